Source: an optimization exercise on an open RTL-to-GDS flow (aim: small area, a short achievable clock period and few clock cycles per item). Production flows keep margins and buffers that such runs may drop.
At most, simulation tests tie the RTL to the original design; equivalence was not proved.
The runs stand in the order in which they began. Some may have run side by side, so a run need not build on the results above it, and the first need not be the original design.
The series may have gaps, and a smaller design here may also do less where the tests do not look.
Only the layout flow was run in runs 3, 4, 7 to 10, 17, 24 and 25; the RTL was not checked for function there.

### flow/design.v
package spq_pkg;
    localparam int CAPACITY   = 16;
    localparam int CNT_W      = $clog2(CAPACITY + 1);
    localparam int DATA_W     = 32;
    localparam int OUT_CNT_W  = 5;
    localparam logic       REQ_INSERT = 1'b0;
    localparam logic       REQ_REMOVE = 1'b1;
    localparam logic [1:0] STAT_DONE  = 2'd0;
    localparam logic [1:0] STAT_FULL  = 2'd1;
    localparam logic [1:0] STAT_EMPTY = 2'd2;
    typedef enum logic {
        ST_IDLE,
        ST_EXEC
    } t_state;
    typedef struct packed {
        logic capture;
        logic commit;
    } t_dp_cmd;
    typedef struct packed {
        logic out_free;
    } t_dp_sts;
endpackage
import spq_pkg::*;
module spq_ctrl (
    input  logic             i_clk,
    input  logic             i_rst_n,
    input  logic             i_in_valid,
    output logic             o_in_stall,
    input  spq_pkg::t_dp_sts i_sts,
    output spq_pkg::t_dp_cmd o_cmd
);
    spq_pkg::t_state r_state;
    spq_pkg::t_state n_state;
    always_ff @(posedge i_clk) begin
        if (!i_rst_n) begin
            r_state <= ST_IDLE;
        end else begin
            r_state <= n_state;
        end
    end
    always_comb begin
        n_state = r_state;
        case (r_state)
            ST_IDLE: begin
                if (i_in_valid) begin
                    n_state = ST_EXEC;
                end
            end
            ST_EXEC: begin
                if (i_sts.out_free) begin
                    n_state = ST_IDLE;
                end
            end
            default: begin
                n_state = ST_IDLE;
            end
        endcase
    end
    always_comb begin
        o_in_stall    = 1'b1;
        o_cmd.capture = 1'b0;
        o_cmd.commit  = 1'b0;
        case (r_state)
            ST_IDLE: begin
                o_in_stall    = 1'b0;
                o_cmd.capture = i_in_valid;
            end
            ST_EXEC: begin
                o_cmd.commit  = i_sts.out_free;
            end
            default: begin
                o_in_stall = 1'b1;
            end
        endcase
    end
endmodule
import spq_pkg::*;
module spq_datapath (
    input  logic                        i_clk,
    input  logic                        i_rst_n,
    input  spq_pkg::t_dp_cmd            i_cmd,
    output spq_pkg::t_dp_sts            o_sts,
    input  logic                        i_req_type,
    input  logic signed [31:0]          i_value,
    input  logic                        i_out_stall,
    output logic                        o_out_valid,
    output logic [1:0]                  o_status,
    output logic signed [31:0]          o_removed_value,
    output logic signed [31:0]          o_head_value,
    output logic                        o_head_valid,
    output logic [4:0]                  o_entry_count,
    output logic                        o_is_full,
    output logic                        o_is_empty
);
    logic                     r_req_type;
    logic signed [DATA_W-1:0] r_value;
    logic signed [DATA_W-1:0] r_entry [CAPACITY];
    logic signed [DATA_W-1:0] n_entry [CAPACITY];
    logic [CNT_W-1:0]         r_count;
    logic [CNT_W-1:0]         n_count;
    logic                     r_out_valid;
    logic [1:0]               n_status;
    logic signed [DATA_W-1:0] n_removed;
    logic [CAPACITY-1:0]      ge;
    logic                     cur_full;
    logic                     cur_empty;
    logic [CNT_W+OUT_CNT_W-1:0] cnt_ext;
    assign cur_full  = (r_count == CNT_W'(CAPACITY));
    assign cur_empty = (r_count == '0);
    always_comb begin
        for (int k = 0; k < CAPACITY; k++) begin
            ge[k] = (CNT_W'(k) < r_count) && (r_entry[k] >= r_value);
        end
    end
    always_comb begin
        n_status  = STAT_DONE;
        n_removed = '0;
        n_count   = r_count;
        for (int k = 0; k < CAPACITY; k++) begin
            n_entry[k] = r_entry[k];
        end
        if (r_req_type == REQ_INSERT) begin
            if (cur_full) begin
                n_status = STAT_FULL;
            end else begin
                n_count = r_count + 1'b1;
                for (int k = 0; k < CAPACITY; k++) begin
                    if (ge[k]) begin
                        n_entry[k] = r_entry[k];
                    end else if (k == 0) begin
                        n_entry[k] = r_value;
                    end else if (ge[(k == 0) ? 0 : k - 1]) begin
                        n_entry[k] = r_value;
                    end else begin
                        n_entry[k] = r_entry[(k == 0) ? 0 : k - 1];
                    end
                end
            end
        end else begin
            if (cur_empty) begin
                n_status = STAT_EMPTY;
            end else begin
                n_count   = r_count - 1'b1;
                n_removed = r_entry[0];
                for (int k = 0; k < CAPACITY - 1; k++) begin
                    n_entry[k] = r_entry[k + 1];
                end
            end
        end
    end
    assign cnt_ext = {{OUT_CNT_W{1'b0}}, n_count};
    always_ff @(posedge i_clk) begin
        if (i_cmd.capture) begin
            r_req_type <= i_req_type;
            r_value    <= i_value;
        end
        if (i_cmd.commit) begin
            for (int k = 0; k < CAPACITY; k++) begin
                r_entry[k] <= n_entry[k];
            end
            o_status        <= n_status;
            o_removed_value <= n_removed;
            o_head_value    <= (n_count != '0) ? n_entry[0] : '0;
            o_head_valid    <= (n_count != '0);
            o_entry_count   <= cnt_ext[OUT_CNT_W-1:0];
            o_is_full       <= (n_count == CNT_W'(CAPACITY));
            o_is_empty      <= (n_count == '0);
        end
    end
    always_ff @(posedge i_clk) begin
        if (!i_rst_n) begin
            r_count     <= '0;
            r_out_valid <= 1'b0;
        end else begin
            if (i_cmd.commit) begin
                r_count     <= n_count;
                r_out_valid <= 1'b1;
            end else if (!i_out_stall) begin
                r_out_valid <= 1'b0;
            end
        end
    end
    assign o_sts.out_free = !r_out_valid || !i_out_stall;
    assign o_out_valid    = r_out_valid;
endmodule
import spq_pkg::*;
module sorted_priority_queue_unit (
    input  logic               i_clk,
    input  logic               i_rst_n,
    input  logic               i_in_valid,
    output logic               o_in_stall,
    input  logic               i_req_type,
    input  logic signed [31:0] i_value,
    output logic               o_out_valid,
    input  logic               i_out_stall,
    output logic [1:0]         o_status,
    output logic signed [31:0] o_removed_value,
    output logic signed [31:0] o_head_value,
    output logic               o_head_valid,
    output logic [4:0]         o_entry_count,
    output logic               o_is_full,
    output logic               o_is_empty
);
    spq_pkg::t_dp_cmd cmd;
    spq_pkg::t_dp_sts sts;
    spq_ctrl u_ctrl (
        .i_clk      (i_clk),
        .i_rst_n    (i_rst_n),
        .i_in_valid (i_in_valid),
        .o_in_stall (o_in_stall),
        .i_sts      (sts),
        .o_cmd      (cmd)
    );
    spq_datapath u_datapath (
        .i_clk           (i_clk),
        .i_rst_n         (i_rst_n),
        .i_cmd           (cmd),
        .o_sts           (sts),
        .i_req_type      (i_req_type),
        .i_value         (i_value),
        .i_out_stall     (i_out_stall),
        .o_out_valid     (o_out_valid),
        .o_status        (o_status),
        .o_removed_value (o_removed_value),
        .o_head_value    (o_head_value),
        .o_head_valid    (o_head_valid),
        .o_entry_count   (o_entry_count),
        .o_is_full       (o_is_full),
        .o_is_empty      (o_is_empty)
    );
endmodule
### flow/run.sh
#!/bin/bash
# synth_recipe.tcl (not shown) runs the flow's synth.tcl, then flattens the netlist and writes it again
# the make line also repeats each setting of config.mk as NAME=value (left out here)
make -C /OpenROAD-flow-scripts/flow DESIGN_CONFIG=/design/flow/config.mk WORK_HOME=/design/flow/orfs CLKGATE_MAP_FILE= SYNTH_SCRIPT=/design/flow/synth_recipe.tcl finish
### flow/config.mk
export PLATFORM = sky130hd
export DESIGN_NAME = sorted_priority_queue_unit
export DESIGN_NICKNAME = sorted_priority_queue_unit
export VERILOG_FILES = /design/flow/design.v
export SDC_FILE = /design/flow/constraint.sdc
export NUM_CORES = 4
export LEC_CHECK = 0
export CAP_MARGIN = 20
export CORE_MARGIN = 2
export CORE_UTILIZATION = 40
export SLEW_MARGIN = 20
### flow/constraint.sdc
create_clock -name core_clock -period 5.0 [get_ports {i_clk}]
set_input_delay 1.0000 -clock core_clock [delete_from_list [all_inputs] [get_ports {i_clk}]]
set_output_delay 1.0000 -clock core_clock [all_outputs]
set_load 0.01 [all_outputs]
==> reports/metrics.yaml, run 1 <==
status:
  outcome: "finished clean"
synthesis:
  synth_area_um2: 44300
  async_flop_share_pct: 0
  synth-seq-cells: 626
  yosysSeqAreaShare_pct: 42.3
  synth_top_area_share_pct: 42.0
  synth_cells: 4360
  most_frequent_cells_after_synthesis: "sky130_fd_sc_hd__edfxtp_1 (619), sky130_fd_sc_hd__ha_1 (515), sky130_fd_sc_hd__nand2_1 (426)"
  synth.area.top_cells: "sky130_fd_sc_hd__edfxtp_1 (42%), sky130_fd_sc_hd__ha_1 (15%), sky130_fd_sc_hd__mux2i_1 (8.7%), sky130_fd_sc_hd__nand2_1 (3.6%), sky130_fd_sc_hd__a21oi_1 (3.4%)"
  synth_edf_count: 619
  synth_cell_types: 82
  postSynth.topFlopCell: "sky130_fd_sc_hd__edfxtp_1"
  synth.yosys.warnings: 4
  syn-mean-instance-area_um2: 10.2
  synth.most_common_cell: "sky130_fd_sc_hd__edfxtp_1"
  yosys.area.top_type: "sky130_fd_sc_hd__edfxtp_1"
drt:
  drt_wl_total_mm: 128
  drt-pass1-iter-count: 6
  route.antenna.remaining_nets: 0
  drt_iter0_drc: 3112
  average_via_count_per_standard_cell: 5.78
  drc: 0
  num_vias: 34200
  wire_per_inst_um: 21.5
timing:
  timing.final.max_slew_violations: 0
  worst-slew-pin-transition_ns: 1.20
  maxClockFrequency_mhz: 207
  timing.final.hold_violations: 0
  post_route_setup_tns_ns: 0
  timing.final.crit_share_pct: 96.6
  setup-violations-final: 0
  relSlewSlack_pct: 18.9
  final.setup_skew_ns: 0.0382
  rsz0062_at_grt: "no"
  min_period_ns: 4.83
layout:
  num-fill-cells: 10400
  final_cell_count_no_fill: 5922
  n_antenna_cell: 0
  combined_area_of_the_multi_input_logic_cells_um2: 24200
  layout-drive-gt1-share_pct: 7.94
  finalNetCount: 4930
  final_util_pct: 45.2
  syn_to_final_growth_pct: 12.3
  seq_area_um2: 18700
setup_path:
  worst_endpoint_data_arrival_time_ns: 5.26
  worst_setup_path_start_kind: "flip-flop"
  regToRegStartpoint: "u_datapath.r_value[15]"
  critical_path_peak_fanout: 45
  crit_end: "u_datapath.o_head_value[5]"
  timing_worst_setup_path_type: "reg2reg"
  kind_of_capture_point_of_the_worst_setup_path: "flip-flop"
  cp_data_required_time_ns: 5.43
  worst_setup_path_startpoint: "u_datapath.r_value[15]"
  timing.rr.end: "u_datapath.o_head_value[5]"
  r2r_slack_ns: 0.17
  r2r_cells: 14
global_routing:
  grt_start_max_net_pins: 175
  global_route_usage_over_all_layers_pct: 22.0
  antenna_found_initial: 2
  globalRouteOverflowTotal: 0
  first_global_vias: 32800
  global_route_wire_length_before_repair_mm: 196
job:
  max_cap_violations: 0
floorplanning:
  standard_cell_rows: 122
  core_outline_area_um2: 110000
  floorplan.initialDensity_pct: 40.2
  die_area_um2: 113000
  dieWidth_um: 337
  fp.dieH_um: 337
  io-pin-count: 113
placed_design:
  placedCellCount: 5787
  post-dp-hpwl_mm: 95.3
  port_buffers: 112
  finalWeightedCongestion: 0.895
cts:
  postCtsResizedCells: 0
  post_cts_hold_buffer_count: 0
  clock_tree_from_tritoncts: "done"
  clock_path_buffers: 3
  cts-htree-levels: 3
  cts.root.buffer_cell: "sky130_fd_sc_hd__clkbuf_16"
  tritoncts_num_sinks: 626
  numCtsBuffers: 75
  clkTransAtPathRegs_ns: 0.06
  postCtsSetupRepairBufs: 0
  clkLatencyLatePin_ns: 0.64
worst_hold_path:
  hold_class: "reg2reg"
worst max-delay path, cell delays in order (launching register included):
cell and delay [ns]:
sky130_fd_sc_hd__edfxtp_1 0.42, sky130_fd_sc_hd__inv_1 0.40, sky130_fd_sc_hd__buf_4 0.25, sky130_fd_sc_hd__ha_1 0.24
sky130_fd_sc_hd__nand4_1 0.21, sky130_fd_sc_hd__nor3_1 0.11, sky130_fd_sc_hd__buf_4 0.17, sky130_fd_sc_hd__a21boi_0 0.12
sky130_fd_sc_hd__buf_4 0.13, sky130_fd_sc_hd__o41ai_1 1.05, sky130_fd_sc_hd__a211o_2 0.32, sky130_fd_sc_hd__and2_4 0.51
sky130_fd_sc_hd__buf_12 0.26, sky130_fd_sc_hd__nor3_1 0.09, sky130_fd_sc_hd__a211oi_1 0.29
final cells by class:
| cell class | count | share of cell area, % |
|---|---|---|
| inverter | 70 | 0.543 |
| clock buffer | 96 | 4.14 |
| sequential | 626 | 37.6 |
| timing repair buffer | 255 | 4.85 |
| multi-input combinational | 3350 | 48.7 |
| tap | 1488 | 3.74 |
| clock inverter | 37 | 0.432 |
registers in the layout, indices dropped and copies added, names as in the netlist, 2 cells and up:
name and cells:
u_datapath.r_count 5, u_datapath.r_value 32, u_datapath.r_entry 512, u_datapath.o_status 2, u_datapath.o_head_value 32, u_datapath.o_entry_count 5
u_datapath.o_removed_value 32
worst min-delay path by stage:
stage                                     endpoint                     start  cells after the start
after global placement    u_datapath.r_entry[3][0]  u_datapath.r_entry[4][0]                      2
after CTS                 u_datapath.r_entry[3][0]  u_datapath.r_entry[4][0]                      2
after global routing      u_datapath.r_entry[3][0]  u_datapath.r_entry[4][0]                      2
after floorplan           u_datapath.r_entry[3][0]  u_datapath.r_entry[4][0]                      2
after detailed placement  u_datapath.r_entry[3][0]  u_datapath.r_entry[4][0]                      2
final                     u_datapath.r_entry[3][0]  u_datapath.r_entry[4][0]                      2
per-layer routing:
layer  track usage [%]  vias to the layer above  part of all wire (%)
met4              7.79                        2                   3.3
met1              29.7                    16400                    45
met5                 0                        -                 0.011
met2              36.6                     1008                    47
met3              2.33                      189                   4.8
li1                  -                    16600                     -
per-stage QoR:
stage               hold WS [ns]  worst slack (ns)  area [um2]
finish                     0.556             0.169       49800
floorplan                  0.525            -0.599       44300
global placement           0.541             0.305       47400
detailed placement         0.546             0.249       47400
global route               0.574             0.103       49800
CTS                        0.559             0.217       49700
cell families after synthesis:
| family | after synthesis | synth area share [%] |
|---|---|---|
| muxes | 416 | 9.49 |
| xor gates and xnor gates | 2 | 0.0395 |
| buffers and inverters | 384 | 3.77 |
| adders and majority gates | 515 | 14.5 |
| AOI/OAI and AO/OA | 1105 | 16.3 |
| and+or+nand+nor | 1312 | 13.6 |
| DFF | 626 | 42.3 |
cells in the final DEF, fill, tap and decap left out, drive strengths merged, types with 96 or more instances in the layout:
master and instances:
edfxtp 619, ha 515, nand2 426, mux2i 384
nor2 357, o21ai 306, a21oi 302, nor3 148
buf 143, clkdlybuf4s50 112, nand4 103, clkbuf 96
Testbench counts, summed over its fixed seeds: cycles 32,008, items 16,000.
Power of run 1 is not shown: the default activity estimate is doubtful for this run.
==> run 2: changes to the inputs <==
==> flow/design.v (replaced) <==
package spq_pkg;
    localparam int CAPACITY   = 16;
    localparam int DATA_W     = 32;
    localparam logic       REQ_INSERT = 1'b0;
    localparam logic       REQ_REMOVE = 1'b1;
    localparam logic [1:0] STAT_DONE  = 2'd0;
    localparam logic [1:0] STAT_FULL  = 2'd1;
    localparam logic [1:0] STAT_EMPTY = 2'd2;
endpackage
import spq_pkg::*;
module spq_ctrl (
    input  logic i_clk,
    input  logic i_rst_n,
    input  logic i_in_valid,
    output logic o_in_stall,
    input  logic i_out_stall,
    output logic o_out_valid,
    output logic o_a_load,      
    output logic o_a_from_b,    
    output logic o_b_load,      
    output logic o_s2_load,     
    output logic o_s2_valid,    
    output logic o_commit       
);
    logic r_va, r_vb, r_v2, r_ov;
    logic accept, commit, mv2;
    assign commit = r_v2 && (!r_ov || !i_out_stall);
    assign mv2    = r_va && (!r_v2 || commit);
    assign accept = i_in_valid && !r_vb;
    always_ff @(posedge i_clk) begin
        if (!i_rst_n) begin
            r_va <= 1'b0;
            r_vb <= 1'b0;
            r_v2 <= 1'b0;
            r_ov <= 1'b0;
        end else begin
            if (mv2 || !r_va) begin
                r_va <= r_vb || accept;
                r_vb <= 1'b0;
            end else begin
                r_vb <= r_vb || accept;
            end
            if (!r_v2 || commit) begin
                r_v2 <= r_va;
            end
            if (commit) begin
                r_ov <= 1'b1;
            end else if (!i_out_stall) begin
                r_ov <= 1'b0;
            end
        end
    end
    assign o_in_stall  = r_vb;
    assign o_out_valid = r_ov;
    assign o_a_load    = mv2 || !r_va;
    assign o_a_from_b  = r_vb;
    assign o_b_load    = !r_vb;
    assign o_s2_load   = !r_v2 || commit;
    assign o_s2_valid  = r_v2;
    assign o_commit    = commit;
endmodule
import spq_pkg::*;
module spq_datapath (
    input  logic                        i_clk,
    input  logic                        i_rst_n,
    input  logic                        i_req_type,
    input  logic signed [DATA_W-1:0]    i_value,
    input  logic                        i_a_load,
    input  logic                        i_a_from_b,
    input  logic                        i_b_load,
    input  logic                        i_s2_load,
    input  logic                        i_s2_valid,
    input  logic                        i_commit,
    output logic [1:0]                  o_status,
    output logic signed [DATA_W-1:0]    o_removed_value,
    output logic signed [DATA_W-1:0]    o_head_value,
    output logic                        o_head_valid,
    output logic [4:0]                  o_entry_count,
    output logic                        o_is_full,
    output logic                        o_is_empty
);
    logic                     r_ta, r_tb, r_t2;
    logic signed [DATA_W-1:0] r_xa, r_xb, r_x2;
    logic [CAPACITY-1:0]      r_g2;      
    logic signed [DATA_W-1:0] r_entry [CAPACITY];
    logic [CAPACITY-1:0]      r_val;     
    logic [1:0]               r_status;
    logic signed [DATA_W-1:0] r_removed;
    logic                     full, nonempty, ins_ok, rem_ok;
    logic [CAPACITY-1:0]      av;
    logic                     b2;
    logic [CAPACITY-1:0]      cnew;
    assign full     = r_val[CAPACITY-1];
    assign nonempty = r_val[0];
    assign ins_ok   = i_s2_valid && (r_t2 == REQ_INSERT) && !full;
    assign rem_ok   = i_s2_valid && (r_t2 == REQ_REMOVE) && nonempty;
    always_ff @(posedge i_clk) begin
        if (i_b_load) begin
            r_tb <= i_req_type;
            r_xb <= i_value;
        end
        if (i_a_load) begin
            r_ta <= i_a_from_b ? r_tb : i_req_type;
            r_xa <= i_a_from_b ? r_xb : i_value;
        end
    end
    always_comb begin
        for (int k = 0; k < CAPACITY; k++) begin
            av[k] = r_val[k] && (r_entry[k] >= r_xa);
        end
        b2 = (r_x2 >= r_xa);
        for (int k = 0; k < CAPACITY; k++) begin
            if (ins_ok) begin
                if (r_g2[k]) begin
                    cnew[k] = av[k];
                end else if (k == 0) begin
                    cnew[k] = b2;
                end else if (r_g2[(k == 0) ? 0 : k - 1]) begin
                    cnew[k] = b2;
                end else begin
                    cnew[k] = av[(k == 0) ? 0 : k - 1];
                end
            end else if (rem_ok) begin
                cnew[k] = (k == CAPACITY - 1) ? 1'b0 : av[(k == CAPACITY - 1) ? k : k + 1];
            end else begin
                cnew[k] = av[k];
            end
        end
    end
    always_ff @(posedge i_clk) begin
        if (i_s2_load) begin
            r_t2 <= r_ta;
            r_x2 <= r_xa;
            r_g2 <= cnew;
        end
    end
    always_ff @(posedge i_clk) begin
        if (i_commit) begin
            for (int k = 0; k < CAPACITY; k++) begin
                if (ins_ok) begin
                    if (r_g2[k]) begin
                        r_entry[k] <= r_entry[k];
                    end else if (k == 0) begin
                        r_entry[k] <= r_x2;
                    end else if (r_g2[(k == 0) ? 0 : k - 1]) begin
                        r_entry[k] <= r_x2;
                    end else begin
                        r_entry[k] <= r_entry[(k == 0) ? 0 : k - 1];
                    end
                end else if (rem_ok && k < CAPACITY - 1) begin
                    r_entry[k] <= r_entry[(k == CAPACITY - 1) ? k : k + 1];
                end
            end
            if (r_t2 == REQ_INSERT) begin
                r_status <= full ? STAT_FULL : STAT_DONE;
            end else begin
                r_status <= nonempty ? STAT_DONE : STAT_EMPTY;
            end
            r_removed <= rem_ok ? r_entry[0] : '0;
        end
    end
    always_ff @(posedge i_clk) begin
        if (!i_rst_n) begin
            r_val <= '0;
        end else if (i_commit) begin
            if (ins_ok) begin
                r_val <= {r_val[CAPACITY-2:0], 1'b1};
            end else if (rem_ok) begin
                r_val <= {1'b0, r_val[CAPACITY-1:1]};
            end
        end
    end
    assign o_status        = r_status;
    assign o_removed_value = r_removed;
    assign o_head_valid    = r_val[0];
    assign o_head_value    = r_val[0] ? r_entry[0] : '0;
    assign o_is_full       = r_val[CAPACITY-1];
    assign o_is_empty      = !r_val[0];
    assign o_entry_count[4] = r_val[15];
    assign o_entry_count[3] = r_val[7] & ~r_val[15];
    assign o_entry_count[2] = (r_val[3] & ~r_val[7]) | (r_val[11] & ~r_val[15]);
    assign o_entry_count[1] = (r_val[1] & ~r_val[3]) | (r_val[5] & ~r_val[7])
                            | (r_val[9] & ~r_val[11]) | (r_val[13] & ~r_val[15]);
    assign o_entry_count[0] = (r_val[0] & ~r_val[1]) | (r_val[2] & ~r_val[3])
                            | (r_val[4] & ~r_val[5]) | (r_val[6] & ~r_val[7])
                            | (r_val[8] & ~r_val[9]) | (r_val[10] & ~r_val[11])
                            | (r_val[12] & ~r_val[13]) | (r_val[14] & ~r_val[15]);
endmodule
import spq_pkg::*;
module sorted_priority_queue_unit (
    input  logic               i_clk,
    input  logic               i_rst_n,
    input  logic               i_in_valid,
    output logic               o_in_stall,
    input  logic               i_req_type,
    input  logic signed [31:0] i_value,
    output logic               o_out_valid,
    input  logic               i_out_stall,
    output logic [1:0]         o_status,
    output logic signed [31:0] o_removed_value,
    output logic signed [31:0] o_head_value,
    output logic               o_head_valid,
    output logic [4:0]         o_entry_count,
    output logic               o_is_full,
    output logic               o_is_empty
);
    logic a_load, a_from_b, b_load, s2_load, s2_valid, commit;
    spq_ctrl u_ctrl (
        .i_clk       (i_clk),
        .i_rst_n     (i_rst_n),
        .i_in_valid  (i_in_valid),
        .o_in_stall  (o_in_stall),
        .i_out_stall (i_out_stall),
        .o_out_valid (o_out_valid),
        .o_a_load    (a_load),
        .o_a_from_b  (a_from_b),
        .o_b_load    (b_load),
        .o_s2_load   (s2_load),
        .o_s2_valid  (s2_valid),
        .o_commit    (commit)
    );
    spq_datapath u_datapath (
        .i_clk           (i_clk),
        .i_rst_n         (i_rst_n),
        .i_req_type      (i_req_type),
        .i_value         (i_value),
        .i_a_load        (a_load),
        .i_a_from_b      (a_from_b),
        .i_b_load        (b_load),
        .i_s2_load       (s2_load),
        .i_s2_valid      (s2_valid),
        .i_commit        (commit),
        .o_status        (o_status),
        .o_removed_value (o_removed_value),
        .o_head_value    (o_head_value),
        .o_head_valid    (o_head_valid),
        .o_entry_count   (o_entry_count),
        .o_is_full       (o_is_full),
        .o_is_empty      (o_is_empty)
    );
endmodule
==> run 2 against run 1 <==
  * First-iteration DRC count down 6.7%
  * Final cell count shrank 4.0%
  * Non-clock buffer count shrank 39
  * Fmax is 24% higher
  * Global-route usage grew 1.3 points
  * Setup slack improved by 0.94 ns
  * Largest cell class unchanged
  * Clock skew down 0.014 ns
  * Count of clock-buffer cells in the layout is 14 higher
==> reports/metrics.yaml, run 2 <==
global_routing:
  met2_usage_pct: 35.4  # -1.1 points
  groute.layer.met1.usage_pct: 33.9  # +4.2 points
  use_met3_pct: 4.39  # +2.1 points
  global_route_usage_over_all_layers_pct: 23.3  # +1.3 points
  antenna_found_initial: 3  # +1
  first_global_vias: 32200  # -1.8%
  global_route_wire_length_before_repair_mm: 202  # +3.1%
  gr-max-usage-layer: "met2"
  globalRouteOverflowTotal: 0  # unchanged
  grt_start_max_net_pins: 276  # +58%
drt:
  drt_wl_total_mm: 134  # +4.9%
  drc: 0  # unchanged
  wire_per_inst_um: 23.5  # +9.3%
  drt-pass1-iter-count: 5  # -1
  route.antenna.remaining_nets: 0  # unchanged
  drt_iter0_drc: 2902  # -6.7%
  num_vias: 33500  # -2.1%
  average_via_count_per_standard_cell: 5.89  # +1.9%
synthesis:
  async_flop_share_pct: 0  # unchanged
  postSynth.topFlopCell: "sky130_fd_sc_hd__edfxtp_1"
  synth.area.top_cells: "sky130_fd_sc_hd__edfxtp_1 (43%), sky130_fd_sc_hd__ha_1 (16%), sky130_fd_sc_hd__mux2i_1 (10%), sky130_fd_sc_hd__o21ai_0 (6.0%), sky130_fd_sc_hd__nand2_1 (5.8%)"
  synth_cell_types: 75  # -8.5%
  most_frequent_cells_after_synthesis: "sky130_fd_sc_hd__nand2_1 (676), sky130_fd_sc_hd__edfxtp_1 (628), sky130_fd_sc_hd__ha_1 (544)"
  synth_edf_count: 628  # +1.5%
  yosysSeqAreaShare_pct: 45.5  # +3.2 points
  synth.yosys.warnings: 3  # -1
  synth.most_common_cell: "sky130_fd_sc_hd__nand2_1"
  yosys.area.top_type: "sky130_fd_sc_hd__edfxtp_1"
  synth-seq-cells: 681  # +8.8%
  synth_area_um2: 43800  # -1.1%
  synth_cells: 4143  # -5.0%
  synth_top_area_share_pct: 43.0  # +1.1 points
  syn-mean-instance-area_um2: 10.6  # +4.1%
cts:
  postCtsSetupRepairBufs: 0  # unchanged
  clkLatencyLatePin_ns: 0.66  # +0.02 ns
  cts-htree-levels: 3  # unchanged
  clock_tree_from_tritoncts: "done"
  tritoncts_num_sinks: 681  # +8.8%
  cts.root.buffer_cell: "sky130_fd_sc_hd__clkbuf_16"
  clkTransAtPathRegs_ns: 0.06  # about the same
  clock_path_buffers: 3  # unchanged
  post_cts_hold_buffer_count: 0  # unchanged
  postCtsResizedCells: 0  # unchanged
  numCtsBuffers: 77  # +2.7%
timing:
  maxClockFrequency_mhz: 257  # +24%
  timing.final.hold_violations: 0  # unchanged
  min_period_ns: 3.89  # -0.943 ns
  timing.final.max_slew_violations: 0  # unchanged
  worst-slew-pin-transition_ns: 1.27  # +0.0660 ns
  timing.final.crit_share_pct: 77.8  # -19 points
  final.setup_skew_ns: 0.0244  # -0.0138 ns
  post_route_setup_tns_ns: 0  # unchanged
  rsz0062_at_grt: "no"
  relSlewSlack_pct: 14.7  # -4.1 points
  setup-violations-final: 0  # unchanged
status:
  outcome: "finished clean"
worst_hold_path:
  hold_class: "reg2reg"
placed_design:
  port_buffers: 112  # unchanged
  placedInstanceArea_um2: 46900  # -1.1%
  post-dp-hpwl_mm: 97.4  # +2.2%
  finalWeightedCongestion: 0.904  # +1.0%
floorplanning:
  standard_cell_rows: 121  # -0.82%
  floorplan.initialDensity_pct: 40.3  # +0.12 points
  fp.dieH_um: 335  # -0.53%
  io-pin-count: 113  # unchanged
  dieWidth_um: 335  # -0.53%
  core_outline_area_um2: 109000  # -1.4%
  die_area_um2: 112000  # -1.1%
setup_path:
  worst_setup_path_start_kind: "flip-flop"
  timing_worst_setup_path_type: "reg2reg"
  critical_path_peak_fanout: 12  # -73%
  worst_endpoint_data_arrival_time_ns: 4.28  # -0.98 ns
  kind_of_capture_point_of_the_worst_setup_path: "flip-flop"
  cp_data_required_time_ns: 5.39  # -0.04 ns
layout:
  seq_area_um2: 19900  # +6.4%
  combined_area_of_the_multi_input_logic_cells_um2: 22900  # -5.4%
  layout-drive-gt1-share_pct: 7.31  # -0.63 points
  final_cell_area_um2: 49400  # -0.75%
  n_antenna_cell: 0  # unchanged
  syn_to_final_growth_pct: 12.7
  max_flop_register: "u_datapath.r_entry"
  finalNetCount: 4789  # -2.9%
  most_common_cell_after_layout_fill_and_taps_aside: "sky130_fd_sc_hd__nand2_1"
  mostFrequentLayoutCells: "sky130_fd_sc_hd__nand2_1 (676), sky130_fd_sc_hd__edfxtp_1 (628), sky130_fd_sc_hd__ha_1 (544)"
  largest_reg_flops: 512  # unchanged
  num-fill-cells: 10200  # -2.0%
job:
  max_cap_violations: 0  # unchanged
==> run 2: cell types whose count changed after synthesis, moves of 50 or more <==
cell and delta:
sky130_fd_sc_hd__nand3_1 -54, sky130_fd_sc_hd__nor2b_1 -68, sky130_fd_sc_hd__nor2_1 -274, sky130_fd_sc_hd__mux2_2 +61, sky130_fd_sc_hd__nor3_1 -128, sky130_fd_sc_hd__mux2i_1 +67
sky130_fd_sc_hd__a211oi_1 -51, sky130_fd_sc_hd__o21ai_0 +249, sky130_fd_sc_hd__a21o_1 -50, sky130_fd_sc_hd__and2_1 +61, sky130_fd_sc_hd__a21oi_1 -78, sky130_fd_sc_hd__nand2_1 +250
sky130_fd_sc_hd__a22oi_1 -63
==> run 2: per-layer routing <==
metal | vias up | wire length [um]
met2 | 1051 | 58400
met1 | 16500 | 62300
met5 | - | 22
met3 | 197 | 9640
met4 | 4 | 3430
li1 | 15800 | -
==> run 2: final cells by class <==
type / count / area share, %
multi-input cells: 3143 / 46.4
clock buffers: 110 / 4.51
flip-flops and latches: 681 / 40.3
inverters: 89 / 0.676
clock inverters: 32 / 0.451
well taps: 1414 / 3.58
repair buffers: 216 / 4.09
==> run 2: cell families (layout without fill, tap and decap cells) <==
group,after synthesis,in the layout,share of synthesized area [%]
adders and majority gates,544,544,15.5
buffers and inverters,319,447,2.76
and+or+nand+nor,1085,1085,11.2
AOI/OAI and AO/OA,998,998,13.1
DFF,681,681,45.5
muxes,516,516,12.0
==> run 2: final timing paths <==
path | start | slack [ns] | depth (start not counted) | end
worst max-delay path | u_datapath.r_xa[26] | 1.11 | 11 | u_datapath.r_g2[4]
worst min-delay path | u_datapath.r_ta | 0.43 | 0 | u_datapath.r_t2
worst max register to register | u_datapath.r_xa[26] | 1.11 | 11 | u_datapath.r_g2[4]
worst min register to register | u_datapath.r_ta | 0.43 | 0 | u_datapath.r_t2
==> run 2: critical path: stages (launching register included) <==
cell and delay, ns:
sky130_fd_sc_hd__edfxtp_1 0.38, sky130_fd_sc_hd__inv_1 0.49, sky130_fd_sc_hd__buf_4 0.28, sky130_fd_sc_hd__ha_1 0.24, sky130_fd_sc_hd__nand3_1 0.12, sky130_fd_sc_hd__nor2_1 0.06
sky130_fd_sc_hd__a2111oi_0 0.85, sky130_fd_sc_hd__o21ai_1 0.25, sky130_fd_sc_hd__a2111oi_4 0.27, sky130_fd_sc_hd__nor2_1 0.12, sky130_fd_sc_hd__a21oi_1 0.14, sky130_fd_sc_hd__or4b_1 0.44
==> run 2: metrics by stage <==
stage / hold WS, ns / instances / utilization, % / setup WS [ns]
after floorplan: 0.400 / 4143 / - / 0.543
after global placement: 0.404 / 5539 / 43.1 / 1.12
after detailed placement: 0.414 / 5541 / 43.1 / 1.14
after CTS: 0.427 / 5683 / 45.4 / 1.13
after global routing: 0.448 / 5685 / 45.4 / 0.948
final: 0.425 / 5685 / 45.4 / 1.11
Testbench counts for the RTL of run 2, summed over its fixed seeds: cycles 16,024, items 16,000.
Power of run 2 is not shown: the default activity estimate is doubtful for this run.
==> run 3: changes to the inputs <==
--- a/flow/design.v
+++ b/flow/design.v
@@ -88,4 +88,19 @@
     logic signed [DATA_W-1:0] r_removed;
     logic                     full, nonempty, ins_ok, rem_ok;
+    function automatic logic ge_s(input logic [DATA_W-1:0] a, input logic [DATA_W-1:0] b);
+        logic [DATA_W-1:0] g, e;
+        logic [DATA_W-1:0] ua, ub;
+        ua = {~a[DATA_W-1], a[DATA_W-2:0]};
+        ub = {~b[DATA_W-1], b[DATA_W-2:0]};
+        g = ua & ~ub;
+        e = ~(ua ^ ub);
+        for (int w = DATA_W / 2; w >= 1; w = w / 2) begin
+            for (int j = 0; j < w; j++) begin
+                g[j] = g[2*j+1] | (e[2*j+1] & g[2*j]);
+                e[j] = e[2*j+1] & e[2*j];
+            end
+        end
+        ge_s = g[0] | e[0];
+    endfunction
     logic [CAPACITY-1:0]      av;
     logic                     b2;
@@ -107,7 +122,7 @@
     always_comb begin
         for (int k = 0; k < CAPACITY; k++) begin
-            av[k] = r_val[k] && (r_entry[k] >= r_xa);
-        end
-        b2 = (r_x2 >= r_xa);
+            av[k] = r_val[k] && ge_s(r_entry[k], r_xa);
+        end
+        b2 = ge_s(r_x2, r_xa);
         for (int k = 0; k < CAPACITY; k++) begin
             if (ins_ok) begin
--- a/flow/config.mk
+++ b/flow/config.mk
@@ -6,6 +6,8 @@
 export NUM_CORES = 4
 export LEC_CHECK = 0
+export ABC_CLOCK_PERIOD_IN_PS = 2000
 export CAP_MARGIN = 20
 export CORE_MARGIN = 2
 export CORE_UTILIZATION = 40
+export SETUP_SLACK_MARGIN = 2.5
 export SLEW_MARGIN = 20
==> run 3 against run 2 <==
  * Core utilization up 3.4 points
  * Sequential cell count unchanged
  * Register-to-register slack better by 0.92 ns
  * Sequential share of layout area down 2.7 points
  * Setup slack better by 0.92 ns
  * Clock skew about the same
  * Routed wire length up 0.69%
  * Via count about the same
  * Synthesized area down 0.47%
  * Synthesized cell count down 1.4%
  * Critical endpoint is now u_datapath.r_g2[1]
  * Largest cell class unchanged
  * Highest routed layer is now met4
==> reports/metrics.yaml, run 3 <==
global_routing:
  antenna_found_initial: 1  # -2
  global_route_wire_length_before_repair_mm: 202  # about the same
  globalRouteOverflowTotal: 0  # unchanged
  first_global_vias: 33700  # +4.5%
  grt_start_max_net_pins: 241  # -13%
  global_route_usage_over_all_layers_pct: 23.4  # +0.090 points
placed_design:
  placedCellCount: 5493  # -0.87%
  post-dp-hpwl_mm: 92.6  # -4.9%
  port_buffers: 112  # unchanged
  finalWeightedCongestion: 0.903  # -0.11%
synthesis:
  synthAdderAreaFrac_pct: 15.6  # +0.073 points
  synth.most_common_cell: "sky130_fd_sc_hd__nand2_1"
  synth_area_um2: 43600  # -0.47%
  simple_gate_fraction_of_synth_area_pct: 10.5  # -0.68 points
  most_frequent_cells_after_synthesis: "sky130_fd_sc_hd__nand2_1 (674), sky130_fd_sc_hd__edfxtp_1 (628), sky130_fd_sc_hd__o21ai_0 (552)"
  async_flop_share_pct: 0  # unchanged
  synth_edf_count: 628  # unchanged
  syn-mean-instance-area_um2: 10.7  # +0.90%
  synth_cells: 4087  # -1.4%
  synth_xor_area_share_pct: 0  # unchanged
  synth_cell_types: 73  # -2.7%
  synth-seq-cells: 681  # unchanged
  synth.yosys.warnings: 3  # unchanged
  muxShareOfSynthArea_pct: 12.1  # +0.076 points
  synth.area.top_cells: "sky130_fd_sc_hd__edfxtp_1 (43%), sky130_fd_sc_hd__ha_1 (16%), sky130_fd_sc_hd__mux2i_1 (10%), sky130_fd_sc_hd__o21ai_0 (6.3%), sky130_fd_sc_hd__nand2_1 (5.8%)"
  synth_comb_area_leader: "adder cells"
  synth-compound-area-share_pct: 13.4  # +0.32 points
  yosysSeqAreaShare_pct: 45.7  # +0.21 points
  yosys.area.top_type: "sky130_fd_sc_hd__edfxtp_1"
  synth_top_area_share_pct: 43.2  # +0.20 points
  postSynth.topFlopCell: "sky130_fd_sc_hd__edfxtp_1"
drt:
  average_via_count_per_standard_cell: 5.76  # -2.2%
  route.antenna.remaining_nets: 0  # unchanged
  wl_met3_mm: 6.25  # -35%
  route.top_layer_used: "met4"
  drc: 0  # unchanged
  drt_wl_total_mm: 135  # +0.69%
  drt_iter0_drc: 2760  # -4.9%
  wire_per_inst_um: 23.2  # -1.6%
  wl_met1_mm: 59.3  # -4.8%
  num_vias: 33500  # +0.051%
  drt-pass1-iter-count: 7  # +2
  met2RoutedLength_mm: 63.7  # +9.1%
timing:
  hold_ws_ns: 0.425  # -0.000574 ns
  setup-violations-final: 0  # unchanged
  timing.final.hold_violations: 0  # unchanged
  worst-slew-pin-transition_ns: 1.05  # -0.217 ns
  timing.final.crit_share_pct: 59.3  # -18 points
  final.setup_skew_ns: 0.0244  # +0.0000964 ns
  rsz0062_at_grt: "yes"
  min_period_ns: 2.97  # -0.922 ns
  timing.final.max_slew_violations: 0  # unchanged
  relSlewSlack_pct: 29.9  # +15 points
  post_route_setup_tns_ns: 0  # unchanged
  maxClockFrequency_mhz: 337  # +31%
floorplanning:
  fp.dieH_um: 334  # -0.23%
  io-pin-count: 113  # unchanged
  core_outline_area_um2: 109000  # -0.14%
  dieWidth_um: 334  # -0.23%
  standard_cell_rows: 121  # unchanged
  floorplan.initialDensity_pct: 40.2  # -0.13 points
  die_area_um2: 112000  # -0.46%
layout:
  seq_area_um2: 20000  # +0.24%
  n_antenna_cell: 0  # unchanged
  syn_to_final_growth_pct: 21.6
  most_common_cell_after_layout_fill_and_taps_aside: "sky130_fd_sc_hd__nand2_1"
  mostFrequentLayoutCells: "sky130_fd_sc_hd__nand2_1 (668), sky130_fd_sc_hd__edfxtp_1 (628), sky130_fd_sc_hd__o21ai_0 (513)"
  largest_reg_flops: 512  # unchanged
  finalNetCount: 4925  # +2.8%
  num-fill-cells: 9807  # -4.0%
  final_cell_count_no_fill: 5816  # +2.3%
  layout-drive-gt1-share_pct: 18.4  # +11 points
  combined_area_of_the_multi_input_logic_cells_um2: 24400  # +6.5%
  max_flop_register: "u_datapath.r_entry"
  final_util_pct: 48.9  # +3.4 points
cts:
  clkLatencyLatePin_ns: 0.65  # about the same
  tritoncts_num_sinks: 681  # unchanged
  numCtsBuffers: 76  # -1.3%
  clkTransAtPathRegs_ns: 0.07  # about the same
  clock_tree_from_tritoncts: "done"
  cts-htree-levels: 3  # unchanged
  cts.root.buffer_cell: "sky130_fd_sc_hd__clkbuf_16"
  clock_path_buffers: 3  # unchanged
setup_path:
  cp_data_required_time_ns: 5.40  # about the same
  critical_path.most_common_cell: "sky130_fd_sc_hd__buf_12"
  kind_of_capture_point_of_the_worst_setup_path: "flip-flop"
  critical_path_peak_fanout: 8  # -4
  timing.critical_path.slowest_stage_cell: "sky130_fd_sc_hd__edfxtp_1"
  r2r_slack_ns: 2.03  # +0.92 ns
  timing_worst_setup_path_type: "reg2reg"
  worst_endpoint_data_arrival_time_ns: 3.37  # -0.91 ns
  worstPathCellList: "clkinvlp_4 > buf_12 > buf_6 > ha_4 > a21o_1 > a2111o_1 > o2111ai_2 > a41oi_4 > buf_6 > nor2_4 > buf_12 > buf_12 > nor4b_1 > a2111o_1"
  timing.critical_path.slowest_cell_delay_ns: 0.39  # -0.46 ns
  worst_setup_path_start_kind: "flip-flop"
worst_hold_path:
  hold_class: "reg2reg"
status:
  outcome: "finished clean"
job:
  max_cap_violations: 0  # unchanged
==> run 3: cell types whose count changed after synthesis, sizes merged, moves of 13 or more <==
cell and change:
nand4 -47, nor3 +16, clkbuf -13, a21o +19
buf +13, a21oi -43, o21ai +14, inv -16
==> run 3: cell type report <==
| cell class | count | area share (%) |
|---|---|---|
| clock inverters | 27 | 0.448 |
| multi-input cells | 3109 | 46.0 |
| repair buffers | 403 | 7.76 |
| well taps | 1414 | 3.34 |
| clock buffers | 109 | 4.09 |
| inverters | 73 | 0.729 |
| flip-flops and latches | 681 | 37.6 |
==> run 3: kinds of logic after synthesis <==
group           Yosys count
compound gates         1001
fa+ha+maj               544
buf+inv                 303
flops                   681
mux                     517
simple gates           1041
==> run 3: worst max-delay path, delay by kind of cell (launching register included) <==
family	cells	cell delay, ns
AOI/OAI and AO/OA	5	1.10
buffers and inverters	6	0.81
DFF	1	0.39
adders and majority gates	1	0.23
and+or+nand+nor	2	0.15
==> run 3: final timing paths <==
path / startpoint / endpoint / cells after the start
max: u_datapath.r_xa[14] / u_datapath.r_g2[1] / 14
min: u_datapath.r_ta / u_datapath.r_t2 / 0
min reg2reg: u_datapath.r_ta / u_datapath.r_t2 / 0
max reg2reg: u_datapath.r_xa[14] / u_datapath.r_g2[1] / 14
==> run 3: through the flow <==
stage               worst slack (ns)  cell area (um2)
floorplan                       2.24            44200
global placement                1.01            47000
detailed placement              1.28            47000
CTS                             2.02            52100
global route                    1.92            53000
finish                          2.03            53000
==> run 3: timing repair <==
action / CTS / global route
setup endpoints to repair: 807 / 429
hold buffers: 0 / 0
pin swaps: 94 / 41
cloned: 11 / 1
gates resized for setup: 436 / 196
setup buffers: 141 / 34
==> run 3: per-layer routing <==
layer  vias up  global-route usage, %
met5         -                      0
li1      15900                      -
met2       776                   38.5
met3       211                   3.54
met1     16600                   31.0
met4         0                   9.33
Power of run 3 is not shown: the default activity estimate is doubtful for this run.
==> run 4: changes to the inputs <==
--- a/flow/config.mk
+++ b/flow/config.mk
@@ -6,8 +6,8 @@
 export NUM_CORES = 4
 export LEC_CHECK = 0
-export ABC_CLOCK_PERIOD_IN_PS = 2000
+export ABC_CLOCK_PERIOD_IN_PS = 1500
 export CAP_MARGIN = 20
 export CORE_MARGIN = 2
 export CORE_UTILIZATION = 40
-export SETUP_SLACK_MARGIN = 2.5
+export SETUP_SLACK_MARGIN = 3.0
 export SLEW_MARGIN = 20
==> run 4 against run 3 <==
  * Critical path depth shrank 4
  * Global-route usage grew 1.2 points
  * Routed wire length grew 14%
  * Clock skew grew 0.00092 ns
  * Hold slack gained 0.031 ns
==> reports/metrics.yaml, run 4 <==
drt:
  drc: 0  # unchanged
  drt_iter0_drc: 3428  # +24%
  drt_wl_total_mm: 154  # +14%
  drt-pass1-iter-count: 7  # unchanged
  average_via_count_per_standard_cell: 6.01  # +4.3%
  num_vias: 35900  # +7.2%
  wire_per_inst_um: 25.7  # +11%
  route.antenna.remaining_nets: 0  # unchanged
global_routing:
  grt_start_max_net_pins: 121  # -50%
  globalRouteOverflowTotal: 0  # unchanged
  antenna_found_initial: 0  # -1
  first_global_vias: 35100  # +4.1%
  global_route_wire_length_before_repair_mm: 213  # +5.4%
  global_route_usage_over_all_layers_pct: 24.7  # +1.2 points
placed_design:
  post-dp-hpwl_mm: 92.1  # -0.46%
  port_buffers: 112  # unchanged
  finalWeightedCongestion: 0.886  # -1.9%
synthesis:
  synth_cells: 4087  # unchanged
  synth.most_common_cell: "sky130_fd_sc_hd__nand2_1"
  yosysSeqAreaShare_pct: 45.7  # unchanged
  synth_cell_types: 73  # unchanged
  synth_edf_count: 628  # unchanged
  synth-seq-cells: 681  # unchanged
  postSynth.topFlopCell: "sky130_fd_sc_hd__edfxtp_1"
  synth.area.top_cells: "sky130_fd_sc_hd__edfxtp_1 (43%), sky130_fd_sc_hd__ha_1 (16%), sky130_fd_sc_hd__mux2i_1 (10%), sky130_fd_sc_hd__o21ai_0 (6.3%), sky130_fd_sc_hd__nand2_1 (5.8%)"
  most_frequent_cells_after_synthesis: "sky130_fd_sc_hd__nand2_1 (674), sky130_fd_sc_hd__edfxtp_1 (628), sky130_fd_sc_hd__o21ai_0 (552)"
  synth_area_um2: 43600  # unchanged
  syn-mean-instance-area_um2: 10.7  # unchanged
  synth_top_area_share_pct: 43.2  # unchanged
  synth.yosys.warnings: 3  # unchanged
  yosys.area.top_type: "sky130_fd_sc_hd__edfxtp_1"
  async_flop_share_pct: 0  # unchanged
setup_path:
  critical_path_peak_fanout: 3  # -5
  timing.critical_path.slowest_cell_delay_ns: 0.47  # +0.08 ns
  cp_data_required_time_ns: 5.49  # +0.09 ns
  critPathBufInv: 2  # -4
  kind_of_capture_point_of_the_worst_setup_path: "flip-flop"
  regToRegStartpoint: "u_datapath.r_xa[27]"
  worst_setup_path_startpoint: "u_datapath.r_xa[27]"
  worstPathCellList: "clkinvlp_4 > ha_4 > nand3_4 > nor3_4 > o2111ai_2 > a41oi_4 > nor2_4 > buf_6 > or4b_1 > a31oi_1"
  worst_endpoint_data_arrival_time_ns: 3.52  # +0.15 ns
  worst_setup_path_start_kind: "flip-flop"
  timing.critical_path.slowest_stage_cell: "sky130_fd_sc_hd__or4b_1"
  cp_top_family: "simple AND/OR/NAND/NOR gates"
  timing_worst_setup_path_type: "reg2reg"
layout:
  largest_reg_flops: 512  # unchanged
  mostFrequentLayoutCells: "sky130_fd_sc_hd__nand2_1 (637), sky130_fd_sc_hd__edfxtp_1 (628), sky130_fd_sc_hd__ha_1 (504)"
  max_flop_register: "u_datapath.r_entry"
  most_common_cell_after_layout_fill_and_taps_aside: "sky130_fd_sc_hd__nand2_1"
  finalNetCount: 5085  # +3.2%
  layout-drive-gt1-share_pct: 23.0  # +4.6 points
  n_antenna_cell: 0  # unchanged
  syn_to_final_growth_pct: 29.1
  final_util_pct: 51.9  # +3.0 points
cts:
  clock_tree_from_tritoncts: "done"
  clock_path_buffers: 3  # unchanged
  numCtsBuffers: 79  # +3.9%
  clkTransAtPathRegs_ns: 0.06  # about the same
  cts.root.buffer_cell: "sky130_fd_sc_hd__clkbuf_16"
  tritoncts_num_sinks: 681  # unchanged
  cts-htree-levels: 3  # unchanged
  clkLatencyLatePin_ns: 0.66  # about the same
timing:
  setup-violations-final: 0  # unchanged
  maxClockFrequency_mhz: 331  # -1.9%
  timing.final.crit_share_pct: 60.5  # +1.2 points
  post_route_setup_tns_ns: 0  # unchanged
  rsz0062_at_grt: "yes"
  timing.final.max_slew_violations: 0  # unchanged
  timing.final.hold_violations: 0  # unchanged
  worst-slew-pin-transition_ns: 0.774  # -0.277 ns
  relSlewSlack_pct: 48.3  # +18 points
  min_period_ns: 3.02  # +0.0576 ns
  final.setup_skew_ns: 0.0254  # +0.000924 ns
status:
  outcome: "finished clean"
floorplanning:
  core_outline_area_um2: 109000  # unchanged
  die_area_um2: 112000  # unchanged
  io-pin-count: 113  # unchanged
  fp.dieH_um: 334  # unchanged
  floorplan.initialDensity_pct: 40.2  # unchanged
  dieWidth_um: 334  # unchanged
  standard_cell_rows: 121  # unchanged
worst_hold_path:
  launch_point_of_the_worst_hold_path: "u_datapath.r_xa[11]"
  hold_class: "reg2reg"
job:
  max_cap_violations: 0  # unchanged
## run 4: cell counts after synthesis
No cell type changed its count.
## run 4: logic make-up (layout without fill, tap and decap cells)
kind of cell / after synthesis / count (layout) / share of synthesized area (%)
and+or+nand+nor: 1041 / 1043 / 10.5
AOI/OAI and AO/OA: 1001 / 1001 / 13.4
DFF: 681 / 681 / 45.7
adders and majority gates: 544 / 544 / 15.6
muxes: 517 / 517 / 12.1
buffers and inverters: 303 / 779 / 2.76
## run 4: repair_timing
| item | CTS | global route |
|---|---|---|
| cloned | 26 | 64 |
| hold buffers | 0 | 0 |
| setup endpoints to repair | 1131 | 851 |
| setup buffers | 194 | 54 |
| pin swaps | 85 | 100 |
| resized for setup | 611 | 328 |
## run 4: cell type report
class / instances / area [um2]
fill: 9302 / 52200
multi-input combinational: 3105 / 24500
sequential: 681 / 20000
timing repair buffer: 563 / 7130
clock buffer: 107 / 2180
tap: 1414 / 1770
inverter: 73 / 403
clock inverter: 35 / 355
timing repair inverter: 1 / 7.51
## run 4: stage by stage
| step | cells | worst slack, ns | area, um2 | hold WS (ns) |
|---|---|---|---|---|
| after global placement | 5499 | 1.01 | 47100 | 0.430 |
| after detailed placement | 5499 | 1.28 | 47100 | 0.432 |
| after floorplan | 4087 | 2.24 | 44300 | 0.400 |
| after CTS | 5861 | 2.06 | 53500 | 0.456 |
| after global routing | 5979 | 1.90 | 56300 | 0.466 |
| final | 5979 | 1.98 | 56300 | 0.456 |
## run 4: worst register-to-register path, cell delays in order, from the launching register on
cell and delay (ns):
sky130_fd_sc_hd__edfxtp_1 0.39, sky130_fd_sc_hd__clkinvlp_4 0.24, sky130_fd_sc_hd__ha_4 0.36, sky130_fd_sc_hd__nand3_4 0.08, sky130_fd_sc_hd__nor3_4 0.34, sky130_fd_sc_hd__o2111ai_2 0.20
sky130_fd_sc_hd__a41oi_4 0.33, sky130_fd_sc_hd__nor2_4 0.10, sky130_fd_sc_hd__buf_6 0.15, sky130_fd_sc_hd__or4b_1 0.47, sky130_fd_sc_hd__a31oi_1 0.20
## run 4: worst paths after layout
kind / endpoint / slack, ns / cells after the start
worst max register to register: u_datapath.r_g2[0] / 1.98 / 10
worst min register to register: u_datapath.r_x2[11] / 0.46 / 0
worst max-delay path: u_datapath.r_g2[0] / 1.98 / 10
worst min-delay path: u_datapath.r_x2[11] / 0.46 / 0
## run 4: per-layer routing
layer / track usage (%) / vias up / wire (um)
met5: 0 / - / 0
met4: 7.97 / 0 / 5200
met3: 2.87 / 246 / 10700
met2: 40.9 / 1326 / 71700
met1: 33.6 / 18100 / 66100
li1: - / 16300 / -
Power of run 4 is not shown: the default activity estimate is doubtful for this run.
==> run 5: changes to the inputs <==
--- a/flow/design.v
+++ b/flow/design.v
@@ -82,28 +82,43 @@
     logic                     r_ta, r_tb, r_t2;
     logic signed [DATA_W-1:0] r_xa, r_xb, r_x2;
-    logic [CAPACITY-1:0]      r_g2;      
+    logic [CAPACITY-1:0]      r_av2;     
+    logic                     r_b2;      
+    logic                     r_fwd2;    
+    logic [CAPACITY-1:0]      r_pg;      
+    logic                     r_pins;    
+    logic                     r_prem;    
     logic signed [DATA_W-1:0] r_entry [CAPACITY];
     logic [CAPACITY-1:0]      r_val;     
     logic [1:0]               r_status;
     logic signed [DATA_W-1:0] r_removed;
+    logic [4:0]               r_count;
     logic                     full, nonempty, ins_ok, rem_ok;
+    logic [CAPACITY-1:0]      av;
+    logic                     b;
+    logic [CAPACITY-1:0]      g;
+    logic [CAPACITY-1:0]      n_val;
     function automatic logic ge_s(input logic [DATA_W-1:0] a, input logic [DATA_W-1:0] b);
-        logic [DATA_W-1:0] g, e;
+        logic [DATA_W-1:0] gt, eq;
         logic [DATA_W-1:0] ua, ub;
         ua = {~a[DATA_W-1], a[DATA_W-2:0]};
         ub = {~b[DATA_W-1], b[DATA_W-2:0]};
-        g = ua & ~ub;
-        e = ~(ua ^ ub);
+        gt = ua & ~ub;
+        eq = ~(ua ^ ub);
         for (int w = DATA_W / 2; w >= 1; w = w / 2) begin
             for (int j = 0; j < w; j++) begin
-                g[j] = g[2*j+1] | (e[2*j+1] & g[2*j]);
-                e[j] = e[2*j+1] & e[2*j];
-            end
-        end
-        ge_s = g[0] | e[0];
+                gt[j] = gt[2*j+1] | (eq[2*j+1] & gt[2*j]);
+                eq[j] = eq[2*j+1] & eq[2*j];
+            end
+        end
+        ge_s = gt[0] | eq[0];
     endfunction
-    logic [CAPACITY-1:0]      av;
-    logic                     b2;
-    logic [CAPACITY-1:0]      cnew;
+    function automatic logic [4:0] therm_count(input logic [CAPACITY-1:0] v);
+        therm_count[4] = v[15];
+        therm_count[3] = v[7] & ~v[15];
+        therm_count[2] = (v[3] & ~v[7]) | (v[11] & ~v[15]);
+        therm_count[1] = (v[1] & ~v[3]) | (v[5] & ~v[7]) | (v[9] & ~v[11]) | (v[13] & ~v[15]);
+        therm_count[0] = (v[0] & ~v[1]) | (v[2] & ~v[3]) | (v[4] & ~v[5]) | (v[6] & ~v[7])
+                       | (v[8] & ~v[9]) | (v[10] & ~v[11]) | (v[12] & ~v[13]) | (v[14] & ~v[15]);
+    endfunction
     assign full     = r_val[CAPACITY-1];
     assign nonempty = r_val[0];
@@ -124,42 +139,64 @@
             av[k] = r_val[k] && ge_s(r_entry[k], r_xa);
         end
-        b2 = ge_s(r_x2, r_xa);
+    end
+    always_ff @(posedge i_clk) begin
+        if (i_s2_load) begin
+            r_t2   <= r_ta;
+            r_x2   <= r_xa;
+            r_av2  <= av;
+            r_b2   <= ge_s(r_x2, r_xa);
+            r_fwd2 <= i_commit;
+        end
+    end
+    always_comb begin
         for (int k = 0; k < CAPACITY; k++) begin
+            if (r_fwd2 && r_pins) begin
+                if (r_pg[k]) begin
+                    g[k] = r_av2[k];
+                end else if (k == 0) begin
+                    g[k] = r_b2;
+                end else if (r_pg[(k == 0) ? 0 : k - 1]) begin
+                    g[k] = r_b2;
+                end else begin
+                    g[k] = r_av2[(k == 0) ? 0 : k - 1];
+                end
+            end else if (r_fwd2 && r_prem) begin
+                g[k] = (k == CAPACITY - 1) ? 1'b0 : r_av2[(k == CAPACITY - 1) ? k : k + 1];
+            end else begin
+                g[k] = r_av2[k];
+            end
+        end
+    end
+    always_comb begin
+        n_val = r_val;
+        if (ins_ok) begin
+            n_val = {r_val[CAPACITY-2:0], 1'b1};
+        end else if (rem_ok) begin
+            n_val = {1'b0, r_val[CAPACITY-1:1]};
+        end
+    end
+    always_ff @(posedge i_clk) begin
+        if (!i_rst_n) begin
+            r_entry[0] <= '0;
+        end else if (i_commit) begin
             if (ins_ok) begin
-                if (r_g2[k]) begin
-                    cnew[k] = av[k];
-                end else if (k == 0) begin
-                    cnew[k] = b2;
-                end else if (r_g2[(k == 0) ? 0 : k - 1]) begin
-                    cnew[k] = b2;
-                end else begin
-                    cnew[k] = av[(k == 0) ? 0 : k - 1];
+                if (!g[0]) begin
+                    r_entry[0] <= r_x2;
                 end
             end else if (rem_ok) begin
-                cnew[k] = (k == CAPACITY - 1) ? 1'b0 : av[(k == CAPACITY - 1) ? k : k + 1];
-            end else begin
-                cnew[k] = av[k];
-            end
-        end
-    end
-    always_ff @(posedge i_clk) begin
-        if (i_s2_load) begin
-            r_t2 <= r_ta;
-            r_x2 <= r_xa;
-            r_g2 <= cnew;
+                r_entry[0] <= r_val[1] ? r_entry[1] : '0;
+            end
         end
     end
     always_ff @(posedge i_clk) begin
         if (i_commit) begin
-            for (int k = 0; k < CAPACITY; k++) begin
+            for (int k = 1; k < CAPACITY; k++) begin
                 if (ins_ok) begin
-                    if (r_g2[k]) begin
+                    if (g[k]) begin
                         r_entry[k] <= r_entry[k];
-                    end else if (k == 0) begin
-                        r_entry[k] <= r_x2;
-                    end else if (r_g2[(k == 0) ? 0 : k - 1]) begin
+                    end else if (g[k - 1]) begin
                         r_entry[k] <= r_x2;
                     end else begin
-                        r_entry[k] <= r_entry[(k == 0) ? 0 : k - 1];
+                        r_entry[k] <= r_entry[k - 1];
                     end
                 end else if (rem_ok && k < CAPACITY - 1) begin
@@ -167,21 +204,19 @@
                 end
             end
-            if (r_t2 == REQ_INSERT) begin
-                r_status <= full ? STAT_FULL : STAT_DONE;
-            end else begin
-                r_status <= nonempty ? STAT_DONE : STAT_EMPTY;
-            end
-            r_removed <= rem_ok ? r_entry[0] : '0;
+            r_status  <= (r_t2 == REQ_INSERT) ? (full ? STAT_FULL : STAT_DONE)
+                                              : (nonempty ? STAT_DONE : STAT_EMPTY);
+            r_removed <= (r_t2 == REQ_REMOVE) ? r_entry[0] : '0;
+            r_pg      <= g;
+            r_pins    <= ins_ok;
+            r_prem    <= rem_ok;
         end
     end
     always_ff @(posedge i_clk) begin
         if (!i_rst_n) begin
-            r_val <= '0;
+            r_val   <= '0;
+            r_count <= '0;
         end else if (i_commit) begin
-            if (ins_ok) begin
-                r_val <= {r_val[CAPACITY-2:0], 1'b1};
-            end else if (rem_ok) begin
-                r_val <= {1'b0, r_val[CAPACITY-1:1]};
-            end
+            r_val   <= n_val;
+            r_count <= therm_count(n_val);
         end
     end
@@ -189,16 +224,8 @@
     assign o_removed_value = r_removed;
     assign o_head_valid    = r_val[0];
-    assign o_head_value    = r_val[0] ? r_entry[0] : '0;
+    assign o_head_value    = r_entry[0];
     assign o_is_full       = r_val[CAPACITY-1];
     assign o_is_empty      = !r_val[0];
-    assign o_entry_count[4] = r_val[15];
-    assign o_entry_count[3] = r_val[7] & ~r_val[15];
-    assign o_entry_count[2] = (r_val[3] & ~r_val[7]) | (r_val[11] & ~r_val[15]);
-    assign o_entry_count[1] = (r_val[1] & ~r_val[3]) | (r_val[5] & ~r_val[7])
-                            | (r_val[9] & ~r_val[11]) | (r_val[13] & ~r_val[15]);
-    assign o_entry_count[0] = (r_val[0] & ~r_val[1]) | (r_val[2] & ~r_val[3])
-                            | (r_val[4] & ~r_val[5]) | (r_val[6] & ~r_val[7])
-                            | (r_val[8] & ~r_val[9]) | (r_val[10] & ~r_val[11])
-                            | (r_val[12] & ~r_val[13]) | (r_val[14] & ~r_val[15]);
+    assign o_entry_count   = r_count;
 endmodule
 import spq_pkg::*;
--- a/flow/config.mk
+++ b/flow/config.mk
@@ -6,8 +6,8 @@
 export NUM_CORES = 4
 export LEC_CHECK = 0
-export ABC_CLOCK_PERIOD_IN_PS = 1500
+export ABC_CLOCK_PERIOD_IN_PS = 2500
 export CAP_MARGIN = 20
 export CORE_MARGIN = 2
-export CORE_UTILIZATION = 40
-export SETUP_SLACK_MARGIN = 3.0
+export CORE_UTILIZATION = 55
+export SETUP_SLACK_MARGIN = 2.0
 export SLEW_MARGIN = 20
==> run 5 against run 4 <==
  * Still clean
  * Sequential share of layout area grew 4.9 points
  * Final cell count shrank 10%
  * Fmax grew 2.5%
  * Non-clock buffer count shrank 333
  * Via count shrank 8.8%
  * Die area shrank 25%
  * Core utilization grew 11 points
  * Largest cell class unchanged
  * Highest routed layer unchanged
==> reports/metrics.yaml, run 5 <==
status:
  outcome: "finished clean"
setup_path:
  timing_worst_setup_path_type: "reg2reg"
  worst_setup_path_start_kind: "flip-flop"
  kind_of_capture_point_of_the_worst_setup_path: "flip-flop"
  critical_path_peak_fanout: 16  # +13
  cp_data_required_time_ns: 5.43  # -0.06 ns
  worst_endpoint_data_arrival_time_ns: 3.38  # -0.14 ns
floorplanning:
  standard_cell_rows: 104  # -14%
  floorplan.initialDensity_pct: 55.6  # +15 points
  core_outline_area_um2: 80500  # -26%
  die_area_um2: 83700  # -25%
  fp.dieH_um: 289  # -13%
  io-pin-count: 113  # unchanged
  dieWidth_um: 289  # -13%
synthesis:
  yosys.area.top_type: "sky130_fd_sc_hd__edfxtp_1"
  synth_cell_types: 64  # -12%
  synth.most_common_cell: "sky130_fd_sc_hd__edfxtp_1"
  most_frequent_cells_after_synthesis: "sky130_fd_sc_hd__edfxtp_1 (616), sky130_fd_sc_hd__nand2_1 (581), sky130_fd_sc_hd__ha_1 (544)"
  synth_top_area_share_pct: 41.3  # -1.9 points
  postSynth.topFlopCell: "sky130_fd_sc_hd__edfxtp_1"
  synth_area_um2: 44700  # +2.6%
  synth.yosys.warnings: 3  # unchanged
  yosysSeqAreaShare_pct: 45.3  # -0.34 points
  synth-seq-cells: 705  # +3.5%
  synth.area.top_cells: "sky130_fd_sc_hd__edfxtp_1 (41%), sky130_fd_sc_hd__ha_1 (15%), sky130_fd_sc_hd__mux2i_1 (10%), sky130_fd_sc_hd__nand2_1 (4.9%), sky130_fd_sc_hd__o21ai_0 (4.6%)"
  synth_cells: 4155  # +1.7%
  synth_edf_count: 616  # -1.9%
  async_flop_share_pct: 0  # unchanged
  syn-mean-instance-area_um2: 10.8  # +0.89%
timing:
  maxClockFrequency_mhz: 339  # +2.5%
  worst-slew-pin-transition_ns: 1.09  # +0.314 ns
  timing.final.hold_violations: 0  # unchanged
  min_period_ns: 2.95  # -0.0738 ns
  final.setup_skew_ns: 0.0215  # -0.00389 ns
  timing.final.max_slew_violations: 0  # unchanged
  timing.final.crit_share_pct: 59.0  # -1.5 points
  rsz0062_at_grt: "yes"
  post_route_setup_tns_ns: 0  # unchanged
  relSlewSlack_pct: 27.5  # -21 points
  setup-violations-final: 0  # unchanged
drt:
  route.antenna.remaining_nets: 0  # unchanged
  drc: 0  # unchanged
  wire_per_inst_um: 23.0  # -11%
  drt_iter0_drc: 2261  # -34%
  average_via_count_per_standard_cell: 6.11  # +1.6%
  drt-pass1-iter-count: 5  # -2
  drt_wl_total_mm: 123  # -20%
  num_vias: 32800  # -8.8%
cts:
  clkTransAtPathRegs_ns: 0.06  # about the same
  numCtsBuffers: 82  # +3.8%
  clock_path_buffers: 3  # unchanged
  tritoncts_num_sinks: 705  # +3.5%
  post_cts_hold_buffer_count: 0  # unchanged
  cts-htree-levels: 3  # unchanged
  clkLatencyLatePin_ns: 0.64  # -0.02 ns
  clock_tree_from_tritoncts: "done"
  cts.root.buffer_cell: "sky130_fd_sc_hd__clkbuf_16"
placed_design:
  post-dp-hpwl_mm: 88.6  # -3.8%
  finalWeightedCongestion: 0.872  # -1.5%
  port_buffers: 112  # unchanged
  placedCellCount: 5180  # -5.8%
global_routing:
  first_global_vias: 32700  # -6.9%
  global_route_wire_length_before_repair_mm: 189  # -11%
  global_route_usage_over_all_layers_pct: 28.9  # +4.2 points
  antenna_found_initial: 1  # +1
  grt_start_max_net_pins: 233  # +93%
  globalRouteOverflowTotal: 0  # unchanged
layout:
  most_common_cell_after_layout_fill_and_taps_aside: "sky130_fd_sc_hd__edfxtp_1"
  largest_reg_flops: 512  # unchanged
  max_flop_register: "u_datapath.r_entry"
  syn_to_final_growth_pct: 12.3
  final_cell_count_no_fill: 5366  # -10%
  n_antenna_cell: 0  # unchanged
  finalNetCount: 4821  # -5.2%
  mostFrequentLayoutCells: "sky130_fd_sc_hd__edfxtp_1 (616), sky130_fd_sc_hd__nand2_1 (579), sky130_fd_sc_hd__ha_1 (544)"
  layout-drive-gt1-share_pct: 9.41  # -14 points
worst_hold_path:
  hold_class: "reg2reg"
job:
  max_cap_violations: 0  # unchanged
-- run 5: cell types whose count changed after synthesis, moves of 17 or more --
| cell | change |
|---|---|
| sky130_fd_sc_hd__o211a_1 | +20 |
| sky130_fd_sc_hd__a21oi_1 | +27 |
| sky130_fd_sc_hd__buf_4 | +22 |
| sky130_fd_sc_hd__dfxtp_1 | +36 |
| sky130_fd_sc_hd__o21ai_0 | -139 |
| sky130_fd_sc_hd__clkbuf_1 | -56 |
| sky130_fd_sc_hd__buf_6 | +24 |
| sky130_fd_sc_hd__and2_1 | -29 |
| sky130_fd_sc_hd__buf_2 | +24 |
| sky130_fd_sc_hd__o211ai_1 | -17 |
| sky130_fd_sc_hd__o21ai_1 | +177 |
| sky130_fd_sc_hd__nand3_1 | +68 |
| sky130_fd_sc_hd__nand2_1 | -93 |
-- run 5: what timing repair did --
item	4_1_cts	5_1_grt
endpoints found under the setup margin	614	668
gates resized for setup	23	32
cloned	3	3
pin swaps	3	1
setup buffers	13	17
-- run 5: per-stage QoR --
step	hold WS (ns)	area (um2)	utilization, %	setup slack [ns]
2_1_floorplan	0.400	44700	-	1.47
3_3_place_gp	0.405	46900	58.2	1.72
3_5_place_dp	0.407	46900	58.2	1.67
4_1_cts	0.421	49900	62.0	1.93
5_1_grt	0.417	50300	62.4	2.00
6_report	0.419	50300	62.4	2.05
-- run 5: path summary, 6_finish.rpt --
path                            from                    to  slack [ns]  depth (start not counted)
setup / recovery  u_datapath.r_xa[6]  u_datapath.r_av2[12]        2.05                          9
hold / removal       u_datapath.r_ta       u_datapath.r_t2        0.42                          0
setup reg to reg  u_datapath.r_xa[6]  u_datapath.r_av2[12]        2.05                          9
hold reg to reg      u_datapath.r_ta       u_datapath.r_t2        0.42                          0
-- run 5: routing by layer --
metal  up-vias  track usage, %  wire length [um]
met1     16000            39.0             55300
li1      15900               -                 -
met2       685            48.9             59500
met5         -               0                 0
met4         0            9.48              3620
met3       183            2.91              4760
-- run 5: cells by family after synthesis --
kind of cell / Yosys count / share of synthesized area (%)
buf+inv: 310 / 3.31
compound gates: 1087 / 14.2
mux: 529 / 12.1
flops: 705 / 45.3
fa+ha+maj: 544 / 15.2
simple gates: 980 / 9.87
-- run 5: layout make-up --
class	instances	area (um2)
clock inverter	41	493
inverter	77	343
fill	6759	30300
multi-input combinational	3144	23300
tap	1060	1330
clock buffer	109	2270
sequential	705	20300
timing repair buffer	230	2220
-- run 5: critical path, stage by stage, from the launching register on --
cell and delay [ns]:
sky130_fd_sc_hd__edfxtp_1 0.41, sky130_fd_sc_hd__inv_2 0.20, sky130_fd_sc_hd__buf_4 0.30, sky130_fd_sc_hd__ha_1 0.18, sky130_fd_sc_hd__nand4_1 0.11, sky130_fd_sc_hd__a211oi_1 0.36
sky130_fd_sc_hd__o2111ai_1 0.18, sky130_fd_sc_hd__a21boi_0 0.33, sky130_fd_sc_hd__o22ai_1 0.25, sky130_fd_sc_hd__a311oi_1 0.39
Testbench counts for the RTL of run 5, summed over its fixed seeds: cycles 16,024, items 16,000.
Power of run 5 is not shown: the default activity estimate is doubtful for this run.
==> run 6: changes to the inputs <==
--- a/flow/config.mk
+++ b/flow/config.mk
@@ -6,8 +6,8 @@
 export NUM_CORES = 4
 export LEC_CHECK = 0
-export ABC_CLOCK_PERIOD_IN_PS = 2500
+export ABC_CLOCK_PERIOD_IN_PS = 2000
 export CAP_MARGIN = 20
 export CORE_MARGIN = 2
-export CORE_UTILIZATION = 55
-export SETUP_SLACK_MARGIN = 2.0
+export CORE_UTILIZATION = 40
+export SETUP_SLACK_MARGIN = 2.5
 export SLEW_MARGIN = 20
==> run 6 against run 5 <==
  * Still clean on timing, DRC and antenna
  * Die area rose by 37%
  * Core utilization decreased by 14 points
  * Final cell count rose by 11%
  * Sequential share of layout area shrank 2.3 points
  * Hold slack improved by 0.050 ns
  * Count of clock-buffer cells in the layout decreased by 3
  * Via count is 4.5% higher
  * Critical path depth grew 1
  * Sequential cell count unchanged
  * Non-clock buffer count up 142
  * Synthesized area did not move
  * Routed wire length grew 8.1%
==> reports/metrics.yaml, run 6 <==
status:
  outcome: "finished clean"
synthesis:
  yosys.area.top_type: "sky130_fd_sc_hd__edfxtp_1"
  synth-seq-cells: 705  # unchanged
  synth.yosys.warnings: 3  # unchanged
  synth_top_area_share_pct: 41.3  # unchanged
  syn-mean-instance-area_um2: 10.8  # unchanged
  yosysSeqAreaShare_pct: 45.3  # unchanged
  synth_area_um2: 44700  # unchanged
  most_frequent_cells_after_synthesis: "sky130_fd_sc_hd__edfxtp_1 (616), sky130_fd_sc_hd__nand2_1 (581), sky130_fd_sc_hd__ha_1 (544)"
  synth.area.top_cells: "sky130_fd_sc_hd__edfxtp_1 (41%), sky130_fd_sc_hd__ha_1 (15%), sky130_fd_sc_hd__mux2i_1 (10%), sky130_fd_sc_hd__nand2_1 (4.9%), sky130_fd_sc_hd__o21ai_0 (4.6%)"
  synth_cells: 4155  # unchanged
  synth_edf_count: 616  # unchanged
  postSynth.topFlopCell: "sky130_fd_sc_hd__edfxtp_1"
  synth_cell_types: 64  # unchanged
  synth.most_common_cell: "sky130_fd_sc_hd__edfxtp_1"
  async_flop_share_pct: 0  # unchanged
timing:
  worst-slew-pin-transition_ns: 1.13  # +0.0438 ns
  timing.final.hold_violations: 0  # unchanged
  rsz0062_at_grt: "yes"
  post_route_setup_tns_ns: 0  # unchanged
  final.setup_skew_ns: 0.0371  # +0.0157 ns
  setup-violations-final: 0  # unchanged
  min_period_ns: 2.59  # -0.360 ns
  timing.final.max_slew_violations: 0  # unchanged
  relSlewSlack_pct: 24.6  # -2.9 points
  hold_ws_ns: 0.469  # +0.0496 ns
  maxClockFrequency_mhz: 386  # +14%
  timing.final.crit_share_pct: 51.8  # -7.2 points
drt:
  drt_wl_total_mm: 133  # +8.1%
  average_via_count_per_standard_cell: 5.76  # -5.6%
  drc: 0  # unchanged
  num_vias: 34200  # +4.5%
  wire_per_inst_um: 22.4  # -2.4%
  drt-pass1-iter-count: 6  # +1
  route.antenna.remaining_nets: 0  # unchanged
  drt_iter0_drc: 2874  # +27%
setup_path:
  timing_worst_setup_path_type: "reg2reg"
  worstPathCellList: "clkinvlp_4 > buf_12 > buf_6 > ha_1 > a211oi_1 > a211oi_4 > o2111ai_2 > a21boi_2 > o22ai_4 > a311oi_2"
  worst_setup_path_startpoint: "u_datapath.r_xa[1]"
  worst_endpoint_data_arrival_time_ns: 2.94  # -0.44 ns
  regToRegStartpoint: "u_datapath.r_xa[1]"
  timing.critical_path.slowest_stage_cell: "sky130_fd_sc_hd__edfxtp_1"
  cp_data_required_time_ns: 5.35  # -0.08 ns
  timing.critical_path.slowest_cell_delay_ns: 0.40  # about the same
  worst_setup_path_start_kind: "flip-flop"
  kind_of_capture_point_of_the_worst_setup_path: "flip-flop"
  critical_path_peak_fanout: 5  # -11
floorplanning:
  dieWidth_um: 338  # +17%
  fp.dieH_um: 338  # +17%
  standard_cell_rows: 122  # +17%
  floorplan.initialDensity_pct: 40.4  # -15 points
  die_area_um2: 115000  # +37%
  io-pin-count: 113  # unchanged
  core_outline_area_um2: 111000  # +38%
global_routing:
  first_global_vias: 34300  # +5.1%
  grt_start_max_net_pins: 211  # -9.4%
  global_route_wire_length_before_repair_mm: 204  # +7.6%
  global_route_usage_over_all_layers_pct: 22.6  # -6.3 points
  antenna_found_initial: 2  # +1
  globalRouteOverflowTotal: 0  # unchanged
worst_hold_path:
  launch_point_of_the_worst_hold_path: "u_datapath.r_xb[2]"
  hold_class: "reg2reg"
layout:
  largest_reg_flops: 512  # unchanged
  max_flop_register: "u_datapath.r_entry"
  seq_area_um2: 20300  # +0.20%
  combined_area_of_the_multi_input_logic_cells_um2: 24300  # +4.4%
  syn_to_final_growth_pct: 19.2
  layout-drive-gt1-share_pct: 16.2  # +6.8 points
  n_antenna_cell: 0  # unchanged
  final_cell_count_no_fill: 5940  # +11%
  num-fill-cells: 10200  # +52%
  mostFrequentLayoutCells: "sky130_fd_sc_hd__edfxtp_1 (616), sky130_fd_sc_hd__nand2_1 (577), sky130_fd_sc_hd__ha_1 (529)"
  most_common_cell_after_layout_fill_and_taps_aside: "sky130_fd_sc_hd__edfxtp_1"
  finalNetCount: 4968  # +3.0%
  final_util_pct: 48.1  # -14 points
placed_design:
  placedCellCount: 5597  # +8.1%
  post-dp-hpwl_mm: 89.8  # +1.3%
  port_buffers: 112  # unchanged
  finalWeightedCongestion: 0.847  # -2.9%
cts:
  clock_path_buffers: 3  # unchanged
  post_cts_hold_buffer_count: 0  # unchanged
  clock_tree_from_tritoncts: "done"
  cts.root.buffer_cell: "sky130_fd_sc_hd__clkbuf_16"
  tritoncts_num_sinks: 705  # unchanged
  cts-htree-levels: 3  # unchanged
  clkTransAtPathRegs_ns: 0.06  # about the same
  clkLatencyLatePin_ns: 0.66  # +0.02 ns
  numCtsBuffers: 79  # -3.7%
job:
  max_cap_violations: 0  # unchanged
## run 6: area by class of cell
class | count | share of cell area (%)
multi-input combinational | 3152 | 45.6
sequential | 705 | 38.1
timing repair buffer | 372 | 7.10
clock buffer | 106 | 4.19
tap | 1488 | 3.49
inverter | 77 | 0.741
clock inverter | 40 | 0.739
## run 6: metal layers
metal | up-vias | routed length, um | GRT usage (%)
li1 | 16200 | - | -
met1 | 17100 | 59600 | 31.0
met2 | 830 | 63300 | 37.4
met3 | 150 | 7130 | 3.38
met4 | 2 | 3000 | 5.41
met5 | - | 11 | 0
## run 6: per-stage QoR
stage / cell area (um2) / worst slack (ns)
floorplan: 44900 / 2.24
global placement: 47300 / 1.60
detailed placement: 47300 / 1.54
CTS: 52400 / 2.35
global route: 53300 / 2.30
finish: 53300 / 2.41
## run 6: path summary, 6_finish.rpt
check	end	slack, ns	cells past startpoint
worst max-delay path	u_datapath.r_av2[12]	2.41	10
worst min-delay path	u_datapath.r_xb[2]	0.47	1
worst max register to register	u_datapath.r_av2[12]	2.41	10
worst min register to register	u_datapath.r_xb[2]	0.47	1
## run 6: logic make-up after synthesis
logic type      after synthesis  share of synthesized area (%)
simple gates                980                           9.87
flops                       705                           45.3
buf+inv                     310                           3.31
mux                         529                           12.1
fa+ha+maj                   544                           15.2
compound gates             1087                           14.2
## run 6: timing repair
action	4_1_cts	5_1_grt
setup buffers	146	38
gates cloned	13	0
pin swaps	41	68
endpoints found under the setup margin	1056	577
resized for setup	291	141
## run 6: critical path: cells and delay by family, from the launching register on
family | cells | cell delay (ns)
fa+ha+maj | 1 | 0.17
buf+inv | 3 | 0.49
compound gates | 6 | 1.23
flops | 1 | 0.40
Power of run 6 is not shown: the default activity estimate is doubtful for this run.
==> run 7: changes to the inputs <==
--- a/flow/design.v
+++ b/flow/design.v
@@ -81,5 +81,6 @@
 );
     logic                     r_ta, r_tb, r_t2;
-    logic signed [DATA_W-1:0] r_xa, r_xb, r_x2;
+    logic [DATA_W-1:0]        r_xa, r_xb, r_x2;
+    logic [DATA_W-1:0]        r_x2n;     
     logic [CAPACITY-1:0]      r_av2;     
     logic                     r_b2;      
@@ -88,5 +89,5 @@
     logic                     r_pins;    
     logic                     r_prem;    
-    logic signed [DATA_W-1:0] r_entry [CAPACITY];
+    logic [DATA_W-1:0]        r_entry [CAPACITY];
     logic [CAPACITY-1:0]      r_val;     
     logic [1:0]               r_status;
@@ -137,5 +138,9 @@
     always_comb begin
         for (int k = 0; k < CAPACITY; k++) begin
-            av[k] = r_val[k] && ge_s(r_entry[k], r_xa);
+            if (k % 2 == 1) begin
+                av[k] = r_val[k] && ge_s(~r_xa, r_entry[k]);
+            end else begin
+                av[k] = r_val[k] && ge_s(r_entry[k], r_xa);
+            end
         end
     end
@@ -144,4 +149,5 @@
             r_t2   <= r_ta;
             r_x2   <= r_xa;
+            r_x2n  <= ~r_xa;
             r_av2  <= av;
             r_b2   <= ge_s(r_x2, r_xa);
@@ -176,14 +182,40 @@
         end
     end
+    logic [CAPACITY-1:0] en, s_prev, s_x, s_next;
+    always_comb begin
+        for (int k = 0; k < CAPACITY; k++) begin
+            s_x[k]    = ins_ok && !g[k] && ((k == 0) || g[(k == 0) ? 0 : k - 1]);
+            s_prev[k] = ins_ok && !g[k] && (k != 0) && !g[(k == 0) ? 0 : k - 1];
+            s_next[k] = rem_ok && (k != CAPACITY - 1);
+            en[k]     = i_commit && ((ins_ok && !g[k]) || s_next[k]);
+        end
+    end
     always_ff @(posedge i_clk) begin
         if (!i_rst_n) begin
             r_entry[0] <= '0;
-        end else if (i_commit) begin
-            if (ins_ok) begin
-                if (!g[0]) begin
-                    r_entry[0] <= r_x2;
-                end
-            end else if (rem_ok) begin
-                r_entry[0] <= r_val[1] ? r_entry[1] : '0;
+        end else if (en[0]) begin
+            r_entry[0] <= ({DATA_W{s_x[0]}} & r_x2)
+                        | ({DATA_W{s_next[0] && r_val[1]}} & ~r_entry[1]);
+        end
+    end
+    logic [DATA_W-1:0] d_entry [CAPACITY];
+    assign d_entry[0] = '0;
+    for (genvar k = 1; k < CAPACITY; k++) begin : g_row
+        logic [DATA_W-1:0] x_pol;
+        assign x_pol = (k % 2 == 1) ? r_x2 : r_x2n;
+        spq_aoi_row #(.W(DATA_W)) u_row (
+            .i_sa (s_prev[k]),
+            .i_a  (r_entry[k - 1]),
+            .i_sb (s_x[k]),
+            .i_b  (x_pol),
+            .i_sc (s_next[k]),
+            .i_c  (r_entry[(k == CAPACITY - 1) ? k : k + 1]),
+            .o_y  (d_entry[k])
+        );
+    end
+    always_ff @(posedge i_clk) begin
+        for (int k = 1; k < CAPACITY; k++) begin
+            if (en[k]) begin
+                r_entry[k] <= d_entry[k];
             end
         end
@@ -191,17 +223,4 @@
     always_ff @(posedge i_clk) begin
         if (i_commit) begin
-            for (int k = 1; k < CAPACITY; k++) begin
-                if (ins_ok) begin
-                    if (g[k]) begin
-                        r_entry[k] <= r_entry[k];
-                    end else if (g[k - 1]) begin
-                        r_entry[k] <= r_x2;
-                    end else begin
-                        r_entry[k] <= r_entry[k - 1];
-                    end
-                end else if (rem_ok && k < CAPACITY - 1) begin
-                    r_entry[k] <= r_entry[(k == CAPACITY - 1) ? k : k + 1];
-                end
-            end
             r_status  <= (r_t2 == REQ_INSERT) ? (full ? STAT_FULL : STAT_DONE)
                                               : (nonempty ? STAT_DONE : STAT_EMPTY);
@@ -228,4 +247,17 @@
     assign o_is_empty      = !r_val[0];
     assign o_entry_count   = r_count;
+endmodule
+module spq_aoi_row #(
+    parameter int W = 32
+) (
+    input  logic         i_sa,
+    input  logic [W-1:0] i_a,
+    input  logic         i_sb,
+    input  logic [W-1:0] i_b,
+    input  logic         i_sc,
+    input  logic [W-1:0] i_c,
+    output logic [W-1:0] o_y
+);
+    assign o_y = ~(({W{i_sa}} & i_a) | ({W{i_sb}} & i_b) | ({W{i_sc}} & i_c));
 endmodule
 import spq_pkg::*;
--- a/flow/config.mk
+++ b/flow/config.mk
@@ -12,2 +12,3 @@
 export SETUP_SLACK_MARGIN = 2.5
 export SLEW_MARGIN = 20
+export SYNTH_HIERARCHICAL = 1
==> run 7 against run 6 <==
  * Still clean
  * Non-clock buffer count shrank 18
  * Synthesized area is 4.0% lower
  * Core utilization is 0.84 points higher
  * Design area is 2.0% lower
  * Setup slack improved by 0.043 ns
  * Synthesized cell count fell by 16%
  * Final cell count down 12%
  * Sequential share of layout area up 3.3 points
  * Count of clock-buffer cells in the layout is 3 higher
  * Fmax is 1.7% higher
  * Die area down 3.9%
  * Clock skew decreased by 0.012 ns
  * Critical path type unchanged
  * Highest routed layer is now met4
==> reports/metrics.yaml, run 7 <==
floorplanning:
  die_area_um2: 110000  # -3.9%
  fp.dieH_um: 332  # -2.0%
  io-pin-count: 113  # unchanged
  core_outline_area_um2: 107000  # -3.7%
  floorplan.initialDensity_pct: 40.2  # -0.14 points
  standard_cell_rows: 120  # -1.6%
  dieWidth_um: 332  # -2.0%
drt:
  drt_iter0_drc: 5820  # +100%
  average_via_count_per_standard_cell: 6.44  # +12%
  drt_wl_total_mm: 142  # +6.5%
  wire_per_inst_um: 27.1  # +21%
  route.antenna.remaining_nets: 0  # unchanged
  drc: 0  # unchanged
  drt-pass1-iter-count: 11  # +5
  num_vias: 33700  # -1.4%
timing:
  timing.final.max_slew_violations: 0  # unchanged
  timing.final.hold_violations: 0  # unchanged
  post_route_setup_tns_ns: 0  # unchanged
  worst-slew-pin-transition_ns: 1.06  # -0.0725 ns
  timing.final.crit_share_pct: 50.9  # -0.86 points
  final.setup_skew_ns: 0.0247  # -0.0125 ns
  min_period_ns: 2.55  # -0.0429 ns
  maxClockFrequency_mhz: 393  # +1.7%
  relSlewSlack_pct: 29.4  # +4.8 points
  setup-violations-final: 0  # unchanged
  rsz0062_at_grt: "yes"
setup_path:
  worst_endpoint_data_arrival_time_ns: 2.93  # about the same
  timing.critical_path.slowest_stage_cell: "sky130_fd_sc_hd__edfxtp_1"
  kind_of_capture_point_of_the_worst_setup_path: "flip-flop"
  cp_data_required_time_ns: 5.38  # +0.03 ns
  timing.rr.end: "u_datapath.r_av2[9]"
  worst_setup_path_start_kind: "flip-flop"
  critPathBufInv: 4  # +1
  timing.critical_path.slowest_cell_delay_ns: 0.40  # about the same
  r2r_cells: 11  # +1
  worstPathCellList: "clkinvlp_4 > buf_6 > buf_8 > buf_6 > ha_4 > nor3_2 > o21ai_2 > a211oi_2 > o31ai_2 > a21oi_2 > o41ai_2"
  critical_path.most_common_cell: "sky130_fd_sc_hd__buf_6"
  critical_path_peak_fanout: 6  # +1
  timing_worst_setup_path_type: "reg2reg"
  cp_top_family: "compound AO/OA/AOI/OAI gates"
  regToRegStartpoint: "u_datapath.r_xa[0]"
  r2r_slack_ns: 2.45  # +0.04 ns
layout:
  n_antenna_cell: 0  # unchanged
  max_flop_register: "u_datapath.r_entry"
  seq_area_um2: 21600  # +6.4%
  most_common_cell_after_layout_fill_and_taps_aside: "sky130_fd_sc_hd__edfxtp_1"
  largest_reg_flops: 512  # unchanged
  mostFrequentLayoutCells: "sky130_fd_sc_hd__edfxtp_1 (681), sky130_fd_sc_hd__ha_1 (510), sky130_fd_sc_hd__a222oi_1 (481)"
  layout-drive-gt1-share_pct: 20.9  # +4.7 points
  syn_to_final_growth_pct: 21.7
  finalNetCount: 4344  # -13%
  num-fill-cells: 9302  # -9.2%
  final_cell_area_um2: 52300  # -2.0%
  combined_area_of_the_multi_input_logic_cells_um2: 21000  # -14%
global_routing:
  globalRouteOverflowTotal: 0  # unchanged
  global_route_usage_over_all_layers_pct: 24.2  # +1.6 points
  first_global_vias: 32200  # -6.3%
  global_route_wire_length_before_repair_mm: 204  # about the same
  grt_start_max_net_pins: 108  # -49%
  antenna_found_initial: 2  # unchanged
synthesis:
  synth_top_area_share_pct: 47.6  # +6.3 points
  synth_cell_types: 65  # +1.6%
  yosys.area.top_type: "sky130_fd_sc_hd__edfxtp_1"
  synth.area.top_cells: "sky130_fd_sc_hd__edfxtp_1 (48%), sky130_fd_sc_hd__ha_1 (16%), sky130_fd_sc_hd__a222oi_1 (11%), sky130_fd_sc_hd__a21oi_1 (3.0%), sky130_fd_sc_hd__inv_1 (2.7%)"
  async_flop_share_pct: 0  # unchanged
  synth-seq-cells: 737  # +4.5%
  most_frequent_cells_after_synthesis: "sky130_fd_sc_hd__edfxtp_1 (681), sky130_fd_sc_hd__ha_1 (544), sky130_fd_sc_hd__a222oi_1 (481)"
  synth.most_common_cell: "sky130_fd_sc_hd__edfxtp_1"
  synth_cells: 3481  # -16%
  syn-mean-instance-area_um2: 12.3  # +15%
  synth.yosys.warnings: 12  # +9
  yosysSeqAreaShare_pct: 50.2  # +4.9 points
  postSynth.topFlopCell: "sky130_fd_sc_hd__edfxtp_1"
  synth_area_um2: 43000  # -4.0%
  synth_edf_count: 681  # +11%
cts:
  clock_tree_from_tritoncts: "done"
  post_cts_hold_buffer_count: 0  # unchanged
  clkTransAtPathRegs_ns: 0.06  # about the same
  numCtsBuffers: 85  # +7.6%
  tritoncts_num_sinks: 737  # +4.5%
  cts-htree-levels: 3  # unchanged
  clkLatencyLatePin_ns: 0.66  # about the same
  cts.root.buffer_cell: "sky130_fd_sc_hd__clkbuf_16"
  clock_path_buffers: 3  # unchanged
worst_hold_path:
  worst_hold_path.endpoint: "u_datapath.r_x2[28]"
  timing.hold.worst_path_depth: 0  # -1
  hold_class: "reg2reg"
  launch_point_of_the_worst_hold_path: "u_datapath.r_xa[28]"
placed_design:
  placedInstanceArea_um2: 45300  # -4.2%
  post-dp-hpwl_mm: 95.0  # +5.9%
  finalWeightedCongestion: 0.853  # +0.73%
  port_buffers: 112  # unchanged
job:
  max_cap_violations: 0  # unchanged
status:
  outcome: "finished clean"
## run 7: cell count changes after synthesis, sizes merged, moves of 77 or more
cell / change
inv: +237
mux2i: -444
clkbuf: -117
a222oi: +481
o21ai: -414
nand2: -473
nand3: -77
## run 7: worst max-delay path by stage
stage	start	to	slack, ns	cells past startpoint
2_1_floorplan	i_out_stall	u_datapath.r_entry[10][0]	1.52	4
3_3_place_gp	i_out_stall	u_datapath.r_entry[8][6]	1.30	3
3_5_place_dp	i_out_stall	u_datapath.r_entry[8][4]	1.29	3
4_1_cts	u_datapath.r_xa[0]	u_datapath.r_av2[2]	2.25	9
5_1_grt	u_datapath.r_xa[0]	u_datapath.r_av2[9]	2.37	11
6_report	u_datapath.r_xa[0]	u_datapath.r_av2[9]	2.45	11
## run 7: cells by family (layout without fill, tap and decap cells)
family,after synthesis,in the layout,synth area share [%]
mux,52,52,1.35
fa+ha+maj,544,544,15.8
other cells,1,5,0.00873
flops,737,737,50.2
buf+inv,503,826,6.22
simple gates,453,474,5.07
compound gates,1191,1196,21.3
## run 7: timing repair
item | CTS | global route
cloned | 22 | 15
pin swaps | 74 | 133
setup endpoints to repair | 1128 | 925
resized for setup | 395 | 275
setup buffers | 102 | 42
## run 7: layout make-up
| class | instances | area share [%] |
|---|---|---|
| clock buffer | 109 | 4.46 |
| clock inverter | 49 | 0.594 |
| inverter | 314 | 2.49 |
| multi-input combinational | 2271 | 40.2 |
| sequential | 737 | 41.4 |
| tap | 1403 | 3.36 |
| timing repair buffer | 354 | 7.58 |
## run 7: modules after synthesis (local to each module, per instance), excerpt
module / copies in the design / flops+latches / area [um2] / cells
spq_datapath: 1 / 733 / 36800 / 2850
spq_ctrl: 1 / 4 / 163 / 16
## run 7: through the flow
stage | instances | hold WS, ns | worst slack (ns) | utilization [%]
after CTS | 5180 | 0.450 | 2.25 | 47.3
after detailed placement | 4898 | 0.433 | 1.29 | 42.5
after global placement | 4898 | 0.430 | 1.30 | 42.5
final | 5237 | 0.445 | 2.45 | 49.0
after floorplan | 3485 | 0.400 | 1.52 | -
after global routing | 5237 | 0.463 | 2.37 | 49.0
## run 7: layer usage
metal  wire (um)  up-vias  track usage [%]
met5           0        -                0
met3       16100      202             4.10
met4        4100        0             7.03
met2       62000     1925             36.2
met1       59600    16500             35.8
li1            -    15100                -
Power of run 7 is not shown: the default activity estimate is doubtful for this run.
==> run 8: changes to the inputs <==
--- a/flow/design.v
+++ b/flow/design.v
@@ -82,5 +82,5 @@
     logic                     r_ta, r_tb, r_t2;
     logic [DATA_W-1:0]        r_xa, r_xb, r_x2;
-    logic [DATA_W-1:0]        r_x2n;     
+    logic [DATA_W-1:0]        xan;       
     logic [CAPACITY-1:0]      r_av2;     
     logic                     r_b2;      
@@ -99,18 +99,25 @@
     logic [CAPACITY-1:0]      g;
     logic [CAPACITY-1:0]      n_val;
-    function automatic logic ge_s(input logic [DATA_W-1:0] a, input logic [DATA_W-1:0] b);
-        logic [DATA_W-1:0] gt, eq;
-        logic [DATA_W-1:0] ua, ub;
-        ua = {~a[DATA_W-1], a[DATA_W-2:0]};
-        ub = {~b[DATA_W-1], b[DATA_W-2:0]};
-        gt = ua & ~ub;
-        eq = ~(ua ^ ub);
-        for (int w = DATA_W / 2; w >= 1; w = w / 2) begin
-            for (int j = 0; j < w; j++) begin
-                gt[j] = gt[2*j+1] | (eq[2*j+1] & gt[2*j]);
-                eq[j] = eq[2*j+1] & eq[2*j];
-            end
+    function automatic logic ge_an(input logic [DATA_W-1:0] a, input logic [DATA_W-1:0] nb);
+        logic [DATA_W-1:0] ua, unb;
+        logic              c;
+        ua  = {~a[DATA_W-1], a[DATA_W-2:0]};
+        unb = {~nb[DATA_W-1], nb[DATA_W-2:0]};
+        c = 1'b1;
+        for (int i = 0; i < DATA_W; i++) begin
+            c = (ua[i] & unb[i]) | (ua[i] & c) | (unb[i] & c);
+        end
+        ge_an = c;
+    endfunction
+    function automatic logic ge_nr(input logic [DATA_W-1:0] r, input logic [DATA_W-1:0] x);
+        logic [DATA_W-1:0] ur, ux;
+        logic              c;
+        ur = {~r[DATA_W-1], r[DATA_W-2:0]};
+        ux = {~x[DATA_W-1], x[DATA_W-2:0]};
+        c = 1'b0;
+        for (int i = 0; i < DATA_W; i++) begin
+            c = (ur[i] & ux[i]) | (ur[i] & c) | (ux[i] & c);
         end
-        ge_s = gt[0] | eq[0];
+        ge_nr = ~c;
     endfunction
     function automatic logic [4:0] therm_count(input logic [CAPACITY-1:0] v);
@@ -136,10 +143,11 @@
         end
     end
+    spq_not #(.W(DATA_W)) u_xan (.i_a(r_xa), .o_y(xan));
     always_comb begin
         for (int k = 0; k < CAPACITY; k++) begin
             if (k % 2 == 1) begin
-                av[k] = r_val[k] && ge_s(~r_xa, r_entry[k]);
+                av[k] = r_val[k] && ge_nr(r_entry[k], r_xa);
             end else begin
-                av[k] = r_val[k] && ge_s(r_entry[k], r_xa);
+                av[k] = r_val[k] && ge_an(r_entry[k], xan);
             end
         end
@@ -149,7 +157,6 @@
             r_t2   <= r_ta;
             r_x2   <= r_xa;
-            r_x2n  <= ~r_xa;
             r_av2  <= av;
-            r_b2   <= ge_s(r_x2, r_xa);
+            r_b2   <= ge_an(r_x2, xan);
             r_fwd2 <= i_commit;
         end
@@ -201,7 +208,9 @@
     logic [DATA_W-1:0] d_entry [CAPACITY];
     assign d_entry[0] = '0;
+    logic [DATA_W-1:0] x2n;
+    spq_not #(.W(DATA_W)) u_x2n (.i_a(r_x2), .o_y(x2n));
     for (genvar k = 1; k < CAPACITY; k++) begin : g_row
         logic [DATA_W-1:0] x_pol;
-        assign x_pol = (k % 2 == 1) ? r_x2 : r_x2n;
+        assign x_pol = (k % 2 == 1) ? r_x2 : x2n;
         spq_aoi_row #(.W(DATA_W)) u_row (
             .i_sa (s_prev[k]),
@@ -261,4 +270,12 @@
     assign o_y = ~(({W{i_sa}} & i_a) | ({W{i_sb}} & i_b) | ({W{i_sc}} & i_c));
 endmodule
+module spq_not #(
+    parameter int W = 32
+) (
+    input  logic [W-1:0] i_a,
+    output logic [W-1:0] o_y
+);
+    assign o_y = ~i_a;
+endmodule
 import spq_pkg::*;
 module sorted_priority_queue_unit (
==> run 8 against run 7 <==
  * Core utilization rose by 1.6 points
  * Still clean on timing, DRC and antenna
  * Largest cell class unchanged
  * Die area down 11%
  * Register-to-register slack got worse by 0.19 ns
  * Clock skew is 0.00081 ns lower
==> reports/metrics.yaml, run 8 <==
status:
  outcome: "finished clean"
drt:
  route.antenna.remaining_nets: 0  # unchanged
  route.top_layer_used: "met5"
  met2RoutedLength_mm: 77.1  # +24%
  wl_met3_mm: 25.1  # +56%
  average_via_count_per_standard_cell: 7.52  # +17%
  drt_wl_total_mm: 178  # +26%
  num_vias: 37200  # +10%
  drt-pass1-iter-count: 14  # +3
  wire_per_inst_um: 36.1  # +33%
  wl_met1_mm: 63.4  # +6.3%
  drt_iter0_drc: 9488  # +63%
  drc: 0  # unchanged
timing:
  timing.final.max_slew_violations: 0  # unchanged
  post_route_setup_tns_ns: 0  # unchanged
  setup-violations-final: 0  # unchanged
  timing.final.hold_violations: 0  # unchanged
  final.setup_skew_ns: 0.0239  # -0.000813 ns
  rsz0062_at_grt: "yes"
  worst-slew-pin-transition_ns: 0.963  # -0.0957 ns
  timing.final.crit_share_pct: 54.8  # +3.9 points
  relSlewSlack_pct: 35.1  # +5.7 points
  min_period_ns: 2.74  # +0.194 ns
  maxClockFrequency_mhz: 365  # -7.1%
layout:
  most_common_cell_after_layout_fill_and_taps_aside: "sky130_fd_sc_hd__edfxtp_1"
  num-fill-cells: 8339  # -10%
  combined_area_of_the_multi_input_logic_cells_um2: 16900  # -19%
  syn_to_final_growth_pct: 25.0
  seq_area_um2: 20700  # -4.2%
  largest_reg_flops: 512  # unchanged
  max_flop_register: "u_datapath.r_entry"
  mostFrequentLayoutCells: "sky130_fd_sc_hd__edfxtp_1 (649), sky130_fd_sc_hd__a222oi_1 (496), sky130_fd_sc_hd__buf_4 (245)"
  layout-drive-gt1-share_pct: 24.8  # +3.9 points
  finalNetCount: 3649  # -16%
setup_path:
  regToRegStartpoint: "u_datapath.r_xa[0]"
  timing.rr.end: "u_datapath.r_av2[3]"
  timing_worst_setup_path_type: "reg2reg"
  r2r_cells: 9  # -2
  timing.critical_path.slowest_stage_cell: "sky130_fd_sc_hd__o211ai_1"
  worstPathCellList: "buf_6 > buf_8 > a21o_1 > a31oi_1 > o21ai_2 > a21oi_2 > o211ai_1 > nand4_1 > a32o_1"
  worst_setup_path_startpoint: "u_datapath.r_xa[0]"
  timing.critical_path.slowest_cell_delay_ns: 0.55  # +0.15 ns
  crit_end: "u_datapath.r_av2[3]"
  cp_data_required_time_ns: 5.42  # +0.04 ns
  worst_endpoint_data_arrival_time_ns: 3.16  # +0.23 ns
  worst_setup_path_start_kind: "flip-flop"
  r2r_slack_ns: 2.26  # -0.19 ns
  kind_of_capture_point_of_the_worst_setup_path: "flip-flop"
  critical_path_peak_fanout: 7  # +1
global_routing:
  global_route_wire_length_before_repair_mm: 245  # +20%
  antenna_found_initial: 1  # -1
  global_route_usage_over_all_layers_pct: 34.0  # +9.8 points
  globalRouteOverflowTotal: 0  # unchanged
  first_global_vias: 34000  # +5.7%
  grt_start_max_net_pins: 177  # +64%
synthesis:
  synth_edf_count: 649  # -4.7%
  synth.most_common_cell: "sky130_fd_sc_hd__edfxtp_1"
  synth_area_um2: 38400  # -11%
  synth.area.top_cells: "sky130_fd_sc_hd__edfxtp_1 (51%), sky130_fd_sc_hd__a222oi_1 (13%), sky130_fd_sc_hd__dfxtp_1 (2.9%), sky130_fd_sc_hd__buf_6 (2.7%), sky130_fd_sc_hd__a21oi_1 (2.5%)"
  async_flop_share_pct: 0  # unchanged
  synth_top_area_share_pct: 50.8  # +3.2 points
  synth_cells: 3320  # -4.6%
  synth_cell_types: 72  # +11%
  syn-mean-instance-area_um2: 11.6  # -6.3%
  yosysSeqAreaShare_pct: 53.7  # +3.5 points
  synth-seq-cells: 705  # -4.3%
  yosys.area.top_type: "sky130_fd_sc_hd__edfxtp_1"
  postSynth.topFlopCell: "sky130_fd_sc_hd__edfxtp_1"
  synth.yosys.warnings: 12  # unchanged
  most_frequent_cells_after_synthesis: "sky130_fd_sc_hd__edfxtp_1 (649), sky130_fd_sc_hd__a222oi_1 (496), sky130_fd_sc_hd__nor2_1 (226)"
cts:
  tritoncts_num_sinks: 705  # -4.3%
  clock_path_buffers: 3  # unchanged
  numCtsBuffers: 84  # -1.2%
  clock_tree_from_tritoncts: "done"
  post_cts_hold_buffer_count: 0  # unchanged
  clkLatencyLatePin_ns: 0.67  # about the same
  clkTransAtPathRegs_ns: 0.06  # about the same
  cts-htree-levels: 3  # unchanged
  cts.root.buffer_cell: "sky130_fd_sc_hd__clkbuf_16"
placed_design:
  post-dp-hpwl_mm: 107  # +13%
  finalWeightedCongestion: 0.971  # +14%
  port_buffers: 112  # unchanged
floorplanning:
  core_outline_area_um2: 95000  # -11%
  io-pin-count: 113  # unchanged
  dieWidth_um: 314  # -5.4%
  die_area_um2: 98500  # -11%
  standard_cell_rows: 113  # -5.8%
  floorplan.initialDensity_pct: 40.4  # +0.17 points
  fp.dieH_um: 314  # -5.4%
worst_hold_path:
  hold_class: "reg2reg"
job:
  max_cap_violations: 0  # unchanged
==> run 8: area by class of cell <==
| class | instances | area share [%] |
|---|---|---|
| antenna | 2 | 0.0104 |
| tap | 1265 | 3.30 |
| clock buffer | 120 | 4.87 |
| timing repair buffer | 494 | 11.3 |
| inverter | 109 | 1.20 |
| multi-input combinational | 2201 | 35.3 |
| clock inverter | 33 | 0.704 |
| timing repair inverter | 17 | 0.255 |
| sequential | 705 | 43.1 |
==> run 8: modules after synthesis, one instance, submodules excluded, excerpt <==
| module | times used | cell area [um2] |
|---|---|---|
| spq_datapath | 1 | 31900 |
| spq_ctrl | 1 | 163 |
==> run 8: timing repair <==
action / in CTS / in global routing
endpoints found under the setup margin: 1103 / 948
pin swaps: 108 / 69
setup buffers: 204 / 42
gates resized for setup: 465 / 135
gates cloned: 29 / 13
==> run 8: logic make-up after synthesis <==
logic type      count (synthesis)  share of synthesized area, %
other cells                     1                       0.00977
compound gates               1462                          29.9
simple gates                  636                          7.49
buf+inv                       426                          6.44
flops                         705                          53.7
fa+ha+maj                      36                         0.948
mux                            54                          1.56
==> run 8: worst max-delay path: cells and delay by family (launching register included) <==
kind                   cells  cell delay [ns]
buffers and inverters      2             0.28
AND/OR/NAND/NOR            1             0.36
flip-flops                 1             0.38
AO/OA/AOI/OAI              6             1.46
==> run 8: how the worst min path moves through the flow <==
| stage | from | to | slack (ns) | depth (start not counted) |
|---|---|---|---|---|
| floorplan | u_datapath.r_ta | u_datapath.r_t2 | 0.40 | 0 |
| global placement | u_datapath.r_ta | u_datapath.r_t2 | 0.41 | 0 |
| detailed placement | u_datapath.r_ta | u_datapath.r_t2 | 0.41 | 0 |
| CTS | u_datapath.r_ta | u_datapath.r_t2 | 0.42 | 0 |
| global route | u_datapath.r_ta | u_datapath.r_t2 | 0.43 | 0 |
| finish | u_datapath.r_ta | u_datapath.r_t2 | 0.42 | 0 |
==> run 8: routing by layer <==
layer / GRT usage [%] / vias to the layer above
met2: 51.2 / 3489
met3: 8.15 / 638
li1: - / 14900
met4: 18.8 / 2
met5: 0 / -
met1: 45.0 / 18200
==> run 8: metrics by stage <==
step / hold slack [ns] / area [um2] / instances / util, % / worst slack [ns]
floorplan: 0.400 / 38700 / 3324 / - / 1.41
global placement: 0.407 / 40400 / 4501 / 42.5 / 0.703
detailed placement: 0.408 / 40400 / 4503 / 42.6 / 0.713
CTS: 0.422 / 46700 / 4889 / 49.1 / 2.29
global route: 0.428 / 48000 / 4944 / 50.5 / 2.27
finish: 0.421 / 48000 / 4946 / 50.5 / 2.26
Power of run 8 is not shown: the default activity estimate is doubtful for this run.
==> run 9: changes to the inputs <==
--- a/flow/design.v
+++ b/flow/design.v
@@ -82,5 +82,5 @@
     logic                     r_ta, r_tb, r_t2;
     logic [DATA_W-1:0]        r_xa, r_xb, r_x2;
-    logic [DATA_W-1:0]        xan;       
+    logic [DATA_W-1:0]        r_xan;     
     logic [CAPACITY-1:0]      r_av2;     
     logic                     r_b2;      
@@ -141,7 +141,7 @@
             r_ta <= i_a_from_b ? r_tb : i_req_type;
             r_xa <= i_a_from_b ? r_xb : i_value;
+            r_xan <= ~(i_a_from_b ? r_xb : i_value);
         end
     end
-    spq_not #(.W(DATA_W)) u_xan (.i_a(r_xa), .o_y(xan));
     always_comb begin
         for (int k = 0; k < CAPACITY; k++) begin
@@ -149,5 +149,5 @@
                 av[k] = r_val[k] && ge_nr(r_entry[k], r_xa);
             end else begin
-                av[k] = r_val[k] && ge_an(r_entry[k], xan);
+                av[k] = r_val[k] && ge_an(r_entry[k], r_xan);
             end
         end
@@ -158,5 +158,5 @@
             r_x2   <= r_xa;
             r_av2  <= av;
-            r_b2   <= ge_an(r_x2, xan);
+            r_b2   <= ge_an(r_x2, r_xan);
             r_fwd2 <= i_commit;
         end
==> run 9 against run 8 <==
  * Routed wire length rose by 7.0%
  * Via count rose by 2.8%
  * Final cell count is 2.0% higher
  * Hold slack improved by 0.019 ns
  * Clock skew rose by 0.036 ns
  * Critical path type unchanged
  * Largest cell class unchanged
==> reports/metrics.yaml, run 9 <==
status:
  outcome: "finished clean"
setup_path:
  worst_endpoint_data_arrival_time_ns: 3.33  # +0.17 ns
  timing.critical_path.slowest_cell_delay_ns: 0.42  # -0.13 ns
  kind_of_capture_point_of_the_worst_setup_path: "flip-flop"
  timing.critical_path.slowest_stage_cell: "sky130_fd_sc_hd__edfxtp_1"
  cp_data_required_time_ns: 5.43  # about the same
  worstPathCellList: "buf_6 > buf_4 > o31ai_2 > a31oi_1 > maj3_2 > a211oi_4 > o41ai_4 > a21oi_2 > maj3_2 > a31oi_1"
  regToRegStartpoint: "u_datapath.r_xan[0]"
  r2r_cells: 10  # +1
  critPathBufInv: 2  # unchanged
  r2r_slack_ns: 2.10  # -0.16 ns
  timing.rr.end: "u_datapath.r_av2[14]"
  cp_top_family: "compound AO/OA/AOI/OAI gates"
  critical_path_peak_fanout: 8  # +1
  worst_setup_path_start_kind: "flip-flop"
  timing_worst_setup_path_type: "reg2reg"
cts:
  clkTransAtPathRegs_ns: 0.07  # about the same
  clock_path_buffers: 3  # unchanged
  clkLatencyLatePin_ns: 0.71  # +0.04 ns
  cts-htree-levels: 3  # unchanged
  cts.root.buffer_cell: "sky130_fd_sc_hd__clkbuf_16"
  tritoncts_num_sinks: 737  # +4.5%
  numCtsBuffers: 86  # +2.4%
  clock_tree_from_tritoncts: "done"
worst_hold_path:
  timing.hold.worst_path_depth: 0  # unchanged
  launch_point_of_the_worst_hold_path: "u_datapath.r_ta"
  hold_class: "reg2reg"
  worst_hold_path.endpoint: "u_datapath.r_t2"
layout:
  num-fill-cells: 8063  # -3.3%
  syn_to_final_growth_pct: 30.3
  finalNetCount: 3727  # +2.1%
  largest_reg_flops: 512  # unchanged
  mostFrequentLayoutCells: "sky130_fd_sc_hd__edfxtp_1 (681), sky130_fd_sc_hd__a222oi_1 (505), sky130_fd_sc_hd__buf_4 (221)"
  most_common_cell_after_layout_fill_and_taps_aside: "sky130_fd_sc_hd__edfxtp_1"
  max_flop_register: "u_datapath.r_entry"
  layout-drive-gt1-share_pct: 25.0  # +0.18 points
synthesis:
  yosys.area.top_type: "sky130_fd_sc_hd__edfxtp_1"
  synth.yosys.warnings: 12  # unchanged
  synth_cells: 3316  # -0.12%
  syn-mean-instance-area_um2: 11.8  # +1.7%
  async_flop_share_pct: 0  # unchanged
  synth.most_common_cell: "sky130_fd_sc_hd__edfxtp_1"
  synth_cell_types: 65  # -9.7%
  synth_edf_count: 681  # +4.9%
  synth-seq-cells: 737  # +4.5%
  postSynth.topFlopCell: "sky130_fd_sc_hd__edfxtp_1"
  synth_top_area_share_pct: 52.5  # +1.7 points
  synth_area_um2: 39000  # +1.6%
  yosysSeqAreaShare_pct: 55.3  # +1.6 points
  most_frequent_cells_after_synthesis: "sky130_fd_sc_hd__edfxtp_1 (681), sky130_fd_sc_hd__a222oi_1 (505), sky130_fd_sc_hd__nor2_1 (240)"
  synth.area.top_cells: "sky130_fd_sc_hd__edfxtp_1 (52%), sky130_fd_sc_hd__a222oi_1 (13%), sky130_fd_sc_hd__dfxtp_1 (2.9%), sky130_fd_sc_hd__buf_6 (2.6%), sky130_fd_sc_hd__nor2_1 (2.3%)"
drt:
  drt_wl_total_mm: 191  # +7.0%
  drt-pass1-iter-count: 17  # +3
  drt_iter0_drc: 10800  # +14%
  drc: 0  # unchanged
  route.antenna.remaining_nets: 0  # unchanged
  wire_per_inst_um: 37.9  # +5.0%
  average_via_count_per_standard_cell: 7.58  # +0.81%
  num_vias: 38200  # +2.8%
timing:
  setup-violations-final: 0  # unchanged
  min_period_ns: 2.90  # +0.157 ns
  timing.final.hold_violations: 0  # unchanged
  worst-slew-pin-transition_ns: 1.05  # +0.0888 ns
  final.setup_skew_ns: 0.0597  # +0.0358 ns
  relSlewSlack_pct: 29.9  # -5.2 points
  timing.final.crit_share_pct: 58.0  # +3.1 points
  rsz0062_at_grt: "yes"
  timing.final.max_slew_violations: 0  # unchanged
  post_route_setup_tns_ns: 0  # unchanged
  maxClockFrequency_mhz: 345  # -5.4%
global_routing:
  first_global_vias: 32500  # -4.4%
  grt_start_max_net_pins: 130  # -27%
  globalRouteOverflowTotal: 0  # unchanged
  global_route_usage_over_all_layers_pct: 31.1  # -2.8 points
  antenna_found_initial: 12  # +11
  global_route_wire_length_before_repair_mm: 229  # -6.6%
placed_design:
  port_buffers: 112  # unchanged
  post-dp-hpwl_mm: 103  # -4.3%
  finalWeightedCongestion: 0.971  # about the same
floorplanning:
  standard_cell_rows: 114  # +0.88%
  die_area_um2: 100000  # +1.5%
  core_outline_area_um2: 96700  # +1.8%
  fp.dieH_um: 316  # +0.76%
  io-pin-count: 113  # unchanged
  floorplan.initialDensity_pct: 40.3  # -0.092 points
  dieWidth_um: 316  # +0.76%
job:
  max_cap_violations: 0  # unchanged
-- run 9: cell count changes in the layout (fill, tap and decap cells not counted), sizes merged, moves of 27 or more --
cell,change
clkinvlp,-41
mux2,-29
a22oi,-46
edfxtp,+32
nand2,+31
mux2i,+30
buf,+58
maj3,+28
clkbuf,+27
-- run 9: metal layers --
layer | wire (um) | global-route usage [%] | vias up
met4 | 15100 | 13.3 | 12
met3 | 35700 | 9.77 | 800
li1 | - | - | 15000
met5 | 280 | 0 | -
met2 | 75000 | 44.0 | 3986
met1 | 64800 | 43.9 | 18500
-- run 9: worst max-delay path by stage --
stage | startpoint | endpoint | slack (ns) | depth (start not counted)
finish | u_datapath.r_xan[0] | u_datapath.r_av2[14] | 2.10 | 10
global route | u_datapath.r_xan[12] | u_datapath.r_av2[12] | 2.11 | 9
CTS | u_datapath.r_xa[1] | u_datapath.r_av2[5] | 2.20 | 9
detailed placement | i_out_stall | u_datapath.r_entry[12][25] | 1.10 | 4
global placement | i_out_stall | u_datapath.r_entry[12][23] | 1.25 | 4
floorplan | i_out_stall | u_datapath.r_entry[2][0] | 1.39 | 5
-- run 9: modules after synthesis (local to each module, per instance), excerpt --
module,times used,flops+latches
spq_datapath,1,733
spq_ctrl,1,4
-- run 9: area by class of cell --
type | instances | area, um2 | share of cell area, %
Sequential cell | 737 | 21600 | 42.6
Multi-Input combinational cell | 2178 | 17000 | 33.4
Timing Repair Buffer | 590 | 7320 | 14.4
Clock buffer | 103 | 2270 | 4.46
Tap cell | 1276 | 1600 | 3.14
Clock inverter | 55 | 603 | 1.19
Inverter | 96 | 390 | 0.768
Antenna cell | 7 | 17.5 | 0.0345
Timing Repair inverter | 1 | 11.3 | 0.0222
-- run 9: kinds of logic after synthesis --
logic type | after synthesis | share of synthesized area [%]
buffers and inverters | 410 | 5.90
other | 1 | 0.00962
flip-flops | 737 | 55.3
AND/OR/NAND/NOR | 652 | 7.38
adder cells (fa/ha/maj) | 64 | 1.66
AO/OA/AOI/OAI | 1397 | 28.3
multiplexers | 55 | 1.47
-- run 9: repair_timing --
action                                  CTS  global route
setup buffers                           153           140
setup endpoints to repair              1136           864
endpoints found under the hold margin     0             0
pin swaps                                91           312
hold buffers                              0             0
gates cloned                              4            78
resized for setup                       365           396
-- run 9: stage by stage --
| step | area [um2] | hold WS, ns | setup slack (ns) | utilization [%] | std cells |
|---|---|---|---|---|---|
| after CTS | 46400 | 0.421 | 2.20 | 48.0 | 4818 |
| after global routing | 50800 | 0.449 | 2.11 | 52.5 | 5038 |
| after floorplan | 39200 | 0.400 | 1.39 | - | 3320 |
| after detailed placement | 41000 | 0.406 | 1.10 | 42.4 | 4503 |
| after global placement | 41000 | 0.404 | 1.25 | 42.4 | 4503 |
| final | 50800 | 0.440 | 2.10 | 52.5 | 5043 |
Power of run 9 is not shown: the default activity estimate is doubtful for this run.
==> run 10: changes to the inputs <==
--- a/flow/config.mk
+++ b/flow/config.mk
@@ -10,4 +10,5 @@
 export CORE_MARGIN = 2
 export CORE_UTILIZATION = 40
+export CTS_BUF_LIST = sky130_fd_sc_hd__clkbuf_4 sky130_fd_sc_hd__clkbuf_8
 export SETUP_SLACK_MARGIN = 2.5
 export SLEW_MARGIN = 20
==> run 10 against run 9 <==
  * Die area stayed put
  * Still clean on timing, DRC and antenna
  * Final cell count hardly changed
  * Hold slack worse by 0.024 ns
  * Clock skew is 0.011 ns lower
  * Sequential share of layout area is 1.6 points higher
==> reports/metrics.yaml, run 10 <==
drt:
  route.antenna.remaining_nets: 0  # unchanged
  drt-pass1-iter-count: 14  # -3
  num_vias: 37400  # -2.3%
  wire_per_inst_um: 35.4  # -6.5%
  drc: 0  # unchanged
  average_via_count_per_standard_cell: 7.41  # -2.3%
  drt_wl_total_mm: 179  # -6.4%
  drt_iter0_drc: 9431  # -13%
synthesis:
  yosys.area.top_type: "sky130_fd_sc_hd__edfxtp_1"
  postSynth.topFlopCell: "sky130_fd_sc_hd__edfxtp_1"
  synth_top_area_share_pct: 52.5  # unchanged
  synth.area.top_cells: "sky130_fd_sc_hd__edfxtp_1 (52%), sky130_fd_sc_hd__a222oi_1 (13%), sky130_fd_sc_hd__dfxtp_1 (2.9%), sky130_fd_sc_hd__buf_6 (2.6%), sky130_fd_sc_hd__nor2_1 (2.3%)"
  synth.yosys.warnings: 12  # unchanged
  most_frequent_cells_after_synthesis: "sky130_fd_sc_hd__edfxtp_1 (681), sky130_fd_sc_hd__a222oi_1 (505), sky130_fd_sc_hd__nor2_1 (240)"
  synth_cells: 3316  # unchanged
  synth.most_common_cell: "sky130_fd_sc_hd__edfxtp_1"
  synth_cell_types: 65  # unchanged
  synth_area_um2: 39000  # unchanged
  syn-mean-instance-area_um2: 11.8  # unchanged
  synth_edf_count: 681  # unchanged
  async_flop_share_pct: 0  # unchanged
  synth-seq-cells: 737  # unchanged
  yosysSeqAreaShare_pct: 55.3  # unchanged
cts:
  tritoncts_num_sinks: 737  # unchanged
  post_cts_hold_buffer_count: 0  # unchanged
  clock_path_buffers: 3  # unchanged
  clock_tree_from_tritoncts: "done"
  clkLatencyLatePin_ns: 0.86  # +0.15 ns
  clkTransAtPathRegs_ns: 0.06  # about the same
  numCtsBuffers: 134  # +56%
  cts.root.buffer_cell: "sky130_fd_sc_hd__clkbuf_8"
  cts-htree-levels: 4  # +1
setup_path:
  worst_setup_path_start_kind: "flip-flop"
  timing.critical_path.slowest_stage_cell: "sky130_fd_sc_hd__edfxtp_1"
  worstPathCellList: "buf_8 > a222oi_1 > nand3_1 > a31o_2 > a211oi_4 > o41ai_2 > a21oi_2 > maj3_2 > a31oi_1"
  r2r_cells: 9  # -1
  timing_worst_setup_path_type: "reg2reg"
  regToRegStartpoint: "u_datapath.r_xan[12]"
  cp_data_required_time_ns: 5.57  # +0.14 ns
  r2r_slack_ns: 2.03  # -0.07 ns
  worst_endpoint_data_arrival_time_ns: 3.54  # +0.21 ns
  timing.critical_path.slowest_cell_delay_ns: 0.46  # +0.04 ns
  kind_of_capture_point_of_the_worst_setup_path: "flip-flop"
  critical_path_peak_fanout: 7  # -1
  timing.rr.end: "u_datapath.r_av2[10]"
layout:
  max_flop_register: "u_datapath.r_entry"
  layout-drive-gt1-share_pct: 26.2  # +1.2 points
  syn_to_final_growth_pct: 26.0
  finalNetCount: 3702  # -0.67%
  most_common_cell_after_layout_fill_and_taps_aside: "sky130_fd_sc_hd__edfxtp_1"
  mostFrequentLayoutCells: "sky130_fd_sc_hd__edfxtp_1 (681), sky130_fd_sc_hd__a222oi_1 (505), sky130_fd_sc_hd__buf_4 (243)"
  largest_reg_flops: 512  # unchanged
worst_hold_path:
  timing.hold.worst_path_depth: 0  # unchanged
  worst_hold_path.endpoint: "u_datapath.r_t2"
  launch_point_of_the_worst_hold_path: "u_datapath.r_ta"
  hold_class: "reg2reg"
placed_design:
  post-dp-hpwl_mm: 103  # unchanged
  port_buffers: 112  # unchanged
  finalWeightedCongestion: 0.971  # unchanged
global_routing:
  antenna_found_initial: 8  # -4
  grt_start_max_net_pins: 129  # -0.77%
  globalRouteOverflowTotal: 0  # unchanged
  first_global_vias: 33100  # +1.9%
  global_route_wire_length_before_repair_mm: 232  # +1.1%
  global_route_usage_over_all_layers_pct: 31.6  # +0.47 points
timing:
  relSlewSlack_pct: 31.5  # +1.6 points
  timing.final.max_slew_violations: 0  # unchanged
  worst-slew-pin-transition_ns: 1.03  # -0.0237 ns
  maxClockFrequency_mhz: 336  # -2.5%
  final.setup_skew_ns: 0.0484  # -0.0113 ns
  timing.final.hold_violations: 0  # unchanged
  min_period_ns: 2.97  # +0.0742 ns
  timing.final.crit_share_pct: 59.4  # +1.5 points
  post_route_setup_tns_ns: 0  # unchanged
  setup-violations-final: 0  # unchanged
  rsz0062_at_grt: "yes"
floorplanning:
  floorplan.initialDensity_pct: 40.3  # unchanged
  die_area_um2: 100000  # unchanged
  standard_cell_rows: 114  # unchanged
  fp.dieH_um: 316  # unchanged
  io-pin-count: 113  # unchanged
  core_outline_area_um2: 96700  # unchanged
  dieWidth_um: 316  # unchanged
status:
  outcome: "finished clean"
job:
  max_cap_violations: 0  # unchanged
## run 10: cell counts after synthesis
No cell type changed its count.
## run 10: Yosys stat by module, one instance, submodules excluded, excerpt
module,area (um2),cells,times used
spq_ctrl,163,16,1
spq_datapath,32700,2653,1
## run 10: how the worst max path moves through the flow
| stage | start | end | cells past startpoint |
|---|---|---|---|
| global placement | i_out_stall | u_datapath.r_entry[12][23] | 4 |
| detailed placement | i_out_stall | u_datapath.r_entry[12][25] | 4 |
| floorplan | i_out_stall | u_datapath.r_entry[2][0] | 5 |
| CTS | u_datapath.r_xa[0] | u_datapath.r_av2[5] | 9 |
| finish | u_datapath.r_xan[12] | u_datapath.r_av2[10] | 9 |
| global route | u_datapath.r_xan[12] | u_datapath.r_av2[10] | 9 |
## run 10: critical path: cells and delay by family (launching register included)
family / cells / cell delay (ns)
AO/OA/AOI/OAI: 6 / 1.60
AND/OR/NAND/NOR: 1 / 0.18
buffers and inverters: 1 / 0.19
adder cells (fa/ha/maj): 1 / 0.28
flip-flops: 1 / 0.46
## run 10: layer usage
metal	global-route usage, %	routed length (um)
met1	44.1	63800
met2	44.1	72400
met3	11.0	31700
met4	14.3	10700
met5	0	125
## run 10: cell families after synthesis
family	Yosys count	synth area share, %
buffers and inverters	410	5.90
adder cells (fa/ha/maj)	64	1.66
flip-flops	737	55.3
AND/OR/NAND/NOR	652	7.38
multiplexers	55	1.47
other	1	0.00962
AO/OA/AOI/OAI	1397	28.3
## run 10: stage by stage
| step | utilization, % | instance area (um2) | std cells | hold slack (ns) | setup WS [ns] |
|---|---|---|---|---|---|
| 3_3_place_gp | 42.4 | 41000 | 4503 | 0.404 | 1.25 |
| 2_1_floorplan | - | 39200 | 3320 | 0.400 | 1.39 |
| 3_5_place_dp | 42.4 | 41000 | 4503 | 0.406 | 1.10 |
| 5_1_grt | 50.8 | 49100 | 5044 | 0.430 | 2.10 |
| 6_report | 50.8 | 49100 | 5047 | 0.415 | 2.03 |
| 4_1_cts | 47.9 | 46400 | 4901 | 0.412 | 2.18 |
## run 10: what timing repair did
item	in CTS	in global routing
gates resized for setup	499	280
setup buffers	162	102
gates cloned	3	35
endpoints found under the setup margin	1136	922
pin swaps	94	158
## run 10: layout make-up
cell class                 count  area (um2)
multi-input combinational   2176       16800
tap                         1276        1600
inverter                      96         393
timing repair buffer         519        5950
sequential                   737       21700
clock inverter                43         239
fill                        8313       47600
clock buffer                 190        2360
timing repair inverter         1        11.3
antenna                        9        22.5
Power of run 10 is not shown: the default activity estimate is doubtful for this run.
==> run 11: changes to the inputs <==
--- a/flow/design.v
+++ b/flow/design.v
@@ -94,4 +94,5 @@
     logic signed [DATA_W-1:0] r_removed;
     logic [4:0]               r_count;
+    logic                     r_empty;   
     logic                     full, nonempty, ins_ok, rem_ok;
     logic [CAPACITY-1:0]      av;
@@ -99,26 +100,4 @@
     logic [CAPACITY-1:0]      g;
     logic [CAPACITY-1:0]      n_val;
-    function automatic logic ge_an(input logic [DATA_W-1:0] a, input logic [DATA_W-1:0] nb);
-        logic [DATA_W-1:0] ua, unb;
-        logic              c;
-        ua  = {~a[DATA_W-1], a[DATA_W-2:0]};
-        unb = {~nb[DATA_W-1], nb[DATA_W-2:0]};
-        c = 1'b1;
-        for (int i = 0; i < DATA_W; i++) begin
-            c = (ua[i] & unb[i]) | (ua[i] & c) | (unb[i] & c);
-        end
-        ge_an = c;
-    endfunction
-    function automatic logic ge_nr(input logic [DATA_W-1:0] r, input logic [DATA_W-1:0] x);
-        logic [DATA_W-1:0] ur, ux;
-        logic              c;
-        ur = {~r[DATA_W-1], r[DATA_W-2:0]};
-        ux = {~x[DATA_W-1], x[DATA_W-2:0]};
-        c = 1'b0;
-        for (int i = 0; i < DATA_W; i++) begin
-            c = (ur[i] & ux[i]) | (ur[i] & c) | (ux[i] & c);
-        end
-        ge_nr = ~c;
-    endfunction
     function automatic logic [4:0] therm_count(input logic [CAPACITY-1:0] v);
         therm_count[4] = v[15];
@@ -144,13 +123,15 @@
         end
     end
-    always_comb begin
-        for (int k = 0; k < CAPACITY; k++) begin
-            if (k % 2 == 1) begin
-                av[k] = r_val[k] && ge_nr(r_entry[k], r_xa);
-            end else begin
-                av[k] = r_val[k] && ge_an(r_entry[k], r_xan);
-            end
+    logic [CAPACITY-1:0] ge_e;
+    logic                ge_b;
+    for (genvar k = 0; k < CAPACITY; k++) begin : g_cmp
+        if (k % 2 == 1) begin : g_odd
+            spq_ge_nr #(.W(DATA_W)) u_ge (.i_r(r_entry[k]), .i_x(r_xa), .o_ge(ge_e[k]));
+        end else begin : g_even
+            spq_ge_an #(.W(DATA_W)) u_ge (.i_a(r_entry[k]), .i_nb(r_xan), .o_ge(ge_e[k]));
         end
     end
+    spq_ge_an #(.W(DATA_W)) u_ge_b (.i_a(r_x2), .i_nb(r_xan), .o_ge(ge_b));
+    assign av = r_val & ge_e;
     always_ff @(posedge i_clk) begin
         if (i_s2_load) begin
@@ -158,5 +139,5 @@
             r_x2   <= r_xa;
             r_av2  <= av;
-            r_b2   <= ge_an(r_x2, r_xan);
+            r_b2   <= ge_b;
             r_fwd2 <= i_commit;
         end
@@ -244,7 +225,9 @@
             r_val   <= '0;
             r_count <= '0;
+            r_empty <= 1'b1;
         end else if (i_commit) begin
             r_val   <= n_val;
             r_count <= therm_count(n_val);
+            r_empty <= !n_val[0];
         end
     end
@@ -254,5 +237,5 @@
     assign o_head_value    = r_entry[0];
     assign o_is_full       = r_val[CAPACITY-1];
-    assign o_is_empty      = !r_val[0];
+    assign o_is_empty      = r_empty;
     assign o_entry_count   = r_count;
 endmodule
@@ -278,4 +261,38 @@
     assign o_y = ~i_a;
 endmodule
+module spq_ge_an #(
+    parameter int W = 32
+) (
+    input  logic [W-1:0] i_a,
+    input  logic [W-1:0] i_nb,
+    output logic         o_ge
+);
+    logic [W-1:0] ua, unb;
+    logic [W:0]   c;
+    assign ua  = {~i_a[W-1], i_a[W-2:0]};
+    assign unb = {~i_nb[W-1], i_nb[W-2:0]};
+    assign c[0] = 1'b1;
+    for (genvar i = 0; i < W; i++) begin : g_bit
+        assign c[i+1] = (ua[i] & unb[i]) | (ua[i] & c[i]) | (unb[i] & c[i]);
+    end
+    assign o_ge = c[W];
+endmodule
+module spq_ge_nr #(
+    parameter int W = 32
+) (
+    input  logic [W-1:0] i_r,
+    input  logic [W-1:0] i_x,
+    output logic         o_ge
+);
+    logic [W-1:0] ur, ux;
+    logic [W:0]   c;
+    assign ur = {~i_r[W-1], i_r[W-2:0]};
+    assign ux = {~i_x[W-1], i_x[W-2:0]};
+    assign c[0] = 1'b0;
+    for (genvar i = 0; i < W; i++) begin : g_bit
+        assign c[i+1] = (ur[i] & ux[i]) | (ur[i] & c[i]) | (ux[i] & c[i]);
+    end
+    assign o_ge = ~c[W];
+endmodule
 import spq_pkg::*;
 module sorted_priority_queue_unit (
--- a/flow/config.mk
+++ b/flow/config.mk
@@ -10,5 +10,4 @@
 export CORE_MARGIN = 2
 export CORE_UTILIZATION = 40
-export CTS_BUF_LIST = sky130_fd_sc_hd__clkbuf_4 sky130_fd_sc_hd__clkbuf_8
 export SETUP_SLACK_MARGIN = 2.5
 export SLEW_MARGIN = 20
==> run 11 against run 10 <==
  * Synthesized cell count fell by 4.5%
  * Fmax grew 16%
  * Routed wire length shrank 22%
  * Highest routed layer is now met4
  * Non-clock buffer count decreased by 181
  * Critical path depth down 1
  * Clock skew shrank 0.017 ns
==> reports/metrics.yaml, run 11 <==
placed_design:
  port_buffers: 112  # unchanged
  post-dp-hpwl_mm: 96.1  # -6.6%
  finalWeightedCongestion: 0.917  # -5.6%
layout:
  largest_reg_flops: 512  # unchanged
  max_flop_register: "u_datapath.r_entry"
  mostFrequentLayoutCells: "sky130_fd_sc_hd__edfxtp_1 (681), sky130_fd_sc_hd__a222oi_1 (481), sky130_fd_sc_hd__o22ai_1 (165)"
  layout-drive-gt1-share_pct: 15.9  # -10 points
  finalNetCount: 3455  # -6.7%
  most_common_cell_after_layout_fill_and_taps_aside: "sky130_fd_sc_hd__edfxtp_1"
  syn_to_final_growth_pct: 17.9
drt:
  wire_per_inst_um: 29.4  # -17%
  num_vias: 33800  # -9.5%
  wl_met1_mm: 56.3  # -12%
  drt-pass1-iter-count: 11  # -3
  drc: 0  # unchanged
  average_via_count_per_standard_cell: 7.09  # -4.3%
  drt_iter0_drc: 6780  # -28%
  drt_wl_total_mm: 140  # -22%
  met2RoutedLength_mm: 63.0  # -13%
  route.antenna.remaining_nets: 0  # unchanged
  wl_met3_mm: 15.8  # -50%
  route.top_layer_used: "met4"
cts:
  tritoncts_num_sinks: 738  # +0.14%
  clkTransAtPathRegs_ns: 0.06  # about the same
  clkLatencyLatePin_ns: 0.66  # -0.20 ns
  clock_tree_from_tritoncts: "done"
  numCtsBuffers: 83  # -38%
  post_cts_hold_buffer_count: 0  # unchanged
  clock_path_buffers: 3  # unchanged
  cts-htree-levels: 3  # -1
  cts.root.buffer_cell: "sky130_fd_sc_hd__clkbuf_16"
timing:
  min_period_ns: 2.56  # -0.416 ns
  rsz0062_at_grt: "yes"
  timing.final.crit_share_pct: 51.1  # -8.3 points
  relSlewSlack_pct: 27.7  # -3.8 points
  maxClockFrequency_mhz: 391  # +16%
  post_route_setup_tns_ns: 0  # unchanged
  setup-violations-final: 0  # unchanged
  worst-slew-pin-transition_ns: 1.09  # +0.0574 ns
  timing.final.hold_violations: 0  # unchanged
  final.setup_skew_ns: 0.0310  # -0.0173 ns
  timing.final.max_slew_violations: 0  # unchanged
setup_path:
  kind_of_capture_point_of_the_worst_setup_path: "flip-flop"
  worst_endpoint_data_arrival_time_ns: 2.97  # -0.57 ns
  timing_worst_setup_path_type: "reg2reg"
  critical_path_peak_fanout: 17  # +10
  worst_setup_path_start_kind: "flip-flop"
  cp_data_required_time_ns: 5.42  # -0.15 ns
  r2r_cells: 8  # -1
floorplanning:
  standard_cell_rows: 115  # +0.88%
  die_area_um2: 102000  # +1.6%
  dieWidth_um: 319  # +0.79%
  floorplan.initialDensity_pct: 40.3  # about the same
  fp.dieH_um: 319  # +0.79%
  core_outline_area_um2: 98300  # +1.6%
  io-pin-count: 113  # unchanged
synthesis:
  yosys.area.top_type: "sky130_fd_sc_hd__edfxtp_1"
  synth_area_um2: 39600  # +1.6%
  async_flop_share_pct: 0  # unchanged
  syn-mean-instance-area_um2: 12.5  # +6.4%
  synth_top_area_share_pct: 51.6  # -0.83 points
  synth.most_common_cell: "sky130_fd_sc_hd__edfxtp_1"
  synth-seq-cells: 738  # +0.14%
  synth.yosys.warnings: 12  # unchanged
  postSynth.topFlopCell: "sky130_fd_sc_hd__edfxtp_1"
  synth.area.top_cells: "sky130_fd_sc_hd__edfxtp_1 (52%), sky130_fd_sc_hd__a222oi_1 (12%), sky130_fd_sc_hd__dfxtp_1 (2.9%), sky130_fd_sc_hd__buf_6 (2.7%), sky130_fd_sc_hd__o22ai_1 (2.6%)"
  synth_edf_count: 681  # unchanged
  most_frequent_cells_after_synthesis: "sky130_fd_sc_hd__edfxtp_1 (681), sky130_fd_sc_hd__a222oi_1 (481), sky130_fd_sc_hd__o22ai_1 (165)"
  synth_cells: 3168  # -4.5%
  synth_cell_types: 71  # +9.2%
  yosysSeqAreaShare_pct: 54.5  # -0.82 points
global_routing:
  global_route_wire_length_before_repair_mm: 206  # -11%
  first_global_vias: 32600  # -1.7%
  grt_start_max_net_pins: 103  # -20%
  globalRouteOverflowTotal: 0  # unchanged
  antenna_found_initial: 1  # -7
  global_route_usage_over_all_layers_pct: 26.3  # -5.3 points
worst_hold_path:
  hold_class: "reg2reg"
  timing.hold.worst_path_depth: 0  # unchanged
status:
  outcome: "finished clean"
job:
  max_cap_violations: 0  # unchanged
==> run 11: cell count changes in the layout (fill, tap and decap cells not counted), sizes merged, moves of 45 or more <==
cell,delta
buf,-168
nand2,-133
clkbuf,-122
nor2,-112
dlygate4sd2,+73
a22oi,+68
a31oi,-59
and2,+54
clkdlybuf4s15,-46
o22ai,+45
==> run 11: final cells by class <==
type	instances	area, um2
diodes	1	2.50
clock buffers	107	2250
clock inverters	44	382
fillers	8902	51600
inverters	87	382
multi-input cells	2169	16800
flip-flops and latches	738	21700
well taps	1287	1610
repair buffers	338	3560
repair inverters	1	8.76
==> run 11: logic make-up after synthesis <==
| kind of cell | after synthesis | synth area share, % |
|---|---|---|
| adder cells (fa/ha/maj) | 68 | 1.77 |
| flip-flops | 738 | 54.5 |
| other | 1 | 0.00947 |
| AO/OA/AOI/OAI | 1458 | 29.9 |
| buffers and inverters | 272 | 4.59 |
| AND/OR/NAND/NOR | 578 | 7.91 |
| multiplexers | 53 | 1.36 |
==> run 11: per-layer routing <==
metal	vias to the layer above	global-route usage [%]
met1	16800	37.4
met2	2155	40.3
li1	14600	-
met4	0	10.2
met5	-	0
met3	233	4.18
==> run 11: critical path, stage by stage (launching register included) <==
cell,delay (ns)
sky130_fd_sc_hd__edfxtp_1,0.40
sky130_fd_sc_hd__buf_4,0.18
sky130_fd_sc_hd__o21ai_4,0.11
sky130_fd_sc_hd__buf_4,0.16
sky130_fd_sc_hd__a21o_1,0.14
sky130_fd_sc_hd__a221o_2,0.43
sky130_fd_sc_hd__and3_4,0.28
sky130_fd_sc_hd__buf_4,0.22
sky130_fd_sc_hd__a222oi_1,0.37
==> run 11: final timing paths <==
| path | start | to | slack (ns) |
|---|---|---|---|
| setup / recovery | u_datapath.r_pins | u_datapath.r_entry[10][10] | 2.44 |
| hold reg to reg | u_datapath.r_ta | u_datapath.r_t2 | 0.46 |
| hold / removal | u_datapath.r_ta | u_datapath.r_t2 | 0.46 |
| setup reg to reg | u_datapath.r_pins | u_datapath.r_entry[10][10] | 2.44 |
==> run 11: repair_timing <==
| item | in CTS | in global routing |
|---|---|---|
| setup buffers | 124 | 31 |
| endpoints found under the hold margin | 0 | 0 |
| pin swaps | 24 | 20 |
| setup endpoints to repair | 1119 | 689 |
| gates cloned | 11 | 5 |
| gates resized for setup | 207 | 59 |
==> run 11: per-stage QoR <==
stage | area (um2) | std cells | utilization, % | setup slack, ns | hold WS [ns]
floorplan | 39800 | 3172 | - | 1.23 | 0.400
global placement | 41600 | 4449 | 42.3 | 0.973 | 0.413
detailed placement | 41600 | 4449 | 42.3 | 0.920 | 0.441
CTS | 46100 | 4735 | 46.9 | 2.51 | 0.455
global route | 46700 | 4771 | 47.5 | 2.41 | 0.464
finish | 46700 | 4772 | 47.5 | 2.44 | 0.459
==> run 11: Yosys stat by module, one instance, submodules excluded, a selection <==
module        cells  copies in the design  cell area [um2]  flops+latches
spq_ctrl         16                     1              163              4
spq_datapath   1299                     1            25000            734
Testbench counts for the RTL of run 11, summed over its fixed seeds: cycles 16,024, items 16,000.
Power of run 11 is not shown: the default activity estimate is doubtful for this run.
==> run 12: changes to the inputs <==
--- a/flow/design.v
+++ b/flow/design.v
@@ -84,9 +84,8 @@
     logic [DATA_W-1:0]        r_xan;     
     logic [CAPACITY-1:0]      r_av2;     
-    logic                     r_b2;      
-    logic                     r_fwd2;    
-    logic [CAPACITY-1:0]      r_pg;      
-    logic                     r_pins;    
-    logic                     r_prem;    
+    logic                     r_up2;     
+    logic                     r_dn2;     
+    logic                     r_ins2;    
+    logic                     r_rem2;    
     logic [DATA_W-1:0]        r_entry [CAPACITY];
     logic [CAPACITY-1:0]      r_val;     
@@ -110,6 +109,6 @@
     assign full     = r_val[CAPACITY-1];
     assign nonempty = r_val[0];
-    assign ins_ok   = i_s2_valid && (r_t2 == REQ_INSERT) && !full;
-    assign rem_ok   = i_s2_valid && (r_t2 == REQ_REMOVE) && nonempty;
+    assign ins_ok   = i_s2_valid && r_ins2;
+    assign rem_ok   = i_s2_valid && r_rem2;
     always_ff @(posedge i_clk) begin
         if (i_b_load) begin
@@ -139,21 +138,15 @@
             r_x2   <= r_xa;
             r_av2  <= av;
-            r_b2   <= ge_b;
-            r_fwd2 <= i_commit;
+            r_up2  <= ins_ok && ge_b;
+            r_dn2  <= rem_ok;
+            r_ins2 <= (r_ta == REQ_INSERT) && !(i_commit ? n_val[CAPACITY-1] : full);
+            r_rem2 <= (r_ta == REQ_REMOVE) && (i_commit ? n_val[0] : nonempty);
         end
     end
     always_comb begin
         for (int k = 0; k < CAPACITY; k++) begin
-            if (r_fwd2 && r_pins) begin
-                if (r_pg[k]) begin
-                    g[k] = r_av2[k];
-                end else if (k == 0) begin
-                    g[k] = r_b2;
-                end else if (r_pg[(k == 0) ? 0 : k - 1]) begin
-                    g[k] = r_b2;
-                end else begin
-                    g[k] = r_av2[(k == 0) ? 0 : k - 1];
-                end
-            end else if (r_fwd2 && r_prem) begin
+            if (r_up2) begin
+                g[k] = (k == 0) ? 1'b1 : r_av2[(k == 0) ? 0 : k - 1];
+            end else if (r_dn2) begin
                 g[k] = (k == CAPACITY - 1) ? 1'b0 : r_av2[(k == CAPACITY - 1) ? k : k + 1];
             end else begin
@@ -216,7 +209,4 @@
                                               : (nonempty ? STAT_DONE : STAT_EMPTY);
             r_removed <= (r_t2 == REQ_REMOVE) ? r_entry[0] : '0;
-            r_pg      <= g;
-            r_pins    <= ins_ok;
-            r_prem    <= rem_ok;
         end
     end
==> run 12 against run 11 <==
  * Core utilization down 0.22 points
  * Sequential cell count down 16
  * Highest routed layer is now met5
  * First-iteration DRC count shrank 5.8%
  * Critical path type unchanged
  * Non-clock buffer count shrank 46
  * Routed wire length down 1.3%
  * Sequential share of layout area is 0.086 points higher
  * Synthesized area decreased by 2.1%
  * Fmax grew 2.8%
  * Clock skew is 0.011 ns lower
  * Design area down 2.3%
  * Hold slack gained 0.017 ns
==> reports/metrics.yaml, run 12 <==
status:
  outcome: "finished clean"
timing:
  post_route_setup_tns_ns: 0  # unchanged
  min_period_ns: 2.49  # -0.0705 ns
  final.setup_skew_ns: 0.0200  # -0.0110 ns
  timing.final.crit_share_pct: 49.7  # -1.4 points
  worst-slew-pin-transition_ns: 1.11  # +0.0218 ns
  maxClockFrequency_mhz: 402  # +2.8%
  setup-violations-final: 0  # unchanged
  timing.final.hold_violations: 0  # unchanged
  timing.final.max_slew_violations: 0  # unchanged
  relSlewSlack_pct: 26.2  # -1.5 points
  rsz0062_at_grt: "yes"
drt:
  drc: 0  # unchanged
  drt_wl_total_mm: 138  # -1.3%
  wire_per_inst_um: 29.7  # +0.92%
  num_vias: 33100  # -2.2%
  average_via_count_per_standard_cell: 7.08  # about the same
  drt-pass1-iter-count: 15  # +4
  route.antenna.remaining_nets: 0  # unchanged
  drt_iter0_drc: 6387  # -5.8%
cts:
  cts.root.buffer_cell: "sky130_fd_sc_hd__clkbuf_16"
  clkLatencyLatePin_ns: 0.65  # about the same
  post_cts_hold_buffer_count: 0  # unchanged
  cts-htree-levels: 3  # unchanged
  tritoncts_num_sinks: 722  # -2.2%
  clock_path_buffers: 3  # unchanged
  clkTransAtPathRegs_ns: 0.06  # about the same
  numCtsBuffers: 81  # -2.4%
  clock_tree_from_tritoncts: "done"
synthesis:
  synth_area_um2: 38800  # -2.1%
  syn-mean-instance-area_um2: 12.5  # -0.30%
  synth_cell_types: 64  # -9.9%
  async_flop_share_pct: 0  # unchanged
  yosys.area.top_type: "sky130_fd_sc_hd__edfxtp_1"
  synth_cells: 3111  # -1.8%
  synth_top_area_share_pct: 51.5  # -0.13 points
  synth.yosys.warnings: 12  # unchanged
  yosysSeqAreaShare_pct: 54.4  # -0.071 points
  synth.area.top_cells: "sky130_fd_sc_hd__edfxtp_1 (51%), sky130_fd_sc_hd__a222oi_1 (12%), sky130_fd_sc_hd__dfxtp_1 (2.9%), sky130_fd_sc_hd__buf_6 (2.7%), sky130_fd_sc_hd__o22ai_1 (2.6%)"
  most_frequent_cells_after_synthesis: "sky130_fd_sc_hd__edfxtp_1 (665), sky130_fd_sc_hd__a222oi_1 (480), sky130_fd_sc_hd__nor2_1 (183)"
  synth.most_common_cell: "sky130_fd_sc_hd__edfxtp_1"
  postSynth.topFlopCell: "sky130_fd_sc_hd__edfxtp_1"
  synth-seq-cells: 722  # -2.2%
  synth_edf_count: 665  # -2.3%
placed_design:
  post-dp-hpwl_mm: 95.2  # -0.95%
  port_buffers: 112  # unchanged
  finalWeightedCongestion: 0.892  # -2.7%
layout:
  combined_area_of_the_multi_input_logic_cells_um2: 16800  # -0.39%
  mostFrequentLayoutCells: "sky130_fd_sc_hd__edfxtp_1 (665), sky130_fd_sc_hd__a222oi_1 (480), sky130_fd_sc_hd__o22ai_1 (164)"
  num-fill-cells: 8718  # -2.1%
  layout-drive-gt1-share_pct: 16.6  # +0.69 points
  n_antenna_cell: 0  # -1
  seq_area_um2: 21200  # -2.2%
  finalNetCount: 3362  # -2.7%
  most_common_cell_after_layout_fill_and_taps_aside: "sky130_fd_sc_hd__edfxtp_1"
  max_flop_register: "u_datapath.r_entry"
  syn_to_final_growth_pct: 17.6
  largest_reg_flops: 512  # unchanged
setup_path:
  worst_setup_path_start_kind: "flip-flop"
  worst_setup_path_startpoint: "u_datapath.r_dn2"
  kind_of_capture_point_of_the_worst_setup_path: "flip-flop"
  worstPathCellList: "buf_4 > mux2i_1 > nor2_1 > a21oi_1 > nand2_1 > nor2_2 > buf_6 > a222oi_1"
  critical_path_peak_fanout: 32  # +15
  timing_worst_setup_path_type: "reg2reg"
  critPathBufInv: 2  # -1
  regToRegStartpoint: "u_datapath.r_dn2"
  cp_data_required_time_ns: 5.34  # -0.08 ns
  timing.critical_path.slowest_cell_delay_ns: 0.49  # +0.06 ns
  r2r_slack_ns: 2.51  # +0.07 ns
  worst_endpoint_data_arrival_time_ns: 2.83  # -0.14 ns
  cp_top_family: "simple AND/OR/NAND/NOR gates"
  timing.critical_path.slowest_stage_cell: "sky130_fd_sc_hd__edfxtp_1"
global_routing:
  global_route_wire_length_before_repair_mm: 199  # -3.4%
  antenna_found_initial: 4  # +3
  first_global_vias: 31200  # -4.1%
  global_route_usage_over_all_layers_pct: 26.4  # +0.092 points
  grt_start_max_net_pins: 201  # +95%
  globalRouteOverflowTotal: 0  # unchanged
worst_hold_path:
  launch_point_of_the_worst_hold_path: "u_datapath.r_count[3]"
  hold_class: "reg2reg"
floorplanning:
  floorplan.initialDensity_pct: 40.2  # -0.087 points
  dieWidth_um: 315  # -1.0%
  io-pin-count: 113  # unchanged
  standard_cell_rows: 114  # -0.87%
  die_area_um2: 99500  # -2.1%
  core_outline_area_um2: 96400  # -1.9%
  fp.dieH_um: 315  # -1.0%
job:
  max_cap_violations: 0  # unchanged
-- run 12: changes by cell type after synthesis, sizes merged, moves of 26 or more --
cell,before,now
a211o,51,18
nand2b,34,3
a21oi,135,174
nor2,127,183
and3,40,14
a211oi,49,87
-- run 12: cell type report --
cell class	count	area share, %
clock buffer	112	4.86
clock inverter	39	0.719
inverter	76	0.650
multi-input combinational	2151	36.8
sequential	722	46.5
tap	1276	3.50
timing repair buffer	292	7.00
timing repair inverter	1	0.0110
-- run 12: what timing repair did --
item / in CTS / in global routing
setup buffers: 67 / 42
resized for setup: 192 / 40
gates cloned: 17 / 2
setup endpoints to repair: 1090 / 626
pin swaps: 21 / 9
-- run 12: through the flow --
step           hold slack [ns]  setup WS (ns)  util [%]  area, um2  cells
2_1_floorplan            0.451           1.67         -      39300   3115
5_1_grt                  0.498           2.39      47.3      45600   4669
3_5_place_dp             0.466           1.47      42.5      41000   4389
6_report                 0.476           2.51      47.3      45600   4669
4_1_cts                  0.472           2.40      46.6      44900   4624
3_3_place_gp             0.477           1.18      42.5      41000   4388
-- run 12: path summary, 6_finish.rpt --
path	cells after the start	endpoint
worst max register to register	8	u_datapath.r_entry[9][27]
worst min-delay path	2	u_datapath.r_count[3]
worst max-delay path	8	u_datapath.r_entry[9][27]
worst min register to register	2	u_datapath.r_count[3]
-- run 12: Yosys stat by module (local to each module, per instance), a selection --
module | flip-flops and latches | cells | cell area [um2]
spq_ctrl | 4 | 16 | 163
spq_datapath | 718 | 1242 | 24200
-- run 12: per-layer routing --
layer | global-route usage [%] | share of wire, % | vias to the layer above
met4 | 8.83 | 3.5 | 8
met3 | 5.31 | 13 | 255
met1 | 38.2 | 40 | 16200
li1 | - | - | 14300
met5 | 0 | 0.036 | -
met2 | 39.6 | 43 | 2226
-- run 12: tightest hold or removal path, stage by stage, from the launching register on --
cell and delay, ns:
sky130_fd_sc_hd__dfxtp_1 0.31, sky130_fd_sc_hd__nand2_1 0.06, sky130_fd_sc_hd__a21oi_1 0.05
-- run 12: kinds of logic after synthesis --
| kind of cell | after synthesis | synth area share, % |
|---|---|---|
| buf+inv | 258 | 4.52 |
| other cells | 1 | 0.00967 |
| compound gates | 1454 | 30.5 |
| fa+ha+maj | 68 | 1.81 |
| simple gates | 550 | 7.28 |
| mux | 58 | 1.50 |
| flops | 722 | 54.4 |
Testbench counts for the RTL of run 12, summed over its fixed seeds: cycles 16,024, items 16,000.
Power of run 12 is not shown: the default activity estimate is doubtful for this run.
==> run 13: changes to the inputs <==
--- a/flow/config.mk
+++ b/flow/config.mk
@@ -10,5 +10,5 @@
 export CORE_MARGIN = 2
 export CORE_UTILIZATION = 40
-export SETUP_SLACK_MARGIN = 2.5
+export SETUP_SLACK_MARGIN = 2.3
 export SLEW_MARGIN = 20
 export SYNTH_HIERARCHICAL = 1
==> run 13 against run 12 <==
  * Sequential share of layout area rose by 1.1 points
  * Fmax fell by 9.2%
  * Count of clock-buffer cells in the layout fell by 12
  * Critical path depth fell by 2
  * Core utilization fell by 1.2 points
  * Setup slack got worse by 0.25 ns
  * Highest routed layer is now met4
  * First-iteration DRC count rose by 25%
  * Hold slack improved by 0.013 ns
  * Via count rose by 2.2%
  * Register-to-register slack got worse by 0.25 ns
  * Largest cell class unchanged
  * Synthesized cell count did not move
  * Critical path type unchanged
==> reports/metrics.yaml, run 13 <==
cts:
  tritoncts_num_sinks: 722  # unchanged
  post_cts_hold_buffer_count: 0  # unchanged
  clkTransAtPathRegs_ns: 0.07  # about the same
  cts.root.buffer_cell: "sky130_fd_sc_hd__clkbuf_16"
  cts-htree-levels: 3  # unchanged
  clock_tree_from_tritoncts: "done"
  numCtsBuffers: 78  # -3.7%
  clkLatencyLatePin_ns: 0.65  # about the same
  clock_path_buffers: 3  # unchanged
drt:
  met2RoutedLength_mm: 65.3  # +9.9%
  num_vias: 33800  # +2.2%
  drc: 0  # unchanged
  route.antenna.remaining_nets: 0  # unchanged
  drt-pass1-iter-count: 13  # -2
  route.top_layer_used: "met4"
  wl_met1_mm: 58.1  # +4.6%
  average_via_count_per_standard_cell: 7.32  # +3.3%
  drt_iter0_drc: 7989  # +25%
  wl_met3_mm: 17.5  # -6.1%
  wire_per_inst_um: 31.3  # +5.5%
  drt_wl_total_mm: 145  # +4.4%
timing:
  setup-violations-final: 0  # unchanged
  maxClockFrequency_mhz: 365  # -9.2%
  post_route_setup_tns_ns: 0  # unchanged
  final.setup_skew_ns: 0.0269  # +0.00688 ns
  timing.final.hold_violations: 0  # unchanged
  relSlewSlack_pct: 24.0  # -2.2 points
  min_period_ns: 2.74  # +0.253 ns
  worst-slew-pin-transition_ns: 1.14  # +0.0325 ns
  timing.final.crit_share_pct: 54.8  # +5.1 points
  timing.final.max_slew_violations: 0  # unchanged
  rsz0062_at_grt: "yes"
setup_path:
  worst_setup_path_start_kind: "flip-flop"
  critical_path_peak_fanout: 17  # -47%
  cp_data_required_time_ns: 5.40  # +0.06 ns
  worst_endpoint_data_arrival_time_ns: 3.14  # +0.31 ns
  kind_of_capture_point_of_the_worst_setup_path: "flip-flop"
  timing_worst_setup_path_type: "reg2reg"
layout:
  final_cell_count_no_fill: 4618  # -1.1%
  finalNetCount: 3318  # -1.3%
  most_common_cell_after_layout_fill_and_taps_aside: "sky130_fd_sc_hd__edfxtp_1"
  layout-drive-gt1-share_pct: 13.6  # -3.0 points
  largest_reg_flops: 512  # unchanged
  num-fill-cells: 8817  # +1.1%
  syn_to_final_growth_pct: 14.7
  max_flop_register: "u_datapath.r_entry"
  mostFrequentLayoutCells: "sky130_fd_sc_hd__edfxtp_1 (665), sky130_fd_sc_hd__a222oi_1 (480), sky130_fd_sc_hd__nor2_1 (165)"
synthesis:
  yosys.area.top_type: "sky130_fd_sc_hd__edfxtp_1"
  synth_edf_count: 665  # unchanged
  synth_comb_area_leader: "compound AO/OA/AOI/OAI gates"
  postSynth.topFlopCell: "sky130_fd_sc_hd__edfxtp_1"
  syn-mean-instance-area_um2: 12.5  # unchanged
  synth.yosys.warnings: 12  # unchanged
  simple_gate_fraction_of_synth_area_pct: 7.28  # unchanged
  muxShareOfSynthArea_pct: 1.50  # unchanged
  synth.most_common_cell: "sky130_fd_sc_hd__edfxtp_1"
  synth-compound-area-share_pct: 30.5  # unchanged
  synth_top_area_share_pct: 51.5  # unchanged
  synth_cells: 3111  # unchanged
  synth-seq-cells: 722  # unchanged
  synth.area.top_cells: "sky130_fd_sc_hd__edfxtp_1 (51%), sky130_fd_sc_hd__a222oi_1 (12%), sky130_fd_sc_hd__dfxtp_1 (2.9%), sky130_fd_sc_hd__buf_6 (2.7%), sky130_fd_sc_hd__o22ai_1 (2.6%)"
  synth_cell_types: 64  # unchanged
  synth_xor_area_share_pct: 0  # unchanged
  most_frequent_cells_after_synthesis: "sky130_fd_sc_hd__edfxtp_1 (665), sky130_fd_sc_hd__a222oi_1 (480), sky130_fd_sc_hd__nor2_1 (183)"
  async_flop_share_pct: 0  # unchanged
  synthAdderAreaFrac_pct: 1.81  # unchanged
  yosysSeqAreaShare_pct: 54.4  # unchanged
  synth_area_um2: 38800  # unchanged
placed_design:
  post-dp-hpwl_mm: 95.4  # +0.21%
  port_buffers: 112  # unchanged
  finalWeightedCongestion: 0.896  # +0.49%
  placedCellCount: 4407  # +0.41%
global_routing:
  global_route_usage_over_all_layers_pct: 27.5  # +1.1 points
  grt_start_max_net_pins: 197  # -2.0%
  globalRouteOverflowTotal: 0  # unchanged
  antenna_found_initial: 1  # -3
  first_global_vias: 30700  # -1.6%
  global_route_wire_length_before_repair_mm: 209  # +5.3%
floorplanning:
  io-pin-count: 113  # unchanged
  floorplan.initialDensity_pct: 40.2  # unchanged
  fp.dieH_um: 315  # unchanged
  dieWidth_um: 315  # unchanged
  standard_cell_rows: 114  # unchanged
  die_area_um2: 99500  # unchanged
  core_outline_area_um2: 96400  # unchanged
status:
  outcome: "finished clean"
worst_hold_path:
  hold_class: "reg2reg"
job:
  max_cap_violations: 0  # unchanged
run 13: cell types whose count changed in the layout (fill, tap and decap cells not counted), moves of 12 or more:
cell | previous run | this run
sky130_fd_sc_hd__dfxtp_2 | 21 | 34
sky130_fd_sc_hd__buf_6 | 22 | 9
sky130_fd_sc_hd__dfxtp_4 | 16 | 1
sky130_fd_sc_hd__nor2_1 | 137 | 165
sky130_fd_sc_hd__and3_4 | 13 | 0
sky130_fd_sc_hd__dlygate4sd2_1 | 76 | 0
sky130_fd_sc_hd__nor2_4 | 23 | 8
sky130_fd_sc_hd__buf_12 | 49 | 25
sky130_fd_sc_hd__clkdlybuf4s50_1 | 36 | 112
sky130_fd_sc_hd__a21oi_1 | 149 | 161
sky130_fd_sc_hd__nor2_2 | 25 | 13
run 13: cell families after synthesis:
family	after synthesis
adders and majority gates	68
buffers and inverters	258
DFF	722
AOI/OAI and AO/OA	1454
other	1
muxes	58
and+or+nand+nor	550
run 13: what timing repair did:
item                                    4_1_cts  5_1_grt
resized for setup                            59       22
endpoints found under the hold margin         0        0
gates cloned                                 13        2
setup buffers                                15       40
pin swaps                                     2        5
endpoints found under the setup margin     1001      607
run 13: worst paths after layout:
kind	cells after the start	endpoint	slack, ns	start
worst min-delay path	2	u_datapath.r_count[2]	0.49	u_datapath.r_count[2]
worst min register to register	2	u_datapath.r_count[2]	0.49	u_datapath.r_count[2]
worst max-delay path	6	u_datapath.r_av2[5]	2.26	u_datapath.r_xa[2]
worst max register to register	6	u_datapath.r_av2[5]	2.26	u_datapath.r_xa[2]
run 13: per-stage QoR:
step | util (%) | setup slack (ns) | hold slack (ns) | cell area (um2)
after detailed placement | 42.5 | 1.19 | 0.480 | 41000
after CTS | 45.4 | 2.21 | 0.487 | 43800
after floorplan | - | 1.67 | 0.451 | 39000
final | 46.1 | 2.26 | 0.489 | 44500
after global placement | 42.5 | 1.29 | 0.476 | 41000
after global routing | 46.1 | 2.28 | 0.511 | 44500
run 13: final cells by class:
cell class / instances / area (um2) / area share (%)
inverters: 76 / 294 / 0.661
well taps: 1276 / 1600 / 3.59
repair buffers: 254 / 2610 / 5.86
clock buffers: 100 / 2120 / 4.76
diodes: 1 / 2.50 / 0.00563
multi-input cells: 2149 / 16400 / 36.9
clock inverters: 40 / 279 / 0.627
flip-flops and latches: 722 / 21200 / 47.6
run 13: worst max-delay path, cell delays in order (launching register included):
cell,delay [ns]
sky130_fd_sc_hd__edfxtp_1,0.88
sky130_fd_sc_hd__a22oi_1,0.14
sky130_fd_sc_hd__o21ai_0,0.17
sky130_fd_sc_hd__a21oi_1,0.16
sky130_fd_sc_hd__o311ai_1,0.82
sky130_fd_sc_hd__a21oi_1,0.14
sky130_fd_sc_hd__and2_1,0.20
run 13: Yosys stat by module, one instance, submodules excluded, excerpt:
module	cells	flops+latches
spq_ctrl	16	4
spq_datapath	1242	718
run 13: per-layer routing:
layer	vias to the layer above	track usage [%]
met2	2617	41.6
li1	14200	-
met4	0	8.32
met1	16700	39.6
met3	244	5.99
met5	-	0
Power of run 13 is not shown: the default activity estimate is doubtful for this run.
==> run 14: changes to the inputs <==
--- a/flow/config.mk
+++ b/flow/config.mk
@@ -10,5 +10,5 @@
 export CORE_MARGIN = 2
 export CORE_UTILIZATION = 40
-export SETUP_SLACK_MARGIN = 2.3
+export SETUP_SLACK_MARGIN = 2.7
 export SLEW_MARGIN = 20
 export SYNTH_HIERARCHICAL = 1
==> run 14 against run 13 <==
  * Design area rose by 5.8%
  * Still clean
  * Clock skew up 0.0012 ns
  * Via count shrank 0.55%
  * Hold slack got worse by 0.0037 ns
  * Sequential cell count unchanged
  * Highest routed layer unchanged
==> reports/metrics.yaml, run 14 <==
global_routing:
  antenna_found_initial: 3  # +2
  first_global_vias: 32000  # +4.3%
  grt_start_max_net_pins: 86  # -56%
  global_route_wire_length_before_repair_mm: 199  # -4.7%
  global_route_usage_over_all_layers_pct: 26.6  # -0.96 points
  globalRouteOverflowTotal: 0  # unchanged
setup_path:
  timing.critical_path.slowest_cell_delay_ns: 0.61  # -0.27 ns
  r2r_cells: 7  # +1
  critical_path_cell_count: 4  # -2
  timing.rr.end: "u_datapath.r_entry[12][30]"
  timing.critical_path.slowest_stage_cell: "sky130_fd_sc_hd__nor2_4"
  critPathBufInv: 2  # +2
  critical_path_peak_fanout: 36  # +19
  timing_worst_setup_path_type: "in2reg"
  cp_data_required_time_ns: 5.27  # -0.13 ns
  worst_endpoint_data_arrival_time_ns: 2.56  # -0.58 ns
  kind_of_capture_point_of_the_worst_setup_path: "flip-flop"
  regToRegStartpoint: "u_ctrl.r_v2"
  worstPathCellList: "dlygate4sd2_1 > a21boi_4 > inv_6 > nor2_4"
  r2r_slack_ns: 2.74  # +0.48 ns
  cp_top_family: "simple AND/OR/NAND/NOR gates"
  worst_setup_path_start_kind: "input port"
timing:
  post_route_setup_tns_ns: 0  # unchanged
  hold_ws_ns: 0.485  # -0.00366 ns
  relSlewSlack_pct: 39.4  # +15 points
  final.setup_skew_ns: 0.0281  # +0.00122 ns
  maxClockFrequency_mhz: 437  # +20%
  timing.final.hold_violations: 0  # unchanged
  rsz0062_at_grt: "yes"
  setup-violations-final: 0  # unchanged
  worst-slew-pin-transition_ns: 0.909  # -0.230 ns
  timing.final.max_slew_violations: 0  # unchanged
  timing.final.crit_share_pct: 45.8  # -9.0 points
  min_period_ns: 2.29  # -0.450 ns
drt:
  num_vias: 33600  # -0.55%
  drt_wl_total_mm: 139  # -4.1%
  wire_per_inst_um: 29.1  # -7.2%
  drc: 0  # unchanged
  average_via_count_per_standard_cell: 7.05  # -3.7%
  drt-pass1-iter-count: 14  # +1
  drt_iter0_drc: 6446  # -19%
  route.antenna.remaining_nets: 0  # unchanged
cts:
  clock_path_buffers: 3  # unchanged
  post_cts_hold_buffer_count: 0  # unchanged
  clkTransAtPathRegs_ns: 0.06  # about the same
  clkLatencyLatePin_ns: 0.64  # about the same
  clock_tree_from_tritoncts: "done"
  numCtsBuffers: 82  # +5.1%
  cts.root.buffer_cell: "sky130_fd_sc_hd__clkbuf_16"
  cts-htree-levels: 3  # unchanged
  tritoncts_num_sinks: 722  # unchanged
layout:
  largest_reg_flops: 512  # unchanged
  layout-drive-gt1-share_pct: 21.4  # +7.8 points
  mostFrequentLayoutCells: "sky130_fd_sc_hd__edfxtp_1 (665), sky130_fd_sc_hd__a222oi_1 (480), sky130_fd_sc_hd__buf_4 (175)"
  n_antenna_cell: 0  # -1
  syn_to_final_growth_pct: 21.3
  max_flop_register: "u_datapath.r_entry"
  final_util_pct: 48.8  # +2.7 points
  finalNetCount: 3464  # +4.4%
  most_common_cell_after_layout_fill_and_taps_aside: "sky130_fd_sc_hd__edfxtp_1"
synthesis:
  synth-seq-cells: 722  # unchanged
  postSynth.topFlopCell: "sky130_fd_sc_hd__edfxtp_1"
  yosysSeqAreaShare_pct: 54.4  # unchanged
  syn-mean-instance-area_um2: 12.5  # unchanged
  most_frequent_cells_after_synthesis: "sky130_fd_sc_hd__edfxtp_1 (665), sky130_fd_sc_hd__a222oi_1 (480), sky130_fd_sc_hd__nor2_1 (183)"
  synth.yosys.warnings: 12  # unchanged
  synth_area_um2: 38800  # unchanged
  synth_top_area_share_pct: 51.5  # unchanged
  synth.most_common_cell: "sky130_fd_sc_hd__edfxtp_1"
  async_flop_share_pct: 0  # unchanged
  synth_cells: 3111  # unchanged
  synth_cell_types: 64  # unchanged
  yosys.area.top_type: "sky130_fd_sc_hd__edfxtp_1"
  synth.area.top_cells: "sky130_fd_sc_hd__edfxtp_1 (51%), sky130_fd_sc_hd__a222oi_1 (12%), sky130_fd_sc_hd__dfxtp_1 (2.9%), sky130_fd_sc_hd__buf_6 (2.7%), sky130_fd_sc_hd__o22ai_1 (2.6%)"
  synth_edf_count: 665  # unchanged
placed_design:
  port_buffers: 112  # unchanged
  post-dp-hpwl_mm: 94.5  # -0.91%
  finalWeightedCongestion: 0.898  # +0.16%
worst_hold_path:
  launch_point_of_the_worst_hold_path: "u_ctrl.r_va"
  hold_class: "reg2reg"
  timing.hold.worst_path_depth: 2  # unchanged
  worst_hold_path.endpoint: "u_ctrl.r_v2"
floorplanning:
  floorplan.initialDensity_pct: 40.2  # unchanged
  fp.dieH_um: 315  # unchanged
  core_outline_area_um2: 96400  # unchanged
  io-pin-count: 113  # unchanged
  dieWidth_um: 315  # unchanged
  standard_cell_rows: 114  # unchanged
  die_area_um2: 99500  # unchanged
status:
  outcome: "finished clean"
job:
  max_cap_violations: 0  # unchanged
run 14: changes by cell type in the layout (fill, tap and decap cells not counted), moves of 19 or more:
cell,before,now
sky130_fd_sc_hd__clkdlybuf4s50_1,112,35
sky130_fd_sc_hd__buf_12,25,70
sky130_fd_sc_hd__clkdlybuf4s15_1,0,30
sky130_fd_sc_hd__a21oi_2,1,20
sky130_fd_sc_hd__a21oi_1,161,141
sky130_fd_sc_hd__dfxtp_4,1,34
sky130_fd_sc_hd__buf_4,103,175
sky130_fd_sc_hd__nor2_1,165,137
sky130_fd_sc_hd__dfxtp_2,34,3
sky130_fd_sc_hd__clkdlybuf4s15_2,0,29
run 14: repair_timing:
item	4_1_cts	5_1_grt
gates cloned	22	3
hold endpoints to repair	0	0
setup endpoints to repair	1159	668
resized for setup	330	73
setup buffers	159	45
pin swaps	29	6
run 14: kinds of logic after synthesis:
family                   count (synthesis)  synth area share [%]
buffers and inverters                  258                  4.52
adder cells (fa/ha/maj)                 68                  1.81
other                                    1               0.00967
AO/OA/AOI/OAI                         1454                  30.5
flip-flops                             722                  54.4
multiplexers                            58                  1.50
AND/OR/NAND/NOR                        550                  7.28
run 14: modules after synthesis (local to each module, per instance), a selection:
module / flops+latches / cells / cell area [um2]
spq_datapath: 718 / 1242 / 24200
spq_ctrl: 4 / 16 / 163
run 14: layout make-up:
type                            instances  area, um2
Clock buffer                          111       2290
Clock inverter                         40        353
Fill cell                            8634      49400
Inverter                               76        299
Multi-Input combinational cell       2153      16900
Sequential cell                       722      21200
Tap cell                             1276       1600
Timing Repair Buffer                  391       4330
Timing Repair inverter                  1       7.51
run 14: worst max-delay path by stage:
stage | startpoint | to | slack, ns
2_1_floorplan | i_out_stall | u_datapath.r_entry[1][0] | 1.67
3_3_place_gp | i_out_stall | u_datapath.r_entry[0][28] | 1.38
3_5_place_dp | i_out_stall | u_datapath.r_entry[0][28] | 1.32
4_1_cts | u_datapath.r_entry[0][31] | o_head_value[31] | 2.70
5_1_grt | u_datapath.r_dn2 | u_datapath.r_entry[1][1] | 2.68
6_report | i_out_stall | u_datapath.r_entry[15][18] | 2.71
run 14: worst min-delay path, cell delays in order (launching register included):
cell and delay [ns]:
sky130_fd_sc_hd__dfxtp_1 0.33, sky130_fd_sc_hd__inv_1 0.06, sky130_fd_sc_hd__a21boi_1 0.05
run 14: metrics by stage:
step	area [um2]	setup slack, ns	cells
3_3_place_gp	41100	1.38	4390
2_1_floorplan	39400	1.67	3115
5_1_grt	47000	2.68	4770
4_1_cts	46400	2.70	4722
3_5_place_dp	41100	1.32	4390
6_report	47000	2.71	4770
run 14: routing by layer:
| layer | global-route usage (%) | vias up | share of wire, % |
|---|---|---|---|
| met4 | 9.12 | 0 | 3.3 |
| li1 | - | 14600 | - |
| met3 | 4.20 | 209 | 12 |
| met1 | 37.6 | 16600 | 40 |
| met5 | 0 | - | 0 |
| met2 | 41.6 | 2266 | 45 |
Power of run 14 is not shown: the default activity estimate is doubtful for this run.
==> run 15: changes to the inputs <==
--- a/flow/config.mk
+++ b/flow/config.mk
@@ -10,5 +10,5 @@
 export CORE_MARGIN = 2
 export CORE_UTILIZATION = 40
-export SETUP_SLACK_MARGIN = 2.7
+export SETUP_SLACK_MARGIN = 2.9
 export SLEW_MARGIN = 20
 export SYNTH_HIERARCHICAL = 1
==> run 15 against run 14 <==
  * Routed wire length grew 15%
  * First-iteration DRC count rose by 25%
  * Fmax shrank 4.2%
  * Highest routed layer is now met5
  * Synthesized cell count unchanged
  * Critical path type is now reg2reg
  * Die area unchanged
  * Register-to-register slack lost 0.13 ns
  * Global-route usage increased by 2.6 points
  * Critical path depth increased by 4
  * Via count increased by 6.2%
==> reports/metrics.yaml, run 15 <==
timing:
  final.setup_skew_ns: 0.0440  # +0.0159 ns
  setup-violations-final: 0  # unchanged
  post_route_setup_tns_ns: 0  # unchanged
  min_period_ns: 2.39  # +0.0996 ns
  maxClockFrequency_mhz: 419  # -4.2%
  timing.final.max_slew_violations: 0  # unchanged
  timing.final.crit_share_pct: 47.8  # +2.0 points
  relSlewSlack_pct: 29.0  # -10 points
  worst-slew-pin-transition_ns: 1.07  # +0.156 ns
  rsz0062_at_grt: "yes"
  timing.final.hold_violations: 0  # unchanged
setup_path:
  timing.rr.end: "u_datapath.r_entry[10][9]"
  timing_worst_setup_path_type: "reg2reg"
  cp_data_required_time_ns: 5.37  # +0.10 ns
  worst_setup_path_startpoint: "u_datapath.r_dn2"
  kind_of_capture_point_of_the_worst_setup_path: "flip-flop"
  timing.critical_path.slowest_cell_delay_ns: 0.54  # -0.07 ns
  regToRegStartpoint: "u_datapath.r_dn2"
  r2r_slack_ns: 2.61  # -0.13 ns
  worst_setup_path_start_kind: "flip-flop"
  critical_path.most_common_cell: "sky130_fd_sc_hd__buf_6"
  critical_path_peak_fanout: 16  # -56%
  r2r_cells: 8  # +1
  worstPathCellList: "buf_6 > buf_6 > buf_16 > mux2i_2 > nor2_1 > a21oi_2 > and3_2 > a222oi_1"
  timing.critical_path.slowest_stage_cell: "sky130_fd_sc_hd__and3_2"
  worst_endpoint_data_arrival_time_ns: 2.76  # +0.20 ns
status:
  outcome: "finished clean"
synthesis:
  synth_cell_types: 64  # unchanged
  postSynth.topFlopCell: "sky130_fd_sc_hd__edfxtp_1"
  yosys.area.top_type: "sky130_fd_sc_hd__edfxtp_1"
  synth.area.top_cells: "sky130_fd_sc_hd__edfxtp_1 (51%), sky130_fd_sc_hd__a222oi_1 (12%), sky130_fd_sc_hd__dfxtp_1 (2.9%), sky130_fd_sc_hd__buf_6 (2.7%), sky130_fd_sc_hd__o22ai_1 (2.6%)"
  yosysSeqAreaShare_pct: 54.4  # unchanged
  synth_area_um2: 38800  # unchanged
  synth_edf_count: 665  # unchanged
  most_frequent_cells_after_synthesis: "sky130_fd_sc_hd__edfxtp_1 (665), sky130_fd_sc_hd__a222oi_1 (480), sky130_fd_sc_hd__nor2_1 (183)"
  synth_top_area_share_pct: 51.5  # unchanged
  syn-mean-instance-area_um2: 12.5  # unchanged
  synth_cells: 3111  # unchanged
  synth.most_common_cell: "sky130_fd_sc_hd__edfxtp_1"
  synth.yosys.warnings: 12  # unchanged
  synth-seq-cells: 722  # unchanged
  async_flop_share_pct: 0  # unchanged
floorplanning:
  die_area_um2: 99500  # unchanged
  io-pin-count: 113  # unchanged
  dieWidth_um: 315  # unchanged
  core_outline_area_um2: 96400  # unchanged
  fp.dieH_um: 315  # unchanged
  standard_cell_rows: 114  # unchanged
  floorplan.initialDensity_pct: 40.2  # unchanged
drt:
  drt_wl_total_mm: 160  # +15%
  drc: 0  # unchanged
  route.antenna.remaining_nets: 0  # unchanged
  drt-pass1-iter-count: 10  # -4
  drt_iter0_drc: 8026  # +25%
  num_vias: 35700  # +6.2%
  average_via_count_per_standard_cell: 7.17  # +1.8%
  wire_per_inst_um: 32.1  # +10%
worst_hold_path:
  worst_hold_path.endpoint: "u_datapath.r_t2"
  timing.hold.worst_path_depth: 0  # -2
  launch_point_of_the_worst_hold_path: "u_datapath.r_ta"
  hold_class: "reg2reg"
cts:
  tritoncts_num_sinks: 722  # unchanged
  cts.root.buffer_cell: "sky130_fd_sc_hd__clkbuf_16"
  numCtsBuffers: 84  # +2.4%
  clkTransAtPathRegs_ns: 0.06  # about the same
  post_cts_hold_buffer_count: 0  # unchanged
  clock_tree_from_tritoncts: "done"
  cts-htree-levels: 3  # unchanged
  clock_path_buffers: 3  # unchanged
  clkLatencyLatePin_ns: 0.66  # +0.02 ns
placed_design:
  finalWeightedCongestion: 0.932  # +3.8%
  port_buffers: 112  # unchanged
  post-dp-hpwl_mm: 94.4  # -0.12%
  placedCellCount: 4387  # -0.068%
layout:
  largest_reg_flops: 512  # unchanged
  finalNetCount: 3667  # +5.9%
  syn_to_final_growth_pct: 29.3
  layout-drive-gt1-share_pct: 28.7  # +7.3 points
  mostFrequentLayoutCells: "sky130_fd_sc_hd__edfxtp_1 (665), sky130_fd_sc_hd__a222oi_1 (480), sky130_fd_sc_hd__buf_4 (261)"
  max_flop_register: "u_datapath.r_entry"
  most_common_cell_after_layout_fill_and_taps_aside: "sky130_fd_sc_hd__edfxtp_1"
  final_cell_count_no_fill: 4979  # +4.4%
global_routing:
  antenna_found_initial: 11  # +8
  met2_usage_pct: 44.4  # +2.8 points
  grt_start_max_net_pins: 103  # +20%
  use_met3_pct: 5.71  # +1.5 points
  gr-max-usage-layer: "met2"
  global_route_usage_over_all_layers_pct: 29.2  # +2.6 points
  groute.layer.met1.usage_pct: 40.8  # +3.2 points
  first_global_vias: 33300  # +3.9%
  global_route_wire_length_before_repair_mm: 216  # +8.5%
  globalRouteOverflowTotal: 0  # unchanged
job:
  max_cap_violations: 0  # unchanged
## run 15: cell counts after synthesis
No cell type changed its count.
## run 15: logic make-up (layout without fill, tap and decap cells)
family | after synthesis | after routing | synth area share (%)
multiplexers | 58 | 58 | 1.50
AO/OA/AOI/OAI | 1454 | 1468 | 30.5
buffers and inverters | 258 | 805 | 4.52
adder cells (fa/ha/maj) | 68 | 68 | 1.81
flip-flops | 722 | 722 | 54.4
AND/OR/NAND/NOR | 550 | 572 | 7.28
other | 1 | 10 | 0.00967
## run 15: what timing repair did
item | in CTS | in global routing
setup endpoints to repair | 1261 | 1167
pin swaps | 75 | 171
gates resized for setup | 646 | 202
setup buffers | 288 | 73
gates cloned | 41 | 31
## run 15: layout make-up
cell class | count | area, um2
Antenna cell | 5 | 12.5
Clock buffer | 115 | 2270
Clock inverter | 39 | 294
Fill cell | 8345 | 46300
Inverter | 76 | 309
Multi-Input combinational cell | 2171 | 17700
Sequential cell | 722 | 21300
Tap cell | 1276 | 1600
Timing Repair Buffer | 575 | 6680
## run 15: per-layer routing
layer	up-vias	wire (um)	part of all wire [%]
met5	-	80	0.050
met4	12	9500	5.9
met3	496	20400	13
met2	2751	70500	44
met1	17400	59200	37
li1	15000	-	-
## run 15: worst max-delay path, delay by kind of cell (launching register included)
family,cells,cell delay [ns]
and+or+nand+nor,2,0.62
DFF,1,0.45
buffers and inverters,3,0.43
AOI/OAI and AO/OA,2,0.43
muxes,1,0.17
## run 15: how the worst max path moves through the flow
| stage | to | slack (ns) |
|---|---|---|
| floorplan | u_datapath.r_entry[1][0] | 1.67 |
| detailed placement | u_datapath.r_entry[12][2] | 1.42 |
| finish | u_datapath.r_entry[10][9] | 2.61 |
| global route | u_datapath.r_entry[10][17] | 2.57 |
| CTS | u_datapath.r_entry[2][24] | 2.67 |
| global placement | u_datapath.r_entry[12][0] | 1.52 |
## run 15: Yosys stat by module, one instance, submodules excluded, a selection
module | flops+latches | cells
spq_ctrl | 4 | 16
spq_datapath | 718 | 1242
## run 15: metrics by stage
stage	util [%]	hold WS, ns	setup slack (ns)	cell area (um2)
after detailed placement	42.6	0.475	1.42	41100
final	52.0	0.500	2.61	50100
after CTS	50.0	0.490	2.67	48200
after global placement	42.6	0.470	1.52	41100
after global routing	52.0	0.522	2.57	50100
after floorplan	-	0.451	1.67	39400
Power of run 15 is not shown: the default activity estimate is doubtful for this run.
==> run 16: changes to the inputs <==
--- a/flow/config.mk
+++ b/flow/config.mk
@@ -10,5 +10,7 @@
 export CORE_MARGIN = 2
 export CORE_UTILIZATION = 40
-export SETUP_SLACK_MARGIN = 2.9
+export CTS_CLUSTER_DIAMETER = 100
+export CTS_CLUSTER_SIZE = 30
+export SETUP_SLACK_MARGIN = 2.7
 export SLEW_MARGIN = 20
 export SYNTH_HIERARCHICAL = 1
==> run 16 against run 15 <==
  * Synthesized cell count stayed put
  * Sequential cell count stayed put
  * Hold slack worse by 0.00060 ns
  * Global-route usage is 2.9 points lower
  * First-iteration DRC count is 17% lower
  * Final cell count is 6.2% lower
  * Register-to-register slack better by 0.05 ns
  * Highest routed layer is now met4
  * Critical path depth is 4 lower
==> reports/metrics.yaml, run 16 <==
cts:
  clock_tree_from_tritoncts: "done"
  clkTransAtPathRegs_ns: 0.11  # +0.05 ns
  clkLatencyLatePin_ns: 0.62  # -0.04 ns
  cts.root.buffer_cell: "sky130_fd_sc_hd__clkbuf_16"
  clock_path_buffers: 3  # unchanged
  numCtsBuffers: 36  # -57%
  cts-htree-levels: 2  # -1
  tritoncts_num_sinks: 722  # unchanged
floorplanning:
  io-pin-count: 113  # unchanged
  fp.dieH_um: 315  # unchanged
  floorplan.initialDensity_pct: 40.2  # unchanged
  standard_cell_rows: 114  # unchanged
  core_outline_area_um2: 96400  # unchanged
  dieWidth_um: 315  # unchanged
  die_area_um2: 99500  # unchanged
worst_hold_path:
  timing.hold.worst_path_depth: 2  # +2
  launch_point_of_the_worst_hold_path: "u_datapath.r_count[3]"
  worst_hold_path.endpoint: "u_datapath.r_count[3]"
  hold_class: "reg2reg"
timing:
  final.setup_skew_ns: 0.0407  # -0.00331 ns
  relSlewSlack_pct: 39.9  # +11 points
  min_period_ns: 2.34  # -0.0469 ns
  post_route_setup_tns_ns: 0  # unchanged
  maxClockFrequency_mhz: 427  # +2.0%
  rsz0062_at_grt: "yes"
  timing.final.hold_violations: 0  # unchanged
  worst-slew-pin-transition_ns: 0.901  # -0.164 ns
  timing.final.crit_share_pct: 46.8  # -0.94 points
  setup-violations-final: 0  # unchanged
  timing.final.max_slew_violations: 0  # unchanged
synthesis:
  synth_area_um2: 38800  # unchanged
  synth_cell_types: 64  # unchanged
  synth_top_area_share_pct: 51.5  # unchanged
  synth_xor_area_share_pct: 0  # unchanged
  yosys.area.top_type: "sky130_fd_sc_hd__edfxtp_1"
  synth_cells: 3111  # unchanged
  muxShareOfSynthArea_pct: 1.50  # unchanged
  most_frequent_cells_after_synthesis: "sky130_fd_sc_hd__edfxtp_1 (665), sky130_fd_sc_hd__a222oi_1 (480), sky130_fd_sc_hd__nor2_1 (183)"
  yosysSeqAreaShare_pct: 54.4  # unchanged
  synth_edf_count: 665  # unchanged
  synth_comb_area_leader: "compound AO/OA/AOI/OAI gates"
  synthAdderAreaFrac_pct: 1.81  # unchanged
  synth.area.top_cells: "sky130_fd_sc_hd__edfxtp_1 (51%), sky130_fd_sc_hd__a222oi_1 (12%), sky130_fd_sc_hd__dfxtp_1 (2.9%), sky130_fd_sc_hd__buf_6 (2.7%), sky130_fd_sc_hd__o22ai_1 (2.6%)"
  async_flop_share_pct: 0  # unchanged
  synth.yosys.warnings: 12  # unchanged
  synth-compound-area-share_pct: 30.5  # unchanged
  postSynth.topFlopCell: "sky130_fd_sc_hd__edfxtp_1"
  synth.most_common_cell: "sky130_fd_sc_hd__edfxtp_1"
  syn-mean-instance-area_um2: 12.5  # unchanged
  synth-seq-cells: 722  # unchanged
  simple_gate_fraction_of_synth_area_pct: 7.28  # unchanged
drt:
  num_vias: 32900  # -7.8%
  drc: 0  # unchanged
  route.antenna.remaining_nets: 0  # unchanged
  drt_wl_total_mm: 136  # -15%
  drt-pass1-iter-count: 11  # +1
  wire_per_inst_um: 29.2  # -9.0%
  drt_iter0_drc: 6655  # -17%
  average_via_count_per_standard_cell: 7.05  # -1.6%
global_routing:
  first_global_vias: 31500  # -5.5%
  global_route_usage_over_all_layers_pct: 26.3  # -2.9 points
  grt_start_max_net_pins: 86  # -17%
  globalRouteOverflowTotal: 0  # unchanged
  antenna_found_initial: 3  # -8
  global_route_wire_length_before_repair_mm: 198  # -8.7%
layout:
  layout-drive-gt1-share_pct: 19.2  # -9.6 points
  largest_reg_flops: 512  # unchanged
  mostFrequentLayoutCells: "sky130_fd_sc_hd__edfxtp_1 (665), sky130_fd_sc_hd__a222oi_1 (480), sky130_fd_sc_hd__o22ai_1 (164)"
  n_antenna_cell: 0  # -5
  most_common_cell_after_layout_fill_and_taps_aside: "sky130_fd_sc_hd__edfxtp_1"
  finalNetCount: 3403  # -7.2%
  max_flop_register: "u_datapath.r_entry"
  syn_to_final_growth_pct: 17.4
setup_path:
  r2r_slack_ns: 2.66  # +0.05 ns
  kind_of_capture_point_of_the_worst_setup_path: "flip-flop"
  regToRegStartpoint: "u_datapath.r_xa[8]"
  worst_setup_path_start_kind: "flip-flop"
  worst_endpoint_data_arrival_time_ns: 2.71  # -0.05 ns
  timing.rr.end: "u_datapath.r_av2[3]"
  timing_worst_setup_path_type: "reg2reg"
  critical_path_peak_fanout: 17  # +1
  cp_data_required_time_ns: 5.37  # about the same
  r2r_cells: 4  # -4
status:
  outcome: "finished clean"
job:
  max_cap_violations: 0  # unchanged
placed_design:
  finalWeightedCongestion: 0.898  # -3.7%
  post-dp-hpwl_mm: 94.5  # +0.12%
  port_buffers: 112  # unchanged
==> run 16: metal layers <==
layer  global-route usage (%)  up-vias  share of wire [%]
li1                         -    14400                  -
met1                     38.3    16300                 41
met2                     41.7     2065                 45
met3                     3.50      160                 12
met4                     5.86        0                2.4
met5                        0        -                  0
==> run 16: per-module statistics from Yosys (local to each module, per instance), a selection <==
module / cells / copies in the design
spq_datapath: 1242 / 1
spq_ctrl: 16 / 1
==> run 16: stage by stage <==
stage / hold WS, ns / util (%) / worst slack [ns] / instances / cell area [um2]
finish: 0.500 / 47.2 / 2.66 / 4668 / 45500
global route: 0.530 / 47.2 / 2.68 / 4668 / 45500
CTS: 0.499 / 46.6 / 2.62 / 4634 / 45000
detailed placement: 0.475 / 42.6 / 1.32 / 4390 / 41100
global placement: 0.473 / 42.6 / 1.38 / 4390 / 41100
floorplan: 0.451 / - / 1.67 / 3115 / 39400
==> run 16: how the worst max path moves through the flow <==
| stage | startpoint | endpoint | cells past startpoint |
|---|---|---|---|
| 2_1_floorplan | i_out_stall | u_datapath.r_entry[1][0] | 6 |
| 3_3_place_gp | i_out_stall | u_datapath.r_entry[0][28] | 7 |
| 3_5_place_dp | i_out_stall | u_datapath.r_entry[0][28] | 7 |
| 4_1_cts | u_datapath.r_ins2 | u_datapath.r_count[0] | 6 |
| 5_1_grt | u_datapath.r_up2 | u_datapath.r_entry[15][3] | 7 |
| 6_report | u_datapath.r_xa[8] | u_datapath.r_av2[3] | 4 |
==> run 16: area by class of cell <==
class	instances	area, um2
Fill cell	8762	50900
Timing Repair Buffer	375	4140
Timing Repair inverter	1	7.51
Multi-Input combinational cell	2154	17000
Inverter	76	302
Tap cell	1276	1600
Clock inverter	20	235
Sequential cell	722	21200
Clock buffer	44	1050
==> run 16: kinds of logic after synthesis <==
| family | after synthesis |
|---|---|
| multiplexers | 58 |
| AND/OR/NAND/NOR | 550 |
| buffers and inverters | 258 |
| flip-flops | 722 |
| other | 1 |
| adder cells (fa/ha/maj) | 68 |
| AO/OA/AOI/OAI | 1454 |
==> run 16: timing repair <==
action                     in CTS  in global routing
pin swaps                      20                  7
hold buffers                    0                  0
cloned                         24                  1
setup buffers                 156                 33
gates resized for setup       290                 73
setup endpoints to repair    1159                727
==> run 16: critical path, cell delays in order, from the launching register on <==
cell and delay, ns:
sky130_fd_sc_hd__edfxtp_1 0.89, sky130_fd_sc_hd__o221ai_1 0.23, sky130_fd_sc_hd__o311ai_1 0.60, sky130_fd_sc_hd__a21oi_1 0.21, sky130_fd_sc_hd__and2_1 0.17
Power of run 16 is not shown: the default activity estimate is doubtful for this run.
==> run 17: changes to the inputs <==
--- a/flow/design.v
+++ b/flow/design.v
@@ -166,8 +166,8 @@
     always_comb begin
         for (int k = 0; k < CAPACITY; k++) begin
-            s_x[k]    = ins_ok && !g[k] && ((k == 0) || g[(k == 0) ? 0 : k - 1]);
-            s_prev[k] = ins_ok && !g[k] && (k != 0) && !g[(k == 0) ? 0 : k - 1];
-            s_next[k] = rem_ok && (k != CAPACITY - 1);
-            en[k]     = i_commit && ((ins_ok && !g[k]) || s_next[k]);
+            s_x[k]    = (r_t2 == REQ_INSERT) && !g[k] && ((k == 0) || g[(k == 0) ? 0 : k - 1]);
+            s_prev[k] = (r_t2 == REQ_INSERT) && !g[k] && (k != 0) && !g[(k == 0) ? 0 : k - 1];
+            s_next[k] = (r_t2 == REQ_REMOVE) && (k != CAPACITY - 1);
+            en[k]     = i_commit && ((ins_ok && !g[k]) || (rem_ok && (k != CAPACITY - 1)));
         end
     end
--- a/flow/config.mk
+++ b/flow/config.mk
@@ -10,6 +10,4 @@
 export CORE_MARGIN = 2
 export CORE_UTILIZATION = 40
-export CTS_CLUSTER_DIAMETER = 100
-export CTS_CLUSTER_SIZE = 30
 export SETUP_SLACK_MARGIN = 2.7
 export SLEW_MARGIN = 20
==> run 17 against run 16 <==
  * Still clean
  * Non-clock buffer count up 44
  * Fmax rose by 2.2%
  * Design area rose by 3.0%
  * Register-to-register slack improved by 0.05 ns
  * Core utilization is 1.4 points higher
  * Synthesized area is 0.15% higher
  * Sequential cell count unchanged
  * Via count rose by 1.5%
  * Sequential share of layout area is 1.4 points lower
  * Global-route usage grew 0.20 points
  * Hold slack got worse by 0.025 ns
  * Critical endpoint is now u_datapath.r_entry[15][23]
  * Largest cell class unchanged
==> reports/metrics.yaml, run 17 <==
cts:
  clkLatencyLatePin_ns: 0.65  # +0.03 ns
  clock_tree_from_tritoncts: "done"
  cts.root.buffer_cell: "sky130_fd_sc_hd__clkbuf_16"
  cts-htree-levels: 3  # +1
  clkTransAtPathRegs_ns: 0.06  # -0.05 ns
  tritoncts_num_sinks: 722  # unchanged
  clock_path_buffers: 3  # unchanged
  numCtsBuffers: 81  # +130%
synthesis:
  synth_cell_types: 66  # +3.1%
  most_frequent_cells_after_synthesis: "sky130_fd_sc_hd__edfxtp_1 (665), sky130_fd_sc_hd__a222oi_1 (485), sky130_fd_sc_hd__nor2_1 (185)"
  postSynth.topFlopCell: "sky130_fd_sc_hd__edfxtp_1"
  synth_edf_count: 665  # unchanged
  synth_cells: 3120  # +0.29%
  synth.yosys.warnings: 12  # unchanged
  async_flop_share_pct: 0  # unchanged
  synth.area.top_cells: "sky130_fd_sc_hd__edfxtp_1 (51%), sky130_fd_sc_hd__a222oi_1 (12%), sky130_fd_sc_hd__dfxtp_1 (2.9%), sky130_fd_sc_hd__buf_6 (2.7%), sky130_fd_sc_hd__o22ai_1 (2.6%)"
  synth-seq-cells: 722  # unchanged
  synth_area_um2: 38800  # +0.15%
  synth.most_common_cell: "sky130_fd_sc_hd__edfxtp_1"
  yosys.area.top_type: "sky130_fd_sc_hd__edfxtp_1"
  syn-mean-instance-area_um2: 12.4  # -0.14%
  yosysSeqAreaShare_pct: 54.4  # -0.081 points
  synth_top_area_share_pct: 51.4  # -0.076 points
floorplanning:
  die_area_um2: 99600  # +0.15%
  standard_cell_rows: 114  # unchanged
  core_outline_area_um2: 96400  # unchanged
  dieWidth_um: 316  # about the same
  io-pin-count: 113  # unchanged
  fp.dieH_um: 316  # about the same
  floorplan.initialDensity_pct: 40.3  # +0.060 points
placed_design:
  port_buffers: 112  # unchanged
  finalWeightedCongestion: 0.882  # -1.8%
  post-dp-hpwl_mm: 94.4  # -0.16%
layout:
  most_common_cell_after_layout_fill_and_taps_aside: "sky130_fd_sc_hd__edfxtp_1"
  finalNetCount: 3499  # +2.8%
  max_flop_register: "u_datapath.r_entry"
  mostFrequentLayoutCells: "sky130_fd_sc_hd__edfxtp_1 (665), sky130_fd_sc_hd__a222oi_1 (485), sky130_fd_sc_hd__buf_4 (211)"
  layout-drive-gt1-share_pct: 19.6  # +0.47 points
  n_antenna_cell: 0  # unchanged
  largest_reg_flops: 512  # unchanged
  syn_to_final_growth_pct: 20.8
setup_path:
  r2r_cells: 6  # +2
  timing.rr.end: "u_datapath.r_entry[15][23]"
  cp_data_required_time_ns: 5.34  # -0.03 ns
  r2r_slack_ns: 2.71  # +0.05 ns
  timing_worst_setup_path_type: "reg2reg"
  regToRegStartpoint: "u_datapath.r_dn2"
  worst_endpoint_data_arrival_time_ns: 2.63  # -0.08 ns
  kind_of_capture_point_of_the_worst_setup_path: "flip-flop"
  worst_setup_path_start_kind: "flip-flop"
  critical_path_peak_fanout: 12  # -5
timing:
  relSlewSlack_pct: 41.1  # +1.2 points
  timing.final.crit_share_pct: 45.8  # -1.0 points
  post_route_setup_tns_ns: 0  # unchanged
  min_period_ns: 2.29  # -0.0502 ns
  timing.final.hold_violations: 0  # unchanged
  timing.final.max_slew_violations: 0  # unchanged
  maxClockFrequency_mhz: 436  # +2.2%
  rsz0062_at_grt: "no"
  worst-slew-pin-transition_ns: 0.884  # -0.0176 ns
  final.setup_skew_ns: 0.0332  # -0.00752 ns
  setup-violations-final: 0  # unchanged
worst_hold_path:
  timing.hold.worst_path_depth: 2  # unchanged
  worst_hold_path.endpoint: "u_datapath.r_empty"
  hold_class: "reg2reg"
  launch_point_of_the_worst_hold_path: "u_datapath.r_empty"
global_routing:
  grt_start_max_net_pins: 97  # +13%
  antenna_found_initial: 3  # unchanged
  first_global_vias: 31600  # +0.40%
  globalRouteOverflowTotal: 0  # unchanged
  global_route_wire_length_before_repair_mm: 199  # +0.76%
  global_route_usage_over_all_layers_pct: 26.5  # +0.20 points
drt:
  wire_per_inst_um: 28.4  # -2.6%
  drt_iter0_drc: 6619  # -0.54%
  drc: 0  # unchanged
  drt_wl_total_mm: 137  # +0.22%
  num_vias: 33400  # +1.5%
  average_via_count_per_standard_cell: 6.95  # -1.4%
  drt-pass1-iter-count: 12  # +1
  route.antenna.remaining_nets: 0  # unchanged
job:
  max_cap_violations: 0  # unchanged
status:
  outcome: "finished clean"
==> run 17: cell types whose count changed after synthesis, moves of 7 or more <==
cell | before | now
sky130_fd_sc_hd__nor2b_1 | 5 | 20
sky130_fd_sc_hd__o21ai_0 | 116 | 136
sky130_fd_sc_hd__a21oi_1 | 174 | 151
sky130_fd_sc_hd__nand2_1 | 82 | 73
sky130_fd_sc_hd__and3_1 | 14 | 2
sky130_fd_sc_hd__nor3_1 | 44 | 51
sky130_fd_sc_hd__inv_1 | 74 | 82
sky130_fd_sc_hd__nand2b_1 | 3 | 10
==> run 17: metrics by stage <==
step                      std cells  cell area [um2]  hold WS (ns)  utilization (%)  setup slack, ns
after floorplan                3124            39300         0.451                -             1.61
after global routing           4805            46900         0.513             48.6             2.67
after detailed placement       4430            41300         0.466             42.8             1.25
after CTS                      4771            46300         0.481             48.0             2.63
after global placement         4429            41200         0.466             42.8             1.29
final                          4805            46900         0.475             48.6             2.71
==> run 17: layout make-up <==
cell class                 count  area [um2]
inverter                      83         312
sequential                   722       21200
tap                         1276        1600
clock buffer                 114        2350
clock inverter                36         282
timing repair buffer         419        4380
fill                        8640       49500
multi-input combinational   2155       16800
==> run 17: timing repair <==
| item | in CTS | in global routing |
|---|---|---|
| gates resized for setup | 283 | 70 |
| setup endpoints to repair | 1270 | 672 |
| setup buffers | 175 | 31 |
| hold buffers | 0 | 0 |
| pin swaps | 15 | 14 |
| gates cloned | 16 | 2 |
==> run 17: modules after synthesis, one instance, submodules excluded, excerpt <==
module | flip-flops and latches | cells | area [um2]
spq_datapath | 718 | 1251 | 24200
spq_ctrl | 4 | 16 | 163
==> run 17: worst max-delay path by stage <==
stage | startpoint | to | slack, ns | cells after the start
global route | u_datapath.r_xan[25] | u_datapath.r_av2[10] | 2.67 | 9
finish | u_datapath.r_dn2 | u_datapath.r_entry[15][23] | 2.71 | 6
floorplan | i_out_stall | u_datapath.r_entry[1][0] | 1.61 | 5
detailed placement | i_out_stall | u_datapath.r_entry[6][23] | 1.25 | 4
global placement | i_out_stall | u_datapath.r_entry[7][0] | 1.29 | 4
CTS | i_out_stall | u_datapath.r_entry[0][0] | 2.63 | 8
==> run 17: kinds of logic (layout without fill, tap and decap cells) <==
group,after synthesis,count (layout),synth area share (%)
multiplexers,60,60,1.55
other,1,5,0.00965
AO/OA/AOI/OAI,1450,1459,30.4
adder cells (fa/ha/maj),68,68,1.80
flip-flops,722,722,54.4
AND/OR/NAND/NOR,555,563,7.34
buffers and inverters,264,652,4.60
==> run 17: worst max-delay path, stage by stage, from the launching register on <==
cell and delay [ns]:
sky130_fd_sc_hd__edfxtp_1 0.45, sky130_fd_sc_hd__buf_6 0.20, sky130_fd_sc_hd__nor3b_1 0.20, sky130_fd_sc_hd__a21oi_1 0.06, sky130_fd_sc_hd__o22a_1 0.27, sky130_fd_sc_hd__nor2_2 0.60, sky130_fd_sc_hd__a222oi_1 0.20
==> run 17: routing by layer <==
| layer | GRT usage (%) | wire length, um | part of all wire, % | vias to the layer above |
|---|---|---|---|---|
| met5 | 0 | 0 | 0 | - |
| met4 | 7.07 | 3400 | 2.5 | 0 |
| met3 | 4.85 | 16500 | 12 | 184 |
| met2 | 40.8 | 61400 | 45 | 2056 |
| met1 | 38.2 | 55400 | 41 | 16600 |
| li1 | - | - | - | 14600 |
Power of run 17 is not shown: the default activity estimate is doubtful for this run.
==> run 18: changes to the inputs <==
--- a/flow/design.v
+++ b/flow/design.v
@@ -166,8 +166,8 @@
     always_comb begin
         for (int k = 0; k < CAPACITY; k++) begin
-            s_x[k]    = (r_t2 == REQ_INSERT) && !g[k] && ((k == 0) || g[(k == 0) ? 0 : k - 1]);
-            s_prev[k] = (r_t2 == REQ_INSERT) && !g[k] && (k != 0) && !g[(k == 0) ? 0 : k - 1];
-            s_next[k] = (r_t2 == REQ_REMOVE) && (k != CAPACITY - 1);
-            en[k]     = i_commit && ((ins_ok && !g[k]) || (rem_ok && (k != CAPACITY - 1)));
+            s_x[k]    = ins_ok && !g[k] && ((k == 0) || g[(k == 0) ? 0 : k - 1]);
+            s_prev[k] = ins_ok && !g[k] && (k != 0) && !g[(k == 0) ? 0 : k - 1];
+            s_next[k] = rem_ok && (k != CAPACITY - 1);
+            en[k]     = i_commit && ((ins_ok && !g[k]) || s_next[k]);
         end
     end
==> flow/flow/run.sh (new file) <==
#!/bin/bash
# Own layout flow: the standard layout (standard.sh, unchanged synthesis,
# floorplan, power grid and routing) with two layout choices changed:
#  - the port buffers are sky130_fd_sc_hd__buf_4 instead of the delay cells
#    that buffer_ports picks by default (every port still gets a buffer);
#  - clock tree synthesis runs without dummy loads.
# The make output goes to flow_make.log; each ORFS step keeps its own log
# under orfs/logs/.
set -euo pipefail
cd "$(dirname "$0")/.."
export BUFFER_PORTS_ARGS="-buffer_cell sky130_fd_sc_hd__buf_4"
export CTS_ARGS="-sink_clustering_enable -repair_clock_nets -dont_use_dummy_load"
bash standard.sh > flow_make.log 2>&1
==> flow/standard.sh (new file) <==
#!/bin/bash
# synth_recipe.tcl (not shown) runs the flow's synth.tcl, then flattens the netlist and writes it again
# the make line also repeats each setting of config.mk as NAME=value (left out here)
make -C /OpenROAD-flow-scripts/flow DESIGN_CONFIG=/design/flow/config.mk WORK_HOME=/design/flow/orfs CLKGATE_MAP_FILE= SYNTH_SCRIPT=/design/flow/synth_recipe.tcl "${@:-finish}"
removed: flow/run.sh
==> run 18 against run 17 <==
  * Routed wire length up 3.5%
  * Setup slack got worse by 0.10 ns
  * Hold slack better by 0.011 ns
  * Highest routed layer is now met5
==> reports/metrics.yaml, run 18 <==
status:
  outcome: "finished clean"
setup_path:
  cp_data_required_time_ns: 5.48  # +0.14 ns
  critPathBufInv: 1  # unchanged
  timing_worst_setup_path_type: "reg2reg"
  timing.critical_path.slowest_cell_delay_ns: 0.61  # about the same
  critical_path_peak_fanout: 12  # unchanged
  kind_of_capture_point_of_the_worst_setup_path: "flip-flop"
  cp_top_family: "compound AO/OA/AOI/OAI gates"
  timing.critical_path.slowest_stage_cell: "sky130_fd_sc_hd__a2111oi_1"
  worstPathCellList: "buf_4 > o21a_2 > o221a_2 > a211oi_1 > a2111oi_1 > a31oi_1"
  r2r_cells: 6  # unchanged
  worst_endpoint_data_arrival_time_ns: 2.87  # +0.24 ns
  critical_path_cell_count: 6  # unchanged
  worst_setup_path_start_kind: "flip-flop"
synthesis:
  synth.most_common_cell: "sky130_fd_sc_hd__edfxtp_1"
  yosys.area.top_type: "sky130_fd_sc_hd__edfxtp_1"
  synth_cells: 3111  # -0.29%
  most_frequent_cells_after_synthesis: "sky130_fd_sc_hd__edfxtp_1 (665), sky130_fd_sc_hd__a222oi_1 (480), sky130_fd_sc_hd__nor2_1 (183)"
  synth_cell_types: 64  # -3.0%
  synth_area_um2: 38800  # -0.15%
  synth.area.top_cells: "sky130_fd_sc_hd__edfxtp_1 (51%), sky130_fd_sc_hd__a222oi_1 (12%), sky130_fd_sc_hd__dfxtp_1 (2.9%), sky130_fd_sc_hd__buf_6 (2.7%), sky130_fd_sc_hd__o22ai_1 (2.6%)"
  synth-seq-cells: 722  # unchanged
  postSynth.topFlopCell: "sky130_fd_sc_hd__edfxtp_1"
  syn-mean-instance-area_um2: 12.5  # +0.14%
  synth_edf_count: 665  # unchanged
  yosysSeqAreaShare_pct: 54.4  # +0.081 points
  async_flop_share_pct: 0  # unchanged
  synth_top_area_share_pct: 51.5  # +0.076 points
  synth.yosys.warnings: 12  # unchanged
timing:
  setup-violations-final: 0  # unchanged
  post_route_setup_tns_ns: 0  # unchanged
  relSlewSlack_pct: 38.1  # -3.0 points
  timing.final.max_slew_violations: 0  # unchanged
  timing.final.hold_violations: 0  # unchanged
  min_period_ns: 2.39  # +0.103 ns
  maxClockFrequency_mhz: 418  # -4.3%
  final.setup_skew_ns: 0.0628  # +0.0296 ns
  rsz0062_at_grt: "yes"
  timing.final.crit_share_pct: 47.9  # +2.1 points
  worst-slew-pin-transition_ns: 0.929  # +0.0454 ns
  post-route-worst-setup-slack_ns: 2.61  # -0.103 ns
drt:
  drc: 0  # unchanged
  num_vias: 33700  # +0.81%
  average_via_count_per_standard_cell: 7.18  # +3.3%
  wire_per_inst_um: 30.2  # +6.0%
  route.antenna.remaining_nets: 0  # unchanged
  drt_iter0_drc: 7153  # +8.1%
  drt_wl_total_mm: 141  # +3.5%
  drt-pass1-iter-count: 12  # unchanged
cts:
  cts-htree-levels: 3  # unchanged
  clock_tree_from_tritoncts: "done"
  cts.root.buffer_cell: "sky130_fd_sc_hd__clkbuf_16"
  tritoncts_num_sinks: 722  # unchanged
  clock_path_buffers: 3  # unchanged
  clkLatencyLatePin_ns: 0.66  # about the same
  numCtsBuffers: 81  # unchanged
  clkTransAtPathRegs_ns: 0.05  # about the same
floorplanning:
  io-pin-count: 113  # unchanged
  floorplan.initialDensity_pct: 40.2  # -0.060 points
  dieWidth_um: 315  # about the same
  die_area_um2: 99500  # -0.15%
  core_outline_area_um2: 96400  # unchanged
  standard_cell_rows: 114  # unchanged
  fp.dieH_um: 315  # about the same
layout:
  combined_area_of_the_multi_input_logic_cells_um2: 17000  # +1.4%
  layout-drive-gt1-share_pct: 22.4  # +2.8 points
  largest_reg_flops: 512  # unchanged
  max_flop_register: "u_datapath.r_entry"
  num-fill-cells: 8676  # +0.42%
  mostFrequentLayoutCells: "sky130_fd_sc_hd__edfxtp_1 (665), sky130_fd_sc_hd__a222oi_1 (480), sky130_fd_sc_hd__buf_4 (266)"
  seq_area_um2: 21200  # -0.35%
  finalNetCount: 3453  # -1.3%
  syn_to_final_growth_pct: 19.1
  most_common_cell_after_layout_fill_and_taps_aside: "sky130_fd_sc_hd__edfxtp_1"
placed_design:
  post-dp-hpwl_mm: 95.3  # +0.98%
  placement.setup.worst_slack_ns: 1.49  # +0.245 ns
  port_buffers: 112  # unchanged
  finalWeightedCongestion: 0.931  # +5.6%
global_routing:
  grt_start_max_net_pins: 99  # +2.1%
  first_global_vias: 32100  # +1.6%
  antenna_found_initial: 1  # -2
  globalRouteOverflowTotal: 0  # unchanged
  global_route_usage_over_all_layers_pct: 27.0  # +0.54 points
  global_route_wire_length_before_repair_mm: 202  # +1.5%
worst_hold_path:
  timing.hold.worst_path_depth: 0  # -2
  hold_class: "reg2reg"
job:
  max_cap_violations: 0  # unchanged
## run 18: changes by cell type after synthesis, moves of 3 or more
| cell | previous run | this run |
|---|---|---|
| sky130_fd_sc_hd__o21ai_0 | 136 | 116 |
| sky130_fd_sc_hd__clkbuf_1 | 21 | 27 |
| sky130_fd_sc_hd__nand2b_1 | 10 | 3 |
| sky130_fd_sc_hd__nor3_1 | 51 | 44 |
| sky130_fd_sc_hd__a222oi_1 | 485 | 480 |
| sky130_fd_sc_hd__a21oi_1 | 151 | 174 |
| sky130_fd_sc_hd__nor2b_1 | 20 | 5 |
| sky130_fd_sc_hd__nand3b_1 | 9 | 13 |
| sky130_fd_sc_hd__inv_1 | 82 | 74 |
| sky130_fd_sc_hd__nand2_1 | 73 | 82 |
| sky130_fd_sc_hd__buf_2 | 56 | 52 |
| sky130_fd_sc_hd__o22ai_1 | 161 | 164 |
| sky130_fd_sc_hd__and3_1 | 2 | 14 |
## run 18: final cells by class
cell class / count / area share, %
diodes: 1 / 0.00542
flip-flops and latches: 722 / 45.8
well taps: 1276 / 3.46
repair buffers: 378 / 8.92
multi-input cells: 2157 / 36.8
inverters: 76 / 0.637
clock buffers: 81 / 4.39
## run 18: what timing repair did
action | CTS | global route
hold endpoints to repair | 0 | 0
gates cloned | 24 | 6
resized for setup | 136 | 53
endpoints found under the setup margin | 1080 | 704
hold buffers | 0 | 0
setup buffers | 155 | 46
pin swaps | 20 | 7
## run 18: path summary, 6_finish.rpt
kind                          start               endpoint  slack [ns]
setup / recovery  u_datapath.r_ins2  u_datapath.r_count[0]        2.61
hold / removal      u_datapath.r_ta        u_datapath.r_t2        0.49
setup reg to reg  u_datapath.r_ins2  u_datapath.r_count[0]        2.61
hold reg to reg     u_datapath.r_ta        u_datapath.r_t2        0.49
## run 18: through the flow
stage,cell area [um2],hold slack [ns],std cells,utilization [%]
final,46200,0.486,4691,47.9
after global routing,46200,0.499,4690,47.9
after CTS,45300,0.485,4638,47.0
after detailed placement,40700,0.477,4378,42.2
after global placement,40700,0.470,4378,42.2
after floorplan,39400,0.451,3115,-
## run 18: kinds of logic after synthesis
| logic type | Yosys count | share of synthesized area [%] |
|---|---|---|
| other | 1 | 0.00967 |
| muxes | 58 | 1.50 |
| buffers and inverters | 258 | 4.52 |
| and+or+nand+nor | 550 | 7.28 |
| adders and majority gates | 68 | 1.81 |
| DFF | 722 | 54.4 |
| AOI/OAI and AO/OA | 1454 | 30.5 |
## run 18: layer usage
| metal | global-route usage, % | up-vias | part of all wire, % |
|---|---|---|---|
| li1 | - | 14500 | - |
| met1 | 38.7 | 16700 | 40 |
| met2 | 40.8 | 2254 | 44 |
| met3 | 5.35 | 250 | 12 |
| met4 | 9.35 | 4 | 3.4 |
| met5 | 0 | - | 0.020 |
## run 18: modules after synthesis, one instance, submodules excluded, a selection
module | flip-flops and latches | times used | cells
spq_ctrl | 4 | 1 | 16
spq_datapath | 718 | 1 | 1242
Testbench counts for the RTL of run 18, summed over its fixed seeds: cycles 16,024, items 16,000.
Power of run 18 is not shown: the default activity estimate is doubtful for this run.
==> run 19: changes to the inputs <==
==> flow/run.sh (new file) <==
#!/bin/bash
# synth_recipe.tcl (not shown) runs the flow's synth.tcl, then flattens the netlist and writes it again
# the make line also repeats each setting of config.mk as NAME=value (left out here)
make -C /OpenROAD-flow-scripts/flow DESIGN_CONFIG=/design/flow/config.mk WORK_HOME=/design/flow/orfs CLKGATE_MAP_FILE= SYNTH_SCRIPT=/design/flow/synth_recipe.tcl finish
--- a/flow/config.mk
+++ b/flow/config.mk
@@ -10,4 +10,6 @@
 export CORE_MARGIN = 2
 export CORE_UTILIZATION = 40
+export CTS_CLUSTER_DIAMETER = 80
+export CTS_CLUSTER_SIZE = 20
 export SETUP_SLACK_MARGIN = 2.7
 export SLEW_MARGIN = 20
removed: flow/flow/run.sh
removed: flow/standard.sh
==> run 19 against run 18 <==
  * Still clean on timing, DRC and antenna
  * Via count down 1.2%
  * Register-to-register slack improved by 0.11 ns
  * First-iteration DRC count is 7.0% lower
  * Synthesized cell count did not move
  * Sequential share of layout area rose by 0.33 points
  * Count of clock-buffer cells in the layout fell by 14
  * Non-clock buffer count up 9
  * Global-route usage decreased by 0.58 points
  * Final cell count up 0.17%
  * Largest cell class unchanged
  * Highest routed layer is now met4
==> reports/metrics.yaml, run 19 <==
drt:
  drt_wl_total_mm: 138  # -2.3%
  wire_per_inst_um: 29.4  # -2.4%
  num_vias: 33300  # -1.2%
  drc: 0  # unchanged
  drt_iter0_drc: 6654  # -7.0%
  route.antenna.remaining_nets: 0  # unchanged
  average_via_count_per_standard_cell: 7.08  # -1.4%
  drt-pass1-iter-count: 11  # -1
cts:
  cts.root.buffer_cell: "sky130_fd_sc_hd__clkbuf_16"
  clkTransAtPathRegs_ns: 0.10  # +0.05 ns
  numCtsBuffers: 46  # -43%
  cts-htree-levels: 2  # -1
  clock_tree_from_tritoncts: "done"
  clkLatencyLatePin_ns: 0.65  # about the same
  tritoncts_num_sinks: 722  # unchanged
  clock_path_buffers: 3  # unchanged
worst_hold_path:
  hold_class: "reg2reg"
floorplanning:
  floorplan.initialDensity_pct: 40.2  # unchanged
  io-pin-count: 113  # unchanged
  dieWidth_um: 315  # unchanged
  fp.dieH_um: 315  # unchanged
  core_outline_area_um2: 96400  # unchanged
  die_area_um2: 99500  # unchanged
  standard_cell_rows: 114  # unchanged
synthesis:
  synth_top_area_share_pct: 51.5  # unchanged
  most_frequent_cells_after_synthesis: "sky130_fd_sc_hd__edfxtp_1 (665), sky130_fd_sc_hd__a222oi_1 (480), sky130_fd_sc_hd__nor2_1 (183)"
  yosysSeqAreaShare_pct: 54.4  # unchanged
  async_flop_share_pct: 0  # unchanged
  synth_cell_types: 64  # unchanged
  synth-seq-cells: 722  # unchanged
  synth_area_um2: 38800  # unchanged
  synth.yosys.warnings: 12  # unchanged
  postSynth.topFlopCell: "sky130_fd_sc_hd__edfxtp_1"
  synth_edf_count: 665  # unchanged
  synth.most_common_cell: "sky130_fd_sc_hd__edfxtp_1"
  yosys.area.top_type: "sky130_fd_sc_hd__edfxtp_1"
  synth.area.top_cells: "sky130_fd_sc_hd__edfxtp_1 (51%), sky130_fd_sc_hd__a222oi_1 (12%), sky130_fd_sc_hd__dfxtp_1 (2.9%), sky130_fd_sc_hd__buf_6 (2.7%), sky130_fd_sc_hd__o22ai_1 (2.6%)"
  syn-mean-instance-area_um2: 12.5  # unchanged
  synth_cells: 3111  # unchanged
timing:
  final.setup_skew_ns: 0.0365  # -0.0263 ns
  rsz0062_at_grt: "yes"
  post_route_setup_tns_ns: 0  # unchanged
  timing.final.max_slew_violations: 0  # unchanged
  min_period_ns: 2.29  # -0.109 ns
  timing.final.crit_share_pct: 45.7  # -2.2 points
  worst-slew-pin-transition_ns: 0.910  # -0.0187 ns
  timing.final.hold_violations: 0  # unchanged
  relSlewSlack_pct: 39.3  # +1.2 points
  setup-violations-final: 0  # unchanged
  hold_ws_ns: 0.501  # +0.0147 ns
  maxClockFrequency_mhz: 437  # +4.8%
global_routing:
  grt_start_max_net_pins: 86  # -13%
  antenna_found_initial: 3  # +2
  first_global_vias: 31800  # -0.88%
  global_route_usage_over_all_layers_pct: 26.4  # -0.58 points
  global_route_wire_length_before_repair_mm: 198  # -1.9%
  globalRouteOverflowTotal: 0  # unchanged
layout:
  most_common_cell_after_layout_fill_and_taps_aside: "sky130_fd_sc_hd__edfxtp_1"
  seq_area_um2: 21200  # +0.44%
  largest_reg_flops: 512  # unchanged
  syn_to_final_growth_pct: 18.8
  combined_area_of_the_multi_input_logic_cells_um2: 17000  # about the same
  final_util_pct: 47.8  # -0.13 points
  mostFrequentLayoutCells: "sky130_fd_sc_hd__edfxtp_1 (665), sky130_fd_sc_hd__a222oi_1 (480), sky130_fd_sc_hd__o22ai_1 (164)"
  n_antenna_cell: 0  # -1
  finalNetCount: 3425  # -0.81%
  max_flop_register: "u_datapath.r_entry"
  num-fill-cells: 8739  # +0.73%
  layout-drive-gt1-share_pct: 20.2  # -2.2 points
  final_cell_area_um2: 46100  # -0.28%
setup_path:
  critical_path_peak_fanout: 8  # -4
  timing.critical_path.slowest_stage_cell: "sky130_fd_sc_hd__edfxtp_1"
  critPathBufInv: 1  # unchanged
  timing_worst_setup_path_type: "reg2reg"
  worst_setup_path_start_kind: "flip-flop"
  timing.critical_path.slowest_cell_delay_ns: 0.58  # -0.03 ns
  worstPathCellList: "buf_12 > o22ai_1 > nor2_1 > o221ai_1 > o311ai_1 > a21oi_1 > and2_1"
  cp_data_required_time_ns: 5.42  # -0.06 ns
  kind_of_capture_point_of_the_worst_setup_path: "flip-flop"
  cp_top_family: "compound AO/OA/AOI/OAI gates"
  worst_endpoint_data_arrival_time_ns: 2.71  # -0.16 ns
placed_design:
  port_buffers: 112  # unchanged
  finalWeightedCongestion: 0.898  # -3.6%
  placedInstanceArea_um2: 41100  # +0.97%
  post-dp-hpwl_mm: 94.5  # -0.81%
status:
  outcome: "finished clean"
job:
  max_cap_violations: 0  # unchanged
-- run 19: changes by cell type in the layout (fill, tap and decap cells not counted), sizes merged, moves of 2 or more --
cell / change
and3: -2
buf: -96
bufbuf: -3
bufinv: +2
clkbuf: -9
clkdlybuf4s15: +64
clkdlybuf4s50: +35
clkinv: +7
clkinvlp: +2
dlygate4sd2: +3
inv: +6
-- run 19: Yosys stat by module (local to each module, per instance), a selection --
module	area [um2]	cells
spq_datapath	24200	1242
spq_ctrl	163	16
-- run 19: stage by stage --
stage,cells,worst slack [ns]
after floorplan,3115,1.67
after global placement,4390,1.38
after detailed placement,4390,1.32
after CTS,4662,2.59
after global routing,4699,2.69
final,4699,2.71
-- run 19: path summary, 6_finish.rpt --
| check | startpoint | slack, ns | cells after the start | endpoint |
|---|---|---|---|---|
| worst min register to register | u_datapath.r_count[3] | 0.50 | 2 | u_datapath.r_count[3] |
| worst min-delay path | u_datapath.r_count[3] | 0.50 | 2 | u_datapath.r_count[3] |
| worst max register to register | u_datapath.r_xa[11] | 2.71 | 7 | u_datapath.r_av2[3] |
| worst max-delay path | u_datapath.r_xa[11] | 2.71 | 7 | u_datapath.r_av2[3] |
-- run 19: area by class of cell --
cell class | count | share of cell area, %
sequential | 722 | 46.1
clock inverter | 16 | 0.361
timing repair buffer | 387 | 9.59
clock buffer | 67 | 2.88
tap | 1276 | 3.47
inverter | 76 | 0.660
timing repair inverter | 1 | 0.0163
multi-input combinational | 2154 | 36.9
-- run 19: cell families after synthesis --
group	Yosys count	synth area share (%)
AOI/OAI and AO/OA	1454	30.5
DFF	722	54.4
and+or+nand+nor	550	7.28
buffers and inverters	258	4.52
adders and majority gates	68	1.81
muxes	58	1.50
other	1	0.00967
-- run 19: metal layers --
metal | part of all wire (%) | global-route usage [%] | up-vias | routed length, um
met2 | 45 | 41.8 | 2152 | 62500
met5 | 0 | 0 | - | 0
met3 | 12 | 3.96 | 171 | 17200
met4 | 2.7 | 7.38 | 0 | 3670
li1 | - | - | 14500 | -
met1 | 40 | 37.8 | 16500 | 54800
-- run 19: worst register-to-register path: cells and delay by family, from the launching register on --
kind	cells	cell delay, ns
AOI/OAI and AO/OA	4	1.00
buffers and inverters	1	0.19
DFF	1	0.58
and+or+nand+nor	2	0.33
-- run 19: what timing repair did --
action / 4_1_cts / 5_1_grt
endpoints found under the setup margin: 1159 / 612
pin swaps: 17 / 8
gates resized for setup: 338 / 76
setup buffers: 168 / 33
cloned: 21 / 4
hold buffers: 0 / 0
Power of run 19 is not shown: the default activity estimate is doubtful for this run.
==> run 20: changes to the inputs <==
--- a/flow/config.mk
+++ b/flow/config.mk
@@ -9,5 +9,5 @@
 export CAP_MARGIN = 20
 export CORE_MARGIN = 2
-export CORE_UTILIZATION = 40
+export CORE_UTILIZATION = 55
 export CTS_CLUSTER_DIAMETER = 80
 export CTS_CLUSTER_SIZE = 20
==> run 20 against run 19 <==
  * Synthesized cell count did not move
  * Synthesized area is the same
  * Register-to-register slack lost 0.05 ns
  * Non-clock buffer count grew 28
  * First-iteration DRC count up 19%
  * Global-route usage is 9.9 points higher
  * Fmax fell by 2.1%
==> reports/metrics.yaml, run 20 <==
status:
  outcome: "finished clean"
cts:
  clock_path_buffers: 3  # unchanged
  clkTransAtPathRegs_ns: 0.09  # about the same
  numCtsBuffers: 45  # -2.2%
  clock_tree_from_tritoncts: "done"
  cts-htree-levels: 2  # unchanged
  clkLatencyLatePin_ns: 0.64  # about the same
  post_cts_hold_buffer_count: 0  # unchanged
  cts.root.buffer_cell: "sky130_fd_sc_hd__clkbuf_16"
  tritoncts_num_sinks: 722  # unchanged
layout:
  mostFrequentLayoutCells: "sky130_fd_sc_hd__edfxtp_1 (665), sky130_fd_sc_hd__a222oi_1 (480), sky130_fd_sc_hd__buf_4 (190)"
  syn_to_final_growth_pct: 18.0
  most_common_cell_after_layout_fill_and_taps_aside: "sky130_fd_sc_hd__edfxtp_1"
  n_antenna_cell: 0  # unchanged
  layout-drive-gt1-share_pct: 20.3  # +0.056 points
  largest_reg_flops: 512  # unchanged
  max_flop_register: "u_datapath.r_entry"
  finalNetCount: 3453  # +0.82%
timing:
  worst-slew-pin-transition_ns: 0.891  # -0.0190 ns
  post_route_setup_tns_ns: 0  # unchanged
  min_period_ns: 2.34  # +0.0492 ns
  final.setup_skew_ns: 0.0223  # -0.0142 ns
  timing.final.crit_share_pct: 46.7  # +0.98 points
  rsz0062_at_grt: "no"
  relSlewSlack_pct: 40.6  # +1.3 points
  timing.final.max_slew_violations: 0  # unchanged
  timing.final.hold_violations: 0  # unchanged
  setup-violations-final: 0  # unchanged
  maxClockFrequency_mhz: 428  # -2.1%
synthesis:
  yosysSeqAreaShare_pct: 54.4  # unchanged
  syn-mean-instance-area_um2: 12.5  # unchanged
  synth-seq-cells: 722  # unchanged
  async_flop_share_pct: 0  # unchanged
  synth_area_um2: 38800  # unchanged
  most_frequent_cells_after_synthesis: "sky130_fd_sc_hd__edfxtp_1 (665), sky130_fd_sc_hd__a222oi_1 (480), sky130_fd_sc_hd__nor2_1 (183)"
  postSynth.topFlopCell: "sky130_fd_sc_hd__edfxtp_1"
  synth.most_common_cell: "sky130_fd_sc_hd__edfxtp_1"
  synth.yosys.warnings: 12  # unchanged
  yosys.area.top_type: "sky130_fd_sc_hd__edfxtp_1"
  synth.area.top_cells: "sky130_fd_sc_hd__edfxtp_1 (51%), sky130_fd_sc_hd__a222oi_1 (12%), sky130_fd_sc_hd__dfxtp_1 (2.9%), sky130_fd_sc_hd__buf_6 (2.7%), sky130_fd_sc_hd__o22ai_1 (2.6%)"
  synth_top_area_share_pct: 51.5  # unchanged
  synth_edf_count: 665  # unchanged
  synth_cells: 3111  # unchanged
  synth_cell_types: 64  # unchanged
setup_path:
  worst_endpoint_data_arrival_time_ns: 2.84  # +0.13 ns
  regToRegStartpoint: "u_datapath.r_xa[28]"
  timing.rr.end: "u_datapath.r_av2[5]"
  kind_of_capture_point_of_the_worst_setup_path: "flip-flop"
  critical_path_peak_fanout: 10  # +2
  worst_setup_path_start_kind: "flip-flop"
  timing_worst_setup_path_type: "reg2reg"
  r2r_slack_ns: 2.67  # -0.05 ns
  cp_data_required_time_ns: 5.51  # +0.09 ns
  r2r_cells: 8  # +1
placed_design:
  post-dp-hpwl_mm: 92.2  # -2.5%
  finalWeightedCongestion: 0.931  # +3.8%
  port_buffers: 112  # unchanged
floorplanning:
  io-pin-count: 113  # unchanged
  core_outline_area_um2: 69900  # -27%
  dieWidth_um: 270  # -15%
  standard_cell_rows: 97  # -15%
  fp.dieH_um: 270  # -15%
  floorplan.initialDensity_pct: 55.5  # +15 points
  die_area_um2: 72700  # -27%
drt:
  wire_per_inst_um: 31.7  # +7.8%
  drt_wl_total_mm: 139  # +0.79%
  drc: 0  # unchanged
  route.antenna.remaining_nets: 0  # unchanged
  drt_iter0_drc: 7922  # +19%
  drt-pass1-iter-count: 13  # +2
  num_vias: 34400  # +3.4%
  average_via_count_per_standard_cell: 7.83  # +11%
worst_hold_path:
  worst_hold_path.endpoint: "u_ctrl.r_v2"
  timing.hold.worst_path_depth: 2  # unchanged
  hold_class: "reg2reg"
  launch_point_of_the_worst_hold_path: "u_ctrl.r_va"
global_routing:
  first_global_vias: 32700  # +2.9%
  grt_start_max_net_pins: 112  # +30%
  antenna_found_initial: 3  # unchanged
  globalRouteOverflowTotal: 0  # unchanged
  global_route_usage_over_all_layers_pct: 36.3  # +9.9 points
  global_route_wire_length_before_repair_mm: 201  # +1.5%
job:
  max_cap_violations: 0  # unchanged
==> run 20: cell counts after synthesis <==
Identical to the previous run, type by type.
==> run 20: per-layer routing <==
layer  vias up  GRT usage (%)  part of all wire, %
met2      2752           54.3                   43
met3       265           6.89                   15
met1     16900           52.6                   38
met4         0           14.1                  4.0
met5         -              0                    0
li1      14500              -                    -
==> run 20: Yosys stat by module, one instance, submodules excluded, a selection <==
module | flip-flops and latches | cells inside
spq_ctrl | 4 | 16
spq_datapath | 718 | 1242
==> run 20: area by class of cell <==
cell class	instances	area (um2)
Timing Repair inverter	2	12.5
Clock buffer	71	1330
Fill cell	5284	24100
Clock inverter	13	145
Sequential cell	722	21200
Tap cell	940	1180
Inverter	76	304
Timing Repair Buffer	415	4580
Multi-Input combinational cell	2154	17000
==> run 20: how the worst max path moves through the flow <==
| stage | startpoint | to | slack, ns | depth (start not counted) |
|---|---|---|---|---|
| floorplan | i_out_stall | u_datapath.r_entry[1][0] | 1.67 | 6 |
| global placement | i_out_stall | u_datapath.r_entry[8][0] | 1.54 | 4 |
| detailed placement | i_out_stall | u_datapath.r_entry[2][0] | 1.48 | 4 |
| CTS | i_out_stall | u_datapath.r_rem2 | 2.67 | 7 |
| global route | u_datapath.r_dn2 | u_datapath.r_entry[6][28] | 2.67 | 8 |
| finish | u_datapath.r_xa[28] | u_datapath.r_av2[5] | 2.67 | 8 |
==> run 20: what timing repair did <==
action,CTS,global route
endpoints found under the setup margin,1178,592
setup buffers,208,32
cloned,23,5
resized for setup,282,92
pin swaps,15,10
==> run 20: stage by stage <==
step	utilization (%)	hold slack (ns)	cells	instance area [um2]	setup WS, ns
floorplan	-	0.451	3115	39400	1.67
global placement	58.1	0.475	4041	40600	1.54
detailed placement	58.1	0.480	4041	40600	1.48
CTS	64.5	0.496	4356	45100	2.67
global route	65.5	0.526	4393	45800	2.67
finish	65.5	0.489	4393	45800	2.67
==> run 20: logic make-up after synthesis <==
group,count (synthesis),share of synthesized area [%]
adders and majority gates,68,1.81
AOI/OAI and AO/OA,1454,30.5
DFF,722,54.4
buffers and inverters,258,4.52
and+or+nand+nor,550,7.28
muxes,58,1.50
other,1,0.00967
==> run 20: critical path, stage by stage (launching register included) <==
cell	delay [ns]
sky130_fd_sc_hd__edfxtp_1	0.43
sky130_fd_sc_hd__buf_12	0.17
sky130_fd_sc_hd__buf_4	0.17
sky130_fd_sc_hd__o22ai_1	0.23
sky130_fd_sc_hd__o32ai_1	0.13
sky130_fd_sc_hd__nor2_1	0.43
sky130_fd_sc_hd__o31ai_1	0.18
sky130_fd_sc_hd__a21oi_1	0.31
sky130_fd_sc_hd__and2_1	0.18
Power of run 20 is not shown: the default activity estimate is doubtful for this run.
==> run 21: changes to the inputs <==
--- a/flow/config.mk
+++ b/flow/config.mk
@@ -9,8 +9,8 @@
 export CAP_MARGIN = 20
 export CORE_MARGIN = 2
-export CORE_UTILIZATION = 55
+export CORE_UTILIZATION = 40
 export CTS_CLUSTER_DIAMETER = 80
 export CTS_CLUSTER_SIZE = 20
-export SETUP_SLACK_MARGIN = 2.7
+export SETUP_SLACK_MARGIN = 2.8
 export SLEW_MARGIN = 20
 export SYNTH_HIERARCHICAL = 1
==> run 21 against run 20 <==
  * Critical path depth down 6
  * Routed wire length up 3.3%
  * First-iteration DRC count down 7.2%
  * Hold slack worse by 0.0050 ns
  * Via count down 0.84%
  * Clock skew up 0.016 ns
  * Fmax down 1.7%
  * Sequential cell count unchanged
  * Sequential share of layout area down 1.0 points
  * Core utilization down 17 points
  * Count of clock-buffer cells in the layout down 7
  * Critical path type is now in2reg
==> reports/metrics.yaml, run 21 <==
global_routing:
  globalRouteOverflowTotal: 0  # unchanged
  first_global_vias: 32200  # -1.6%
  antenna_found_initial: 6  # +3
  global_route_usage_over_all_layers_pct: 27.1  # -9.2 points
  global_route_wire_length_before_repair_mm: 204  # +1.4%
  grt_start_max_net_pins: 104  # -7.1%
layout:
  syn_to_final_growth_pct: 20.9
  n_antenna_cell: 0  # unchanged
  mostFrequentLayoutCells: "sky130_fd_sc_hd__edfxtp_1 (665), sky130_fd_sc_hd__a222oi_1 (480), sky130_fd_sc_hd__buf_4 (250)"
  combined_area_of_the_multi_input_logic_cells_um2: 17200  # +0.99%
  largest_reg_flops: 512  # unchanged
  num-fill-cells: 8723  # +65%
  max_flop_register: "u_datapath.r_entry"
  finalNetCount: 3534  # +2.3%
  seq_area_um2: 21300  # +0.12%
  layout-drive-gt1-share_pct: 24.3  # +4.1 points
  most_common_cell_after_layout_fill_and_taps_aside: "sky130_fd_sc_hd__edfxtp_1"
synthesis:
  synth.most_common_cell: "sky130_fd_sc_hd__edfxtp_1"
  yosysSeqAreaShare_pct: 54.4  # unchanged
  syn-mean-instance-area_um2: 12.5  # unchanged
  synth_cells: 3111  # unchanged
  postSynth.topFlopCell: "sky130_fd_sc_hd__edfxtp_1"
  yosys.area.top_type: "sky130_fd_sc_hd__edfxtp_1"
  synth.yosys.warnings: 12  # unchanged
  synth_edf_count: 665  # unchanged
  most_frequent_cells_after_synthesis: "sky130_fd_sc_hd__edfxtp_1 (665), sky130_fd_sc_hd__a222oi_1 (480), sky130_fd_sc_hd__nor2_1 (183)"
  synth.area.top_cells: "sky130_fd_sc_hd__edfxtp_1 (51%), sky130_fd_sc_hd__a222oi_1 (12%), sky130_fd_sc_hd__dfxtp_1 (2.9%), sky130_fd_sc_hd__buf_6 (2.7%), sky130_fd_sc_hd__o22ai_1 (2.6%)"
  synth_top_area_share_pct: 51.5  # unchanged
  synth_cell_types: 64  # unchanged
  async_flop_share_pct: 0  # unchanged
  synth_area_um2: 38800  # unchanged
  synth-seq-cells: 722  # unchanged
drt:
  drc: 0  # unchanged
  drt_iter0_drc: 7351  # -7.2%
  drt-pass1-iter-count: 10  # -3
  drt_wl_total_mm: 144  # +3.3%
  average_via_count_per_standard_cell: 7.10  # -9.3%
  wire_per_inst_um: 30.0  # -5.5%
  num_vias: 34100  # -0.84%
  route.antenna.remaining_nets: 0  # unchanged
setup_path:
  cp_data_required_time_ns: 5.05  # -0.46 ns
  timing.critical_path.slowest_stage_cell: "sky130_fd_sc_hd__nand3_4"
  critPathBufInv: 1  # -1
  critical_path_peak_fanout: 54  # +44
  timing.critical_path.slowest_cell_delay_ns: 0.87  # +0.44 ns
  worst_endpoint_data_arrival_time_ns: 2.43  # -0.41 ns
  worst_setup_path_start_kind: "input port"
  cp_top_family: "simple AND/OR/NAND/NOR gates"
  timing_worst_setup_path_type: "in2reg"
  kind_of_capture_point_of_the_worst_setup_path: "flip-flop"
  worstPathCellList: "dlygate4sd2_1 > nand3_4"
timing:
  hold_ws_ns: 0.484  # -0.00498 ns
  timing.final.crit_share_pct: 47.5  # +0.80 points
  worst-slew-pin-transition_ns: 1.10  # +0.208 ns
  final.setup_skew_ns: 0.0384  # +0.0161 ns
  timing.final.hold_violations: 0  # unchanged
  timing.final.max_slew_violations: 0  # unchanged
  post-route-worst-setup-slack_ns: 2.62  # -0.0402 ns
  rsz0062_at_grt: "yes"
  min_period_ns: 2.38  # +0.0402 ns
  relSlewSlack_pct: 26.7  # -14 points
  post_route_setup_tns_ns: 0  # unchanged
  setup-violations-final: 0  # unchanged
  maxClockFrequency_mhz: 421  # -1.7%
cts:
  cts.root.buffer_cell: "sky130_fd_sc_hd__clkbuf_16"
  cts-htree-levels: 2  # unchanged
  numCtsBuffers: 46  # +2.2%
  clock_tree_from_tritoncts: "done"
  clock_path_buffers: 3  # unchanged
  clkLatencyLatePin_ns: 0.65  # about the same
  clkTransAtPathRegs_ns: 0.08  # about the same
  tritoncts_num_sinks: 722  # unchanged
floorplanning:
  fp.dieH_um: 315  # +17%
  standard_cell_rows: 114  # +18%
  io-pin-count: 113  # unchanged
  dieWidth_um: 315  # +17%
  core_outline_area_um2: 96400  # +38%
  floorplan.initialDensity_pct: 40.2  # -15 points
  die_area_um2: 99500  # +37%
placed_design:
  placement.setup.worst_slack_ns: 1.35  # -0.128 ns
  port_buffers: 112  # unchanged
  finalWeightedCongestion: 0.921  # -1.1%
  post-dp-hpwl_mm: 94.6  # +2.7%
status:
  outcome: "finished clean"
worst_hold_path:
  hold_class: "reg2reg"
job:
  max_cap_violations: 0  # unchanged
run 21: per-module statistics from Yosys, one instance, submodules excluded, a selection:
module / flip-flops and latches / times used / cells / cell area, um2
spq_datapath: 718 / 1 / 1242 / 24200
spq_ctrl: 4 / 1 / 16 / 163
run 21: per-layer routing:
layer	track usage [%]	vias to the layer above	wire (um)
met5	0	-	13
met2	41.4	2289	63900
li1	-	14700	-
met1	39.8	16900	57800
met4	8.00	2	4240
met3	4.28	203	18000
run 21: worst reg2reg max path, stage by stage (launching register included):
cell and delay [ns]:
sky130_fd_sc_hd__edfxtp_1 0.57, sky130_fd_sc_hd__buf_6 0.23, sky130_fd_sc_hd__buf_4 0.14, sky130_fd_sc_hd__and2_1 0.13
sky130_fd_sc_hd__maj3_1 0.34, sky130_fd_sc_hd__o21ai_0 0.10, sky130_fd_sc_hd__and4b_1 0.27, sky130_fd_sc_hd__a31oi_4 0.10
sky130_fd_sc_hd__and2_1 0.17
run 21: per-stage QoR:
step	instances	utilization [%]	cell area [um2]
after global placement	4380	42.6	41100
after global routing	4805	48.6	46900
final	4805	48.6	46900
after floorplan	3115	-	39400
after detailed placement	4380	42.6	41100
after CTS	4730	47.3	45600
run 21: area by class of cell:
cell class | count | share of cell area [%]
tap | 1276 | 3.41
inverter | 76 | 0.654
sequential | 722 | 45.3
clock buffer | 64 | 2.87
clock inverter | 16 | 0.302
timing repair buffer | 494 | 10.8
multi-input combinational | 2157 | 36.6
run 21: cell families after synthesis:
| kind of cell | Yosys count | synth area share (%) |
|---|---|---|
| simple gates | 550 | 7.28 |
| mux | 58 | 1.50 |
| flops | 722 | 54.4 |
| compound gates | 1454 | 30.5 |
| other cells | 1 | 0.00967 |
| fa+ha+maj | 68 | 1.81 |
| buf+inv | 258 | 4.52 |
run 21: worst paths after layout:
kind | depth (start not counted) | to | slack (ns) | from
setup / recovery | 2 | u_datapath.r_x2[13] | 2.62 | i_out_stall
hold / removal | 0 | u_datapath.r_t2 | 0.48 | u_datapath.r_ta
setup reg to reg | 8 | u_datapath.r_av2[2] | 2.75 | u_datapath.r_xan[15]
hold reg to reg | 0 | u_datapath.r_t2 | 0.48 | u_datapath.r_ta
run 21: repair_timing:
| item | CTS | global route |
|---|---|---|
| setup buffers | 245 | 63 |
| endpoints found under the setup margin | 1237 | 980 |
| gates resized for setup | 481 | 106 |
| hold buffers | 0 | 0 |
| cloned | 25 | 12 |
| pin swaps | 12 | 40 |
Power of run 21 is not shown: the default activity estimate is doubtful for this run.
==> run 22: changes to the inputs <==
--- a/flow/config.mk
+++ b/flow/config.mk
@@ -10,7 +10,7 @@
 export CORE_MARGIN = 2
 export CORE_UTILIZATION = 40
-export CTS_CLUSTER_DIAMETER = 80
-export CTS_CLUSTER_SIZE = 20
-export SETUP_SLACK_MARGIN = 2.8
+export CTS_CLUSTER_DIAMETER = 90
+export CTS_CLUSTER_SIZE = 25
+export SETUP_SLACK_MARGIN = 2.7
 export SLEW_MARGIN = 20
 export SYNTH_HIERARCHICAL = 1
==> run 22 against run 21 <==
  * Still clean
  * Synthesized cell count is the same
  * Global-route usage shrank 0.78 points
  * Non-clock buffer count shrank 132
  * Fmax grew 1.5%
  * Die area is the same
  * Hold slack gained 0.0090 ns
  * Setup slack gained 0.034 ns
  * Count of clock-buffer cells in the layout shrank 12
  * Critical path type is now reg2reg
  * Highest routed layer unchanged
==> reports/metrics.yaml, run 22 <==
status:
  outcome: "finished clean"
layout:
  finalNetCount: 3392  # -4.0%
  num-fill-cells: 8746  # +0.26%
  largest_reg_flops: 512  # unchanged
  n_antenna_cell: 0  # unchanged
  layout-drive-gt1-share_pct: 18.9  # -5.4 points
  most_common_cell_after_layout_fill_and_taps_aside: "sky130_fd_sc_hd__edfxtp_1"
  syn_to_final_growth_pct: 17.6
  mostFrequentLayoutCells: "sky130_fd_sc_hd__edfxtp_1 (665), sky130_fd_sc_hd__a222oi_1 (480), sky130_fd_sc_hd__o22ai_1 (164)"
  max_flop_register: "u_datapath.r_entry"
drt:
  drt-pass1-iter-count: 12  # +2
  drt_iter0_drc: 6395  # -13%
  route.antenna.remaining_nets: 0  # unchanged
  drc: 0  # unchanged
  drt_wl_total_mm: 138  # -4.4%
  wire_per_inst_um: 29.5  # -1.4%
  num_vias: 33200  # -2.7%
  average_via_count_per_standard_cell: 7.13  # +0.42%
synthesis:
  synth.area.top_cells: "sky130_fd_sc_hd__edfxtp_1 (51%), sky130_fd_sc_hd__a222oi_1 (12%), sky130_fd_sc_hd__dfxtp_1 (2.9%), sky130_fd_sc_hd__buf_6 (2.7%), sky130_fd_sc_hd__o22ai_1 (2.6%)"
  yosys.area.top_type: "sky130_fd_sc_hd__edfxtp_1"
  synth.most_common_cell: "sky130_fd_sc_hd__edfxtp_1"
  postSynth.topFlopCell: "sky130_fd_sc_hd__edfxtp_1"
  synth_cells: 3111  # unchanged
  synth-seq-cells: 722  # unchanged
  yosysSeqAreaShare_pct: 54.4  # unchanged
  synth_edf_count: 665  # unchanged
  async_flop_share_pct: 0  # unchanged
  syn-mean-instance-area_um2: 12.5  # unchanged
  synth.yosys.warnings: 12  # unchanged
  synth_area_um2: 38800  # unchanged
  most_frequent_cells_after_synthesis: "sky130_fd_sc_hd__edfxtp_1 (665), sky130_fd_sc_hd__a222oi_1 (480), sky130_fd_sc_hd__nor2_1 (183)"
  synth_top_area_share_pct: 51.5  # unchanged
  synth_cell_types: 64  # unchanged
global_routing:
  antenna_found_initial: 4  # -2
  global_route_usage_over_all_layers_pct: 26.3  # -0.78 points
  grt_start_max_net_pins: 86  # -17%
  globalRouteOverflowTotal: 0  # unchanged
  first_global_vias: 31700  # -1.6%
  global_route_wire_length_before_repair_mm: 198  # -3.1%
timing:
  relSlewSlack_pct: 38.5  # +12 points
  maxClockFrequency_mhz: 427  # +1.5%
  post_route_setup_tns_ns: 0  # unchanged
  timing.final.hold_violations: 0  # unchanged
  worst-slew-pin-transition_ns: 0.923  # -0.177 ns
  min_period_ns: 2.34  # -0.0340 ns
  setup-violations-final: 0  # unchanged
  timing.final.crit_share_pct: 46.8  # -0.68 points
  rsz0062_at_grt: "yes"
  final.setup_skew_ns: 0.0338  # -0.00460 ns
  timing.final.max_slew_violations: 0  # unchanged
job:
  max_cap_violations: 0  # unchanged
cts:
  cts.root.buffer_cell: "sky130_fd_sc_hd__clkbuf_16"
  clock_tree_from_tritoncts: "done"
  clock_path_buffers: 3  # unchanged
  clkLatencyLatePin_ns: 0.62  # -0.03 ns
  cts-htree-levels: 2  # unchanged
  tritoncts_num_sinks: 722  # unchanged
  numCtsBuffers: 39  # -15%
  clkTransAtPathRegs_ns: 0.10  # +0.02 ns
floorplanning:
  standard_cell_rows: 114  # unchanged
  io-pin-count: 113  # unchanged
  fp.dieH_um: 315  # unchanged
  dieWidth_um: 315  # unchanged
  floorplan.initialDensity_pct: 40.2  # unchanged
  core_outline_area_um2: 96400  # unchanged
  die_area_um2: 99500  # unchanged
worst_hold_path:
  hold_class: "reg2reg"
  timing.hold.worst_path_depth: 2  # +2
  worst_hold_path.endpoint: "u_ctrl.r_v2"
  launch_point_of_the_worst_hold_path: "u_ctrl.r_va"
setup_path:
  timing.rr.end: "u_datapath.r_up2"
  kind_of_capture_point_of_the_worst_setup_path: "flip-flop"
  r2r_cells: 6  # -2
  worst_setup_path_start_kind: "flip-flop"
  r2r_slack_ns: 2.66  # -0.09 ns
  timing_worst_setup_path_type: "reg2reg"
  regToRegStartpoint: "u_datapath.r_x2[14]"
  worst_endpoint_data_arrival_time_ns: 2.83  # +0.40 ns
  critical_path_peak_fanout: 12  # -78%
  cp_data_required_time_ns: 5.49  # +0.44 ns
placed_design:
  finalWeightedCongestion: 0.898  # -2.5%
  port_buffers: 112  # unchanged
  post-dp-hpwl_mm: 94.5  # -0.12%
-- run 22: layout make-up --
cell class / count / area [um2] / share of cell area, %
sequential: 722 / 21200 / 46.6
multi-input combinational: 2153 / 17000 / 37.2
timing repair buffer: 362 / 4180 / 9.16
tap: 1276 / 1600 / 3.50
clock buffer: 52 / 1090 / 2.38
inverter: 76 / 302 / 0.661
clock inverter: 16 / 233 / 0.510
timing repair inverter: 1 / 7.51 / 0.0165
-- run 22: through the flow --
stage	hold slack [ns]	cells	util [%]	setup WS [ns]	instance area, um2
finish	0.493	4658	47.3	2.66	45600
global route	0.513	4658	47.3	2.59	45600
CTS	0.497	4639	46.8	2.70	45100
detailed placement	0.475	4390	42.6	1.32	41100
global placement	0.473	4390	42.6	1.38	41100
floorplan	0.451	3115	-	1.67	39400
-- run 22: kinds of logic (layout without fill, tap and decap cells) --
group | after synthesis | after routing | synth area share, %
compound gates | 1454 | 1468 | 30.5
flops | 722 | 722 | 54.4
simple gates | 550 | 554 | 7.28
buf+inv | 258 | 507 | 4.52
fa+ha+maj | 68 | 68 | 1.81
mux | 58 | 58 | 1.50
other cells | 1 | 5 | 0.00967
-- run 22: worst max path at each step --
stage,endpoint,depth (start not counted),start,slack (ns)
finish,u_datapath.r_up2,6,u_datapath.r_x2[14],2.66
CTS,u_datapath.r_entry[5][12],6,u_datapath.r_dn2,2.70
floorplan,u_datapath.r_entry[1][0],6,i_out_stall,1.67
global route,u_datapath.r_entry[4][7],8,u_datapath.r_dn2,2.59
global placement,u_datapath.r_entry[0][28],7,i_out_stall,1.38
detailed placement,u_datapath.r_entry[0][28],7,i_out_stall,1.32
-- run 22: Yosys stat by module, one instance, submodules excluded, excerpt --
module / times used / flops+latches / area [um2] / cells
spq_ctrl: 1 / 4 / 163 / 16
spq_datapath: 1 / 718 / 24200 / 1242
-- run 22: metal layers --
layer / vias to the layer above / GRT usage (%) / routed length, um
li1: 14400 / - / -
met4: 2 / 7.66 / 4100
met5: - / 0 / 13
met2: 2173 / 41.3 / 61300
met3: 187 / 4.55 / 16600
met1: 16500 / 37.5 / 55500
-- run 22: critical path, cell delays in order, from the launching register on --
cell,delay [ns]
sky130_fd_sc_hd__edfxtp_1,0.80
sky130_fd_sc_hd__o22ai_1,0.19
sky130_fd_sc_hd__nor3_1,0.32
sky130_fd_sc_hd__o221ai_1,0.19
sky130_fd_sc_hd__a31o_2,0.30
sky130_fd_sc_hd__a31oi_4,0.25
sky130_fd_sc_hd__and3_1,0.20
-- run 22: timing repair --
action                     4_1_cts  5_1_grt
resized for setup              284       92
hold buffers                     0        0
setup buffers                  158       16
cloned                          23        3
pin swaps                       29        8
setup endpoints to repair     1159      699
Power of run 22 is not shown: the default activity estimate is doubtful for this run.
==> run 23: changes to the inputs <==
--- a/flow/config.mk
+++ b/flow/config.mk
@@ -10,7 +10,7 @@
 export CORE_MARGIN = 2
 export CORE_UTILIZATION = 40
-export CTS_CLUSTER_DIAMETER = 90
-export CTS_CLUSTER_SIZE = 25
-export SETUP_SLACK_MARGIN = 2.7
+export CTS_CLUSTER_DIAMETER = 80
+export CTS_CLUSTER_SIZE = 20
+export SETUP_SLACK_MARGIN = 2.6
 export SLEW_MARGIN = 20
 export SYNTH_HIERARCHICAL = 1
==> run 23 against run 22 <==
  * Still clean
  * Sequential cell count unchanged
  * Hold slack got worse by 0.0059 ns
  * Die area unchanged
  * Final cell count increased by 0.32%
  * Global-route usage increased by 0.49 points
  * Count of clock-buffer cells in the layout increased by 18
  * Core utilization decreased by 0.45 points
==> reports/metrics.yaml, run 23 <==
cts:
  post_cts_hold_buffer_count: 0  # unchanged
  clkTransAtPathRegs_ns: 0.09  # about the same
  cts.root.buffer_cell: "sky130_fd_sc_hd__clkbuf_16"
  clkLatencyLatePin_ns: 0.63  # about the same
  cts-htree-levels: 2  # unchanged
  clock_path_buffers: 3  # unchanged
  clock_tree_from_tritoncts: "done"
  tritoncts_num_sinks: 722  # unchanged
  numCtsBuffers: 45  # +15%
timing:
  timing.final.hold_violations: 0  # unchanged
  worst-slew-pin-transition_ns: 0.927  # +0.00355 ns
  setup-violations-final: 0  # unchanged
  final.setup_skew_ns: 0.0299  # -0.00394 ns
  post_route_setup_tns_ns: 0  # unchanged
  timing.final.crit_share_pct: 47.8  # +0.98 points
  timing.final.max_slew_violations: 0  # unchanged
  relSlewSlack_pct: 38.2  # -0.24 points
  rsz0062_at_grt: "yes"
  maxClockFrequency_mhz: 418  # -2.1%
  min_period_ns: 2.39  # +0.0492 ns
layout:
  final_cell_area_um2: 45200  # -0.96%
  largest_reg_flops: 512  # unchanged
  num-fill-cells: 8830  # +0.96%
  most_common_cell_after_layout_fill_and_taps_aside: "sky130_fd_sc_hd__edfxtp_1"
  mostFrequentLayoutCells: "sky130_fd_sc_hd__edfxtp_1 (665), sky130_fd_sc_hd__a222oi_1 (480), sky130_fd_sc_hd__o22ai_1 (164), sky130_fd_sc_hd__buf_4 (164), sky130_fd_sc_hd__a21oi_1 (148)"
  n_antenna_cell: 0  # unchanged
  layout-drive-gt1-share_pct: 17.7  # -1.2 points
  max_flop_register: "u_datapath.r_entry"
  final_util_pct: 46.8  # -0.45 points
  syn_to_final_growth_pct: 16.4
  finalNetCount: 3401  # +0.27%
floorplanning:
  die_area_um2: 99500  # unchanged
  core_outline_area_um2: 96400  # unchanged
  floorplan.initialDensity_pct: 40.2  # unchanged
  standard_cell_rows: 114  # unchanged
  dieWidth_um: 315  # unchanged
  io-pin-count: 113  # unchanged
  fp.dieH_um: 315  # unchanged
global_routing:
  grt_start_max_net_pins: 115  # +34%
  global_route_usage_over_all_layers_pct: 26.8  # +0.49 points
  global_route_wire_length_before_repair_mm: 202  # +1.9%
  first_global_vias: 31000  # -2.0%
  globalRouteOverflowTotal: 0  # unchanged
  antenna_found_initial: 4  # unchanged
synthesis:
  async_flop_share_pct: 0  # unchanged
  most_frequent_cells_after_synthesis: "sky130_fd_sc_hd__edfxtp_1 (665), sky130_fd_sc_hd__a222oi_1 (480), sky130_fd_sc_hd__nor2_1 (183)"
  synth_top_area_share_pct: 51.5  # unchanged
  synth.area.top_cells: "sky130_fd_sc_hd__edfxtp_1 (51%), sky130_fd_sc_hd__a222oi_1 (12%), sky130_fd_sc_hd__dfxtp_1 (2.9%), sky130_fd_sc_hd__buf_6 (2.7%), sky130_fd_sc_hd__o22ai_1 (2.6%)"
  synth.yosys.warnings: 12  # unchanged
  syn-mean-instance-area_um2: 12.5  # unchanged
  synth-seq-cells: 722  # unchanged
  yosysSeqAreaShare_pct: 54.4  # unchanged
  synth_area_um2: 38800  # unchanged
  postSynth.topFlopCell: "sky130_fd_sc_hd__edfxtp_1"
  synth_edf_count: 665  # unchanged
  synth_cell_types: 64  # unchanged
  yosys.area.top_type: "sky130_fd_sc_hd__edfxtp_1"
  synth_cells: 3111  # unchanged
  synth.most_common_cell: "sky130_fd_sc_hd__edfxtp_1"
setup_path:
  critPathBufInv: 1  # +1
  timing.critical_path.slowest_stage_cell: "sky130_fd_sc_hd__edfxtp_1"
  cp_top_family: "compound AO/OA/AOI/OAI gates"
  cp_data_required_time_ns: 5.50  # about the same
  timing.critical_path.slowest_cell_delay_ns: 0.53  # -0.27 ns
  worstPathCellList: "buf_12 > a2111oi_4 > a211oi_2 > nor3b_2 > o31ai_1 > a21oi_1 > and2_1"
  kind_of_capture_point_of_the_worst_setup_path: "flip-flop"
  timing.rr.end: "u_datapath.r_av2[1]"
  regToRegStartpoint: "u_datapath.r_xa[25]"
  worst_endpoint_data_arrival_time_ns: 2.89  # +0.06 ns
  r2r_cells: 7  # +1
  worst_setup_path_start_kind: "flip-flop"
  timing_worst_setup_path_type: "reg2reg"
  critical_path_peak_fanout: 16  # +4
  r2r_slack_ns: 2.61  # -0.05 ns
drt:
  drt_wl_total_mm: 139  # +0.66%
  drt-pass1-iter-count: 12  # unchanged
  drt_iter0_drc: 7342  # +15%
  average_via_count_per_standard_cell: 7.07  # -0.79%
  drc: 0  # unchanged
  wire_per_inst_um: 29.6  # +0.34%
  route.antenna.remaining_nets: 0  # unchanged
  num_vias: 33100  # -0.47%
placed_design:
  placedInstanceArea_um2: 41100  # about the same
  finalWeightedCongestion: 0.889  # -1.0%
  port_buffers: 112  # unchanged
  post-dp-hpwl_mm: 95.3  # +0.86%
worst_hold_path:
  worst_hold_path.endpoint: "u_ctrl.r_v2"
  timing.hold.worst_path_depth: 2  # unchanged
  hold_class: "reg2reg"
  launch_point_of_the_worst_hold_path: "u_ctrl.r_va"
status:
  outcome: "finished clean"
job:
  max_cap_violations: 0  # unchanged
## run 23: changes by cell type in the layout (fill, tap and decap cells not counted), sizes merged, moves of 3 or more
cell,previous run,this run
dlygate4sd2,17,76
clkdlybuf4s15,47,1
clkbuf,65,71
buf,247,251
bufinv,3,0
## run 23: cells by family (layout without fill, tap and decap cells)
logic type / after synthesis / count (layout) / share of synthesized area (%)
flops: 722 / 722 / 54.4
buf+inv: 258 / 524 / 4.52
mux: 58 / 58 / 1.50
compound gates: 1454 / 1468 / 30.5
other cells: 1 / 5 / 0.00967
fa+ha+maj: 68 / 68 / 1.81
simple gates: 550 / 552 / 7.28
## run 23: final cells by class
type / instances / area, um2 / share of cell area [%]
timing repair inverter: 2 / 12.5 / 0.0277
timing repair buffer: 366 / 3890 / 8.61
multi-input combinational: 2151 / 16800 / 37.2
clock inverter: 10 / 78.8 / 0.175
clock buffer: 70 / 1290 / 2.86
inverter: 76 / 297 / 0.657
tap: 1276 / 1600 / 3.54
sequential: 722 / 21200 / 47.0
## run 23: what timing repair did
item,4_1_cts,5_1_grt
gates resized for setup,184,42
endpoints found under the setup margin,1142,797
hold endpoints to repair,0,0
cloned,21,0
pin swaps,9,16
setup buffers,136,44
## run 23: metal layers
| metal | wire length, um | up-vias | track usage [%] |
|---|---|---|---|
| met5 | 0 | - | 0 |
| met3 | 18100 | 159 | 5.19 |
| met2 | 59700 | 2130 | 39.8 |
| li1 | - | 14400 | - |
| met1 | 57400 | 16400 | 40.1 |
| met4 | 3300 | 0 | 6.79 |
## run 23: how the worst max path moves through the flow
stage	cells past startpoint	startpoint	end
2_1_floorplan	6	i_out_stall	u_datapath.r_entry[1][0]
3_3_place_gp	4	i_out_stall	u_datapath.r_entry[1][0]
3_5_place_dp	4	i_out_stall	u_datapath.r_entry[2][1]
4_1_cts	1	u_datapath.r_entry[0][23]	o_head_value[23]
5_1_grt	6	u_datapath.r_dn2	u_datapath.r_entry[2][18]
6_report	7	u_datapath.r_xa[25]	u_datapath.r_av2[1]
## run 23: worst reg2reg max path, delay by kind of cell (launching register included)
kind	cells	cell delay, ns
simple gates	2	0.58
buf+inv	1	0.22
flops	1	0.53
compound gates	4	0.95
## run 23: per-stage QoR
step | hold WS (ns) | std cells | worst slack (ns)
after floorplan | 0.451 | 3115 | 1.67
after global placement | 0.469 | 4392 | 1.20
after detailed placement | 0.483 | 4392 | 1.20
after CTS | 0.497 | 4629 | 2.60
after global routing | 0.539 | 4673 | 2.54
final | 0.487 | 4673 | 2.61
## run 23: modules after synthesis, one instance, submodules excluded, a selection
module | area, um2 | flops+latches | copies in the design
spq_ctrl | 163 | 4 | 1
spq_datapath | 24200 | 718 | 1
Power of run 23 is not shown: the default activity estimate is doubtful for this run.
==> run 24: changes to the inputs <==
--- a/flow/design.v
+++ b/flow/design.v
@@ -119,7 +119,7 @@
             r_ta <= i_a_from_b ? r_tb : i_req_type;
             r_xa <= i_a_from_b ? r_xb : i_value;
-            r_xan <= ~(i_a_from_b ? r_xb : i_value);
         end
     end
+    spq_not #(.W(DATA_W)) u_xan (.i_a(r_xa), .o_y(r_xan));
     logic [CAPACITY-1:0] ge_e;
     logic                ge_b;
--- a/flow/config.mk
+++ b/flow/config.mk
@@ -12,5 +12,5 @@
 export CTS_CLUSTER_DIAMETER = 80
 export CTS_CLUSTER_SIZE = 20
-export SETUP_SLACK_MARGIN = 2.6
+export SETUP_SLACK_MARGIN = 2.7
 export SLEW_MARGIN = 20
 export SYNTH_HIERARCHICAL = 1
==> run 24 against run 23 <==
  * Still clean
  * Die area is 2.3% lower
  * Core utilization is 2.0 points higher
  * Routed wire length is 8.5% higher
  * Synthesized area is 2.4% lower
  * Final cell count is 0.73% higher
  * Hold slack worse by 0.033 ns
  * Non-clock buffer count is 76 higher
  * Sequential share of layout area is 2.6 points lower
  * First-iteration DRC count is 5.1% higher
  * Sequential cell count is 32 lower
  * Count of clock-buffer cells in the layout is 7 lower
  * Critical path type unchanged
==> reports/metrics.yaml, run 24 <==
synthesis:
  most_frequent_cells_after_synthesis: "sky130_fd_sc_hd__edfxtp_1 (633), sky130_fd_sc_hd__a222oi_1 (480), sky130_fd_sc_hd__nor2_1 (183)"
  synth_top_area_share_pct: 50.2  # -1.3 points
  synth_area_um2: 37900  # -2.4%
  yosysSeqAreaShare_pct: 53.2  # -1.2 points
  synth.yosys.warnings: 12  # unchanged
  synth_cell_types: 64  # unchanged
  postSynth.topFlopCell: "sky130_fd_sc_hd__edfxtp_1"
  syn-mean-instance-area_um2: 12.3  # -1.4%
  synth_edf_count: 633  # -4.8%
  yosys.area.top_type: "sky130_fd_sc_hd__edfxtp_1"
  synth_cells: 3079  # -1.0%
  synth.most_common_cell: "sky130_fd_sc_hd__edfxtp_1"
  async_flop_share_pct: 0  # unchanged
  synth-seq-cells: 690  # -4.4%
  synth.area.top_cells: "sky130_fd_sc_hd__edfxtp_1 (50%), sky130_fd_sc_hd__a222oi_1 (13%), sky130_fd_sc_hd__dfxtp_1 (3.0%), sky130_fd_sc_hd__buf_6 (2.8%), sky130_fd_sc_hd__o22ai_1 (2.7%)"
cts:
  clock_tree_from_tritoncts: "done"
  tritoncts_num_sinks: 690  # -4.4%
  cts-htree-levels: 2  # unchanged
  post_cts_hold_buffer_count: 0  # unchanged
  clock_path_buffers: 3  # unchanged
  clkLatencyLatePin_ns: 0.65  # +0.02 ns
  cts.root.buffer_cell: "sky130_fd_sc_hd__clkbuf_16"
  numCtsBuffers: 45  # unchanged
  clkTransAtPathRegs_ns: 0.09  # about the same
drt:
  wire_per_inst_um: 31.9  # +7.7%
  drt_iter0_drc: 7717  # +5.1%
  route.antenna.remaining_nets: 0  # unchanged
  average_via_count_per_standard_cell: 7.32  # +3.5%
  drt_wl_total_mm: 150  # +8.5%
  drt-pass1-iter-count: 12  # unchanged
  num_vias: 34500  # +4.3%
  drc: 0  # unchanged
floorplanning:
  io-pin-count: 113  # unchanged
  fp.dieH_um: 312  # -1.2%
  dieWidth_um: 312  # -1.2%
  die_area_um2: 97100  # -2.3%
  core_outline_area_um2: 93600  # -2.9%
  floorplan.initialDensity_pct: 40.4  # +0.22 points
  standard_cell_rows: 112  # -1.8%
layout:
  mostFrequentLayoutCells: "sky130_fd_sc_hd__edfxtp_1 (633), sky130_fd_sc_hd__a222oi_1 (480), sky130_fd_sc_hd__buf_4 (224)"
  finalNetCount: 3452  # +1.5%
  most_common_cell_after_layout_fill_and_taps_aside: "sky130_fd_sc_hd__edfxtp_1"
  final_util_pct: 48.9  # +2.0 points
  layout-drive-gt1-share_pct: 24.9  # +7.2 points
  max_flop_register: "u_datapath.r_entry"
  final_cell_count_no_fill: 4707  # +0.73%
  syn_to_final_growth_pct: 20.8
  largest_reg_flops: 512  # unchanged
placed_design:
  placedCellCount: 4352  # -0.91%
  finalWeightedCongestion: 0.936  # +5.3%
  post-dp-hpwl_mm: 98.9  # +3.7%
  placement.setup.worst_slack_ns: 1.57  # +0.370 ns
  port_buffers: 112  # unchanged
worst_hold_path:
  hold_class: "reg2reg"
global_routing:
  global_route_usage_over_all_layers_pct: 29.2  # +2.4 points
  first_global_vias: 33300  # +7.1%
  global_route_wire_length_before_repair_mm: 215  # +6.7%
  grt_start_max_net_pins: 94  # -18%
  globalRouteOverflowTotal: 0  # unchanged
  antenna_found_initial: 2  # -2
timing:
  timing.final.crit_share_pct: 48.3  # +0.46 points
  timing.final.max_slew_violations: 0  # unchanged
  timing.final.hold_violations: 0  # unchanged
  post_route_setup_tns_ns: 0  # unchanged
  rsz0062_at_grt: "yes"
  maxClockFrequency_mhz: 414  # -0.95%
  worst-slew-pin-transition_ns: 0.789  # -0.137 ns
  final.setup_skew_ns: 0.0373  # +0.00738 ns
  relSlewSlack_pct: 47.3  # +9.1 points
  post-route-worst-setup-slack_ns: 2.59  # -0.0230 ns
  setup-violations-final: 0  # unchanged
  min_period_ns: 2.41  # +0.0230 ns
setup_path:
  kind_of_capture_point_of_the_worst_setup_path: "flip-flop"
  critical_path.most_common_cell: "sky130_fd_sc_hd__buf_6"
  timing.critical_path.slowest_stage_cell: "sky130_fd_sc_hd__edfxtp_1"
  worst_endpoint_data_arrival_time_ns: 2.81  # -0.08 ns
  worst_setup_path_start_kind: "flip-flop"
  timing_worst_setup_path_type: "reg2reg"
  worstPathCellList: "buf_6 > buf_6 > clkinvlp_4 > buf_12 > buf_8 > buf_6 > and2_4 > a211o_1 > a221oi_2 > a31o_2 > a31oi_1 > and2_1"
  r2r_slack_ns: 2.59  # -0.02 ns
  critical_path_peak_fanout: 5  # -11
  timing.critical_path.slowest_cell_delay_ns: 0.35  # -0.18 ns
  cp_data_required_time_ns: 5.40  # -0.10 ns
status:
  outcome: "finished clean"
job:
  max_cap_violations: 0  # unchanged
## run 24: stage by stage
step	area (um2)	hold slack, ns
finish	45700	0.454
global route	45700	0.486
CTS	44900	0.454
detailed placement	40300	0.456
global placement	40300	0.454
floorplan	38400	0.436
## run 24: what timing repair did
action / in CTS / in global routing
pin swaps: 29 / 41
cloned: 30 / 5
setup buffers: 186 / 49
gates resized for setup: 431 / 115
setup endpoints to repair: 1165 / 526
## run 24: routing by layer
metal	vias up	routed length (um)	track usage, %
met5	-	0	0
met4	0	5960	10.2
met3	357	20400	6.18
met2	2679	65900	44.7
met1	17000	58000	40.9
li1	14500	-	-
## run 24: area by class of cell
class,count,area (um2)
fillers,8398,47900
flip-flops and latches,690,20300
multi-input cells,2155,17300
repair buffers,442,4710
well taps,1254,1570
clock buffers,63,1230
inverters,76,417
clock inverters,21,203
repair inverters,5,37.5
diodes,1,2.50
## run 24: worst max-delay path, delay by kind of cell (launching register included)
family,cells,cell delay [ns]
compound gates,4,0.85
buf+inv,6,0.67
flops,1,0.35
simple gates,2,0.32
## run 24: cells by family (layout without fill, tap and decap cells)
| family | count (synthesis) | in the layout | synth area share (%) |
|---|---|---|---|
| compound gates | 1454 | 1468 | 31.2 |
| flops | 690 | 690 | 53.2 |
| simple gates | 550 | 556 | 7.46 |
| buf+inv | 258 | 607 | 4.63 |
| fa+ha+maj | 68 | 68 | 1.85 |
| mux | 58 | 58 | 1.64 |
| other cells | 1 | 6 | 0.00990 |
## run 24: per-module statistics from Yosys (local to each module, per instance), excerpt
module | flops+latches | area, um2
spq_datapath | 686 | 23100
spq_ctrl | 4 | 163
## run 24: worst paths after layout
check | from | end | cells after the start
min reg2reg | u_ctrl.r_va | u_ctrl.r_v2 | 2
max | u_datapath.r_xa[12] | u_datapath.r_av2[14] | 12
min | u_ctrl.r_va | u_ctrl.r_v2 | 2
max reg2reg | u_datapath.r_xa[12] | u_datapath.r_av2[14] | 12
Power of run 24 is not shown: the default activity estimate is doubtful for this run.
==> run 25: changes to the inputs <==
--- a/flow/design.v
+++ b/flow/design.v
@@ -119,7 +119,7 @@
             r_ta <= i_a_from_b ? r_tb : i_req_type;
             r_xa <= i_a_from_b ? r_xb : i_value;
+            r_xan <= ~(i_a_from_b ? r_xb : i_value);
         end
     end
-    spq_not #(.W(DATA_W)) u_xan (.i_a(r_xa), .o_y(r_xan));
     logic [CAPACITY-1:0] ge_e;
     logic                ge_b;
@@ -166,8 +166,8 @@
     always_comb begin
         for (int k = 0; k < CAPACITY; k++) begin
-            s_x[k]    = ins_ok && !g[k] && ((k == 0) || g[(k == 0) ? 0 : k - 1]);
-            s_prev[k] = ins_ok && !g[k] && (k != 0) && !g[(k == 0) ? 0 : k - 1];
-            s_next[k] = rem_ok && (k != CAPACITY - 1);
-            en[k]     = i_commit && ((ins_ok && !g[k]) || s_next[k]);
+            s_x[k]    = (r_t2 == REQ_INSERT) && !g[k] && ((k == 0) || g[(k == 0) ? 0 : k - 1]);
+            s_prev[k] = (r_t2 == REQ_INSERT) && !g[k] && (k != 0) && !g[(k == 0) ? 0 : k - 1];
+            s_next[k] = (r_t2 == REQ_REMOVE) && (k != CAPACITY - 1);
+            en[k]     = i_commit && ((ins_ok && !g[k]) || (rem_ok && (k != CAPACITY - 1)));
         end
     end
==> run 25 against run 24 <==
  * Global-route usage is 2.9 points lower
  * Sequential share of layout area grew 2.0 points
  * Design area up 0.24%
  * Setup slack better by 0.10 ns
  * Register-to-register slack gained 0.10 ns
  * Critical path type unchanged
==> reports/metrics.yaml, run 25 <==
setup_path:
  critical_path_peak_fanout: 12  # +7
  timing.critical_path.slowest_stage_cell: "sky130_fd_sc_hd__edfxtp_1"
  critPathBufInv: 1  # -5
  timing_worst_setup_path_type: "reg2reg"
  r2r_cells: 6  # -6
  timing.rr.end: "u_datapath.r_av2[14]"
  r2r_slack_ns: 2.69  # +0.10 ns
  cp_data_required_time_ns: 5.51  # +0.11 ns
  regToRegStartpoint: "u_datapath.r_xan[18]"
  worstPathCellList: "buf_4 > o22a_1 > o221ai_1 > a31o_1 > a31oi_1 > and2_1"
  timing.critical_path.slowest_cell_delay_ns: 0.96  # +0.61 ns
  worst_setup_path_start_kind: "flip-flop"
  worst_endpoint_data_arrival_time_ns: 2.82  # about the same
  cp_top_family: "flip-flops"
  kind_of_capture_point_of_the_worst_setup_path: "flip-flop"
synthesis:
  postSynth.topFlopCell: "sky130_fd_sc_hd__edfxtp_1"
  synth.area.top_cells: "sky130_fd_sc_hd__edfxtp_1 (51%), sky130_fd_sc_hd__a222oi_1 (12%), sky130_fd_sc_hd__dfxtp_1 (2.9%), sky130_fd_sc_hd__buf_6 (2.7%), sky130_fd_sc_hd__o22ai_1 (2.6%)"
  synth_top_area_share_pct: 51.4  # +1.2 points
  synth_cells: 3120  # +1.3%
  synth.most_common_cell: "sky130_fd_sc_hd__edfxtp_1"
  yosysSeqAreaShare_pct: 54.4  # +1.1 points
  synth_cell_types: 66  # +3.1%
  synth-seq-cells: 722  # +4.6%
  async_flop_share_pct: 0  # unchanged
  synth_area_um2: 38800  # +2.6%
  synth_edf_count: 665  # +5.1%
  synth.yosys.warnings: 12  # unchanged
  yosys.area.top_type: "sky130_fd_sc_hd__edfxtp_1"
  syn-mean-instance-area_um2: 12.4  # +1.2%
  most_frequent_cells_after_synthesis: "sky130_fd_sc_hd__edfxtp_1 (665), sky130_fd_sc_hd__a222oi_1 (485), sky130_fd_sc_hd__nor2_1 (185)"
floorplanning:
  die_area_um2: 99600  # +2.6%
  io-pin-count: 113  # unchanged
  core_outline_area_um2: 96400  # +3.0%
  floorplan.initialDensity_pct: 40.3  # -0.17 points
  fp.dieH_um: 316  # +1.3%
  standard_cell_rows: 114  # +1.8%
  dieWidth_um: 316  # +1.3%
layout:
  finalNetCount: 3477  # +0.72%
  num-fill-cells: 8757  # +4.3%
  most_common_cell_after_layout_fill_and_taps_aside: "sky130_fd_sc_hd__edfxtp_1"
  final_cell_count_no_fill: 4752  # +0.96%
  syn_to_final_growth_pct: 18.0
  combined_area_of_the_multi_input_logic_cells_um2: 16800  # -2.9%
  mostFrequentLayoutCells: "sky130_fd_sc_hd__edfxtp_1 (665), sky130_fd_sc_hd__a222oi_1 (485), sky130_fd_sc_hd__buf_4 (228)"
  max_flop_register: "u_datapath.r_entry"
  n_antenna_cell: 0  # -1
  largest_reg_flops: 512  # unchanged
  seq_area_um2: 21200  # +4.7%
  layout-drive-gt1-share_pct: 19.9  # -5.0 points
timing:
  relSlewSlack_pct: 37.0  # -10 points
  rsz0062_at_grt: "yes"
  final.setup_skew_ns: 0.0503  # +0.0130 ns
  min_period_ns: 2.31  # -0.101 ns
  worst-slew-pin-transition_ns: 0.945  # +0.155 ns
  timing.final.max_slew_violations: 0  # unchanged
  post_route_setup_tns_ns: 0  # unchanged
  setup-violations-final: 0  # unchanged
  timing.final.hold_violations: 0  # unchanged
  maxClockFrequency_mhz: 432  # +4.4%
  timing.final.crit_share_pct: 46.3  # -2.0 points
drt:
  average_via_count_per_standard_cell: 6.96  # -4.9%
  drt_iter0_drc: 6557  # -15%
  route.antenna.remaining_nets: 0  # unchanged
  wire_per_inst_um: 28.6  # -10%
  drc: 0  # unchanged
  drt-pass1-iter-count: 13  # +1
  drt_wl_total_mm: 136  # -9.5%
  num_vias: 33100  # -4.0%
placed_design:
  finalWeightedCongestion: 0.882  # -5.8%
  post-dp-hpwl_mm: 94.4  # -4.5%
  port_buffers: 112  # unchanged
  placedCellCount: 4430  # +1.8%
worst_hold_path:
  timing.hold.worst_path_depth: 2  # unchanged
  launch_point_of_the_worst_hold_path: "u_datapath.r_empty"
  hold_class: "reg2reg"
  worst_hold_path.endpoint: "u_datapath.r_empty"
cts:
  cts.root.buffer_cell: "sky130_fd_sc_hd__clkbuf_16"
  clkTransAtPathRegs_ns: 0.08  # about the same
  post_cts_hold_buffer_count: 0  # unchanged
  cts-htree-levels: 2  # unchanged
  tritoncts_num_sinks: 722  # +4.6%
  clkLatencyLatePin_ns: 0.67  # +0.02 ns
  clock_tree_from_tritoncts: "done"
  clock_path_buffers: 3  # unchanged
  numCtsBuffers: 48  # +6.7%
global_routing:
  antenna_found_initial: 4  # +2
  grt_start_max_net_pins: 193  # +110%
  global_route_usage_over_all_layers_pct: 26.3  # -2.9 points
  global_route_wire_length_before_repair_mm: 198  # -8.0%
  first_global_vias: 31300  # -5.8%
  globalRouteOverflowTotal: 0  # unchanged
status:
  outcome: "finished clean"
job:
  max_cap_violations: 0  # unchanged
==> run 25: cell families (layout without fill, tap and decap cells) <==
group                      after synthesis  after routing  synth area share, %
other                                    1              5              0.00965
DFF                                    722            722                 54.4
AOI/OAI and AO/OA                     1450           1459                 30.4
adders and majority gates               68             68                 1.80
muxes                                   60             60                 1.55
buffers and inverters                  264            599                 4.60
and+or+nand+nor                        555            563                 7.34
==> run 25: layer usage <==
metal / routed length, um / part of all wire [%] / vias to the layer above / track usage [%]
li1: - / - / 14500 / -
met4: 3490 / 2.6 / 0 / 7.11
met3: 17000 / 12 / 162 / 4.67
met2: 60900 / 45 / 2093 / 40.8
met1: 54700 / 40 / 16300 / 37.9
met5: 0 / 0 / - / 0
==> run 25: tightest hold or removal path, cell delays in order (launching register included) <==
cell	delay [ns]
sky130_fd_sc_hd__dfxtp_1	0.33
sky130_fd_sc_hd__mux2i_1	0.07
sky130_fd_sc_hd__nand2_1	0.06
==> run 25: timing repair <==
action                                  in CTS  in global routing
gates cloned                                16                  2
endpoints found under the setup margin    1252                624
pin swaps                                   14                 13
setup buffers                              184                 33
gates resized for setup                    331                 63
==> run 25: final cells by class <==
type | instances | share of cell area [%]
repair buffers | 430 | 9.47
clock buffers | 65 | 2.94
inverters | 83 | 0.680
multi-input cells | 2155 | 36.6
clock inverters | 21 | 0.513
well taps | 1276 | 3.48
flip-flops and latches | 722 | 46.3
==> run 25: through the flow <==
| step | util, % | area (um2) | setup WS, ns | hold WS, ns |
|---|---|---|---|---|
| 3_3_place_gp | 42.8 | 41200 | 1.29 | 0.466 |
| 5_1_grt | 47.5 | 45800 | 2.64 | 0.516 |
| 2_1_floorplan | - | 39300 | 1.61 | 0.451 |
| 6_report | 47.5 | 45800 | 2.69 | 0.481 |
| 4_1_cts | 47.0 | 45300 | 2.61 | 0.485 |
| 3_5_place_dp | 42.8 | 41300 | 1.25 | 0.466 |
==> run 25: modules after synthesis, one instance, submodules excluded, a selection <==
module        area, um2  flip-flops and latches  times used
spq_ctrl            163                       4           1
spq_datapath      24200                     718           1
==> run 25: how the worst max path moves through the flow <==
stage / from / end / slack [ns] / depth (start not counted)
final: u_datapath.r_xan[18] / u_datapath.r_av2[14] / 2.69 / 6
after global routing: u_datapath.r_dn2 / u_datapath.r_entry[10][11] / 2.64 / 8
after CTS: u_datapath.r_dn2 / u_datapath.r_entry[8][23] / 2.61 / 6
after detailed placement: i_out_stall / u_datapath.r_entry[6][23] / 1.25 / 4
after global placement: i_out_stall / u_datapath.r_entry[7][0] / 1.29 / 4
after floorplan: i_out_stall / u_datapath.r_entry[1][0] / 1.61 / 5
Power of run 25 is not shown: the default activity estimate is doubtful for this run.

## afterwards: timing with drivers on the ports
No port has a modelled driver above. Below, the same layouts with a new extraction and two added sets of constraints.
Step 1 assumes that a clkbuf_16 drives the clock port and a buf_2 every other input.
Step 2 adds t to the input delays and takes it off the output delays; t is the mean of the earliest and latest rising clock arrival at the registers after step 1. Input paths then give back, and output paths get back, about the clock's delay inside the block.
Three values: no drivers, after step 1, after step 2; two values: the first two.
run	t, ns	slack for setup (ns)	worst data-port slew with drivers (ns)
run 1	0.701	0.169 / 0.169 / 0.169	0.07
run 2	0.702	1.112 / 1.107 / 1.112	0.15
run 3	0.700	2.034 / 2.034 / 1.950	0.05
run 4	0.718	1.976 / 1.976 / 1.976	0.04
run 5	0.704	2.050 / 2.027 / 1.686	0.04
run 6	0.702	2.410 / 2.410 / 1.960	0.07
run 7	0.710	2.453 / 2.453 / 1.872	0.05
run 8	0.726	2.259 / 2.259 / 2.109	0.09
run 9	0.750	2.102 / 2.102 / 2.102	0.05
run 10	0.899	2.028 / 2.028 / 1.682	0.05
run 11	0.715	2.443 / 2.443 / 1.917	0.05
run 12	0.708	2.514 / 2.514 / 1.923	0.07
run 13	0.704	2.261 / 2.261 / 1.626	0.08
run 14	0.702	2.711 / 2.662 / 2.065	0.05
run 15	0.701	2.612 / 2.612 / 2.289	0.06
run 16	0.668	2.658 / 2.654 / 2.136	0.05
run 17	0.705	2.709 / 2.656 / 2.187	0.06
run 18	0.694	2.606 / 2.606 / 2.207	0.06
run 19	0.708	2.714 / 2.659 / 2.081	0.06
run 20	0.689	2.665 / 2.653 / 2.158	0.05
run 21	0.700	2.625 / 2.673 / 1.973	0.06
run 22	0.679	2.659 / 2.648 / 2.116	0.05
run 23	0.683	2.610 / 2.596 / 2.038	0.06
run 24	0.701	2.587 / 2.587 / 2.107	0.05
run 25	0.716	2.687 / 2.667 / 2.178	0.06
After both steps setup and hold are still met in every run listed. For run 21, which loses most, drivers alone change the setup slack by +0.048 ns; drivers and shift together by -0.652 ns.
